What follows belongs to an exercise in optimizing a design on an open flow for small area, a short achievable clock period and few clock cycles per item; a production flow would make more cautious choices. Where RTL was checked, it was by simulation tests only, not by an equivalence proof against the original. Runs are listed by start time; runs that overlapped did not see each other's results, and the first one shown may already differ from the original design. Not every run is shown, and edits may drop behaviour that the tests do not exercise. Only the layout flow was run in run 1; the RTL was not checked for function there. Power is estimated from default activity; no workload was simulated.

**design.v**
```verilog
package qrs_pkg;
  typedef logic [1:0] kind_t;
  localparam kind_t KIND_TWO    = 2'd0;   
  localparam kind_t KIND_DOUBLE = 2'd1;   
  localparam kind_t KIND_NONE   = 2'd2;   
  localparam kind_t KIND_AZERO  = 2'd3;   
  localparam int ROOT_W    = 32;
  localparam int ROOT_FRAC = 16;
endpackage
module qrs_sqrt #(
  parameter int RW  = 33,
  parameter int SBW = 34
) (
  input  logic              clk,
  input  logic              rst,
  input  logic              en,
  input  logic              in_vld,
  input  logic [2*RW-1:0]   in_rad,
  input  logic [SBW-1:0]    in_sb,
  output logic              out_vld,
  output logic [RW-1:0]     out_root,
  output logic [SBW-1:0]    out_sb
);
  logic              vld  [RW+1];
  logic [2*RW-1:0]   rad  [RW+1];
  logic [RW+1:0]     rem  [RW+1];
  logic [RW-1:0]     root [RW+1];
  logic [SBW-1:0]    sb   [RW+1];
  assign vld[0]  = in_vld;
  assign rad[0]  = in_rad;
  assign rem[0]  = '0;
  assign root[0] = '0;
  assign sb[0]   = in_sb;
  for (genvar k = 0; k < RW; k++) begin : g_stage
    logic [RW+3:0] cur;
    logic [RW+3:0] trial;
    logic [RW+3:0] diff;
    logic          ge;
    assign cur   = {rem[k], rad[k][2*RW-1:2*RW-2]};
    assign trial = (RW+4)'({root[k], 2'b01});
    assign diff  = cur - trial;
    assign ge    = (cur >= trial);
    always_ff @(posedge clk) begin
      if (rst) begin
        vld[k+1] <= 1'b0;
      end else if (en) begin
        vld[k+1] <= vld[k];
      end
    end
    always_ff @(posedge clk) begin
      if (en) begin
        rad[k+1]  <= rad[k] << 2;
        rem[k+1]  <= ge ? diff[RW+1:0] : cur[RW+1:0];
        root[k+1] <= {root[k][RW-2:0], ge};
        sb[k+1]   <= sb[k];
      end
    end
  end
  assign out_vld  = vld[RW];
  assign out_root = root[RW];
  assign out_sb   = sb[RW];
endmodule
module qrs_div #(
  parameter int NW  = 36,
  parameter int DW  = 18,
  parameter int SBW = 1
) (
  input  logic            clk,
  input  logic            rst,
  input  logic            en,
  input  logic            in_vld,
  input  logic [NW-1:0]   in_num,
  input  logic [DW-1:0]   in_den,
  input  logic [SBW-1:0]  in_sb,
  output logic            out_vld,
  output logic [NW-1:0]   out_quo,
  output logic [SBW-1:0]  out_sb
);
  logic            vld [NW+1];
  logic [NW-1:0]   num [NW+1];
  logic [NW-1:0]   quo [NW+1];
  logic [DW-1:0]   rem [NW+1];
  logic [DW-1:0]   den [NW+1];
  logic [SBW-1:0]  sb  [NW+1];
  assign vld[0] = in_vld;
  assign num[0] = in_num;
  assign quo[0] = '0;
  assign rem[0] = '0;
  assign den[0] = in_den;
  assign sb[0]  = in_sb;
  for (genvar k = 0; k < NW; k++) begin : g_stage
    logic [DW:0] cur;
    logic [DW:0] diff;
    logic        ge;
    assign cur  = {rem[k], num[k][NW-1]};
    assign diff = cur - {1'b0, den[k]};
    assign ge   = (cur >= {1'b0, den[k]});
    always_ff @(posedge clk) begin
      if (rst) begin
        vld[k+1] <= 1'b0;
      end else if (en) begin
        vld[k+1] <= vld[k];
      end
    end
    always_ff @(posedge clk) begin
      if (en) begin
        num[k+1] <= num[k] << 1;
        quo[k+1] <= {quo[k][NW-2:0], ge};
        rem[k+1] <= ge ? diff[DW-1:0] : cur[DW-1:0];
        den[k+1] <= den[k];
        sb[k+1]  <= sb[k];
      end
    end
  end
  assign out_vld = vld[NW];
  assign out_quo = quo[NW];
  assign out_sb  = sb[NW];
endmodule
module quadratic_root_solver #(
  parameter int COEF_WIDTH = 16
) (
  input  logic                                  clk,
  input  logic                                  rst,
  input  logic                                  s_tvalid,
  output logic                                  s_tready,
  input  logic [((3*COEF_WIDTH+7)/8)*8-1:0]     s_tdata,
  output logic                                  m_tvalid,
  input  logic                                  m_tready,
  output logic [2*qrs_pkg::ROOT_W-1:0]          m_tdata,
  output logic [1:0]                            m_tuser
);
  localparam int W    = COEF_WIDTH;
  localparam int PW   = 2*W;        
  localparam int DW   = 2*W + 1;    
  localparam int RW   = W + 17;     
  localparam int NUMW = W + 19;     
  localparam int UW   = W + 18;     
  localparam int QW   = W + 20;     
  localparam int DENW = W + 2;      
  localparam int RTW  = qrs_pkg::ROOT_W;
  logic en;
  assign en       = !m_tvalid || m_tready;
  assign s_tready = en;
  logic                v1;
  logic signed [W-1:0] a1, b1, c1;
  always_ff @(posedge clk) begin
    if (rst) begin
      v1 <= 1'b0;
    end else if (en) begin
      v1 <= s_tvalid;
    end
  end
  always_ff @(posedge clk) begin
    if (en) begin
      a1 <= s_tdata[W-1:0];
      b1 <= s_tdata[2*W-1:W];
      c1 <= s_tdata[3*W-1:2*W];
    end
  end
  logic [W-1:0] ma1, mb1, mc1;
  assign ma1 = a1[W-1] ? W'(-a1) : W'(a1);
  assign mb1 = b1[W-1] ? W'(-b1) : W'(b1);
  assign mc1 = c1[W-1] ? W'(-c1) : W'(c1);
  logic                v2;
  logic [PW-1:0]       bsq2, ac2;
  logic signed [W-1:0] a2, b2;
  logic                cn2, az2, cz2;
  always_ff @(posedge clk) begin
    if (rst) begin
      v2 <= 1'b0;
    end else if (en) begin
      v2 <= v1;
    end
  end
  always_ff @(posedge clk) begin
    if (en) begin
      bsq2 <= mb1 * mb1;
      ac2  <= ma1 * mc1;
      a2   <= a1;
      b2   <= b1;
      cn2  <= c1[W-1];
      az2  <= (a1 == '0);
      cz2  <= (c1 == '0);
    end
  end
  logic [DW-1:0]     fac, bsqx, disc;
  qrs_pkg::kind_t    kind;
  assign fac  = DW'({ac2, 2'b00});
  assign bsqx = DW'(bsq2);
  always_comb begin
    disc = '0;
    kind = qrs_pkg::KIND_TWO;
    if (az2) begin
      kind = qrs_pkg::KIND_AZERO;
    end else if ((a2[W-1] != cn2) || cz2) begin
      disc = bsqx + fac;
    end else if (bsqx >= fac) begin
      disc = bsqx - fac;
    end else begin
      kind = qrs_pkg::KIND_NONE;
    end
    if (kind == qrs_pkg::KIND_TWO && disc == '0) begin
      kind = qrs_pkg::KIND_DOUBLE;
    end
  end
  logic                v3;
  logic [DW-1:0]       d3;
  qrs_pkg::kind_t      k3;
  logic signed [W-1:0] a3, b3;
  always_ff @(posedge clk) begin
    if (rst) begin
      v3 <= 1'b0;
    end else if (en) begin
      v3 <= v2;
    end
  end
  always_ff @(posedge clk) begin
    if (en) begin
      d3 <= disc;
      k3 <= kind;
      a3 <= a2;
      b3 <= b2;
    end
  end
  logic           sq_vld;
  logic [RW-1:0]  sq;
  logic [PW+1:0]  sq_sb;
  qrs_sqrt #(
    .RW  (RW),
    .SBW (PW + 2)
  ) u_sqrt (
    .clk      (clk),
    .rst      (rst),
    .en       (en),
    .in_vld   (v3),
    .in_rad   ({1'b0, d3, 32'd0}),
    .in_sb    ({k3, a3, b3}),
    .out_vld  (sq_vld),
    .out_root (sq),
    .out_sb   (sq_sb)
  );
  logic signed [W-1:0]    as4, bs4;
  qrs_pkg::kind_t         ks4;
  logic signed [NUMW-1:0] nb, sqs, nump, numm;
  logic [UW-1:0]          unp, unm;
  logic signed [W:0]      ase;
  logic [W:0]             ud;
  assign ks4  = sq_sb[PW+1:PW];
  assign as4  = sq_sb[PW-1:W];
  assign bs4  = sq_sb[W-1:0];
  assign nb   = -(NUMW'(bs4) <<< qrs_pkg::ROOT_FRAC);
  assign sqs  = $signed({2'b00, sq});
  assign nump = nb + sqs;
  assign numm = nb - sqs;
  assign unp  = nump[NUMW-1] ? UW'(-nump) : UW'(nump);
  assign unm  = numm[NUMW-1] ? UW'(-numm) : UW'(numm);
  assign ase  = (W+1)'(as4);
  assign ud   = ase[W] ? $unsigned(-ase) : $unsigned(ase);
  logic             v4;
  logic [QW-1:0]    np4, nm4;
  logic [DENW-1:0]  den4;
  logic             negp4, negm4;
  qrs_pkg::kind_t   k4;
  always_ff @(posedge clk) begin
    if (rst) begin
      v4 <= 1'b0;
    end else if (en) begin
      v4 <= sq_vld;
    end
  end
  always_ff @(posedge clk) begin
    if (en) begin
      np4   <= QW'({unp, 1'b0}) + QW'({ud, 1'b0});
      nm4   <= QW'({unm, 1'b0}) + QW'({ud, 1'b0});
      den4  <= DENW'({ud, 2'b00});
      negp4 <= nump[NUMW-1] != as4[W-1];
      negm4 <= numm[NUMW-1] != as4[W-1];
      k4    <= ks4;
    end
  end
  logic           dv_vld;
  logic [QW-1:0]  qp, qm;
  logic [2:0]     dp_sb;
  logic           negm5;
  qrs_div #(
    .NW  (QW),
    .DW  (DENW),
    .SBW (3)
  ) u_div_plus (
    .clk     (clk),
    .rst     (rst),
    .en      (en),
    .in_vld  (v4),
    .in_num  (np4),
    .in_den  (den4),
    .in_sb   ({k4, negp4}),
    .out_vld (dv_vld),
    .out_quo (qp),
    .out_sb  (dp_sb)
  );
  qrs_div #(
    .NW  (QW),
    .DW  (DENW),
    .SBW (1)
  ) u_div_minus (
    .clk     (clk),
    .rst     (rst),
    .en      (en),
    .in_vld  (v4),
    .in_num  (nm4),
    .in_den  (den4),
    .in_sb   (negm4),
    .out_vld (),
    .out_quo (qm),
    .out_sb  (negm5)
  );
  qrs_pkg::kind_t  k5;
  logic [63:0]     qpx, qmx;
  logic [RTW-1:0]  rp, rm;
  assign k5  = dp_sb[2:1];
  assign qpx = 64'(qp);
  assign qmx = 64'(qm);
  always_comb begin
    if (dp_sb[0]) begin
      rp = (qpx > 64'h8000_0000) ? 32'h8000_0000 : RTW'(-qpx);
    end else begin
      rp = (qpx > 64'h7FFF_FFFF) ? 32'h7FFF_FFFF : qpx[RTW-1:0];
    end
    if (negm5) begin
      rm = (qmx > 64'h8000_0000) ? 32'h8000_0000 : RTW'(-qmx);
    end else begin
      rm = (qmx > 64'h7FFF_FFFF) ? 32'h7FFF_FFFF : qmx[RTW-1:0];
    end
    if (k5 == qrs_pkg::KIND_NONE || k5 == qrs_pkg::KIND_AZERO) begin
      rp = '0;
      rm = '0;
    end
  end
  always_ff @(posedge clk) begin
    if (rst) begin
      m_tvalid <= 1'b0;
    end else if (en) begin
      m_tvalid <= dv_vld;
    end
  end
  always_ff @(posedge clk) begin
    if (en) begin
      m_tdata <= {rm, rp};
      m_tuser <= k5;
    end
  end
endmodule
```
**run.sh**
```bash
#!/bin/bash
# synth_recipe.tcl (not shown) runs the flow's synth.tcl, then flattens the netlist and writes it again
# the make line also repeats each setting of config.mk as NAME=value (left out here)
make -C /OpenROAD-flow-scripts/flow DESIGN_CONFIG=/design/flow/config.mk WORK_HOME=/design/flow/orfs CLKGATE_MAP_FILE= SYNTH_SCRIPT=/design/flow/synth_recipe.tcl finish
```
**config.mk**
```make
export PLATFORM = sky130hd
export DESIGN_NAME = quadratic_root_solver
export DESIGN_NICKNAME = quadratic_root_solver
export VERILOG_FILES = /design/flow/design.v
export SDC_FILE = /design/flow/constraint.sdc
export NUM_CORES = 4
export LEC_CHECK = 0
export CAP_MARGIN = 20
export CORE_MARGIN = 2
export CORE_UTILIZATION = 40
export SLEW_MARGIN = 20
```
**constraint.sdc**
```tcl
create_clock -name core_clock -period 9.0 [get_ports {clk}]
set_input_delay 1.8000 -clock core_clock [delete_from_list [all_inputs] [get_ports {clk}]]
set_output_delay 1.8000 -clock core_clock [all_outputs]
set_load 0.01 [all_outputs]
```
==> run notes, run 1 <==
status=complete, no violations; Comb power frac=33.1%; Syn. warnings=21; Post-synth EDFFs=7800; Net Switching=45.7 mW; Detail Placement HPWL=595 mm; worst slew pin tran=1180 ps; Residual DRC=0; gr usage total=17.1%; crit path launch type=flip-flop; Synth Register Bits=7874; Post-DP Area=383000 um2; Design Area, Final=411000 um2; Achievable Freq=117 MHz; Switching Share=32.7%; Final period util=95.4%; port buffer count=119; Max clock buf depth=5; final worst setup slack=416 ps; Crit path top cell by count=fa_1; slowest cell on the critical path=fa_1; Area Overhead vs Synth=12.4%; Placed Cells incl. Taps=39000; required time worst endpoint=9770 ps; minimum clock period=8580 ps; HP Class=flip-flop to flip-flop; Leak=159 nW; share of cells above drive strength 1=8.19%; PD cells=340 nW/um2; post-synth top area share=64.1%; Via Count=208000; Mapped Cells=26800; Clk network pwr share=24.3%; most frequent cells in the layout=edfxtp_1, inv_1, ha_1, nor2_1, nand2_1; final layout net count=30200; post-synth top area cell=edfxtp_1; setup violators final=0; CTS tree=built; Root Buffer=clkbuf_16; Seq pwr share=42.6%; Worst EP arrival=9360 ps; I/O Pins=120; largest net degree at the start of global routing=195; Synth async-reset ratio=0%; initial core utilization=40.2%; syn avg cell area=13.6 um2; top area cells in the synthesized netlist=edfxtp_1, ha_1, xnor2_1; CP top delay family=adder cells; max-cap violation count=0; crit-path max FO=4; Int Pwr=94.0 mW; Num CTS Buffers=839; CTS Hold Bufs=0; GR Overflow Total=0; die height=959 um; CP peak stage delay=570 ps; Die W=959 um; Slew headroom=21.6%; vias per cell=5.11; starting DRC count in detailed routing=15400; most common cell after layout, fill and taps aside=edfxtp_1; worst path bufs/invs=6; Netlist cell types=110; worst IR drop on VDD=0.000546 V; H-tree Lvls=6; total clock sinks=7874; detail-routed net length per standard cell=19.9 um; post-synthesis sequential area ratio=64.6%; Layout Cells excl Fill=40700; Post-Route WL=811 mm; first-pass GRT wire length=1230 mm; initial antenna violation count=23; Worst Skew=128 ps; DRT antenna net count=0; CORE AREA=909000 um2; Synth Cell Area=365000 um2; critical path type=flip-flop to flip-flop; die area=920000 um2; Critical Path End Type=flip-flop; final hold vios=0; # rows=350; vias in the first global route=206000; clk slew on worst S/H paths=60 ps; max-slew violations=0; Setup WS pre-CTS=140 ps; RSZ-0062 raised after global routing=yes; DRT Pass-1 Iters=6; Clk Latency, worst-skew pair=1140 ps; Top FF cell, synth=edfxtp_1; Final GP Congestion=0.886
==> worst reg2reg max path, delay by kind of cell, from the launching register on <==
| family | cells | cell delay [ps] |
|---|---|---|
| buffers and inverters | 6 | 570 |
| AOI/OAI and AO/OA | 9 | 2030 |
| DFF | 1 | 430 |
| and+or+nand+nor | 7 | 1330 |
| xor gates and xnor gates | 2 | 300 |
| adders and majority gates | 8 | 3660 |
==> final cells by class <==
| type | count | area, um2 |
|---|---|---|
| clock inverter | 521 | 5240 |
| antenna | 95 | 238 |
| tap | 12100 | 15200 |
| clock buffer | 999 | 21800 |
| timing repair buffer | 451 | 4130 |
| multi-input combinational | 16100 | 119000 |
| fill | 80700 | 499000 |
| sequential | 7874 | 236000 |
| inverter | 2471 | 9280 |
==> per-stage QoR <==
step	util, %	hold WS, ps	TNS, ps	power, mW
2_1_floorplan	-	400	-	90.1
3_3_place_gp	42.1	400	0	106
3_5_place_dp	42.1	405	0	106
4_1_cts	45.1	345	0	141
5_1_grt	45.2	340	-34.0	149
6_report	45.2	334	0	140
==> synth_stat cells (54+ instances only) <==
library cell	n
edfxtp_1	7800
inv_1	2458
ha_1	2015
nor2_1	1988
nand2_1	1635
o21ai_0	1295
a21oi_1	1179
xnor2_1	1091
xor2_1	675
a21o_1	646
mux2_2	594
nor3_1	499
fa_1	446
clkbuf_1	391
a21boi_0	337
nand2b_1	301
nand3_1	259
nor2b_1	243
o31ai_1	217
nand4_1	209
or3_1	207
a211oi_1	203
o21a_1	194
o21bai_1	191
nor4_1	174
a31oi_1	133
and2_1	125
and4_1	111
a221oi_1	92
mux2i_1	86
and3_1	80
dfxtp_1	74
o211ai_1	70
or2_2	69
nor3b_1	61
or4_1	59
nand4b_1	54
==> path summary, 6_finish.rpt <==
check	from	endpoint	slack, ps	cells after the start
hold reg to reg	u_sqrt.sb[32][30]$_DFFE_PP_	u_sqrt.sb[33][30]$_DFFE_PP_	330	0
setup reg to reg	a1[1]$_DFFE_PP_	ac2[30]$_DFFE_PP_	420	32
setup / recovery	a1[1]$_DFFE_PP_	ac2[30]$_DFFE_PP_	420	32
hold / removal	u_sqrt.sb[32][30]$_DFFE_PP_	u_sqrt.sb[33][30]$_DFFE_PP_	330	0
==> power by group through the flow <==
stage | logic, mW | clock network [mW] | registers (mW)
after floorplan | 33.2 | 0 | 56.9
after global placement | 45.8 | 0 | 60.2
after detailed placement | 46.1 | 0 | 60.3
after CTS | 46.5 | 35.0 | 59.7
after global routing | 51.8 | 36.4 | 60.4
final | 46.2 | 33.9 | 59.5
==> cell families after synthesis <==
kind of cell / synth area share, %
mux: 2.08
other cells: 0.00206
compound gates: 8.62
fa+ha+maj: 9.35
simple gates: 8.16
flops: 64.6
xor+xnor: 4.24
buf+inv: 3.00
==> timing repair <==
action / 4_1_cts / 5_1_grt
setup buffers: 0 / 4
resized for setup: 0 / 8
setup endpoints to repair: 0 / 5
==> routing by layer <==
metal,part of all wire (%),global-route usage [%],vias up
li1,-,-,101000
met4,4.5,6.99,4
met2,50,29.8,4139
met5,0.0035,0,-
met1,42,21.6,102000
met3,3.8,2.13,1285
==> state kept, by name, indices dropped and copies added (netlist names), 108 cells and up <==
name             flops
u_div_minus.den    384
u_div_minus.num    590
u_div_minus.quo    666
u_div_minus.rem    628
u_div_plus.den     176
u_div_plus.num     566
u_div_plus.quo     666
u_div_plus.rem     629
u_div_plus.sb      108
u_sqrt.rad         256
u_sqrt.rem        1047
u_sqrt.root        561
u_sqrt.sb         1122
==> run 2, diff against run 1 <==
==> design.v (replaced) <==
package qrs_pkg;
  typedef logic [1:0] kind_t;
  localparam kind_t KIND_TWO    = 2'd0;   
  localparam kind_t KIND_DOUBLE = 2'd1;   
  localparam kind_t KIND_NONE   = 2'd2;   
  localparam kind_t KIND_AZERO  = 2'd3;   
  localparam int ROOT_W    = 32;
  localparam int ROOT_FRAC = 16;
endpackage
module qrs_disc (
  input  logic [15:0] a,
  input  logic [15:0] b,
  input  logic [15:0] c,
  output logic [33:0] ds,
  output logic [33:0] dc
);
  logic t1, t2, t3, t4, t5, t6, t7, t8, t9, t10, t11, t12, t13, t14, t15, t16, t17, t18, t19, t20, t21, t22, t23, t24, t25, t26, t27, t28, t29, t30, t31, t32, t33, t34, t35, t36, t37, t38, t39, t40, t41, t42, t43, t44, t45, t46, t47, t48, t49, t50, t51, t52, t53, t54, t55, t56, t57, t58, t59, t60, t61, t62, t63, t64, t65, t66, t67, t68, t69, t70, t71, t72, t73, t74, t75, t76, t77, t78, t79, t80, t81, t82, t83, t84, t85, t86, t87, t88, t89, t90, t91, t92, t93, t94, t95, t96, t97, t98, t99, t100, t101, t102, t103, t104, t105, t106, t107, t108, t109, t110, t111, t112, t113, t114, t115, t116, t117, t118, t119, t120, t121, t122, t123, t124, t125, t126, t127, t128, t129, t130, t131, t132, t133, t134, t135, t136, t137, t138, t139, t140, t141, t142, t143, t144, t145, t146, t147, t148, t149, t150, t151, t152, t153, t154, t155, t156, t157, t158, t159, t160, t161, t162, t163, t164, t165, t166, t167, t168, t169, t170, t171, t172, t173, t174, t175, t176, t177, t178, t179, t180, t181, t182, t183, t184, t185, t186, t187, t188, t189, t190, t191, t192, t193, t194, t195, t196, t197, t198, t199, t200, t201, t202, t203, t204, t205, t206, t207, t208, t209, t210, t211, t212, t213, t214, t215, t216, t217, t218, t219, t220, t221, t222, t223, t224, t225, t226, t227, t228, t229, t230, t231, t232, t233, t234, t235, t236, t237, t238, t239, t240, t241, t242, t243, t244, t245, t246, t247, t248, t249, t250, t251, t252, t253, t254, t255, t256, t257, t258, t259, t260, t261, t262, t263, t264, t265, t266, t267, t268, t269, t270, t271, t272, t273, t274, t275, t276, t277, t278, t279, t280, t281, t282, t283, t284, t285, t286, t287, t288, t289, t290, t291, t292, t293, t294, t295, t296, t297, t298, t299, t300, t301, t302, t303, t304, t305, t306, t307, t308, t309, t310, t311, t312, t313, t314, t315, t316, t317, t318, t319, t320, t321, t322, t323, t324, t325, t326, t327, t328, t329, t330, t331, t332, t333, t334, t335, t336, t337, t338, t339, t340, t341, t342, t343, t344, t345, t346, t347, t348, t349, t350, t351, t352, t353, t354, t355, t356, t357, t358, t359, t360, t361, t362, t363, t364, t365, t366, t367, t368, t369, t370, t371, t372, t373, t374, t375, t376, t377, t378, t379, t380, t381, t382, t383, t384, t385, t386, t387, t388, t389, t390, t391, t392, t393, t394, t395, t396, t397, t398, t399, t400, t401, t402, t403, t404, t405, t406, t407, t408, t409, t410, t411, t412, t413, t414, t415, t416, t417, t418, t419, t420, t421, t422, t423, t424, t425, t426, t427, t428, t429, t430, t431, t432, t433, t434, t435, t436, t437, t438, t439, t440, t441, t442, t443, t444, t445, t446, t447, t448, t449, t450, t451, t452, t453, t454, t455, t456, t457, t458, t459, t460, t461, t462, t463, t464, t465, t466, t467, t468, t469, t470, t471, t472, t473, t474, t475, t476, t477, t478, t479, t480, t481, t482, t483, t484, t485, t486, t487, t488, t489, t490, t491, t492, t493, t494, t495, t496, t497, t498, t499, t500, t501, t502, t503, t504, t505, t506, t507, t508, t509, t510, t511, t512, t513, t514, t515, t516, t517, t518, t519, t520, t521, t522, t523, t524, t525, t526, t527, t528, t529, t530, t531, t532, t533, t534, t535, t536, t537, t538, t539, t540, t541, t542, t543, t544, t545, t546, t547, t548, t549, t550, t551, t552, t553, t554, t555, t556, t557, t558, t559, t560, t561, t562, t563, t564, t565, t566, t567, t568, t569, t570, t571, t572, t573, t574, t575, t576, t577, t578, t579, t580, t581, t582, t583, t584, t585, t586, t587, t588, t589, t590, t591, t592, t593, t594, t595, t596, t597, t598, t599, t600, t601, t602, t603, t604, t605, t606, t607, t608, t609, t610, t611, t612, t613, t614, t615, t616, t617, t618, t619, t620, t621, t622, t623, t624, t625, t626, t627, t628, t629, t630, t631, t632, t633, t634, t635, t636, t637, t638, t639, t640, t641, t642, t643, t644, t645, t646, t647, t648, t649, t650, t651, t652, t653, t654, t655, t656, t657, t658, t659, t660, t661, t662, t663, t664, t665, t666, t667, t668, t669, t670, t671, t672, t673, t674, t675, t676, t677, t678, t679, t680, t681, t682, t683, t684, t685, t686, t687, t688, t689, t690, t691, t692, t693, t694, t695, t696, t697, t698, t699, t700, t701, t702, t703, t704, t705, t706, t707, t708, t709, t710, t711, t712, t713, t714, t715, t716, t717, t718, t719, t720, t721, t722;
  assign t1 = (b[0] & b[13]) ^ (b[1] & b[12]) ^ (b[2] & b[11]);
  assign t2 = ((b[0] & b[13]) & (b[1] & b[12])) | ((b[0] & b[13]) & (b[2] & b[11])) | ((b[1] & b[12]) & (b[2] & b[11]));
  assign t3 = (b[3] & b[10]) ^ (b[4] & b[9]);
  assign t4 = (b[3] & b[10]) & (b[4] & b[9]);
  assign t5 = (b[0] & b[14]) ^ (b[1] & b[13]) ^ (b[2] & b[12]);
  assign t6 = ((b[0] & b[14]) & (b[1] & b[13])) | ((b[0] & b[14]) & (b[2] & b[12])) | ((b[1] & b[13]) & (b[2] & b[12]));
  assign t7 = (b[3] & b[11]) ^ (b[4] & b[10]) ^ (b[5] & b[9]);
  assign t8 = ((b[3] & b[11]) & (b[4] & b[10])) | ((b[3] & b[11]) & (b[5] & b[9])) | ((b[4] & b[10]) & (b[5] & b[9]));
  assign t9 = (b[6] & b[8]) ^ ~(a[0] & c[13]);
  assign t10 = (b[6] & b[8]) & ~(a[0] & c[13]);
  assign t11 = ~(b[0] & b[15]) ^ (b[1] & b[14]) ^ (b[2] & b[13]);
  assign t12 = (~(b[0] & b[15]) & (b[1] & b[14])) | (~(b[0] & b[15]) & (b[2] & b[13])) | ((b[1] & b[14]) & (b[2] & b[13]));
  assign t13 = (b[3] & b[12]) ^ (b[4] & b[11]) ^ (b[5] & b[10]);
  assign t14 = ((b[3] & b[12]) & (b[4] & b[11])) | ((b[3] & b[12]) & (b[5] & b[10])) | ((b[4] & b[11]) & (b[5] & b[10]));
  assign t15 = (b[6] & b[9]) ^ (b[7] & b[8]) ^ b[8];
  assign t16 = ((b[6] & b[9]) & (b[7] & b[8])) | ((b[6] & b[9]) & b[8]) | ((b[7] & b[8]) & b[8]);
  assign t17 = ~(a[0] & c[14]) ^ ~(a[1] & c[13]) ^ ~(a[2] & c[12]);
  assign t18 = (~(a[0] & c[14]) & ~(a[1] & c[13])) | (~(a[0] & c[14]) & ~(a[2] & c[12])) | (~(a[1] & c[13]) & ~(a[2] & c[12]));
  assign t19 = ~(b[1] & b[15]) ^ (b[2] & b[14]) ^ (b[3] & b[13]);
  assign t20 = (~(b[1] & b[15]) & (b[2] & b[14])) | (~(b[1] & b[15]) & (b[3] & b[13])) | ((b[2] & b[14]) & (b[3] & b[13]));
  assign t21 = (b[4] & b[12]) ^ (b[5] & b[11]) ^ (b[6] & b[10]);
  assign t22 = ((b[4] & b[12]) & (b[5] & b[11])) | ((b[4] & b[12]) & (b[6] & b[10])) | ((b[5] & b[11]) & (b[6] & b[10]));
  assign t23 = (b[7] & b[9]) ^ (a[0] & c[15]) ^ ~(a[1] & c[14]);
  assign t24 = ((b[7] & b[9]) & (a[0] & c[15])) | ((b[7] & b[9]) & ~(a[1] & c[14])) | ((a[0] & c[15]) & ~(a[1] & c[14]));
  assign t25 = ~(a[2] & c[13]) ^ ~(a[3] & c[12]) ^ ~(a[4] & c[11]);
  assign t26 = (~(a[2] & c[13]) & ~(a[3] & c[12])) | (~(a[2] & c[13]) & ~(a[4] & c[11])) | (~(a[3] & c[12]) & ~(a[4] & c[11]));
  assign t27 = ~(b[2] & b[15]) ^ (b[3] & b[14]) ^ (b[4] & b[13]);
  assign t28 = (~(b[2] & b[15]) & (b[3] & b[14])) | (~(b[2] & b[15]) & (b[4] & b[13])) | ((b[3] & b[14]) & (b[4] & b[13]));
  assign t29 = (b[5] & b[12]) ^ (b[6] & b[11]) ^ (b[7] & b[10]);
  assign t30 = ((b[5] & b[12]) & (b[6] & b[11])) | ((b[5] & b[12]) & (b[7] & b[10])) | ((b[6] & b[11]) & (b[7] & b[10]));
  assign t31 = (b[8] & b[9]) ^ b[9] ^ (a[1] & c[15]);
  assign t32 = ((b[8] & b[9]) & b[9]) | ((b[8] & b[9]) & (a[1] & c[15])) | (b[9] & (a[1] & c[15]));
  assign t33 = ~(a[2] & c[14]) ^ ~(a[3] & c[13]) ^ ~(a[4] & c[12]);
  assign t34 = (~(a[2] & c[14]) & ~(a[3] & c[13])) | (~(a[2] & c[14]) & ~(a[4] & c[12])) | (~(a[3] & c[13]) & ~(a[4] & c[12]));
  assign t35 = ~(a[5] & c[11]) ^ ~(a[6] & c[10]);
  assign t36 = ~(a[5] & c[11]) & ~(a[6] & c[10]);
  assign t37 = ~(b[3] & b[15]) ^ (b[4] & b[14]) ^ (b[5] & b[13]);
  assign t38 = (~(b[3] & b[15]) & (b[4] & b[14])) | (~(b[3] & b[15]) & (b[5] & b[13])) | ((b[4] & b[14]) & (b[5] & b[13]));
  assign t39 = (b[6] & b[12]) ^ (b[7] & b[11]) ^ (b[8] & b[10]);
  assign t40 = ((b[6] & b[12]) & (b[7] & b[11])) | ((b[6] & b[12]) & (b[8] & b[10])) | ((b[7] & b[11]) & (b[8] & b[10]));
  assign t41 = (a[2] & c[15]) ^ ~(a[3] & c[14]) ^ ~(a[4] & c[13]);
  assign t42 = ((a[2] & c[15]) & ~(a[3] & c[14])) | ((a[2] & c[15]) & ~(a[4] & c[13])) | (~(a[3] & c[14]) & ~(a[4] & c[13]));
  assign t43 = ~(b[4] & b[15]) ^ (b[5] & b[14]) ^ (b[6] & b[13]);
  assign t44 = (~(b[4] & b[15]) & (b[5] & b[14])) | (~(b[4] & b[15]) & (b[6] & b[13])) | ((b[5] & b[14]) & (b[6] & b[13]));
  assign t45 = (b[7] & b[12]) ^ (b[8] & b[11]) ^ (b[9] & b[10]);
  assign t46 = ((b[7] & b[12]) & (b[8] & b[11])) | ((b[7] & b[12]) & (b[9] & b[10])) | ((b[8] & b[11]) & (b[9] & b[10]));
  assign t47 = (b[0] & b[9]) ^ (b[1] & b[8]) ^ (b[2] & b[7]);
  assign t48 = ((b[0] & b[9]) & (b[1] & b[8])) | ((b[0] & b[9]) & (b[2] & b[7])) | ((b[1] & b[8]) & (b[2] & b[7]));
  assign t49 = (b[3] & b[6]) ^ (b[4] & b[5]);
  assign t50 = (b[3] & b[6]) & (b[4] & b[5]);
  assign t51 = (b[0] & b[10]) ^ (b[1] & b[9]) ^ (b[2] & b[8]);
  assign t52 = ((b[0] & b[10]) & (b[1] & b[9])) | ((b[0] & b[10]) & (b[2] & b[8])) | ((b[1] & b[9]) & (b[2] & b[8]));
  assign t53 = (b[3] & b[7]) ^ (b[4] & b[6]) ^ ~(a[0] & c[9]);
  assign t54 = ((b[3] & b[7]) & (b[4] & b[6])) | ((b[3] & b[7]) & ~(a[0] & c[9])) | ((b[4] & b[6]) & ~(a[0] & c[9]));
  assign t55 = ~(a[1] & c[8]) ^ ~(a[2] & c[7]);
  assign t56 = ~(a[1] & c[8]) & ~(a[2] & c[7]);
  assign t57 = (b[0] & b[11]) ^ (b[1] & b[10]) ^ (b[2] & b[9]);
  assign t58 = ((b[0] & b[11]) & (b[1] & b[10])) | ((b[0] & b[11]) & (b[2] & b[9])) | ((b[1] & b[10]) & (b[2] & b[9]));
  assign t59 = (b[3] & b[8]) ^ (b[4] & b[7]) ^ (b[5] & b[6]);
  assign t60 = ((b[3] & b[8]) & (b[4] & b[7])) | ((b[3] & b[8]) & (b[5] & b[6])) | ((b[4] & b[7]) & (b[5] & b[6]));
  assign t61 = b[6] ^ ~(a[0] & c[10]) ^ ~(a[1] & c[9]);
  assign t62 = (b[6] & ~(a[0] & c[10])) | (b[6] & ~(a[1] & c[9])) | (~(a[0] & c[10]) & ~(a[1] & c[9]));
  assign t63 = ~(a[2] & c[8]) ^ ~(a[3] & c[7]) ^ ~(a[4] & c[6]);
  assign t64 = (~(a[2] & c[8]) & ~(a[3] & c[7])) | (~(a[2] & c[8]) & ~(a[4] & c[6])) | (~(a[3] & c[7]) & ~(a[4] & c[6]));
  assign t65 = ~(a[5] & c[5]) ^ ~(a[6] & c[4]);
  assign t66 = ~(a[5] & c[5]) & ~(a[6] & c[4]);
  assign t67 = (b[0] & b[12]) ^ (b[1] & b[11]) ^ (b[2] & b[10]);
  assign t68 = ((b[0] & b[12]) & (b[1] & b[11])) | ((b[0] & b[12]) & (b[2] & b[10])) | ((b[1] & b[11]) & (b[2] & b[10]));
  assign t69 = (b[3] & b[9]) ^ (b[4] & b[8]) ^ (b[5] & b[7]);
  assign t70 = ((b[3] & b[9]) & (b[4] & b[8])) | ((b[3] & b[9]) & (b[5] & b[7])) | ((b[4] & b[8]) & (b[5] & b[7]));
  assign t71 = ~(a[0] & c[11]) ^ ~(a[1] & c[10]) ^ ~(a[2] & c[9]);
  assign t72 = (~(a[0] & c[11]) & ~(a[1] & c[10])) | (~(a[0] & c[11]) & ~(a[2] & c[9])) | (~(a[1] & c[10]) & ~(a[2] & c[9]));
  assign t73 = ~(a[3] & c[8]) ^ ~(a[4] & c[7]) ^ ~(a[5] & c[6]);
  assign t74 = (~(a[3] & c[8]) & ~(a[4] & c[7])) | (~(a[3] & c[8]) & ~(a[5] & c[6])) | (~(a[4] & c[7]) & ~(a[5] & c[6]));
  assign t75 = ~(a[6] & c[5]) ^ ~(a[7] & c[4]) ^ ~(a[8] & c[3]);
  assign t76 = (~(a[6] & c[5]) & ~(a[7] & c[4])) | (~(a[6] & c[5]) & ~(a[8] & c[3])) | (~(a[7] & c[4]) & ~(a[8] & c[3]));
  assign t77 = ~(a[9] & c[2]) ^ ~(a[10] & c[1]);
  assign t78 = ~(a[9] & c[2]) & ~(a[10] & c[1]);
  assign t79 = (b[5] & b[8]) ^ (b[6] & b[7]) ^ b[7];
  assign t80 = ((b[5] & b[8]) & (b[6] & b[7])) | ((b[5] & b[8]) & b[7]) | ((b[6] & b[7]) & b[7]);
  assign t81 = ~(a[0] & c[12]) ^ ~(a[1] & c[11]) ^ ~(a[2] & c[10]);
  assign t82 = (~(a[0] & c[12]) & ~(a[1] & c[11])) | (~(a[0] & c[12]) & ~(a[2] & c[10])) | (~(a[1] & c[11]) & ~(a[2] & c[10]));
  assign t83 = ~(a[3] & c[9]) ^ ~(a[4] & c[8]) ^ ~(a[5] & c[7]);
  assign t84 = (~(a[3] & c[9]) & ~(a[4] & c[8])) | (~(a[3] & c[9]) & ~(a[5] & c[7])) | (~(a[4] & c[8]) & ~(a[5] & c[7]));
  assign t85 = ~(a[6] & c[6]) ^ ~(a[7] & c[5]) ^ ~(a[8] & c[4]);
  assign t86 = (~(a[6] & c[6]) & ~(a[7] & c[5])) | (~(a[6] & c[6]) & ~(a[8] & c[4])) | (~(a[7] & c[5]) & ~(a[8] & c[4]));
  assign t87 = ~(a[9] & c[3]) ^ ~(a[10] & c[2]) ^ ~(a[11] & c[1]);
  assign t88 = (~(a[9] & c[3]) & ~(a[10] & c[2])) | (~(a[9] & c[3]) & ~(a[11] & c[1])) | (~(a[10] & c[2]) & ~(a[11] & c[1]));
  assign t89 = ~(a[12] & c[0]) ^ 1'b1 ^ t1;
  assign t90 = (~(a[12] & c[0]) & 1'b1) | (~(a[12] & c[0]) & t1) | (1'b1 & t1);
  assign t91 = ~(a[1] & c[12]) ^ ~(a[2] & c[11]) ^ ~(a[3] & c[10]);
  assign t92 = (~(a[1] & c[12]) & ~(a[2] & c[11])) | (~(a[1] & c[12]) & ~(a[3] & c[10])) | (~(a[2] & c[11]) & ~(a[3] & c[10]));
  assign t93 = ~(a[4] & c[9]) ^ ~(a[5] & c[8]) ^ ~(a[6] & c[7]);
  assign t94 = (~(a[4] & c[9]) & ~(a[5] & c[8])) | (~(a[4] & c[9]) & ~(a[6] & c[7])) | (~(a[5] & c[8]) & ~(a[6] & c[7]));
  assign t95 = ~(a[7] & c[6]) ^ ~(a[8] & c[5]) ^ ~(a[9] & c[4]);
  assign t96 = (~(a[7] & c[6]) & ~(a[8] & c[5])) | (~(a[7] & c[6]) & ~(a[9] & c[4])) | (~(a[8] & c[5]) & ~(a[9] & c[4]));
  assign t97 = ~(a[10] & c[3]) ^ ~(a[11] & c[2]) ^ ~(a[12] & c[1]);
  assign t98 = (~(a[10] & c[3]) & ~(a[11] & c[2])) | (~(a[10] & c[3]) & ~(a[12] & c[1])) | (~(a[11] & c[2]) & ~(a[12] & c[1]));
  assign t99 = ~(a[13] & c[0]) ^ 1'b1 ^ t5;
  assign t100 = (~(a[13] & c[0]) & 1'b1) | (~(a[13] & c[0]) & t5) | (1'b1 & t5);
  assign t101 = t7 ^ t9 ^ t2;
  assign t102 = (t7 & t9) | (t7 & t2) | (t9 & t2);
  assign t103 = ~(a[3] & c[11]) ^ ~(a[4] & c[10]) ^ ~(a[5] & c[9]);
  assign t104 = (~(a[3] & c[11]) & ~(a[4] & c[10])) | (~(a[3] & c[11]) & ~(a[5] & c[9])) | (~(a[4] & c[10]) & ~(a[5] & c[9]));
  assign t105 = ~(a[6] & c[8]) ^ ~(a[7] & c[7]) ^ ~(a[8] & c[6]);
  assign t106 = (~(a[6] & c[8]) & ~(a[7] & c[7])) | (~(a[6] & c[8]) & ~(a[8] & c[6])) | (~(a[7] & c[7]) & ~(a[8] & c[6]));
  assign t107 = ~(a[9] & c[5]) ^ ~(a[10] & c[4]) ^ ~(a[11] & c[3]);
  assign t108 = (~(a[9] & c[5]) & ~(a[10] & c[4])) | (~(a[9] & c[5]) & ~(a[11] & c[3])) | (~(a[10] & c[4]) & ~(a[11] & c[3]));
  assign t109 = ~(a[12] & c[2]) ^ ~(a[13] & c[1]) ^ ~(a[14] & c[0]);
  assign t110 = (~(a[12] & c[2]) & ~(a[13] & c[1])) | (~(a[12] & c[2]) & ~(a[14] & c[0])) | (~(a[13] & c[1]) & ~(a[14] & c[0]));
  assign t111 = t11 ^ t13 ^ t15;
  assign t112 = (t11 & t13) | (t11 & t15) | (t13 & t15);
  assign t113 = t17 ^ t6 ^ t8;
  assign t114 = (t17 & t6) | (t17 & t8) | (t6 & t8);
  assign t115 = ~(a[5] & c[10]) ^ ~(a[6] & c[9]) ^ ~(a[7] & c[8]);
  assign t116 = (~(a[5] & c[10]) & ~(a[6] & c[9])) | (~(a[5] & c[10]) & ~(a[7] & c[8])) | (~(a[6] & c[9]) & ~(a[7] & c[8]));
  assign t117 = ~(a[8] & c[7]) ^ ~(a[9] & c[6]) ^ ~(a[10] & c[5]);
  assign t118 = (~(a[8] & c[7]) & ~(a[9] & c[6])) | (~(a[8] & c[7]) & ~(a[10] & c[5])) | (~(a[9] & c[6]) & ~(a[10] & c[5]));
  assign t119 = ~(a[11] & c[4]) ^ ~(a[12] & c[3]) ^ ~(a[13] & c[2]);
  assign t120 = (~(a[11] & c[4]) & ~(a[12] & c[3])) | (~(a[11] & c[4]) & ~(a[13] & c[2])) | (~(a[12] & c[3]) & ~(a[13] & c[2]));
  assign t121 = ~(a[14] & c[1]) ^ (a[15] & c[0]) ^ t19;
  assign t122 = (~(a[14] & c[1]) & (a[15] & c[0])) | (~(a[14] & c[1]) & t19) | ((a[15] & c[0]) & t19);
  assign t123 = t21 ^ t23 ^ t25;
  assign t124 = (t21 & t23) | (t21 & t25) | (t23 & t25);
  assign t125 = t12 ^ t14 ^ t16;
  assign t126 = (t12 & t14) | (t12 & t16) | (t14 & t16);
  assign t127 = ~(a[7] & c[9]) ^ ~(a[8] & c[8]) ^ ~(a[9] & c[7]);
  assign t128 = (~(a[7] & c[9]) & ~(a[8] & c[8])) | (~(a[7] & c[9]) & ~(a[9] & c[7])) | (~(a[8] & c[8]) & ~(a[9] & c[7]));
  assign t129 = ~(a[10] & c[6]) ^ ~(a[11] & c[5]) ^ ~(a[12] & c[4]);
  assign t130 = (~(a[10] & c[6]) & ~(a[11] & c[5])) | (~(a[10] & c[6]) & ~(a[12] & c[4])) | (~(a[11] & c[5]) & ~(a[12] & c[4]));
  assign t131 = ~(a[13] & c[3]) ^ ~(a[14] & c[2]) ^ (a[15] & c[1]);
  assign t132 = (~(a[13] & c[3]) & ~(a[14] & c[2])) | (~(a[13] & c[3]) & (a[15] & c[1])) | (~(a[14] & c[2]) & (a[15] & c[1]));
  assign t133 = 1'b1 ^ t27 ^ t29;
  assign t134 = (1'b1 & t27) | (1'b1 & t29) | (t27 & t29);
  assign t135 = t31 ^ t33 ^ t35;
  assign t136 = (t31 & t33) | (t31 & t35) | (t33 & t35);
  assign t137 = t20 ^ t22 ^ t24;
  assign t138 = (t20 & t22) | (t20 & t24) | (t22 & t24);
  assign t139 = ~(a[5] & c[12]) ^ ~(a[6] & c[11]) ^ ~(a[7] & c[10]);
  assign t140 = (~(a[5] & c[12]) & ~(a[6] & c[11])) | (~(a[5] & c[12]) & ~(a[7] & c[10])) | (~(a[6] & c[11]) & ~(a[7] & c[10]));
  assign t141 = ~(a[8] & c[9]) ^ ~(a[9] & c[8]) ^ ~(a[10] & c[7]);
  assign t142 = (~(a[8] & c[9]) & ~(a[9] & c[8])) | (~(a[8] & c[9]) & ~(a[10] & c[7])) | (~(a[9] & c[8]) & ~(a[10] & c[7]));
  assign t143 = ~(a[11] & c[6]) ^ ~(a[12] & c[5]) ^ ~(a[13] & c[4]);
  assign t144 = (~(a[11] & c[6]) & ~(a[12] & c[5])) | (~(a[11] & c[6]) & ~(a[13] & c[4])) | (~(a[12] & c[5]) & ~(a[13] & c[4]));
  assign t145 = ~(a[14] & c[3]) ^ (a[15] & c[2]) ^ t37;
  assign t146 = (~(a[14] & c[3]) & (a[15] & c[2])) | (~(a[14] & c[3]) & t37) | ((a[15] & c[2]) & t37);
  assign t147 = t39 ^ t41 ^ t28;
  assign t148 = (t39 & t41) | (t39 & t28) | (t41 & t28);
  assign t149 = t30 ^ t32 ^ t34;
  assign t150 = (t30 & t32) | (t30 & t34) | (t32 & t34);
  assign t151 = b[10] ^ (a[3] & c[15]) ^ ~(a[4] & c[14]);
  assign t152 = (b[10] & (a[3] & c[15])) | (b[10] & ~(a[4] & c[14])) | ((a[3] & c[15]) & ~(a[4] & c[14]));
  assign t153 = ~(a[5] & c[13]) ^ ~(a[6] & c[12]) ^ ~(a[7] & c[11]);
  assign t154 = (~(a[5] & c[13]) & ~(a[6] & c[12])) | (~(a[5] & c[13]) & ~(a[7] & c[11])) | (~(a[6] & c[12]) & ~(a[7] & c[11]));
  assign t155 = ~(a[8] & c[10]) ^ ~(a[9] & c[9]) ^ ~(a[10] & c[8]);
  assign t156 = (~(a[8] & c[10]) & ~(a[9] & c[9])) | (~(a[8] & c[10]) & ~(a[10] & c[8])) | (~(a[9] & c[9]) & ~(a[10] & c[8]));
  assign t157 = ~(a[11] & c[7]) ^ ~(a[12] & c[6]) ^ ~(a[13] & c[5]);
  assign t158 = (~(a[11] & c[7]) & ~(a[12] & c[6])) | (~(a[11] & c[7]) & ~(a[13] & c[5])) | (~(a[12] & c[6]) & ~(a[13] & c[5]));
  assign t159 = ~(a[14] & c[4]) ^ (a[15] & c[3]) ^ t43;
  assign t160 = (~(a[14] & c[4]) & (a[15] & c[3])) | (~(a[14] & c[4]) & t43) | ((a[15] & c[3]) & t43);
  assign t161 = t45 ^ t38 ^ t40;
  assign t162 = (t45 & t38) | (t45 & t40) | (t38 & t40);
  assign t163 = ~(b[5] & b[15]) ^ (b[6] & b[14]) ^ (b[7] & b[13]);
  assign t164 = (~(b[5] & b[15]) & (b[6] & b[14])) | (~(b[5] & b[15]) & (b[7] & b[13])) | ((b[6] & b[14]) & (b[7] & b[13]));
  assign t165 = (b[8] & b[12]) ^ (b[9] & b[11]) ^ (a[4] & c[15]);
  assign t166 = ((b[8] & b[12]) & (b[9] & b[11])) | ((b[8] & b[12]) & (a[4] & c[15])) | ((b[9] & b[11]) & (a[4] & c[15]));
  assign t167 = ~(a[5] & c[14]) ^ ~(a[6] & c[13]) ^ ~(a[7] & c[12]);
  assign t168 = (~(a[5] & c[14]) & ~(a[6] & c[13])) | (~(a[5] & c[14]) & ~(a[7] & c[12])) | (~(a[6] & c[13]) & ~(a[7] & c[12]));
  assign t169 = ~(a[8] & c[11]) ^ ~(a[9] & c[10]) ^ ~(a[10] & c[9]);
  assign t170 = (~(a[8] & c[11]) & ~(a[9] & c[10])) | (~(a[8] & c[11]) & ~(a[10] & c[9])) | (~(a[9] & c[10]) & ~(a[10] & c[9]));
  assign t171 = ~(a[11] & c[8]) ^ ~(a[12] & c[7]) ^ ~(a[13] & c[6]);
  assign t172 = (~(a[11] & c[8]) & ~(a[12] & c[7])) | (~(a[11] & c[8]) & ~(a[13] & c[6])) | (~(a[12] & c[7]) & ~(a[13] & c[6]));
  assign t173 = ~(a[14] & c[5]) ^ (a[15] & c[4]) ^ t44;
  assign t174 = (~(a[14] & c[5]) & (a[15] & c[4])) | (~(a[14] & c[5]) & t44) | ((a[15] & c[4]) & t44);
  assign t175 = ~(b[6] & b[15]) ^ (b[7] & b[14]) ^ (b[8] & b[13]);
  assign t176 = (~(b[6] & b[15]) & (b[7] & b[14])) | (~(b[6] & b[15]) & (b[8] & b[13])) | ((b[7] & b[14]) & (b[8] & b[13]));
  assign t177 = (b[9] & b[12]) ^ (b[10] & b[11]) ^ b[11];
  assign t178 = ((b[9] & b[12]) & (b[10] & b[11])) | ((b[9] & b[12]) & b[11]) | ((b[10] & b[11]) & b[11]);
  assign t179 = (a[5] & c[15]) ^ ~(a[6] & c[14]) ^ ~(a[7] & c[13]);
  assign t180 = ((a[5] & c[15]) & ~(a[6] & c[14])) | ((a[5] & c[15]) & ~(a[7] & c[13])) | (~(a[6] & c[14]) & ~(a[7] & c[13]));
  assign t181 = ~(a[8] & c[12]) ^ ~(a[9] & c[11]) ^ ~(a[10] & c[10]);
  assign t182 = (~(a[8] & c[12]) & ~(a[9] & c[11])) | (~(a[8] & c[12]) & ~(a[10] & c[10])) | (~(a[9] & c[11]) & ~(a[10] & c[10]));
  assign t183 = ~(a[11] & c[9]) ^ ~(a[12] & c[8]) ^ ~(a[13] & c[7]);
  assign t184 = (~(a[11] & c[9]) & ~(a[12] & c[8])) | (~(a[11] & c[9]) & ~(a[13] & c[7])) | (~(a[12] & c[8]) & ~(a[13] & c[7]));
  assign t185 = ~(b[7] & b[15]) ^ (b[8] & b[14]) ^ (b[9] & b[13]);
  assign t186 = (~(b[7] & b[15]) & (b[8] & b[14])) | (~(b[7] & b[15]) & (b[9] & b[13])) | ((b[8] & b[14]) & (b[9] & b[13]));
  assign t187 = (b[10] & b[12]) ^ (a[6] & c[15]) ^ ~(a[7] & c[14]);
  assign t188 = ((b[10] & b[12]) & (a[6] & c[15])) | ((b[10] & b[12]) & ~(a[7] & c[14])) | ((a[6] & c[15]) & ~(a[7] & c[14]));
  assign t189 = ~(a[8] & c[13]) ^ ~(a[9] & c[12]) ^ ~(a[10] & c[11]);
  assign t190 = (~(a[8] & c[13]) & ~(a[9] & c[12])) | (~(a[8] & c[13]) & ~(a[10] & c[11])) | (~(a[9] & c[12]) & ~(a[10] & c[11]));
  assign t191 = ~(b[8] & b[15]) ^ (b[9] & b[14]) ^ (b[10] & b[13]);
  assign t192 = (~(b[8] & b[15]) & (b[9] & b[14])) | (~(b[8] & b[15]) & (b[10] & b[13])) | ((b[9] & b[14]) & (b[10] & b[13]));
  assign t193 = (b[11] & b[12]) ^ b[12] ^ (a[7] & c[15]);
  assign t194 = ((b[11] & b[12]) & b[12]) | ((b[11] & b[12]) & (a[7] & c[15])) | (b[12] & (a[7] & c[15]));
  assign t195 = (b[0] & b[5]) ^ (b[1] & b[4]);
  assign t196 = (b[0] & b[5]) & (b[1] & b[4]);
  assign t197 = (b[0] & b[6]) ^ (b[1] & b[5]) ^ (b[2] & b[4]);
  assign t198 = ((b[0] & b[6]) & (b[1] & b[5])) | ((b[0] & b[6]) & (b[2] & b[4])) | ((b[1] & b[5]) & (b[2] & b[4]));
  assign t199 = (b[0] & b[7]) ^ (b[1] & b[6]) ^ (b[2] & b[5]);
  assign t200 = ((b[0] & b[7]) & (b[1] & b[6])) | ((b[0] & b[7]) & (b[2] & b[5])) | ((b[1] & b[6]) & (b[2] & b[5]));
  assign t201 = (b[3] & b[4]) ^ b[4] ^ ~(a[0] & c[6]);
  assign t202 = ((b[3] & b[4]) & b[4]) | ((b[3] & b[4]) & ~(a[0] & c[6])) | (b[4] & ~(a[0] & c[6]));
  assign t203 = ~(a[1] & c[5]) ^ ~(a[2] & c[4]);
  assign t204 = ~(a[1] & c[5]) & ~(a[2] & c[4]);
  assign t205 = (b[0] & b[8]) ^ (b[1] & b[7]) ^ (b[2] & b[6]);
  assign t206 = ((b[0] & b[8]) & (b[1] & b[7])) | ((b[0] & b[8]) & (b[2] & b[6])) | ((b[1] & b[7]) & (b[2] & b[6]));
  assign t207 = (b[3] & b[5]) ^ ~(a[0] & c[7]) ^ ~(a[1] & c[6]);
  assign t208 = ((b[3] & b[5]) & ~(a[0] & c[7])) | ((b[3] & b[5]) & ~(a[1] & c[6])) | (~(a[0] & c[7]) & ~(a[1] & c[6]));
  assign t209 = ~(a[2] & c[5]) ^ ~(a[3] & c[4]) ^ ~(a[4] & c[3]);
  assign t210 = (~(a[2] & c[5]) & ~(a[3] & c[4])) | (~(a[2] & c[5]) & ~(a[4] & c[3])) | (~(a[3] & c[4]) & ~(a[4] & c[3]));
  assign t211 = ~(a[5] & c[2]) ^ ~(a[6] & c[1]);
  assign t212 = ~(a[5] & c[2]) & ~(a[6] & c[1]);
  assign t213 = b[5] ^ ~(a[0] & c[8]) ^ ~(a[1] & c[7]);
  assign t214 = (b[5] & ~(a[0] & c[8])) | (b[5] & ~(a[1] & c[7])) | (~(a[0] & c[8]) & ~(a[1] & c[7]));
  assign t215 = ~(a[2] & c[6]) ^ ~(a[3] & c[5]) ^ ~(a[4] & c[4]);
  assign t216 = (~(a[2] & c[6]) & ~(a[3] & c[5])) | (~(a[2] & c[6]) & ~(a[4] & c[4])) | (~(a[3] & c[5]) & ~(a[4] & c[4]));
  assign t217 = ~(a[5] & c[3]) ^ ~(a[6] & c[2]) ^ ~(a[7] & c[1]);
  assign t218 = (~(a[5] & c[3]) & ~(a[6] & c[2])) | (~(a[5] & c[3]) & ~(a[7] & c[1])) | (~(a[6] & c[2]) & ~(a[7] & c[1]));
  assign t219 = ~(a[8] & c[0]) ^ 1'b1 ^ t47;
  assign t220 = (~(a[8] & c[0]) & 1'b1) | (~(a[8] & c[0]) & t47) | (1'b1 & t47);
  assign t221 = ~(a[3] & c[6]) ^ ~(a[4] & c[5]) ^ ~(a[5] & c[4]);
  assign t222 = (~(a[3] & c[6]) & ~(a[4] & c[5])) | (~(a[3] & c[6]) & ~(a[5] & c[4])) | (~(a[4] & c[5]) & ~(a[5] & c[4]));
  assign t223 = ~(a[6] & c[3]) ^ ~(a[7] & c[2]) ^ ~(a[8] & c[1]);
  assign t224 = (~(a[6] & c[3]) & ~(a[7] & c[2])) | (~(a[6] & c[3]) & ~(a[8] & c[1])) | (~(a[7] & c[2]) & ~(a[8] & c[1]));
  assign t225 = ~(a[9] & c[0]) ^ 1'b1 ^ t51;
  assign t226 = (~(a[9] & c[0]) & 1'b1) | (~(a[9] & c[0]) & t51) | (1'b1 & t51);
  assign t227 = t53 ^ t55 ^ t48;
  assign t228 = (t53 & t55) | (t53 & t48) | (t55 & t48);
  assign t229 = ~(a[7] & c[3]) ^ ~(a[8] & c[2]) ^ ~(a[9] & c[1]);
  assign t230 = (~(a[7] & c[3]) & ~(a[8] & c[2])) | (~(a[7] & c[3]) & ~(a[9] & c[1])) | (~(a[8] & c[2]) & ~(a[9] & c[1]));
  assign t231 = ~(a[10] & c[0]) ^ 1'b1 ^ t57;
  assign t232 = (~(a[10] & c[0]) & 1'b1) | (~(a[10] & c[0]) & t57) | (1'b1 & t57);
  assign t233 = t59 ^ t61 ^ t63;
  assign t234 = (t59 & t61) | (t59 & t63) | (t61 & t63);
  assign t235 = t65 ^ t52 ^ t54;
  assign t236 = (t65 & t52) | (t65 & t54) | (t52 & t54);
  assign t237 = ~(a[11] & c[0]) ^ 1'b1 ^ t67;
  assign t238 = (~(a[11] & c[0]) & 1'b1) | (~(a[11] & c[0]) & t67) | (1'b1 & t67);
  assign t239 = t69 ^ t71 ^ t73;
  assign t240 = (t69 & t71) | (t69 & t73) | (t71 & t73);
  assign t241 = t75 ^ t77 ^ t58;
  assign t242 = (t75 & t77) | (t75 & t58) | (t77 & t58);
  assign t243 = t60 ^ t62 ^ t64;
  assign t244 = (t60 & t62) | (t60 & t64) | (t62 & t64);
  assign t245 = t3 ^ t79 ^ t81;
  assign t246 = (t3 & t79) | (t3 & t81) | (t79 & t81);
  assign t247 = t83 ^ t85 ^ t87;
  assign t248 = (t83 & t85) | (t83 & t87) | (t85 & t87);
  assign t249 = t68 ^ t70 ^ t72;
  assign t250 = (t68 & t70) | (t68 & t72) | (t70 & t72);
  assign t251 = t74 ^ t76 ^ t78;
  assign t252 = (t74 & t76) | (t74 & t78) | (t76 & t78);
  assign t253 = t4 ^ t91 ^ t93;
  assign t254 = (t4 & t91) | (t4 & t93) | (t91 & t93);
  assign t255 = t95 ^ t97 ^ t80;
  assign t256 = (t95 & t97) | (t95 & t80) | (t97 & t80);
  assign t257 = t82 ^ t84 ^ t86;
  assign t258 = (t82 & t84) | (t82 & t86) | (t84 & t86);
  assign t259 = t88 ^ t99 ^ t101;
  assign t260 = (t88 & t99) | (t88 & t101) | (t99 & t101);
  assign t261 = t10 ^ t103 ^ t105;
  assign t262 = (t10 & t103) | (t10 & t105) | (t103 & t105);
  assign t263 = t107 ^ t109 ^ t92;
  assign t264 = (t107 & t109) | (t107 & t92) | (t109 & t92);
  assign t265 = t94 ^ t96 ^ t98;
  assign t266 = (t94 & t96) | (t94 & t98) | (t96 & t98);
  assign t267 = t111 ^ t113 ^ t100;
  assign t268 = (t111 & t113) | (t111 & t100) | (t113 & t100);
  assign t269 = t18 ^ t115 ^ t117;
  assign t270 = (t18 & t115) | (t18 & t117) | (t115 & t117);
  assign t271 = t119 ^ t104 ^ t106;
  assign t272 = (t119 & t104) | (t119 & t106) | (t104 & t106);
  assign t273 = t108 ^ t110 ^ t121;
  assign t274 = (t108 & t110) | (t108 & t121) | (t110 & t121);
  assign t275 = t123 ^ t125 ^ t112;
  assign t276 = (t123 & t125) | (t123 & t112) | (t125 & t112);
  assign t277 = t26 ^ t127 ^ t129;
  assign t278 = (t26 & t127) | (t26 & t129) | (t127 & t129);
  assign t279 = t131 ^ t116 ^ t118;
  assign t280 = (t131 & t116) | (t131 & t118) | (t116 & t118);
  assign t281 = t120 ^ t133 ^ t135;
  assign t282 = (t120 & t133) | (t120 & t135) | (t133 & t135);
  assign t283 = t137 ^ t122 ^ t124;
  assign t284 = (t137 & t122) | (t137 & t124) | (t122 & t124);
  assign t285 = t36 ^ t139 ^ t141;
  assign t286 = (t36 & t139) | (t36 & t141) | (t139 & t141);
  assign t287 = t143 ^ t128 ^ t130;
  assign t288 = (t143 & t128) | (t143 & t130) | (t128 & t130);
  assign t289 = t132 ^ t145 ^ t147;
  assign t290 = (t132 & t145) | (t132 & t147) | (t145 & t147);
  assign t291 = t149 ^ t134 ^ t136;
  assign t292 = (t149 & t134) | (t149 & t136) | (t134 & t136);
  assign t293 = t42 ^ t151 ^ t153;
  assign t294 = (t42 & t151) | (t42 & t153) | (t151 & t153);
  assign t295 = t155 ^ t157 ^ t140;
  assign t296 = (t155 & t157) | (t155 & t140) | (t157 & t140);
  assign t297 = t142 ^ t144 ^ t159;
  assign t298 = (t142 & t144) | (t142 & t159) | (t144 & t159);
  assign t299 = t161 ^ t146 ^ t148;
  assign t300 = (t161 & t146) | (t161 & t148) | (t146 & t148);
  assign t301 = t46 ^ t163 ^ t165;
  assign t302 = (t46 & t163) | (t46 & t165) | (t163 & t165);
  assign t303 = t167 ^ t169 ^ t171;
  assign t304 = (t167 & t169) | (t167 & t171) | (t169 & t171);
  assign t305 = t152 ^ t154 ^ t156;
  assign t306 = (t152 & t154) | (t152 & t156) | (t154 & t156);
  assign t307 = t158 ^ t173 ^ t160;
  assign t308 = (t158 & t173) | (t158 & t160) | (t173 & t160);
  assign t309 = ~(a[14] & c[6]) ^ (a[15] & c[5]) ^ t175;
  assign t310 = (~(a[14] & c[6]) & (a[15] & c[5])) | (~(a[14] & c[6]) & t175) | ((a[15] & c[5]) & t175);
  assign t311 = t177 ^ t179 ^ t181;
  assign t312 = (t177 & t179) | (t177 & t181) | (t179 & t181);
  assign t313 = t183 ^ t164 ^ t166;
  assign t314 = (t183 & t164) | (t183 & t166) | (t164 & t166);
  assign t315 = t168 ^ t170 ^ t172;
  assign t316 = (t168 & t170) | (t168 & t172) | (t170 & t172);
  assign t317 = ~(a[11] & c[10]) ^ ~(a[12] & c[9]) ^ ~(a[13] & c[8]);
  assign t318 = (~(a[11] & c[10]) & ~(a[12] & c[9])) | (~(a[11] & c[10]) & ~(a[13] & c[8])) | (~(a[12] & c[9]) & ~(a[13] & c[8]));
  assign t319 = ~(a[14] & c[7]) ^ (a[15] & c[6]) ^ t185;
  assign t320 = (~(a[14] & c[7]) & (a[15] & c[6])) | (~(a[14] & c[7]) & t185) | ((a[15] & c[6]) & t185);
  assign t321 = t187 ^ t189 ^ t176;
  assign t322 = (t187 & t189) | (t187 & t176) | (t189 & t176);
  assign t323 = t178 ^ t180 ^ t182;
  assign t324 = (t178 & t180) | (t178 & t182) | (t180 & t182);
  assign t325 = ~(a[8] & c[14]) ^ ~(a[9] & c[13]) ^ ~(a[10] & c[12]);
  assign t326 = (~(a[8] & c[14]) & ~(a[9] & c[13])) | (~(a[8] & c[14]) & ~(a[10] & c[12])) | (~(a[9] & c[13]) & ~(a[10] & c[12]));
  assign t327 = ~(a[11] & c[11]) ^ ~(a[12] & c[10]) ^ ~(a[13] & c[9]);
  assign t328 = (~(a[11] & c[11]) & ~(a[12] & c[10])) | (~(a[11] & c[11]) & ~(a[13] & c[9])) | (~(a[12] & c[10]) & ~(a[13] & c[9]));
  assign t329 = ~(a[14] & c[8]) ^ (a[15] & c[7]) ^ t191;
  assign t330 = (~(a[14] & c[8]) & (a[15] & c[7])) | (~(a[14] & c[8]) & t191) | ((a[15] & c[7]) & t191);
  assign t331 = t193 ^ t186 ^ t188;
  assign t332 = (t193 & t186) | (t193 & t188) | (t186 & t188);
  assign t333 = ~(b[9] & b[15]) ^ (b[10] & b[14]) ^ (b[11] & b[13]);
  assign t334 = (~(b[9] & b[15]) & (b[10] & b[14])) | (~(b[9] & b[15]) & (b[11] & b[13])) | ((b[10] & b[14]) & (b[11] & b[13]));
  assign t335 = (a[8] & c[15]) ^ ~(a[9] & c[14]) ^ ~(a[10] & c[13]);
  assign t336 = ((a[8] & c[15]) & ~(a[9] & c[14])) | ((a[8] & c[15]) & ~(a[10] & c[13])) | (~(a[9] & c[14]) & ~(a[10] & c[13]));
  assign t337 = ~(a[11] & c[12]) ^ ~(a[12] & c[11]) ^ ~(a[13] & c[10]);
  assign t338 = (~(a[11] & c[12]) & ~(a[12] & c[11])) | (~(a[11] & c[12]) & ~(a[13] & c[10])) | (~(a[12] & c[11]) & ~(a[13] & c[10]));
  assign t339 = ~(a[14] & c[9]) ^ (a[15] & c[8]) ^ t192;
  assign t340 = (~(a[14] & c[9]) & (a[15] & c[8])) | (~(a[14] & c[9]) & t192) | ((a[15] & c[8]) & t192);
  assign t341 = ~(b[10] & b[15]) ^ (b[11] & b[14]) ^ (b[12] & b[13]);
  assign t342 = (~(b[10] & b[15]) & (b[11] & b[14])) | (~(b[10] & b[15]) & (b[12] & b[13])) | ((b[11] & b[14]) & (b[12] & b[13]));
  assign t343 = b[13] ^ (a[9] & c[15]) ^ ~(a[10] & c[14]);
  assign t344 = (b[13] & (a[9] & c[15])) | (b[13] & ~(a[10] & c[14])) | ((a[9] & c[15]) & ~(a[10] & c[14]));
  assign t345 = ~(a[11] & c[13]) ^ ~(a[12] & c[12]) ^ ~(a[13] & c[11]);
  assign t346 = (~(a[11] & c[13]) & ~(a[12] & c[12])) | (~(a[11] & c[13]) & ~(a[13] & c[11])) | (~(a[12] & c[12]) & ~(a[13] & c[11]));
  assign t347 = ~(b[11] & b[15]) ^ (b[12] & b[14]) ^ (a[10] & c[15]);
  assign t348 = (~(b[11] & b[15]) & (b[12] & b[14])) | (~(b[11] & b[15]) & (a[10] & c[15])) | ((b[12] & b[14]) & (a[10] & c[15]));
  assign t349 = (b[0] & b[3]) ^ (b[1] & b[2]);
  assign t350 = (b[0] & b[3]) & (b[1] & b[2]);
  assign t351 = (b[0] & b[4]) ^ (b[1] & b[3]) ^ ~(a[0] & c[3]);
  assign t352 = ((b[0] & b[4]) & (b[1] & b[3])) | ((b[0] & b[4]) & ~(a[0] & c[3])) | ((b[1] & b[3]) & ~(a[0] & c[3]));
  assign t353 = (b[2] & b[3]) ^ b[3] ^ ~(a[0] & c[4]);
  assign t354 = ((b[2] & b[3]) & b[3]) | ((b[2] & b[3]) & ~(a[0] & c[4])) | (b[3] & ~(a[0] & c[4]));
  assign t355 = ~(a[1] & c[3]) ^ ~(a[2] & c[2]) ^ ~(a[3] & c[1]);
  assign t356 = (~(a[1] & c[3]) & ~(a[2] & c[2])) | (~(a[1] & c[3]) & ~(a[3] & c[1])) | (~(a[2] & c[2]) & ~(a[3] & c[1]));
  assign t357 = ~(a[0] & c[5]) ^ ~(a[1] & c[4]) ^ ~(a[2] & c[3]);
  assign t358 = (~(a[0] & c[5]) & ~(a[1] & c[4])) | (~(a[0] & c[5]) & ~(a[2] & c[3])) | (~(a[1] & c[4]) & ~(a[2] & c[3]));
  assign t359 = ~(a[3] & c[2]) ^ ~(a[4] & c[1]) ^ ~(a[5] & c[0]);
  assign t360 = (~(a[3] & c[2]) & ~(a[4] & c[1])) | (~(a[3] & c[2]) & ~(a[5] & c[0])) | (~(a[4] & c[1]) & ~(a[5] & c[0]));
  assign t361 = 1'b1 ^ t197;
  assign t362 = 1'b1 & t197;
  assign t363 = ~(a[3] & c[3]) ^ ~(a[4] & c[2]) ^ ~(a[5] & c[1]);
  assign t364 = (~(a[3] & c[3]) & ~(a[4] & c[2])) | (~(a[3] & c[3]) & ~(a[5] & c[1])) | (~(a[4] & c[2]) & ~(a[5] & c[1]));
  assign t365 = ~(a[6] & c[0]) ^ 1'b1 ^ t199;
  assign t366 = (~(a[6] & c[0]) & 1'b1) | (~(a[6] & c[0]) & t199) | (1'b1 & t199);
  assign t367 = t201 ^ t203 ^ t198;
  assign t368 = (t201 & t203) | (t201 & t198) | (t203 & t198);
  assign t369 = ~(a[7] & c[0]) ^ 1'b1 ^ t205;
  assign t370 = (~(a[7] & c[0]) & 1'b1) | (~(a[7] & c[0]) & t205) | (1'b1 & t205);
  assign t371 = t207 ^ t209 ^ t211;
  assign t372 = (t207 & t209) | (t207 & t211) | (t209 & t211);
  assign t373 = t200 ^ t202 ^ t204;
  assign t374 = (t200 & t202) | (t200 & t204) | (t202 & t204);
  assign t375 = t49 ^ t213 ^ t215;
  assign t376 = (t49 & t213) | (t49 & t215) | (t213 & t215);
  assign t377 = t217 ^ t206 ^ t208;
  assign t378 = (t217 & t206) | (t217 & t208) | (t206 & t208);
  assign t379 = t210 ^ t212 ^ t219;
  assign t380 = (t210 & t212) | (t210 & t219) | (t212 & t219);
  assign t381 = t50 ^ t221 ^ t223;
  assign t382 = (t50 & t221) | (t50 & t223) | (t221 & t223);
  assign t383 = t214 ^ t216 ^ t218;
  assign t384 = (t214 & t216) | (t214 & t218) | (t216 & t218);
  assign t385 = t225 ^ t227 ^ t220;
  assign t386 = (t225 & t227) | (t225 & t220) | (t227 & t220);
  assign t387 = t56 ^ t229 ^ t222;
  assign t388 = (t56 & t229) | (t56 & t222) | (t229 & t222);
  assign t389 = t224 ^ t231 ^ t233;
  assign t390 = (t224 & t231) | (t224 & t233) | (t231 & t233);
  assign t391 = t235 ^ t226 ^ t228;
  assign t392 = (t235 & t226) | (t235 & t228) | (t226 & t228);
  assign t393 = t66 ^ t230 ^ t237;
  assign t394 = (t66 & t230) | (t66 & t237) | (t230 & t237);
  assign t395 = t239 ^ t241 ^ t243;
  assign t396 = (t239 & t241) | (t239 & t243) | (t241 & t243);
  assign t397 = t232 ^ t234 ^ t236;
  assign t398 = (t232 & t234) | (t232 & t236) | (t234 & t236);
  assign t399 = t89 ^ t245 ^ t247;
  assign t400 = (t89 & t245) | (t89 & t247) | (t245 & t247);
  assign t401 = t249 ^ t251 ^ t238;
  assign t402 = (t249 & t251) | (t249 & t238) | (t251 & t238);
  assign t403 = t240 ^ t242 ^ t244;
  assign t404 = (t240 & t242) | (t240 & t244) | (t242 & t244);
  assign t405 = t90 ^ t253 ^ t255;
  assign t406 = (t90 & t253) | (t90 & t255) | (t253 & t255);
  assign t407 = t257 ^ t246 ^ t248;
  assign t408 = (t257 & t246) | (t257 & t248) | (t246 & t248);
  assign t409 = t250 ^ t252 ^ t259;
  assign t410 = (t250 & t252) | (t250 & t259) | (t252 & t259);
  assign t411 = t102 ^ t261 ^ t263;
  assign t412 = (t102 & t261) | (t102 & t263) | (t261 & t263);
  assign t413 = t265 ^ t254 ^ t256;
  assign t414 = (t265 & t254) | (t265 & t256) | (t254 & t256);
  assign t415 = t258 ^ t267 ^ t260;
  assign t416 = (t258 & t267) | (t258 & t260) | (t267 & t260);
  assign t417 = t114 ^ t269 ^ t271;
  assign t418 = (t114 & t269) | (t114 & t271) | (t269 & t271);
  assign t419 = t262 ^ t264 ^ t266;
  assign t420 = (t262 & t264) | (t262 & t266) | (t264 & t266);
  assign t421 = t273 ^ t275 ^ t268;
  assign t422 = (t273 & t275) | (t273 & t268) | (t275 & t268);
  assign t423 = t126 ^ t277 ^ t279;
  assign t424 = (t126 & t277) | (t126 & t279) | (t277 & t279);
  assign t425 = t270 ^ t272 ^ t281;
  assign t426 = (t270 & t272) | (t270 & t281) | (t272 & t281);
  assign t427 = t283 ^ t274 ^ t276;
  assign t428 = (t283 & t274) | (t283 & t276) | (t274 & t276);
  assign t429 = t138 ^ t285 ^ t287;
  assign t430 = (t138 & t285) | (t138 & t287) | (t285 & t287);
  assign t431 = t278 ^ t280 ^ t289;
  assign t432 = (t278 & t280) | (t278 & t289) | (t280 & t289);
  assign t433 = t291 ^ t282 ^ t284;
  assign t434 = (t291 & t282) | (t291 & t284) | (t282 & t284);
  assign t435 = t150 ^ t293 ^ t295;
  assign t436 = (t150 & t293) | (t150 & t295) | (t293 & t295);
  assign t437 = t286 ^ t288 ^ t297;
  assign t438 = (t286 & t288) | (t286 & t297) | (t288 & t297);
  assign t439 = t299 ^ t290 ^ t292;
  assign t440 = (t299 & t290) | (t299 & t292) | (t290 & t292);
  assign t441 = t162 ^ t301 ^ t303;
  assign t442 = (t162 & t301) | (t162 & t303) | (t301 & t303);
  assign t443 = t305 ^ t294 ^ t296;
  assign t444 = (t305 & t294) | (t305 & t296) | (t294 & t296);
  assign t445 = t307 ^ t298 ^ t300;
  assign t446 = (t307 & t298) | (t307 & t300) | (t298 & t300);
  assign t447 = t174 ^ t309 ^ t311;
  assign t448 = (t174 & t309) | (t174 & t311) | (t309 & t311);
  assign t449 = t313 ^ t315 ^ t302;
  assign t450 = (t313 & t315) | (t313 & t302) | (t315 & t302);
  assign t451 = t304 ^ t306 ^ t308;
  assign t452 = (t304 & t306) | (t304 & t308) | (t306 & t308);
  assign t453 = t184 ^ t317 ^ t319;
  assign t454 = (t184 & t317) | (t184 & t319) | (t317 & t319);
  assign t455 = t321 ^ t323 ^ t310;
  assign t456 = (t321 & t323) | (t321 & t310) | (t323 & t310);
  assign t457 = t312 ^ t314 ^ t316;
  assign t458 = (t312 & t314) | (t312 & t316) | (t314 & t316);
  assign t459 = t190 ^ t325 ^ t327;
  assign t460 = (t190 & t325) | (t190 & t327) | (t325 & t327);
  assign t461 = t318 ^ t329 ^ t331;
  assign t462 = (t318 & t329) | (t318 & t331) | (t329 & t331);
  assign t463 = t320 ^ t322 ^ t324;
  assign t464 = (t320 & t322) | (t320 & t324) | (t322 & t324);
  assign t465 = t194 ^ t333 ^ t335;
  assign t466 = (t194 & t333) | (t194 & t335) | (t333 & t335);
  assign t467 = t337 ^ t326 ^ t328;
  assign t468 = (t337 & t326) | (t337 & t328) | (t326 & t328);
  assign t469 = t339 ^ t330 ^ t332;
  assign t470 = (t339 & t330) | (t339 & t332) | (t330 & t332);
  assign t471 = ~(a[14] & c[10]) ^ (a[15] & c[9]) ^ t341;
  assign t472 = (~(a[14] & c[10]) & (a[15] & c[9])) | (~(a[14] & c[10]) & t341) | ((a[15] & c[9]) & t341);
  assign t473 = t343 ^ t345 ^ t334;
  assign t474 = (t343 & t345) | (t343 & t334) | (t345 & t334);
  assign t475 = t336 ^ t338 ^ t340;
  assign t476 = (t336 & t338) | (t336 & t340) | (t338 & t340);
  assign t477 = ~(a[11] & c[14]) ^ ~(a[12] & c[13]) ^ ~(a[13] & c[12]);
  assign t478 = (~(a[11] & c[14]) & ~(a[12] & c[13])) | (~(a[11] & c[14]) & ~(a[13] & c[12])) | (~(a[12] & c[13]) & ~(a[13] & c[12]));
  assign t479 = ~(a[14] & c[11]) ^ (a[15] & c[10]) ^ t347;
  assign t480 = (~(a[14] & c[11]) & (a[15] & c[10])) | (~(a[14] & c[11]) & t347) | ((a[15] & c[10]) & t347);
  assign t481 = t342 ^ t344 ^ t346;
  assign t482 = (t342 & t344) | (t342 & t346) | (t344 & t346);
  assign t483 = ~(b[12] & b[15]) ^ (b[13] & b[14]) ^ b[14];
  assign t484 = (~(b[12] & b[15]) & (b[13] & b[14])) | (~(b[12] & b[15]) & b[14]) | ((b[13] & b[14]) & b[14]);
  assign t485 = (a[11] & c[15]) ^ ~(a[12] & c[14]) ^ ~(a[13] & c[13]);
  assign t486 = ((a[11] & c[15]) & ~(a[12] & c[14])) | ((a[11] & c[15]) & ~(a[13] & c[13])) | (~(a[12] & c[14]) & ~(a[13] & c[13]));
  assign t487 = ~(a[14] & c[12]) ^ (a[15] & c[11]) ^ t348;
  assign t488 = (~(a[14] & c[12]) & (a[15] & c[11])) | (~(a[14] & c[12]) & t348) | ((a[15] & c[11]) & t348);
  assign t489 = ~(b[13] & b[15]) ^ (a[12] & c[15]) ^ ~(a[13] & c[14]);
  assign t490 = (~(b[13] & b[15]) & (a[12] & c[15])) | (~(b[13] & b[15]) & ~(a[13] & c[14])) | ((a[12] & c[15]) & ~(a[13] & c[14]));
  assign t491 = b[2] ^ ~(a[0] & c[2]) ^ ~(a[1] & c[1]);
  assign t492 = (b[2] & ~(a[0] & c[2])) | (b[2] & ~(a[1] & c[1])) | (~(a[0] & c[2]) & ~(a[1] & c[1]));
  assign t493 = ~(a[1] & c[2]) ^ ~(a[2] & c[1]) ^ ~(a[3] & c[0]);
  assign t494 = (~(a[1] & c[2]) & ~(a[2] & c[1])) | (~(a[1] & c[2]) & ~(a[3] & c[0])) | (~(a[2] & c[1]) & ~(a[3] & c[0]));
  assign t495 = 1'b1 ^ t351;
  assign t496 = 1'b1 & t351;
  assign t497 = ~(a[4] & c[0]) ^ 1'b1 ^ t195;
  assign t498 = (~(a[4] & c[0]) & 1'b1) | (~(a[4] & c[0]) & t195) | (1'b1 & t195);
  assign t499 = t353 ^ t355 ^ t352;
  assign t500 = (t353 & t355) | (t353 & t352) | (t355 & t352);
  assign t501 = t196 ^ t357 ^ t359;
  assign t502 = (t196 & t357) | (t196 & t359) | (t357 & t359);
  assign t503 = t354 ^ t356 ^ t361;
  assign t504 = (t354 & t356) | (t354 & t361) | (t356 & t361);
  assign t505 = t363 ^ t358 ^ t360;
  assign t506 = (t363 & t358) | (t363 & t360) | (t358 & t360);
  assign t507 = t365 ^ t367 ^ t362;
  assign t508 = (t365 & t367) | (t365 & t362) | (t367 & t362);
  assign t509 = t364 ^ t369 ^ t371;
  assign t510 = (t364 & t369) | (t364 & t371) | (t369 & t371);
  assign t511 = t373 ^ t366 ^ t368;
  assign t512 = (t373 & t366) | (t373 & t368) | (t366 & t368);
  assign t513 = t375 ^ t377 ^ t370;
  assign t514 = (t375 & t377) | (t375 & t370) | (t377 & t370);
  assign t515 = t372 ^ t374 ^ t379;
  assign t516 = (t372 & t374) | (t372 & t379) | (t374 & t379);
  assign t517 = t381 ^ t383 ^ t376;
  assign t518 = (t381 & t383) | (t381 & t376) | (t383 & t376);
  assign t519 = t378 ^ t385 ^ t380;
  assign t520 = (t378 & t385) | (t378 & t380) | (t385 & t380);
  assign t521 = t387 ^ t382 ^ t384;
  assign t522 = (t387 & t382) | (t387 & t384) | (t382 & t384);
  assign t523 = t389 ^ t391 ^ t386;
  assign t524 = (t389 & t391) | (t389 & t386) | (t391 & t386);
  assign t525 = t388 ^ t393 ^ t395;
  assign t526 = (t388 & t393) | (t388 & t395) | (t393 & t395);
  assign t527 = t397 ^ t390 ^ t392;
  assign t528 = (t397 & t390) | (t397 & t392) | (t390 & t392);
  assign t529 = t399 ^ t401 ^ t403;
  assign t530 = (t399 & t401) | (t399 & t403) | (t401 & t403);
  assign t531 = t394 ^ t396 ^ t398;
  assign t532 = (t394 & t396) | (t394 & t398) | (t396 & t398);
  assign t533 = t405 ^ t407 ^ t400;
  assign t534 = (t405 & t407) | (t405 & t400) | (t407 & t400);
  assign t535 = t402 ^ t404 ^ t409;
  assign t536 = (t402 & t404) | (t402 & t409) | (t404 & t409);
  assign t537 = t411 ^ t413 ^ t406;
  assign t538 = (t411 & t413) | (t411 & t406) | (t413 & t406);
  assign t539 = t408 ^ t415 ^ t410;
  assign t540 = (t408 & t415) | (t408 & t410) | (t415 & t410);
  assign t541 = t417 ^ t419 ^ t412;
  assign t542 = (t417 & t419) | (t417 & t412) | (t419 & t412);
  assign t543 = t414 ^ t421 ^ t416;
  assign t544 = (t414 & t421) | (t414 & t416) | (t421 & t416);
  assign t545 = t423 ^ t418 ^ t420;
  assign t546 = (t423 & t418) | (t423 & t420) | (t418 & t420);
  assign t547 = t425 ^ t427 ^ t422;
  assign t548 = (t425 & t427) | (t425 & t422) | (t427 & t422);
  assign t549 = t429 ^ t424 ^ t431;
  assign t550 = (t429 & t424) | (t429 & t431) | (t424 & t431);
  assign t551 = t433 ^ t426 ^ t428;
  assign t552 = (t433 & t426) | (t433 & t428) | (t426 & t428);
  assign t553 = t435 ^ t430 ^ t437;
  assign t554 = (t435 & t430) | (t435 & t437) | (t430 & t437);
  assign t555 = t439 ^ t432 ^ t434;
  assign t556 = (t439 & t432) | (t439 & t434) | (t432 & t434);
  assign t557 = t441 ^ t443 ^ t436;
  assign t558 = (t441 & t443) | (t441 & t436) | (t443 & t436);
  assign t559 = t445 ^ t438 ^ t440;
  assign t560 = (t445 & t438) | (t445 & t440) | (t438 & t440);
  assign t561 = t447 ^ t449 ^ t442;
  assign t562 = (t447 & t449) | (t447 & t442) | (t449 & t442);
  assign t563 = t444 ^ t451 ^ t446;
  assign t564 = (t444 & t451) | (t444 & t446) | (t451 & t446);
  assign t565 = t453 ^ t455 ^ t457;
  assign t566 = (t453 & t455) | (t453 & t457) | (t455 & t457);
  assign t567 = t448 ^ t450 ^ t452;
  assign t568 = (t448 & t450) | (t448 & t452) | (t450 & t452);
  assign t569 = t459 ^ t461 ^ t463;
  assign t570 = (t459 & t461) | (t459 & t463) | (t461 & t463);
  assign t571 = t454 ^ t456 ^ t458;
  assign t572 = (t454 & t456) | (t454 & t458) | (t456 & t458);
  assign t573 = t465 ^ t467 ^ t460;
  assign t574 = (t465 & t467) | (t465 & t460) | (t467 & t460);
  assign t575 = t469 ^ t462 ^ t464;
  assign t576 = (t469 & t462) | (t469 & t464) | (t462 & t464);
  assign t577 = t471 ^ t473 ^ t466;
  assign t578 = (t471 & t473) | (t471 & t466) | (t473 & t466);
  assign t579 = t468 ^ t475 ^ t470;
  assign t580 = (t468 & t475) | (t468 & t470) | (t475 & t470);
  assign t581 = t477 ^ t479 ^ t481;
  assign t582 = (t477 & t479) | (t477 & t481) | (t479 & t481);
  assign t583 = t472 ^ t474 ^ t476;
  assign t584 = (t472 & t474) | (t472 & t476) | (t474 & t476);
  assign t585 = t483 ^ t485 ^ t478;
  assign t586 = (t483 & t485) | (t483 & t478) | (t485 & t478);
  assign t587 = t487 ^ t480 ^ t482;
  assign t588 = (t487 & t480) | (t487 & t482) | (t480 & t482);
  assign t589 = ~(a[14] & c[13]) ^ (a[15] & c[12]) ^ t489;
  assign t590 = (~(a[14] & c[13]) & (a[15] & c[12])) | (~(a[14] & c[13]) & t489) | ((a[15] & c[12]) & t489);
  assign t591 = t484 ^ t486 ^ t488;
  assign t592 = (t484 & t486) | (t484 & t488) | (t486 & t488);
  assign t593 = ~(b[14] & b[15]) ^ b[15] ^ (a[13] & c[15]);
  assign t594 = (~(b[14] & b[15]) & b[15]) | (~(b[14] & b[15]) & (a[13] & c[15])) | (b[15] & (a[13] & c[15]));
  assign t595 = ~(a[14] & c[14]) ^ (a[15] & c[13]) ^ t490;
  assign t596 = (~(a[14] & c[14]) & (a[15] & c[13])) | (~(a[14] & c[14]) & t490) | ((a[15] & c[13]) & t490);
  assign t597 = (a[14] & c[15]) ^ (a[15] & c[14]);
  assign t598 = (a[14] & c[15]) & (a[15] & c[14]);
  assign t599 = (b[0] & b[1]) ^ b[1];
  assign t600 = (b[0] & b[1]) & b[1];
  assign t601 = (b[0] & b[2]) ^ ~(a[0] & c[1]) ^ ~(a[1] & c[0]);
  assign t602 = ((b[0] & b[2]) & ~(a[0] & c[1])) | ((b[0] & b[2]) & ~(a[1] & c[0])) | (~(a[0] & c[1]) & ~(a[1] & c[0]));
  assign t603 = ~(a[2] & c[0]) ^ 1'b1 ^ t349;
  assign t604 = (~(a[2] & c[0]) & 1'b1) | (~(a[2] & c[0]) & t349) | (1'b1 & t349);
  assign t605 = t350 ^ t493 ^ t492;
  assign t606 = (t350 & t493) | (t350 & t492) | (t493 & t492);
  assign t607 = t494 ^ t497 ^ t499;
  assign t608 = (t494 & t497) | (t494 & t499) | (t497 & t499);
  assign t609 = t501 ^ t498 ^ t500;
  assign t610 = (t501 & t498) | (t501 & t500) | (t498 & t500);
  assign t611 = t505 ^ t502 ^ t507;
  assign t612 = (t505 & t502) | (t505 & t507) | (t502 & t507);
  assign t613 = t506 ^ t509 ^ t511;
  assign t614 = (t506 & t509) | (t506 & t511) | (t509 & t511);
  assign t615 = t513 ^ t510 ^ t512;
  assign t616 = (t513 & t510) | (t513 & t512) | (t510 & t512);
  assign t617 = t517 ^ t514 ^ t519;
  assign t618 = (t517 & t514) | (t517 & t519) | (t514 & t519);
  assign t619 = t521 ^ t518 ^ t523;
  assign t620 = (t521 & t518) | (t521 & t523) | (t518 & t523);
  assign t621 = t522 ^ t525 ^ t527;
  assign t622 = (t522 & t525) | (t522 & t527) | (t525 & t527);
  assign t623 = t529 ^ t531 ^ t526;
  assign t624 = (t529 & t531) | (t529 & t526) | (t531 & t526);
  assign t625 = t533 ^ t530 ^ t532;
  assign t626 = (t533 & t530) | (t533 & t532) | (t530 & t532);
  assign t627 = t537 ^ t534 ^ t539;
  assign t628 = (t537 & t534) | (t537 & t539) | (t534 & t539);
  assign t629 = t541 ^ t538 ^ t543;
  assign t630 = (t541 & t538) | (t541 & t543) | (t538 & t543);
  assign t631 = t545 ^ t542 ^ t547;
  assign t632 = (t545 & t542) | (t545 & t547) | (t542 & t547);
  assign t633 = t546 ^ t549 ^ t551;
  assign t634 = (t546 & t549) | (t546 & t551) | (t549 & t551);
  assign t635 = t553 ^ t555 ^ t550;
  assign t636 = (t553 & t555) | (t553 & t550) | (t555 & t550);
  assign t637 = t557 ^ t559 ^ t554;
  assign t638 = (t557 & t559) | (t557 & t554) | (t559 & t554);
  assign t639 = t561 ^ t558 ^ t563;
  assign t640 = (t561 & t558) | (t561 & t563) | (t558 & t563);
  assign t641 = t565 ^ t562 ^ t567;
  assign t642 = (t565 & t562) | (t565 & t567) | (t562 & t567);
  assign t643 = t569 ^ t571 ^ t566;
  assign t644 = (t569 & t571) | (t569 & t566) | (t571 & t566);
  assign t645 = t573 ^ t575 ^ t570;
  assign t646 = (t573 & t575) | (t573 & t570) | (t575 & t570);
  assign t647 = t577 ^ t574 ^ t579;
  assign t648 = (t577 & t574) | (t577 & t579) | (t574 & t579);
  assign t649 = t581 ^ t578 ^ t583;
  assign t650 = (t581 & t578) | (t581 & t583) | (t578 & t583);
  assign t651 = t585 ^ t587 ^ t582;
  assign t652 = (t585 & t587) | (t585 & t582) | (t587 & t582);
  assign t653 = t589 ^ t586 ^ t591;
  assign t654 = (t589 & t586) | (t589 & t591) | (t586 & t591);
  assign t655 = t593 ^ t595 ^ t590;
  assign t656 = (t593 & t595) | (t593 & t590) | (t595 & t590);
  assign t657 = 1'b1 ^ t597 ^ t594;
  assign t658 = (1'b1 & t597) | (1'b1 & t594) | (t597 & t594);
  assign t659 = ~(a[15] & c[15]) ^ 1'b1;
  assign t660 = ~(a[15] & c[15]) & 1'b1;
  assign t661 = ~(a[0] & c[0]) ^ 1'b1;
  assign t662 = ~(a[0] & c[0]) & 1'b1;
  assign t663 = 1'b1 ^ t601 ^ t600;
  assign t664 = (1'b1 & t601) | (1'b1 & t600) | (t601 & t600);
  assign t665 = t491 ^ t602 ^ t603;
  assign t666 = (t491 & t602) | (t491 & t603) | (t602 & t603);
  assign t667 = t495 ^ t605 ^ t604;
  assign t668 = (t495 & t605) | (t495 & t604) | (t605 & t604);
  assign t669 = t496 ^ t606 ^ t607;
  assign t670 = (t496 & t606) | (t496 & t607) | (t606 & t607);
  assign t671 = t503 ^ t609 ^ t608;
  assign t672 = (t503 & t609) | (t503 & t608) | (t609 & t608);
  assign t673 = t504 ^ t610 ^ t611;
  assign t674 = (t504 & t610) | (t504 & t611) | (t610 & t611);
  assign t675 = t508 ^ t613 ^ t612;
  assign t676 = (t508 & t613) | (t508 & t612) | (t613 & t612);
  assign t677 = t515 ^ t615 ^ t614;
  assign t678 = (t515 & t615) | (t515 & t614) | (t615 & t614);
  assign t679 = t516 ^ t616 ^ t617;
  assign t680 = (t516 & t616) | (t516 & t617) | (t616 & t617);
  assign t681 = t520 ^ t619 ^ t618;
  assign t682 = (t520 & t619) | (t520 & t618) | (t619 & t618);
  assign t683 = t524 ^ t621 ^ t620;
  assign t684 = (t524 & t621) | (t524 & t620) | (t621 & t620);
  assign t685 = t528 ^ t623 ^ t622;
  assign t686 = (t528 & t623) | (t528 & t622) | (t623 & t622);
  assign t687 = t535 ^ t625 ^ t624;
  assign t688 = (t535 & t625) | (t535 & t624) | (t625 & t624);
  assign t689 = t536 ^ t626 ^ t627;
  assign t690 = (t536 & t626) | (t536 & t627) | (t626 & t627);
  assign t691 = t540 ^ t629 ^ t628;
  assign t692 = (t540 & t629) | (t540 & t628) | (t629 & t628);
  assign t693 = t544 ^ t631 ^ t630;
  assign t694 = (t544 & t631) | (t544 & t630) | (t631 & t630);
  assign t695 = t548 ^ t633 ^ t632;
  assign t696 = (t548 & t633) | (t548 & t632) | (t633 & t632);
  assign t697 = t552 ^ t635 ^ t634;
  assign t698 = (t552 & t635) | (t552 & t634) | (t635 & t634);
  assign t699 = t556 ^ t637 ^ t636;
  assign t700 = (t556 & t637) | (t556 & t636) | (t637 & t636);
  assign t701 = t560 ^ t639 ^ t638;
  assign t702 = (t560 & t639) | (t560 & t638) | (t639 & t638);
  assign t703 = t564 ^ t641 ^ t640;
  assign t704 = (t564 & t641) | (t564 & t640) | (t641 & t640);
  assign t705 = t568 ^ t643 ^ t642;
  assign t706 = (t568 & t643) | (t568 & t642) | (t643 & t642);
  assign t707 = t572 ^ t645 ^ t644;
  assign t708 = (t572 & t645) | (t572 & t644) | (t645 & t644);
  assign t709 = t576 ^ t647 ^ t646;
  assign t710 = (t576 & t647) | (t576 & t646) | (t647 & t646);
  assign t711 = t580 ^ t649 ^ t648;
  assign t712 = (t580 & t649) | (t580 & t648) | (t649 & t648);
  assign t713 = t584 ^ t651 ^ t650;
  assign t714 = (t584 & t651) | (t584 & t650) | (t651 & t650);
  assign t715 = t588 ^ t653 ^ t652;
  assign t716 = (t588 & t653) | (t588 & t652) | (t653 & t652);
  assign t717 = t592 ^ t655 ^ t654;
  assign t718 = (t592 & t655) | (t592 & t654) | (t655 & t654);
  assign t719 = t596 ^ t657 ^ t656;
  assign t720 = (t596 & t657) | (t596 & t656) | (t657 & t656);
  assign t721 = t598 ^ t659 ^ t658;
  assign t722 = (t598 & t659) | (t598 & t658) | (t659 & t658);
  assign ds[0] = b[0];
  assign dc[0] = 1'b0;
  assign ds[1] = 1'b0;
  assign dc[1] = 1'b0;
  assign ds[2] = t599;
  assign dc[2] = t661;
  assign ds[3] = t663;
  assign dc[3] = t662;
  assign ds[4] = t665;
  assign dc[4] = t664;
  assign ds[5] = t667;
  assign dc[5] = t666;
  assign ds[6] = t669;
  assign dc[6] = t668;
  assign ds[7] = t671;
  assign dc[7] = t670;
  assign ds[8] = t673;
  assign dc[8] = t672;
  assign ds[9] = t675;
  assign dc[9] = t674;
  assign ds[10] = t677;
  assign dc[10] = t676;
  assign ds[11] = t679;
  assign dc[11] = t678;
  assign ds[12] = t681;
  assign dc[12] = t680;
  assign ds[13] = t683;
  assign dc[13] = t682;
  assign ds[14] = t685;
  assign dc[14] = t684;
  assign ds[15] = t687;
  assign dc[15] = t686;
  assign ds[16] = t689;
  assign dc[16] = t688;
  assign ds[17] = t691;
  assign dc[17] = t690;
  assign ds[18] = t693;
  assign dc[18] = t692;
  assign ds[19] = t695;
  assign dc[19] = t694;
  assign ds[20] = t697;
  assign dc[20] = t696;
  assign ds[21] = t699;
  assign dc[21] = t698;
  assign ds[22] = t701;
  assign dc[22] = t700;
  assign ds[23] = t703;
  assign dc[23] = t702;
  assign ds[24] = t705;
  assign dc[24] = t704;
  assign ds[25] = t707;
  assign dc[25] = t706;
  assign ds[26] = t709;
  assign dc[26] = t708;
  assign ds[27] = t711;
  assign dc[27] = t710;
  assign ds[28] = t713;
  assign dc[28] = t712;
  assign ds[29] = t715;
  assign dc[29] = t714;
  assign ds[30] = t717;
  assign dc[30] = t716;
  assign ds[31] = t719;
  assign dc[31] = t718;
  assign ds[32] = t721;
  assign dc[32] = t720;
  assign ds[33] = t660;
  assign dc[33] = t722;
endmodule
module qrs_sqrt #(
  parameter int          SBW = 36,
  parameter logic [32:0] CUT = 33'h1_0000_0000
) (
  input  logic            clk,
  input  logic            rst,
  input  logic            en,
  input  logic            in_vld,
  input  logic [33:0]     in_rad,
  input  logic [SBW-1:0]  in_sb,
  output logic            out_vld,
  output logic [32:0]     out_root,
  output logic [SBW-1:0]  out_sb
);
  localparam int N = 33;
  wire           vld  [N+1];
  wire [33:0]    rad  [N+1];
  wire [33:0]    rem  [N+1];
  wire [32:0]    root [N+1];
  wire [SBW-1:0] sb   [N+1];
  assign vld[0]  = in_vld;
  assign rad[0]  = in_rad;
  assign rem[0]  = '0;
  assign root[0] = '0;
  assign sb[0]   = in_sb;
  for (genvar i = 0; i < N; i++) begin : g_it
    localparam int CW = i + 3;
    logic [CW-1:0] cur, trial;
    logic [CW:0]   diff;
    logic          ge;
    logic [33:0]   rem_n;
    logic [32:0]   root_n;
    logic [33:0]   rad_n;
    assign cur   = {rem[i][i:0], rad[i][33:32]};
    assign trial = CW'({root[i], 2'b01});
    assign diff  = {1'b0, cur} - {1'b0, trial};
    assign ge    = !diff[CW];
    always_comb begin
      rem_n = '0;
      rem_n[i+1:0] = ge ? diff[i+1:0] : cur[i+1:0];
    end
    assign root_n = {root[i][31:0], ge};
    assign rad_n  = {rad[i][31:0], 2'b00};
    if (CUT[i]) begin : g_r
      logic           v_q;
      logic [33:0]    rad_q;
      logic [i+1:0]   rem_q;
      logic [i:0]     root_q;
      logic [SBW-1:0] sb_q;
      always_ff @(posedge clk) begin
        if (rst) begin
          v_q <= 1'b0;
        end else if (en) begin
          v_q <= vld[i];
        end
      end
      always_ff @(posedge clk) begin
        if (en) begin
          rad_q  <= rad_n;
          rem_q  <= rem_n[i+1:0];
          root_q <= root_n[i:0];
          sb_q   <= sb[i];
        end
      end
      assign vld[i+1]  = v_q;
      assign rad[i+1]  = rad_q;
      assign rem[i+1]  = 34'(rem_q);
      assign root[i+1] = 33'(root_q);
      assign sb[i+1]   = sb_q;
    end else begin : g_w
      assign vld[i+1]  = vld[i];
      assign rad[i+1]  = rad_n;
      assign rem[i+1]  = rem_n;
      assign root[i+1] = root_n;
      assign sb[i+1]   = sb[i];
    end
  end
  assign out_vld  = vld[N];
  assign out_root = root[N];
  assign out_sb   = sb[N];
endmodule
module qrs_div #(
  parameter int          SBW = 6,
  parameter logic [30:0] CUT = 31'h4000_0000
) (
  input  logic            clk,
  input  logic            rst,
  input  logic            en,
  input  logic            in_vld,
  input  logic [15:0]     in_den,
  input  logic [14:0]     in_rp,
  input  logic [30:0]     in_xp,
  input  logic [14:0]     in_rm,
  input  logic [30:0]     in_xm,
  input  logic [SBW-1:0]  in_sb,
  output logic            out_vld,
  output logic [30:0]     out_qp,
  output logic [30:0]     out_qm,
  output logic [SBW-1:0]  out_sb
);
  localparam int N = 31;
  wire           vld [N+1];
  wire [15:0]    den [N+1];
  wire [14:0]    rp  [N+1];
  wire [30:0]    xp  [N+1];
  wire [14:0]    rm  [N+1];
  wire [30:0]    xm  [N+1];
  wire [SBW-1:0] sb  [N+1];
  assign vld[0] = in_vld;
  assign den[0] = in_den;
  assign rp[0]  = in_rp;
  assign xp[0]  = in_xp;
  assign rm[0]  = in_rm;
  assign xm[0]  = in_xm;
  assign sb[0]  = in_sb;
  for (genvar j = 0; j < N; j++) begin : g_it
    logic [15:0] curp, curm;
    logic [16:0] dp, dm;
    logic        gep, gem;
    logic [14:0] rp_n, rm_n;
    logic [30:0] xp_n, xm_n;
    assign curp = {rp[j], xp[j][30]};
    assign curm = {rm[j], xm[j][30]};
    assign dp   = {1'b0, curp} - {1'b0, den[j]};
    assign dm   = {1'b0, curm} - {1'b0, den[j]};
    assign gep  = !dp[16];
    assign gem  = !dm[16];
    assign rp_n = gep ? dp[14:0] : curp[14:0];
    assign rm_n = gem ? dm[14:0] : curm[14:0];
    assign xp_n = {xp[j][29:0], gep};
    assign xm_n = {xm[j][29:0], gem};
    if (CUT[j]) begin : g_r
      logic           v_q;
      logic [15:0]    den_q;
      logic [14:0]    rp_q, rm_q;
      logic [30:0]    xp_q, xm_q;
      logic [SBW-1:0] sb_q;
      always_ff @(posedge clk) begin
        if (rst) begin
          v_q <= 1'b0;
        end else if (en) begin
          v_q <= vld[j];
        end
      end
      always_ff @(posedge clk) begin
        if (en) begin
          den_q <= den[j];
          rp_q  <= rp_n;
          rm_q  <= rm_n;
          xp_q  <= xp_n;
          xm_q  <= xm_n;
          sb_q  <= sb[j];
        end
      end
      assign vld[j+1] = v_q;
      assign den[j+1] = den_q;
      assign rp[j+1]  = rp_q;
      assign rm[j+1]  = rm_q;
      assign xp[j+1]  = xp_q;
      assign xm[j+1]  = xm_q;
      assign sb[j+1]  = sb_q;
    end else begin : g_w
      assign vld[j+1] = vld[j];
      assign den[j+1] = den[j];
      assign rp[j+1]  = rp_n;
      assign rm[j+1]  = rm_n;
      assign xp[j+1]  = xp_n;
      assign xm[j+1]  = xm_n;
      assign sb[j+1]  = sb[j];
    end
  end
  assign out_vld = vld[N];
  assign out_qp  = xp[N];
  assign out_qm  = xm[N];
  assign out_sb  = sb[N];
endmodule
module quadratic_root_solver (
  input  logic        clk,
  input  logic        rst,
  input  logic        s_tvalid,
  output logic        s_tready,
  input  logic [47:0] s_tdata,
  output logic        m_tvalid,
  input  logic        m_tready,
  output logic [63:0] m_tdata,
  output logic [1:0]  m_tuser
);
  localparam logic [32:0] SQ_CUT  = 33'b1_0101_0101_0101_0101_0101_0101_1001_0010;
  localparam logic [30:0] DV_CUT  = 31'b110_1010_1010_1010_1010_1010_1010_1010;
  localparam bit          PRE_CUT = 1'b1;
  logic en;
  logic en_q;
  logic sk_v;
  assign en       = en_q;
  assign s_tready = !sk_v;
  logic               v0;
  logic signed [15:0] a0, b0, c0;
  always_ff @(posedge clk) begin
    if (rst) begin
      v0 <= 1'b0;
    end else if (en) begin
      v0 <= s_tvalid;
    end
  end
  always_ff @(posedge clk) begin
    if (en) begin
      a0 <= s_tdata[15:0];
      b0 <= s_tdata[31:16];
      c0 <= s_tdata[47:32];
    end
  end
  logic [33:0] ds0, dc0;
  qrs_disc u_disc (
    .a  (a0),
    .b  (b0),
    .c  (c0),
    .ds (ds0),
    .dc (dc0)
  );
  logic               v1;
  logic [33:0]        ds1, dc1;
  logic signed [33:0] d1;
  logic [15:0]        am1;
  logic               as1, az1;
  logic signed [15:0] b1;
  always_ff @(posedge clk) begin
    if (rst) begin
      v1 <= 1'b0;
    end else if (en) begin
      v1 <= v0;
    end
  end
  always_ff @(posedge clk) begin
    if (en) begin
      ds1 <= ds0;
      dc1 <= dc0;
      am1 <= a0[15] ? 16'(-a0) : 16'(a0);
      as1 <= a0[15];
      az1 <= (a0 == '0);
      b1  <= b0;
    end
  end
  qrs_pkg::kind_t kind1;
  assign d1 = ds1 + dc1;
  always_comb begin
    if (az1) begin
      kind1 = qrs_pkg::KIND_AZERO;
    end else if (d1[33]) begin
      kind1 = qrs_pkg::KIND_NONE;
    end else if (d1 == '0) begin
      kind1 = qrs_pkg::KIND_DOUBLE;
    end else begin
      kind1 = qrs_pkg::KIND_TWO;
    end
  end
  logic        sq_vld;
  logic [32:0] sq;
  logic [34:0] sq_sb;
  qrs_sqrt #(
    .SBW (35),
    .CUT (SQ_CUT)
  ) u_sqrt (
    .clk      (clk),
    .rst      (rst),
    .en       (en),
    .in_vld   (v1),
    .in_rad   (d1),
    .in_sb    ({kind1, as1, am1, b1}),
    .out_vld  (sq_vld),
    .out_root (sq),
    .out_sb   (sq_sb)
  );
  qrs_pkg::kind_t     kind2;
  logic               as2;
  logic [15:0]        am2;
  logic signed [15:0] b2;
  logic signed [35:0] bs2, ss2, np2, nm2;
  logic [35:0]        unp2, unm2;
  logic [33:0]        xp2, xm2;
  assign kind2 = sq_sb[34:33];
  assign as2   = sq_sb[32];
  assign am2   = sq_sb[31:16];
  assign b2    = sq_sb[15:0];
  assign bs2   = 36'(b2) <<< 16;
  assign ss2   = $signed({3'b000, sq});
  assign np2   = ss2 - bs2;
  assign nm2   = -ss2 - bs2;
  assign unp2  = np2[35] ? 36'(-np2) : 36'(np2);
  assign unm2  = nm2[35] ? 36'(-nm2) : 36'(nm2);
  assign xp2   = 34'((unp2 + 36'(am2)) >> 1);
  assign xm2   = 34'((unm2 + 36'(am2)) >> 1);
  logic        ovp2, ovm2, ngp2, ngm2;
  assign ovp2 = 16'(xp2[32:31]) >= am2;
  assign ovm2 = 16'(xm2[32:31]) >= am2;
  assign ngp2 = np2[35] != as2;
  assign ngm2 = nm2[35] != as2;
  logic           dv_in_vld;
  logic [15:0]    dv_in_den;
  logic [32:0]    dv_in_xp, dv_in_xm;
  logic [5:0]     dv_in_sb;
  if (PRE_CUT) begin : g_pre_r
    logic        v_q;
    logic [15:0] den_q;
    logic [32:0] xp_q, xm_q;
    logic [5:0]  sb_q;
    always_ff @(posedge clk) begin
      if (rst) begin
        v_q <= 1'b0;
      end else if (en) begin
        v_q <= sq_vld;
      end
    end
    always_ff @(posedge clk) begin
      if (en) begin
        den_q <= am2;
        xp_q  <= xp2[32:0];
        xm_q  <= xm2[32:0];
        sb_q  <= {kind2, ovp2, ngp2, ovm2, ngm2};
      end
    end
    assign dv_in_vld = v_q;
    assign dv_in_den = den_q;
    assign dv_in_xp  = xp_q;
    assign dv_in_xm  = xm_q;
    assign dv_in_sb  = sb_q;
  end else begin : g_pre_w
    assign dv_in_vld = sq_vld;
    assign dv_in_den = am2;
    assign dv_in_xp  = xp2[32:0];
    assign dv_in_xm  = xm2[32:0];
    assign dv_in_sb  = {kind2, ovp2, ngp2, ovm2, ngm2};
  end
  logic        dv_vld;
  logic [30:0] qp, qm;
  logic [5:0]  dv_sb;
  qrs_div #(
    .SBW (6),
    .CUT (DV_CUT)
  ) u_div (
    .clk     (clk),
    .rst     (rst),
    .en      (en),
    .in_vld  (dv_in_vld),
    .in_den  (dv_in_den),
    .in_rp   (15'(dv_in_xp[32:31])),
    .in_xp   (dv_in_xp[30:0]),
    .in_rm   (15'(dv_in_xm[32:31])),
    .in_xm   (dv_in_xm[30:0]),
    .in_sb   (dv_in_sb),
    .out_vld (dv_vld),
    .out_qp  (qp),
    .out_qm  (qm),
    .out_sb  (dv_sb)
  );
  qrs_pkg::kind_t kind3;
  logic [31:0]    rp3, rm3;
  assign kind3 = dv_sb[5:4];
  always_comb begin
    if (dv_sb[3]) begin
      rp3 = dv_sb[2] ? 32'h8000_0000 : 32'h7FFF_FFFF;
    end else begin
      rp3 = dv_sb[2] ? 32'(-{1'b0, qp}) : {1'b0, qp};
    end
    if (dv_sb[1]) begin
      rm3 = dv_sb[0] ? 32'h8000_0000 : 32'h7FFF_FFFF;
    end else begin
      rm3 = dv_sb[0] ? 32'(-{1'b0, qm}) : {1'b0, qm};
    end
    if (kind3[1]) begin
      rp3 = '0;
      rm3 = '0;
    end
  end
  logic        o_free;
  logic [65:0] sk_d;
  assign o_free = !m_tvalid || m_tready;
  always_ff @(posedge clk) begin
    if (rst) begin
      m_tvalid <= 1'b0;
      sk_v     <= 1'b0;
      en_q     <= 1'b1;
    end else if (sk_v) begin
      if (o_free) begin
        m_tvalid <= 1'b1;
        sk_v     <= 1'b0;
        en_q     <= 1'b1;
      end
    end else if (o_free) begin
      m_tvalid <= dv_vld;
    end else if (dv_vld) begin
      sk_v <= 1'b1;
      en_q <= 1'b0;
    end
  end
  always_ff @(posedge clk) begin
    if (en) begin
      sk_d <= {kind3, rm3, rp3};
    end
  end
  always_ff @(posedge clk) begin
    if (o_free) begin
      {m_tuser, m_tdata} <= sk_v ? sk_d : {kind3, rm3, rp3};
    end
  end
endmodule
--- a/config.mk
+++ b/config.mk
@@ -8,4 +8,5 @@
 export CAP_MARGIN = 20
 export CORE_MARGIN = 2
 export CORE_UTILIZATION = 40
+export SETUP_SLACK_MARGIN = 4.5
 export SLEW_MARGIN = 20
==> run 2 against run 1 <==
Still clean on timing, DRC and antenna. Via count decreased by 35%. Clock-buffer cell count decreased by 570. Clock skew decreased by 40 ps. Register-to-register slack improved by 1900 ps. Fmax increased by 28%.
==> run notes, run 2 <==
Root Buffer=clkbuf_16 (unchanged); setup violators final=0 (unchanged); Top FF cell, synth=edfxtp_1 (unchanged); Achievable Freq=149 MHz (was 117 MHz); GR Overflow Total=0 (unchanged); minimum clock period=6690 ps (was 8580 ps); crit path launch type=flip-flop (unchanged); Final GP Congestion=0.875 (was 0.886); total clock sinks=3391 (was 7874); Residual DRC=0 (unchanged); vias per cell=5.22 (was 5.11); syn avg cell area=11.8 um2 (was 13.6 um2); required time worst endpoint=9700 ps (was 9770 ps); Final period util=74.4% (was 95.4%); post-synthesis sequential area ratio=51.7% (was 64.6%); Detail Placement HPWL=312 mm (was 595 mm); port buffer count=119 (unchanged); Layout fillers=41000 (was 80700); RSZ-0062 raised after global routing=yes (unchanged); Synth async-reset ratio=0% (unchanged); Num CTS Buffers=358 (was 839); Die W=704 um (was 959 um); Hold WS=388 ps (was 334 ps); Critical Path End Type=flip-flop (unchanged); die height=704 um (was 959 um); Sum Neg Setup Slack=0 ps (unchanged); # rows=257 (was 350); post-synth top area cell=edfxtp_1 (unchanged); vias in the first global route=134000 (was 206000); most common cell after layout, fill and taps aside=edfxtp_1 (unchanged); slowest cell on the critical path=edfxtp_1 (was fa_1); biggest regs=u_sqrt.g_it.g_r.sb_q: 560 flops, u_div.g_it.g_r.xm_q: 496 flops, u_div.g_it.g_r.xp_q: 496 flops (was u_sqrt.sb: 1122 flops, u_sqrt.rem: 1047 flops); post-synth top area share=51.3% (was 64.1%); Synth Cell Area=196000 um2 (was 365000 um2); count leader, synth=edfxtp_1 (unchanged); Post-Route WL=491 mm (was 811 mm); Max clock buf depth=4 (was 5); Via Count=134000 (was 208000); number of flip-flops in the largest register=560 (was 1122); most frequent cells in the layout=edfxtp_1, buf_4, ha_1, inv_1, nor2_1 (was edfxtp_1, inv_1, ha_1, nor2_1, nand2_1); DRT antenna net count=0 (unchanged); HP Class=flip-flop to flip-flop (unchanged); Syn. warnings=3 (was 21); initial antenna violation count=7 (was 23); status=complete, no violations (unchanged); critical path type=flip-flop to flip-flop (unchanged); max-slew violations=0 (unchanged); R2R Setup Slk=2310 ps (was 420 ps); Netlist cell types=102 (was 110); final layout net count=21100 (was 30200); Post-synth EDFFs=3353 (was 7800); Clk Latency, worst-skew pair=1010 ps (was 1140 ps); crit-path max FO=8 (was 4); largest net degree at the start of global routing=188 (was 195); largest reg by FF count=u_sqrt.g_it.g_r.sb_q (was u_sqrt.sb); Slew headroom=15.1% (was 21.6%); starting DRC count in detailed routing=8885 (was 15400); flip-flop and latch area=101000 um2 (was 236000 um2); share of cells above drive strength 1=29.8% (was 8.19%); detail-routed net length per standard cell=19.0 um (was 19.9 um); worst slew pin tran=1260 ps (was 1180 ps); die area=496000 um2 (was 920000 um2); Worst Skew=87.4 ps (was 128 ps); CP peak stage delay=400 ps (was 570 ps); CTS tree=built (unchanged); final hold vios=0 (unchanged); H-tree Lvls=5 (was 6); DRT Pass-1 Iters=7 (was 6); I/O Pins=120 (unchanged); Multi-input gate area=102000 um2 (was 119000 um2); Area Overhead vs Synth=28.6% (was 12.4%); clk slew on worst S/H paths=60 ps (about the same); initial core utilization=40.1% (was 40.2%); max-cap violation count=0 (unchanged); CORE AREA=489000 um2 (was 909000 um2); top area cells in the synthesized netlist=edfxtp_1, ha_1, fa_1 (was edfxtp_1, ha_1, xnor2_1); Mapped Cells=16600 (was 26800); Commonest cells post-synth=edfxtp_1, ha_1, inv_1 (was edfxtp_1, inv_1, ha_1); gr usage total=18.8% (was 17.1%); Worst EP arrival=7390 ps (was 9360 ps); first-pass GRT wire length=748 mm (was 1230 mm); Synth Register Bits=3391 (was 7874); CTS Hold Bufs=0 (unchanged)
-- run 2: cell types whose count changed in the layout (fill, tap and decap cells not counted), moves of 353 or more --
cell / before / now
a21oi_2: 12 / 489
a21o_1: 645 / 292
a21oi_1: 1175 / 682
edfxtp_1: 7800 / 3353
clkbuf_16: 847 / 365
nand2_1: 1633 / 879
nor2_1: 1985 / 1000
ha_1: 2015 / 1438
inv_1: 2457 / 1386
o21ai_0: 1281 / 380
buf_6: 2 / 375
buf_4: 293 / 1555
-- run 2: worst paths after layout --
path,cells after the start,end,startpoint
setup reg to reg,32,u_sqrt.g_it[26].g_r.rem_q[2]$_DFFE_PP_,u_sqrt.g_it[24].g_r.root_q[0]$_DFFE_PP_
hold / removal,0,u_div.g_it[7].g_r.xm_q[7]$_DFFE_PP_,u_div.g_it[5].g_r.xm_q[5]$_DFFE_PP_
setup / recovery,32,u_sqrt.g_it[26].g_r.rem_q[2]$_DFFE_PP_,u_sqrt.g_it[24].g_r.root_q[0]$_DFFE_PP_
hold reg to reg,0,u_div.g_it[7].g_r.xm_q[7]$_DFFE_PP_,u_div.g_it[5].g_r.xm_q[5]$_DFFE_PP_
-- run 2: final cells by class --
cell class                      instances  share of cell area [%]
Timing Repair Buffer                 2321                    9.05
Clock inverter                        225                   0.931
Sequential cell                      3391                    40.2
Antenna cell                            2                 0.00198
Inverter                             1536                    2.32
Tap cell                             6475                    3.21
Clock buffer                          429                    3.70
Timing Repair inverter                  1                 0.00645
Multi-Input combinational cell      11400                    40.6
-- run 2: critical path: cells and delay by family, from the launching register on --
kind / cells / cell delay (ps)
AO/OA/AOI/OAI: 17 / 3560
adder cells (fa/ha/maj): 3 / 670
buffers and inverters: 6 / 690
flip-flops: 1 / 400
multiplexers: 1 / 350
AND/OR/NAND/NOR: 5 / 710
-- run 2: metal layers --
layer	wire (um)	GRT usage, %	vias to the layer above
met4	21500	7.41	0
met2	244000	33.0	2740
met3	18900	1.99	968
met1	206000	23.8	65900
met5	0	0	-
li1	-	-	64900
-- run 2: through the flow --
stage / instances / utilization (%) / area, um2 / worst slack, ps
CTS: 25400 / 49.9 / 244000 / 2360
finish: 25800 / 51.6 / 252000 / 2310
global placement: 23100 / 42.1 / 206000 / 433
floorplan: 16600 / - / 196000 / -14490
global route: 25800 / 51.6 / 252000 / 2070
detailed placement: 23100 / 42.1 / 206000 / 447
-- run 2: timing repair --
action / 4_1_cts / 5_1_grt
gates resized for setup: 3219 / 1195
setup endpoints to repair: 838 / 807
cloned: 97 / 3
hold endpoints to repair: 0 / 0
pin swaps: 1182 / 996
setup buffers: 1541 / 420
-- run 2: cell families after synthesis --
logic type      share of synthesized area, %
mux                                     4.49
fa+ha+maj                               14.7
xor+xnor                                5.65
simple gates                            9.27
flops                                   51.7
compound gates                          10.6
buf+inv                                 3.56
other cells                          0.00191
Testbench counts for the RTL of run 2, summed over its fixed seeds: cycles 3,488, items 3,200.
Power of run 2 is left out: the tool's default activity adds up to more than one toggle a clock period on the data nets, which glitch-free logic cannot reach.
==> run 3, diff against run 2 <==
--- a/design.v
+++ b/design.v
@@ -808,11 +808,10 @@
 endmodule
 module qrs_sqrt #(
   parameter int          SBW = 36,
-  parameter logic [32:0] CUT = 33'h1_0000_0000
+  parameter logic [16:0] CUT = 17'h1_0000
 ) (
   input  logic            clk,
   input  logic            rst,
-  input  logic            en,
   input  logic            in_vld,
   input  logic [33:0]     in_rad,
   input  logic [SBW-1:0]  in_sb,
@@ -820,166 +819,252 @@
   output logic [32:0]     out_root,
   output logic [SBW-1:0]  out_sb
 );
-  localparam int N = 33;
+  localparam int N = 17;
   wire           vld  [N+1];
   wire [33:0]    rad  [N+1];
   wire [33:0]    rem  [N+1];
   wire [32:0]    root [N+1];
   wire [SBW-1:0] sb   [N+1];
-  assign vld[0]  = in_vld;
-  assign rad[0]  = in_rad;
-  assign rem[0]  = '0;
-  assign root[0] = '0;
-  assign sb[0]   = in_sb;
-  for (genvar i = 0; i < N; i++) begin : g_it
-    localparam int CW = i + 3;
-    logic [CW-1:0] cur, trial;
-    logic [CW:0]   diff;
-    logic          ge;
-    logic [33:0]   rem_n;
-    logic [32:0]   root_n;
-    logic [33:0]   rad_n;
-    assign cur   = {rem[i][i:0], rad[i][33:32]};
-    assign trial = CW'({root[i], 2'b01});
-    assign diff  = {1'b0, cur} - {1'b0, trial};
-    assign ge    = !diff[CW];
-    always_comb begin
-      rem_n = '0;
-      rem_n[i+1:0] = ge ? diff[i+1:0] : cur[i+1:0];
-    end
-    assign root_n = {root[i][31:0], ge};
-    assign rad_n  = {rad[i][31:0], 2'b00};
-    if (CUT[i]) begin : g_r
+  logic       ge0;
+  logic [1:0] rem0;
+  assign ge0  = in_rad[33] | in_rad[32];
+  assign rem0 = in_rad[33:32] - {1'b0, ge0};
+  wire         vld_s0  = in_vld;
+  wire [33:0]  rad_s0  = {in_rad[31:0], 2'b00};
+  wire [33:0]  rem_s0  = 34'(rem0);
+  wire [32:0]  root_s0 = 33'(ge0);
+  for (genvar m = 0; m < N; m++) begin : g_st
+    logic [33:0] rad_n, rem_n;
+    logic [32:0] root_n;
+    if (m == 0) begin : g_r2
+      assign rad_n  = rad_s0;
+      assign rem_n  = rem_s0;
+      assign root_n = root_s0;
+    end else begin : g_r4
+      localparam int RB = 2 * m - 1;
+      localparam int YW = 2 * m + 4;
+      logic [RB-1:0] r;
+      logic [YW-1:0] y, t1, t2, t3a, t3b;
+      logic [YW:0]   d1, d2, d3;
+      logic          g1, g2, g3;
+      logic [1:0]    dg;
+      logic [YW-1:0] rn;
+      assign r   = root[m][RB-1:0];
+      assign y   = {rem[m][2*m-1:0], rad[m][33:30]};
+      assign t1  = YW'({r, 3'b001});
+      assign t2  = YW'({r, 4'b0100});
+      assign t3a = YW'({r, 4'b1001});
+      assign t3b = YW'({r, 3'b000});
+      assign d1  = {1'b0, y} - {1'b0, t1};
+      assign d2  = {1'b0, y} - {1'b0, t2};
+      assign d3  = {1'b0, y} - {1'b0, t3a} - {1'b0, t3b};
+      assign g1  = !d1[YW];
+      assign g2  = !d2[YW];
+      assign g3  = !d3[YW];
+      assign dg  = g3 ? 2'd3 : g2 ? 2'd2 : g1 ? 2'd1 : 2'd0;
+      always_comb begin
+        if (g3) begin
+          rn = d3[YW-1:0];
+        end else if (g2) begin
+          rn = d2[YW-1:0];
+        end else if (g1) begin
+          rn = d1[YW-1:0];
+        end else begin
+          rn = y;
+        end
+      end
+      assign rad_n  = {rad[m][29:0], 4'b0000};
+      assign rem_n  = 34'(rn[2*m+1:0]);
+      assign root_n = 33'({r, dg});
+    end
+    if (CUT[m]) begin : g_q
       logic           v_q;
       logic [33:0]    rad_q;
-      logic [i+1:0]   rem_q;
-      logic [i:0]     root_q;
+      logic [2*m+1:0] rem_q;
+      logic [2*m:0]   root_q;
       logic [SBW-1:0] sb_q;
       always_ff @(posedge clk) begin
         if (rst) begin
           v_q <= 1'b0;
-        end else if (en) begin
-          v_q <= vld[i];
+        end else begin
+          v_q <= (m == 0) ? vld_s0 : vld[m];
         end
       end
       always_ff @(posedge clk) begin
-        if (en) begin
-          rad_q  <= rad_n;
-          rem_q  <= rem_n[i+1:0];
-          root_q <= root_n[i:0];
-          sb_q   <= sb[i];
-        end
+        rad_q  <= rad_n;
+        rem_q  <= rem_n[2*m+1:0];
+        root_q <= root_n[2*m:0];
+        sb_q   <= (m == 0) ? in_sb : sb[m];
       end
-      assign vld[i+1]  = v_q;
-      assign rad[i+1]  = rad_q;
-      assign rem[i+1]  = 34'(rem_q);
-      assign root[i+1] = 33'(root_q);
-      assign sb[i+1]   = sb_q;
+      assign vld[m+1]  = v_q;
+      assign rad[m+1]  = rad_q;
+      assign rem[m+1]  = 34'(rem_q);
+      assign root[m+1] = 33'(root_q);
+      assign sb[m+1]   = sb_q;
     end else begin : g_w
-      assign vld[i+1]  = vld[i];
-      assign rad[i+1]  = rad_n;
-      assign rem[i+1]  = rem_n;
-      assign root[i+1] = root_n;
-      assign sb[i+1]   = sb[i];
+      assign vld[m+1]  = (m == 0) ? vld_s0 : vld[m];
+      assign rad[m+1]  = rad_n;
+      assign rem[m+1]  = rem_n;
+      assign root[m+1] = root_n;
+      assign sb[m+1]   = (m == 0) ? in_sb : sb[m];
     end
   end
+  assign vld[0]  = in_vld;
+  assign rad[0]  = in_rad;
+  assign rem[0]  = '0;
+  assign root[0] = '0;
+  assign sb[0]   = in_sb;
   assign out_vld  = vld[N];
   assign out_root = root[N];
   assign out_sb   = sb[N];
 endmodule
 module qrs_div #(
   parameter int          SBW = 6,
-  parameter logic [30:0] CUT = 31'h4000_0000
+  parameter logic [15:0] CUT = 16'h8000
 ) (
   input  logic            clk,
   input  logic            rst,
-  input  logic            en,
   input  logic            in_vld,
   input  logic [15:0]     in_den,
-  input  logic [14:0]     in_rp,
+  input  logic [17:0]     in_den3,
+  input  logic [1:0]      in_rp,
   input  logic [30:0]     in_xp,
-  input  logic [14:0]     in_rm,
+  input  logic [1:0]      in_rm,
   input  logic [30:0]     in_xm,
   input  logic [SBW-1:0]  in_sb,
   output logic            out_vld,
   output logic [30:0]     out_qp,
   output logic [30:0]     out_qm,
+  output logic [15:0]     out_den,
   output logic [SBW-1:0]  out_sb
 );
-  localparam int N = 31;
-  wire           vld [N+1];
-  wire [15:0]    den [N+1];
-  wire [14:0]    rp  [N+1];
-  wire [30:0]    xp  [N+1];
-  wire [14:0]    rm  [N+1];
-  wire [30:0]    xm  [N+1];
-  wire [SBW-1:0] sb  [N+1];
-  assign vld[0] = in_vld;
-  assign den[0] = in_den;
-  assign rp[0]  = in_rp;
-  assign xp[0]  = in_xp;
-  assign rm[0]  = in_rm;
-  assign xm[0]  = in_xm;
-  assign sb[0]  = in_sb;
-  for (genvar j = 0; j < N; j++) begin : g_it
-    logic [15:0] curp, curm;
-    logic [16:0] dp, dm;
-    logic        gep, gem;
+  localparam int N = 16;
+  wire           vld  [N+1];
+  wire [15:0]    den  [N+1];
+  wire [17:0]    den3 [N+1];
+  wire [14:0]    rp   [N+1];
+  wire [30:0]    xp   [N+1];
+  wire [14:0]    rm   [N+1];
+  wire [30:0]    xm   [N+1];
+  wire [SBW-1:0] sb   [N+1];
+  assign vld[0]  = in_vld;
+  assign den[0]  = in_den;
+  assign den3[0] = in_den3;
+  assign rp[0]   = 15'(in_rp);
+  assign xp[0]   = in_xp;
+  assign rm[0]   = 15'(in_rm);
+  assign xm[0]   = in_xm;
+  assign sb[0]   = in_sb;
+  for (genvar m = 0; m < N; m++) begin : g_st
+    localparam int WI = (m == 0) ? 2 : ((2 * m + 1 < 15) ? 2 * m + 1 : 15);
+    localparam int WO = (m == 0) ? 3 : ((2 * m + 3 < 15) ? 2 * m + 3 : 15);
     logic [14:0] rp_n, rm_n;
     logic [30:0] xp_n, xm_n;
-    assign curp = {rp[j], xp[j][30]};
-    assign curm = {rm[j], xm[j][30]};
-    assign dp   = {1'b0, curp} - {1'b0, den[j]};
-    assign dm   = {1'b0, curm} - {1'b0, den[j]};
-    assign gep  = !dp[16];
-    assign gem  = !dm[16];
-    assign rp_n = gep ? dp[14:0] : curp[14:0];
-    assign rm_n = gem ? dm[14:0] : curm[14:0];
-    assign xp_n = {xp[j][29:0], gep};
-    assign xm_n = {xm[j][29:0], gem};
-    if (CUT[j]) begin : g_r
+    if (m == 0) begin : g_r2
+      logic [2:0]  yp, ym;
+      logic [16:0] dp, dm;
+      logic        gp, gm;
+      assign yp   = {rp[m][1:0], xp[m][30]};
+      assign ym   = {rm[m][1:0], xm[m][30]};
+      assign dp   = 17'(yp) - {1'b0, den[m]};
+      assign dm   = 17'(ym) - {1'b0, den[m]};
+      assign gp   = !dp[16];
+      assign gm   = !dm[16];
+      assign rp_n = 15'(gp ? dp[2:0] : yp);
+      assign rm_n = 15'(gm ? dm[2:0] : ym);
+      assign xp_n = {xp[m][29:0], gp};
+      assign xm_n = {xm[m][29:0], gm};
+    end else begin : g_r4
+      localparam int YW = WI + 2;
+      logic [YW-1:0] yp, ym;
+      logic [18:0]   p1, p2, p3, m1, m2, m3;
+      logic          gp1, gp2, gp3, gm1, gm2, gm3;
+      logic [WO-1:0] rpo, rmo;
+      assign yp  = {rp[m][WI-1:0], xp[m][30:29]};
+      assign ym  = {rm[m][WI-1:0], xm[m][30:29]};
+      assign p1  = 19'(yp) - 19'(den[m]);
+      assign p2  = 19'(yp) - 19'({den[m], 1'b0});
+      assign p3  = 19'(yp) - 19'(den3[m]);
+      assign m1  = 19'(ym) - 19'(den[m]);
+      assign m2  = 19'(ym) - 19'({den[m], 1'b0});
+      assign m3  = 19'(ym) - 19'(den3[m]);
+      assign gp1 = !p1[18];
+      assign gp2 = !p2[18];
+      assign gp3 = !p3[18];
+      assign gm1 = !m1[18];
+      assign gm2 = !m2[18];
+      assign gm3 = !m3[18];
+      always_comb begin
+        if (gp3) begin
+          rpo = p3[WO-1:0];
+        end else if (gp2) begin
+          rpo = p2[WO-1:0];
+        end else if (gp1) begin
+          rpo = p1[WO-1:0];
+        end else begin
+          rpo = WO'(yp);
+        end
+        if (gm3) begin
+          rmo = m3[WO-1:0];
+        end else if (gm2) begin
+          rmo = m2[WO-1:0];
+        end else if (gm1) begin
+          rmo = m1[WO-1:0];
+        end else begin
+          rmo = WO'(ym);
+        end
+      end
+      assign rp_n = 15'(rpo);
+      assign rm_n = 15'(rmo);
+      assign xp_n = {xp[m][28:0], gp2, gp3 | (gp1 & !gp2)};
+      assign xm_n = {xm[m][28:0], gm2, gm3 | (gm1 & !gm2)};
+    end
+    if (CUT[m]) begin : g_q
       logic           v_q;
       logic [15:0]    den_q;
-      logic [14:0]    rp_q, rm_q;
+      logic [17:0]    den3_q;
+      logic [WO-1:0]  rp_q, rm_q;
       logic [30:0]    xp_q, xm_q;
       logic [SBW-1:0] sb_q;
       always_ff @(posedge clk) begin
         if (rst) begin
           v_q <= 1'b0;
-        end else if (en) begin
-          v_q <= vld[j];
+        end else begin
+          v_q <= vld[m];
         end
       end
       always_ff @(posedge clk) begin
-        if (en) begin
-          den_q <= den[j];
-          rp_q  <= rp_n;
-          rm_q  <= rm_n;
-          xp_q  <= xp_n;
-          xm_q  <= xm_n;
-          sb_q  <= sb[j];
-        end
+        den_q  <= den[m];
+        den3_q <= den3[m];
+        rp_q   <= rp_n[WO-1:0];
+        rm_q   <= rm_n[WO-1:0];
+        xp_q   <= xp_n;
+        xm_q   <= xm_n;
+        sb_q   <= sb[m];
       end
-      assign vld[j+1] = v_q;
-      assign den[j+1] = den_q;
-      assign rp[j+1]  = rp_q;
-      assign rm[j+1]  = rm_q;
-      assign xp[j+1]  = xp_q;
-      assign xm[j+1]  = xm_q;
-      assign sb[j+1]  = sb_q;
+      assign vld[m+1]  = v_q;
+      assign den[m+1]  = den_q;
+      assign den3[m+1] = den3_q;
+      assign rp[m+1]   = 15'(rp_q);
+      assign rm[m+1]   = 15'(rm_q);
+      assign xp[m+1]   = xp_q;
+      assign xm[m+1]   = xm_q;
+      assign sb[m+1]   = sb_q;
     end else begin : g_w
-      assign vld[j+1] = vld[j];
-      assign den[j+1] = den[j];
-      assign rp[j+1]  = rp_n;
-      assign rm[j+1]  = rm_n;
-      assign xp[j+1]  = xp_n;
-      assign xm[j+1]  = xm_n;
-      assign sb[j+1]  = sb[j];
+      assign vld[m+1]  = vld[m];
+      assign den[m+1]  = den[m];
+      assign den3[m+1] = den3[m];
+      assign rp[m+1]   = rp_n;
+      assign rm[m+1]   = rm_n;
+      assign xp[m+1]   = xp_n;
+      assign xm[m+1]   = xm_n;
+      assign sb[m+1]   = sb[m];
     end
   end
   assign out_vld = vld[N];
   assign out_qp  = xp[N];
   assign out_qm  = xm[N];
+  assign out_den = den[N];
   assign out_sb  = sb[N];
 endmodule
 module quadratic_root_solver (
@@ -993,25 +1078,42 @@
   output logic [63:0] m_tdata,
   output logic [1:0]  m_tuser
 );
-  localparam logic [32:0] SQ_CUT  = 33'b1_0101_0101_0101_0101_0101_0101_1001_0010;
-  localparam logic [30:0] DV_CUT  = 31'b110_1010_1010_1010_1010_1010_1010_1010;
-  localparam bit          PRE_CUT = 1'b1;
-  logic en;
-  logic en_q;
-  logic sk_v;
-  assign en       = en_q;
-  assign s_tready = !sk_v;
-  logic               v0;
+  localparam logic [16:0] SQ_CUT = 17'b1_1111_1111_1111_0101;
+  localparam logic [15:0] DV_CUT = 16'b1111_1111_1111_0100;
+  localparam int SQB = 52;   
+  localparam int DVB = 40;   
+  logic        dv_vld;
+  logic [39:0] dv_sb;
+  logic [15:0] dv_den;
+  logic        wrap;     
+  logic        sk_v;     
+  logic        dl;       
+  logic        rc;       
+  logic        mke;
+  logic [15:0] ae, be, ce;
+  assign mke = dv_sb[39];
+  assign be  = dv_sb[31:16];
+  assign ce  = dv_sb[15:0];
+  assign ae  = dv_sb[32] ? 16'(-dv_den) : dv_den;
+  assign dl       = dv_vld && (!wrap || mke) && !sk_v;
+  assign rc       = dv_vld && !dl;
+  assign s_tready = !wrap && !(dv_vld && sk_v);
+  logic               v0, mk0;
   logic signed [15:0] a0, b0, c0;
   always_ff @(posedge clk) begin
     if (rst) begin
       v0 <= 1'b0;
-    end else if (en) begin
-      v0 <= s_tvalid;
+    end else begin
+      v0 <= rc || (s_tvalid && s_tready);
     end
   end
   always_ff @(posedge clk) begin
-    if (en) begin
+    mk0 <= rc && (!wrap || mke);
+    if (rc) begin
+      a0 <= ae;
+      b0 <= be;
+      c0 <= ce;
+    end else begin
       a0 <= s_tdata[15:0];
       b0 <= s_tdata[31:16];
       c0 <= s_tdata[47:32];
@@ -1025,30 +1127,30 @@
     .ds (ds0),
     .dc (dc0)
   );
-  logic               v1;
+  logic               v1, mk1;
   logic [33:0]        ds1, dc1;
-  logic signed [33:0] d1;
   logic [15:0]        am1;
   logic               as1, az1;
-  logic signed [15:0] b1;
+  logic signed [15:0] b1, c1;
   always_ff @(posedge clk) begin
     if (rst) begin
       v1 <= 1'b0;
-    end else if (en) begin
+    end else begin
       v1 <= v0;
     end
   end
   always_ff @(posedge clk) begin
-    if (en) begin
-      ds1 <= ds0;
-      dc1 <= dc0;
-      am1 <= a0[15] ? 16'(-a0) : 16'(a0);
-      as1 <= a0[15];
-      az1 <= (a0 == '0);
-      b1  <= b0;
-    end
+    mk1 <= mk0;
+    ds1 <= ds0;
+    dc1 <= dc0;
+    am1 <= a0[15] ? 16'(-a0) : 16'(a0);
+    as1 <= a0[15];
+    az1 <= (a0 == '0);
+    b1  <= b0;
+    c1  <= c0;
   end
-  qrs_pkg::kind_t kind1;
+  logic signed [33:0] d1;
+  qrs_pkg::kind_t     kind1;
   assign d1 = ds1 + dc1;
   always_comb begin
     if (az1) begin
@@ -1061,153 +1163,145 @@
       kind1 = qrs_pkg::KIND_TWO;
     end
   end
-  logic        sq_vld;
-  logic [32:0] sq;
-  logic [34:0] sq_sb;
+  logic           sq_vld;
+  logic [32:0]    sq;
+  logic [SQB-1:0] sq_sb;
   qrs_sqrt #(
-    .SBW (35),
+    .SBW (SQB),
     .CUT (SQ_CUT)
   ) u_sqrt (
     .clk      (clk),
     .rst      (rst),
-    .en       (en),
     .in_vld   (v1),
     .in_rad   (d1),
-    .in_sb    ({kind1, as1, am1, b1}),
+    .in_sb    ({mk1, kind1, as1, am1, b1, c1}),
     .out_vld  (sq_vld),
     .out_root (sq),
     .out_sb   (sq_sb)
   );
+  logic               mk2, as2;
   qrs_pkg::kind_t     kind2;
-  logic               as2;
   logic [15:0]        am2;
-  logic signed [15:0] b2;
-  logic signed [35:0] bs2, ss2, np2, nm2;
-  logic [35:0]        unp2, unm2;
+  logic signed [15:0] b2, c2;
+  logic signed [35:0] bs2, ss2, as2x;
+  logic signed [35:0] tpp2, tpn2, tmp2, tmn2;
+  logic               npn2, nmn2;
   logic [33:0]        xp2, xm2;
-  assign kind2 = sq_sb[34:33];
-  assign as2   = sq_sb[32];
-  assign am2   = sq_sb[31:16];
-  assign b2    = sq_sb[15:0];
+  assign mk2   = sq_sb[51];
+  assign kind2 = sq_sb[50:49];
+  assign as2   = sq_sb[48];
+  assign am2   = sq_sb[47:32];
+  assign b2    = sq_sb[31:16];
+  assign c2    = sq_sb[15:0];
   assign bs2   = 36'(b2) <<< 16;
   assign ss2   = $signed({3'b000, sq});
-  assign np2   = ss2 - bs2;
-  assign nm2   = -ss2 - bs2;
-  assign unp2  = np2[35] ? 36'(-np2) : 36'(np2);
-  assign unm2  = nm2[35] ? 36'(-nm2) : 36'(nm2);
-  assign xp2   = 34'((unp2 + 36'(am2)) >> 1);
-  assign xm2   = 34'((unm2 + 36'(am2)) >> 1);
-  logic        ovp2, ovm2, ngp2, ngm2;
+  assign as2x  = $signed({20'd0, am2});
+  assign tpp2 = ss2 - bs2 + as2x;
+  assign tpn2 = bs2 - ss2 + as2x;
+  assign tmp2 = as2x - ss2 - bs2;
+  assign tmn2 = ss2 + bs2 + as2x;
+  assign npn2 = ss2 < bs2;
+  assign nmn2 = ss2 > -bs2;
+  assign xp2  = npn2 ? tpn2[34:1] : tpp2[34:1];
+  assign xm2  = nmn2 ? tmn2[34:1] : tmp2[34:1];
+  logic ovp2, ovm2, ngp2, ngm2;
   assign ovp2 = 16'(xp2[32:31]) >= am2;
   assign ovm2 = 16'(xm2[32:31]) >= am2;
-  assign ngp2 = np2[35] != as2;
-  assign ngm2 = nm2[35] != as2;
-  logic           dv_in_vld;
-  logic [15:0]    dv_in_den;
-  logic [32:0]    dv_in_xp, dv_in_xm;
-  logic [5:0]     dv_in_sb;
-  if (PRE_CUT) begin : g_pre_r
-    logic        v_q;
-    logic [15:0] den_q;
-    logic [32:0] xp_q, xm_q;
-    logic [5:0]  sb_q;
-    always_ff @(posedge clk) begin
-      if (rst) begin
-        v_q <= 1'b0;
-      end else if (en) begin
-        v_q <= sq_vld;
-      end
-    end
-    always_ff @(posedge clk) begin
-      if (en) begin
-        den_q <= am2;
-        xp_q  <= xp2[32:0];
-        xm_q  <= xm2[32:0];
-        sb_q  <= {kind2, ovp2, ngp2, ovm2, ngm2};
-      end
+  assign ngp2 = npn2 != as2;
+  assign ngm2 = nmn2 != as2;
+  logic           v3;
+  logic [15:0]    den3;
+  logic [17:0]    den33;
+  logic [32:0]    xp3, xm3;
+  logic [DVB-1:0] sb3;
+  always_ff @(posedge clk) begin
+    if (rst) begin
+      v3 <= 1'b0;
+    end else begin
+      v3 <= sq_vld;
     end
-    assign dv_in_vld = v_q;
-    assign dv_in_den = den_q;
-    assign dv_in_xp  = xp_q;
-    assign dv_in_xm  = xm_q;
-    assign dv_in_sb  = sb_q;
-  end else begin : g_pre_w
-    assign dv_in_vld = sq_vld;
-    assign dv_in_den = am2;
-    assign dv_in_xp  = xp2[32:0];
-    assign dv_in_xm  = xm2[32:0];
-    assign dv_in_sb  = {kind2, ovp2, ngp2, ovm2, ngm2};
   end
-  logic        dv_vld;
+  always_ff @(posedge clk) begin
+    den3  <= am2;
+    den33 <= 18'(am2) + 18'({am2, 1'b0});
+    xp3  <= xp2[32:0];
+    xm3  <= xm2[32:0];
+    sb3  <= {mk2, kind2, ovp2, ngp2, ovm2, ngm2, as2, b2, c2};
+  end
   logic [30:0] qp, qm;
-  logic [5:0]  dv_sb;
   qrs_div #(
-    .SBW (6),
+    .SBW (DVB),
     .CUT (DV_CUT)
   ) u_div (
     .clk     (clk),
     .rst     (rst),
-    .en      (en),
-    .in_vld  (dv_in_vld),
-    .in_den  (dv_in_den),
-    .in_rp   (15'(dv_in_xp[32:31])),
-    .in_xp   (dv_in_xp[30:0]),
-    .in_rm   (15'(dv_in_xm[32:31])),
-    .in_xm   (dv_in_xm[30:0]),
-    .in_sb   (dv_in_sb),
+    .in_vld  (v3),
+    .in_den  (den3),
+    .in_den3 (den33),
+    .in_rp   (xp3[32:31]),
+    .in_xp   (xp3[30:0]),
+    .in_rm   (xm3[32:31]),
+    .in_xm   (xm3[30:0]),
+    .in_sb   (sb3),
     .out_vld (dv_vld),
     .out_qp  (qp),
     .out_qm  (qm),
+    .out_den (dv_den),
     .out_sb  (dv_sb)
   );
-  qrs_pkg::kind_t kind3;
-  logic [31:0]    rp3, rm3;
-  assign kind3 = dv_sb[5:4];
+  qrs_pkg::kind_t kind4;
+  logic [31:0]    rp4, rm4;
+  assign kind4 = dv_sb[38:37];
   always_comb begin
-    if (dv_sb[3]) begin
-      rp3 = dv_sb[2] ? 32'h8000_0000 : 32'h7FFF_FFFF;
+    if (dv_sb[36]) begin
+      rp4 = dv_sb[35] ? 32'h8000_0000 : 32'h7FFF_FFFF;
     end else begin
-      rp3 = dv_sb[2] ? 32'(-{1'b0, qp}) : {1'b0, qp};
+      rp4 = dv_sb[35] ? 32'(-{1'b0, qp}) : {1'b0, qp};
     end
-    if (dv_sb[1]) begin
-      rm3 = dv_sb[0] ? 32'h8000_0000 : 32'h7FFF_FFFF;
+    if (dv_sb[34]) begin
+      rm4 = dv_sb[33] ? 32'h8000_0000 : 32'h7FFF_FFFF;
     end else begin
-      rm3 = dv_sb[0] ? 32'(-{1'b0, qm}) : {1'b0, qm};
+      rm4 = dv_sb[33] ? 32'(-{1'b0, qm}) : {1'b0, qm};
     end
-    if (kind3[1]) begin
-      rp3 = '0;
-      rm3 = '0;
+    if (kind4[1]) begin
+      rp4 = '0;
+      rm4 = '0;
     end
   end
-  logic        o_free;
+  always_ff @(posedge clk) begin
+    if (rst) begin
+      wrap <= 1'b0;
+    end else if (rc) begin
+      wrap <= 1'b1;
+    end else if (dl) begin
+      wrap <= 1'b0;
+    end
+  end
+  logic        pop;
   logic [65:0] sk_d;
-  assign o_free = !m_tvalid || m_tready;
+  assign pop = m_tvalid && m_tready;
   always_ff @(posedge clk) begin
     if (rst) begin
       m_tvalid <= 1'b0;
       sk_v     <= 1'b0;
-      en_q     <= 1'b1;
     end else if (sk_v) begin
-      if (o_free) begin
-        m_tvalid <= 1'b1;
-        sk_v     <= 1'b0;
-        en_q     <= 1'b1;
+      if (pop) begin
+        sk_v <= 1'b0;
       end
-    end else if (o_free) begin
-      m_tvalid <= dv_vld;
-    end else if (dv_vld) begin
-      sk_v <= 1'b1;
-      en_q <= 1'b0;
+    end else if (m_tvalid && !pop) begin
+      sk_v <= dl;
+    end else begin
+      m_tvalid <= dl;
     end
   end
   always_ff @(posedge clk) begin
-    if (en) begin
-      sk_d <= {kind3, rm3, rp3};
+    if (!sk_v) begin
+      sk_d <= {kind4, rm4, rp4};
     end
   end
   always_ff @(posedge clk) begin
-    if (o_free) begin
-      {m_tuser, m_tdata} <= sk_v ? sk_d : {kind3, rm3, rp3};
+    if (!m_tvalid || pop) begin
+      {m_tuser, m_tdata} <= sk_v ? sk_d : {kind4, rm4, rp4};
     end
   end
 endmodule
--- a/config.mk
+++ b/config.mk
@@ -8,5 +8,5 @@
 export CAP_MARGIN = 20
 export CORE_MARGIN = 2
 export CORE_UTILIZATION = 40
-export SETUP_SLACK_MARGIN = 4.5
+export SETUP_SLACK_MARGIN = 5
 export SLEW_MARGIN = 20
==> run 3 against run 2 <==
Synthesized area grew 2.8%. Clock-buffer cell count rose by 99. Fmax is 28% higher. Flip-flop and latch count increased by 537. Die area is 2.7% higher. Still clean on timing, DRC and antenna. Highest routed layer is now met5.
==> run notes, run 3 <==
Root Buffer=clkbuf_16 (unchanged); Area Overhead vs Synth=19.2% (was 28.6%); final core occ=47.9% (was 51.6%); Final period util=57.9% (was 74.4%); Layout fillers=46400 (was 41000); status=complete, no violations (unchanged); count leader, synth=dfxtp_1 (was edfxtp_1); Synth Cell Area=202000 um2 (was 196000 um2); DRT antenna net count=0 (unchanged); initial core utilization=40.2% (was 40.1%); # rows=260 (was 257); DRT Pass-1 Iters=6 (was 7); CORE AREA=502000 um2 (was 489000 um2); Placed Cells incl. Taps=27400 (was 23100); detail-routed net length per standard cell=18.8 um (was 19.0 um); Final GP Congestion=0.895 (was 0.875); Max clock buf depth=4 (unchanged); number of flip-flops in the largest register=780 (was 560); CTS tree=built (unchanged); gr usage total=20.2% (was 18.8%); Sum Neg Setup Slack=0 ps (unchanged); HP Class=flip-flop to flip-flop (unchanged); largest net degree at the start of global routing=61 (was 188); die height=714 um (was 704 um); Design Area, Final=240000 um2 (was 252000 um2); final hold vios=0 (unchanged); Slew headroom=26.6% (was 15.1%); Layout Cells excl Fill=28900 (was 25800); port buffer count=119 (unchanged); max-cap violation count=0 (unchanged); Die W=714 um (was 704 um); Mapped Cells=20800 (was 16600); Detail Placement HPWL=400 mm (was 312 mm); post-synth top area cell=dfxtp_1 (was edfxtp_1); max-slew violations=0 (unchanged); Via Count=149000 (was 134000); Clk Latency, worst-skew pair=1000 ps (was 1010 ps); Residual DRC=0 (unchanged); first-pass GRT wire length=824 mm (was 748 mm); Synth Register Bits=3928 (was 3391); Top FF cell, synth=dfxtp_1 (was edfxtp_1); Post-synth EDFFs=66 (was 3353); syn avg cell area=9.67 um2 (was 11.8 um2); vias in the first global route=144000 (was 134000); met1 Track Usage GR=28.4% (was 23.8%); Post-DP Area=212000 um2 (was 206000 um2); required time worst endpoint=9880 ps (was 9700 ps); worst slew pin tran=1100 ps (was 1260 ps); Post-Route WL=542 mm (was 491 mm); Worst Skew=78.5 ps (was 87.4 ps); Netlist cell types=86 (was 102); vias per cell=5.17 (was 5.22); most frequent cells in the layout=dfxtp_1, ha_1, inv_1, nand2_1, nor2_1 (was edfxtp_1, buf_4, ha_1, inv_1, nor2_1); die area=510000 um2 (was 496000 um2); biggest regs=u_sqrt.g_st.g_q.sb_q: 780 flops, u_div.g_st.g_q.sb_q: 520 flops (was u_sqrt.g_it.g_r.sb_q: 560 flops, u_div.g_it.g_r.xm_q: 496 flops, u_div.g_it.g_r.xp_q: 496 flops); Hold Path Stages=0 (unchanged); H-tree Lvls=5 (unchanged); Critical Path End Type=flip-flop (unchanged); clk slew on worst S/H paths=60 ps (about the same); busiest grt layer=met2 (unchanged); top area cells in the synthesized netlist=dfxtp_1, ha_1, fa_1 (was edfxtp_1, ha_1, fa_1); Syn. warnings=3 (unchanged); crit-path max FO=7 (was 8); most common cell after layout, fill and taps aside=dfxtp_1 (was edfxtp_1); met2 usage=32.7% (was 33.0%); I/O Pins=120 (unchanged); Num CTS Buffers=403 (was 358); RSZ-0062 raised after global routing=yes (unchanged); slowest cell on the critical path=fa_2 (was edfxtp_1); Achievable Freq=192 MHz (was 149 MHz); CTS Hold Bufs=0 (unchanged); share of cells above drive strength 1=14.0% (was 29.8%); initial antenna violation count=37 (was 7); post-synthesis sequential area ratio=39.3% (was 51.7%); largest reg by FF count=u_sqrt.g_st.g_q.sb_q (was u_sqrt.g_it.g_r.sb_q); crit path launch type=flip-flop (unchanged); GR Overflow Total=0 (unchanged); post-synth top area share=38.4% (was 51.3%); total clock sinks=3928 (was 3391); starting DRC count in detailed routing=10400 (was 8885); Synth async-reset ratio=0% (unchanged); Worst EP arrival=6090 ps (was 7390 ps); Commonest cells post-synth=dfxtp_1, ha_1, inv_1 (was edfxtp_1, ha_1, inv_1); minimum clock period=5210 ps (was 6690 ps); critical path type=flip-flop to flip-flop (unchanged); Register-to-Register Path Depth=31 (was 32); final layout net count=24900 (was 21100); M3 GR Usage=2.05% (was 1.99%); CP peak stage delay=360 ps (was 400 ps); setup violators final=0 (unchanged)
run 3: cell count changes after synthesis, sizes merged, moves of 135 or more:
cell,before,now
edfxtp,3353,66
inv,1533,1753
o211ai,21,224
nand3,150,285
mux2i,94,275
ha,1676,2323
dfxtp,38,3862
fa,395,667
o21ai,892,1365
nand2,933,1376
mux2,699,122
a211oi,42,252
a21o,293,496
run 3: per-stage QoR:
stage,worst slack [ps],hold WS [ps]
4_1_cts,3920,251
5_1_grt,3490,266
3_3_place_gp,2630,310
6_report,3790,275
2_1_floorplan,4050,310
3_5_place_dp,2660,312
run 3: logic make-up (layout without fill, tap and decap cells):
kind of cell / Yosys count / in the layout / synth area share [%]
AND/OR/NAND/NOR: 4825 / 4828 / 11.4
buffers and inverters: 2172 / 3515 / 4.04
adder cells (fa/ha/maj): 2990 / 2990 / 21.0
flip-flops: 3928 / 3928 / 39.3
XOR/XNOR: 1416 / 1416 / 6.15
AO/OA/AOI/OAI: 5112 / 5120 / 16.0
multiplexers: 397 / 397 / 2.05
other: 1 / 21 / 0.00186
run 3: worst paths after layout:
path                                             end                          startpoint  slack (ps)
setup / recovery   u_div.g_st[2].g_q.rm_q[6]$_DFF_P_                     den3[8]$_DFF_P_        3790
hold / removal    u_div.g_st[15].g_q.xm_q[5]$_DFF_P_  u_div.g_st[14].g_q.xm_q[3]$_DFF_P_         270
setup reg to reg   u_div.g_st[2].g_q.rm_q[6]$_DFF_P_                     den3[8]$_DFF_P_        3790
hold reg to reg   u_div.g_st[15].g_q.xm_q[5]$_DFF_P_  u_div.g_st[14].g_q.xm_q[3]$_DFF_P_         270
run 3: metal layers:
layer  part of all wire [%]  vias to the layer above
li1                       -                    74400
met4                    3.2                        4
met3                    4.9                      900
met1                     47                    70700
met2                     45                     3293
met5                 0.0046                        -
run 3: area by class of cell:
class                   instances  area [um2]  share of cell area, %
multi-input cells           14800      121000                   50.4
flip-flops and latches       3928       79700                   33.2
clock buffers                 528       11300                   4.72
repair buffers               1010        9880                   4.11
well taps                    6681        8360                   3.48
inverters                    1759        6810                   2.83
clock inverters               218        3040                   1.27
diodes                         15        37.5                 0.0156
run 3: what timing repair did:
action | CTS | global route
setup buffers | 442 | 271
cloned | 31 | 28
resized for setup | 1054 | 814
pin swaps | 344 | 450
endpoints found under the setup margin | 626 | 646
run 3: critical path, delay by kind of cell (launching register included):
kind            cells  cell delay (ps)
compound gates      8              840
buf+inv             8              910
mux                 3              810
fa+ha+maj           2              600
flops               1              330
simple gates       10             1600
Testbench counts for the RTL of run 3, summed over its fixed seeds: cycles 3,456, items 3,200.
Power of run 3 is left out for the same reason.
==> run 4, diff against run 3 <==
--- a/design.v
+++ b/design.v
@@ -11,10 +11,12 @@
   input  logic [15:0] a,
   input  logic [15:0] b,
   input  logic [15:0] c,
-  output logic [33:0] ds,
-  output logic [33:0] dc
+  output logic [33:0] d0,
+  output logic [33:0] d1,
+  output logic [33:0] d2,
+  output logic [33:0] d3
 );
-  logic t1, t2, t3, t4, t5, t6, t7, t8, t9, t10, t11, t12, t13, t14, t15, t16, t17, t18, t19, t20, t21, t22, t23, t24, t25, t26, t27, t28, t29, t30, t31, t32, t33, t34, t35, t36, t37, t38, t39, t40, t41, t42, t43, t44, t45, t46, t47, t48, t49, t50, t51, t52, t53, t54, t55, t56, t57, t58, t59, t60, t61, t62, t63, t64, t65, t66, t67, t68, t69, t70, t71, t72, t73, t74, t75, t76, t77, t78, t79, t80, t81, t82, t83, t84, t85, t86, t87, t88, t89, t90, t91, t92, t93, t94, t95, t96, t97, t98, t99, t100, t101, t102, t103, t104, t105, t106, t107, t108, t109, t110, t111, t112, t113, t114, t115, t116, t117, t118, t119, t120, t121, t122, t123, t124, t125, t126, t127, t128, t129, t130, t131, t132, t133, t134, t135, t136, t137, t138, t139, t140, t141, t142, t143, t144, t145, t146, t147, t148, t149, t150, t151, t152, t153, t154, t155, t156, t157, t158, t159, t160, t161, t162, t163, t164, t165, t166, t167, t168, t169, t170, t171, t172, t173, t174, t175, t176, t177, t178, t179, t180, t181, t182, t183, t184, t185, t186, t187, t188, t189, t190, t191, t192, t193, t194, t195, t196, t197, t198, t199, t200, t201, t202, t203, t204, t205, t206, t207, t208, t209, t210, t211, t212, t213, t214, t215, t216, t217, t218, t219, t220, t221, t222, t223, t224, t225, t226, t227, t228, t229, t230, t231, t232, t233, t234, t235, t236, t237, t238, t239, t240, t241, t242, t243, t244, t245, t246, t247, t248, t249, t250, t251, t252, t253, t254, t255, t256, t257, t258, t259, t260, t261, t262, t263, t264, t265, t266, t267, t268, t269, t270, t271, t272, t273, t274, t275, t276, t277, t278, t279, t280, t281, t282, t283, t284, t285, t286, t287, t288, t289, t290, t291, t292, t293, t294, t295, t296, t297, t298, t299, t300, t301, t302, t303, t304, t305, t306, t307, t308, t309, t310, t311, t312, t313, t314, t315, t316, t317, t318, t319, t320, t321, t322, t323, t324, t325, t326, t327, t328, t329, t330, t331, t332, t333, t334, t335, t336, t337, t338, t339, t340, t341, t342, t343, t344, t345, t346, t347, t348, t349, t350, t351, t352, t353, t354, t355, t356, t357, t358, t359, t360, t361, t362, t363, t364, t365, t366, t367, t368, t369, t370, t371, t372, t373, t374, t375, t376, t377, t378, t379, t380, t381, t382, t383, t384, t385, t386, t387, t388, t389, t390, t391, t392, t393, t394, t395, t396, t397, t398, t399, t400, t401, t402, t403, t404, t405, t406, t407, t408, t409, t410, t411, t412, t413, t414, t415, t416, t417, t418, t419, t420, t421, t422, t423, t424, t425, t426, t427, t428, t429, t430, t431, t432, t433, t434, t435, t436, t437, t438, t439, t440, t441, t442, t443, t444, t445, t446, t447, t448, t449, t450, t451, t452, t453, t454, t455, t456, t457, t458, t459, t460, t461, t462, t463, t464, t465, t466, t467, t468, t469, t470, t471, t472, t473, t474, t475, t476, t477, t478, t479, t480, t481, t482, t483, t484, t485, t486, t487, t488, t489, t490, t491, t492, t493, t494, t495, t496, t497, t498, t499, t500, t501, t502, t503, t504, t505, t506, t507, t508, t509, t510, t511, t512, t513, t514, t515, t516, t517, t518, t519, t520, t521, t522, t523, t524, t525, t526, t527, t528, t529, t530, t531, t532, t533, t534, t535, t536, t537, t538, t539, t540, t541, t542, t543, t544, t545, t546, t547, t548, t549, t550, t551, t552, t553, t554, t555, t556, t557, t558, t559, t560, t561, t562, t563, t564, t565, t566, t567, t568, t569, t570, t571, t572, t573, t574, t575, t576, t577, t578, t579, t580, t581, t582, t583, t584, t585, t586, t587, t588, t589, t590, t591, t592, t593, t594, t595, t596, t597, t598, t599, t600, t601, t602, t603, t604, t605, t606, t607, t608, t609, t610, t611, t612, t613, t614, t615, t616, t617, t618, t619, t620, t621, t622, t623, t624, t625, t626, t627, t628, t629, t630, t631, t632, t633, t634, t635, t636, t637, t638, t639, t640, t641, t642, t643, t644, t645, t646, t647, t648, t649, t650, t651, t652, t653, t654, t655, t656, t657, t658, t659, t660, t661, t662, t663, t664, t665, t666, t667, t668, t669, t670, t671, t672, t673, t674, t675, t676, t677, t678, t679, t680, t681, t682, t683, t684, t685, t686, t687, t688, t689, t690, t691, t692, t693, t694, t695, t696, t697, t698, t699, t700, t701, t702, t703, t704, t705, t706, t707, t708, t709, t710, t711, t712, t713, t714, t715, t716, t717, t718, t719, t720, t721, t722;
+  logic t1, t2, t3, t4, t5, t6, t7, t8, t9, t10, t11, t12, t13, t14, t15, t16, t17, t18, t19, t20, t21, t22, t23, t24, t25, t26, t27, t28, t29, t30, t31, t32, t33, t34, t35, t36, t37, t38, t39, t40, t41, t42, t43, t44, t45, t46, t47, t48, t49, t50, t51, t52, t53, t54, t55, t56, t57, t58, t59, t60, t61, t62, t63, t64, t65, t66, t67, t68, t69, t70, t71, t72, t73, t74, t75, t76, t77, t78, t79, t80, t81, t82, t83, t84, t85, t86, t87, t88, t89, t90, t91, t92, t93, t94, t95, t96, t97, t98, t99, t100, t101, t102, t103, t104, t105, t106, t107, t108, t109, t110, t111, t112, t113, t114, t115, t116, t117, t118, t119, t120, t121, t122, t123, t124, t125, t126, t127, t128, t129, t130, t131, t132, t133, t134, t135, t136, t137, t138, t139, t140, t141, t142, t143, t144, t145, t146, t147, t148, t149, t150, t151, t152, t153, t154, t155, t156, t157, t158, t159, t160, t161, t162, t163, t164, t165, t166, t167, t168, t169, t170, t171, t172, t173, t174, t175, t176, t177, t178, t179, t180, t181, t182, t183, t184, t185, t186, t187, t188, t189, t190, t191, t192, t193, t194, t195, t196, t197, t198, t199, t200, t201, t202, t203, t204, t205, t206, t207, t208, t209, t210, t211, t212, t213, t214, t215, t216, t217, t218, t219, t220, t221, t222, t223, t224, t225, t226, t227, t228, t229, t230, t231, t232, t233, t234, t235, t236, t237, t238, t239, t240, t241, t242, t243, t244, t245, t246, t247, t248, t249, t250, t251, t252, t253, t254, t255, t256, t257, t258, t259, t260, t261, t262, t263, t264, t265, t266, t267, t268, t269, t270, t271, t272, t273, t274, t275, t276, t277, t278, t279, t280, t281, t282, t283, t284, t285, t286, t287, t288, t289, t290, t291, t292, t293, t294, t295, t296, t297, t298, t299, t300, t301, t302, t303, t304, t305, t306, t307, t308, t309, t310, t311, t312, t313, t314, t315, t316, t317, t318, t319, t320, t321, t322, t323, t324, t325, t326, t327, t328, t329, t330, t331, t332, t333, t334, t335, t336, t337, t338, t339, t340, t341, t342, t343, t344, t345, t346, t347, t348, t349, t350, t351, t352, t353, t354, t355, t356, t357, t358, t359, t360, t361, t362, t363, t364, t365, t366, t367, t368, t369, t370, t371, t372, t373, t374, t375, t376, t377, t378, t379, t380, t381, t382, t383, t384, t385, t386, t387, t388, t389, t390, t391, t392, t393, t394, t395, t396, t397, t398, t399, t400, t401, t402, t403, t404, t405, t406, t407, t408, t409, t410, t411, t412, t413, t414, t415, t416, t417, t418, t419, t420, t421, t422, t423, t424, t425, t426, t427, t428, t429, t430, t431, t432, t433, t434, t435, t436, t437, t438, t439, t440, t441, t442, t443, t444, t445, t446, t447, t448, t449, t450, t451, t452, t453, t454, t455, t456, t457, t458, t459, t460, t461, t462, t463, t464, t465, t466, t467, t468, t469, t470, t471, t472, t473, t474, t475, t476, t477, t478, t479, t480, t481, t482, t483, t484, t485, t486, t487, t488, t489, t490, t491, t492, t493, t494, t495, t496, t497, t498, t499, t500, t501, t502, t503, t504, t505, t506, t507, t508, t509, t510, t511, t512, t513, t514, t515, t516, t517, t518, t519, t520, t521, t522, t523, t524, t525, t526, t527, t528, t529, t530, t531, t532, t533, t534, t535, t536, t537, t538, t539, t540, t541, t542, t543, t544, t545, t546, t547, t548, t549, t550, t551, t552, t553, t554, t555, t556, t557, t558, t559, t560, t561, t562, t563, t564, t565, t566, t567, t568, t569, t570, t571, t572, t573, t574, t575, t576, t577, t578, t579, t580, t581, t582, t583, t584, t585, t586, t587, t588, t589, t590, t591, t592, t593, t594, t595, t596, t597, t598;
   assign t1 = (b[0] & b[13]) ^ (b[1] & b[12]) ^ (b[2] & b[11]);
   assign t2 = ((b[0] & b[13]) & (b[1] & b[12])) | ((b[0] & b[13]) & (b[2] & b[11])) | ((b[1] & b[12]) & (b[2] & b[11]));
   assign t3 = (b[3] & b[10]) ^ (b[4] & b[9]);
@@ -613,198 +615,142 @@
   assign t596 = (~(a[14] & c[14]) & (a[15] & c[13])) | (~(a[14] & c[14]) & t490) | ((a[15] & c[13]) & t490);
   assign t597 = (a[14] & c[15]) ^ (a[15] & c[14]);
   assign t598 = (a[14] & c[15]) & (a[15] & c[14]);
-  assign t599 = (b[0] & b[1]) ^ b[1];
-  assign t600 = (b[0] & b[1]) & b[1];
-  assign t601 = (b[0] & b[2]) ^ ~(a[0] & c[1]) ^ ~(a[1] & c[0]);
-  assign t602 = ((b[0] & b[2]) & ~(a[0] & c[1])) | ((b[0] & b[2]) & ~(a[1] & c[0])) | (~(a[0] & c[1]) & ~(a[1] & c[0]));
-  assign t603 = ~(a[2] & c[0]) ^ 1'b1 ^ t349;
-  assign t604 = (~(a[2] & c[0]) & 1'b1) | (~(a[2] & c[0]) & t349) | (1'b1 & t349);
-  assign t605 = t350 ^ t493 ^ t492;
-  assign t606 = (t350 & t493) | (t350 & t492) | (t493 & t492);
-  assign t607 = t494 ^ t497 ^ t499;
-  assign t608 = (t494 & t497) | (t494 & t499) | (t497 & t499);
-  assign t609 = t501 ^ t498 ^ t500;
-  assign t610 = (t501 & t498) | (t501 & t500) | (t498 & t500);
-  assign t611 = t505 ^ t502 ^ t507;
-  assign t612 = (t505 & t502) | (t505 & t507) | (t502 & t507);
-  assign t613 = t506 ^ t509 ^ t511;
-  assign t614 = (t506 & t509) | (t506 & t511) | (t509 & t511);
-  assign t615 = t513 ^ t510 ^ t512;
-  assign t616 = (t513 & t510) | (t513 & t512) | (t510 & t512);
-  assign t617 = t517 ^ t514 ^ t519;
-  assign t618 = (t517 & t514) | (t517 & t519) | (t514 & t519);
-  assign t619 = t521 ^ t518 ^ t523;
-  assign t620 = (t521 & t518) | (t521 & t523) | (t518 & t523);
-  assign t621 = t522 ^ t525 ^ t527;
-  assign t622 = (t522 & t525) | (t522 & t527) | (t525 & t527);
-  assign t623 = t529 ^ t531 ^ t526;
-  assign t624 = (t529 & t531) | (t529 & t526) | (t531 & t526);
-  assign t625 = t533 ^ t530 ^ t532;
-  assign t626 = (t533 & t530) | (t533 & t532) | (t530 & t532);
-  assign t627 = t537 ^ t534 ^ t539;
-  assign t628 = (t537 & t534) | (t537 & t539) | (t534 & t539);
-  assign t629 = t541 ^ t538 ^ t543;
-  assign t630 = (t541 & t538) | (t541 & t543) | (t538 & t543);
-  assign t631 = t545 ^ t542 ^ t547;
-  assign t632 = (t545 & t542) | (t545 & t547) | (t542 & t547);
-  assign t633 = t546 ^ t549 ^ t551;
-  assign t634 = (t546 & t549) | (t546 & t551) | (t549 & t551);
-  assign t635 = t553 ^ t555 ^ t550;
-  assign t636 = (t553 & t555) | (t553 & t550) | (t555 & t550);
-  assign t637 = t557 ^ t559 ^ t554;
-  assign t638 = (t557 & t559) | (t557 & t554) | (t559 & t554);
-  assign t639 = t561 ^ t558 ^ t563;
-  assign t640 = (t561 & t558) | (t561 & t563) | (t558 & t563);
-  assign t641 = t565 ^ t562 ^ t567;
-  assign t642 = (t565 & t562) | (t565 & t567) | (t562 & t567);
-  assign t643 = t569 ^ t571 ^ t566;
-  assign t644 = (t569 & t571) | (t569 & t566) | (t571 & t566);
-  assign t645 = t573 ^ t575 ^ t570;
-  assign t646 = (t573 & t575) | (t573 & t570) | (t575 & t570);
-  assign t647 = t577 ^ t574 ^ t579;
-  assign t648 = (t577 & t574) | (t577 & t579) | (t574 & t579);
-  assign t649 = t581 ^ t578 ^ t583;
-  assign t650 = (t581 & t578) | (t581 & t583) | (t578 & t583);
-  assign t651 = t585 ^ t587 ^ t582;
-  assign t652 = (t585 & t587) | (t585 & t582) | (t587 & t582);
-  assign t653 = t589 ^ t586 ^ t591;
-  assign t654 = (t589 & t586) | (t589 & t591) | (t586 & t591);
-  assign t655 = t593 ^ t595 ^ t590;
-  assign t656 = (t593 & t595) | (t593 & t590) | (t595 & t590);
-  assign t657 = 1'b1 ^ t597 ^ t594;
-  assign t658 = (1'b1 & t597) | (1'b1 & t594) | (t597 & t594);
-  assign t659 = ~(a[15] & c[15]) ^ 1'b1;
-  assign t660 = ~(a[15] & c[15]) & 1'b1;
-  assign t661 = ~(a[0] & c[0]) ^ 1'b1;
-  assign t662 = ~(a[0] & c[0]) & 1'b1;
-  assign t663 = 1'b1 ^ t601 ^ t600;
-  assign t664 = (1'b1 & t601) | (1'b1 & t600) | (t601 & t600);
-  assign t665 = t491 ^ t602 ^ t603;
-  assign t666 = (t491 & t602) | (t491 & t603) | (t602 & t603);
-  assign t667 = t495 ^ t605 ^ t604;
-  assign t668 = (t495 & t605) | (t495 & t604) | (t605 & t604);
-  assign t669 = t496 ^ t606 ^ t607;
-  assign t670 = (t496 & t606) | (t496 & t607) | (t606 & t607);
-  assign t671 = t503 ^ t609 ^ t608;
-  assign t672 = (t503 & t609) | (t503 & t608) | (t609 & t608);
-  assign t673 = t504 ^ t610 ^ t611;
-  assign t674 = (t504 & t610) | (t504 & t611) | (t610 & t611);
-  assign t675 = t508 ^ t613 ^ t612;
-  assign t676 = (t508 & t613) | (t508 & t612) | (t613 & t612);
-  assign t677 = t515 ^ t615 ^ t614;
-  assign t678 = (t515 & t615) | (t515 & t614) | (t615 & t614);
-  assign t679 = t516 ^ t616 ^ t617;
-  assign t680 = (t516 & t616) | (t516 & t617) | (t616 & t617);
-  assign t681 = t520 ^ t619 ^ t618;
-  assign t682 = (t520 & t619) | (t520 & t618) | (t619 & t618);
-  assign t683 = t524 ^ t621 ^ t620;
-  assign t684 = (t524 & t621) | (t524 & t620) | (t621 & t620);
-  assign t685 = t528 ^ t623 ^ t622;
-  assign t686 = (t528 & t623) | (t528 & t622) | (t623 & t622);
-  assign t687 = t535 ^ t625 ^ t624;
-  assign t688 = (t535 & t625) | (t535 & t624) | (t625 & t624);
-  assign t689 = t536 ^ t626 ^ t627;
-  assign t690 = (t536 & t626) | (t536 & t627) | (t626 & t627);
-  assign t691 = t540 ^ t629 ^ t628;
-  assign t692 = (t540 & t629) | (t540 & t628) | (t629 & t628);
-  assign t693 = t544 ^ t631 ^ t630;
-  assign t694 = (t544 & t631) | (t544 & t630) | (t631 & t630);
-  assign t695 = t548 ^ t633 ^ t632;
-  assign t696 = (t548 & t633) | (t548 & t632) | (t633 & t632);
-  assign t697 = t552 ^ t635 ^ t634;
-  assign t698 = (t552 & t635) | (t552 & t634) | (t635 & t634);
-  assign t699 = t556 ^ t637 ^ t636;
-  assign t700 = (t556 & t637) | (t556 & t636) | (t637 & t636);
-  assign t701 = t560 ^ t639 ^ t638;
-  assign t702 = (t560 & t639) | (t560 & t638) | (t639 & t638);
-  assign t703 = t564 ^ t641 ^ t640;
-  assign t704 = (t564 & t641) | (t564 & t640) | (t641 & t640);
-  assign t705 = t568 ^ t643 ^ t642;
-  assign t706 = (t568 & t643) | (t568 & t642) | (t643 & t642);
-  assign t707 = t572 ^ t645 ^ t644;
-  assign t708 = (t572 & t645) | (t572 & t644) | (t645 & t644);
-  assign t709 = t576 ^ t647 ^ t646;
-  assign t710 = (t576 & t647) | (t576 & t646) | (t647 & t646);
-  assign t711 = t580 ^ t649 ^ t648;
-  assign t712 = (t580 & t649) | (t580 & t648) | (t649 & t648);
-  assign t713 = t584 ^ t651 ^ t650;
-  assign t714 = (t584 & t651) | (t584 & t650) | (t651 & t650);
-  assign t715 = t588 ^ t653 ^ t652;
-  assign t716 = (t588 & t653) | (t588 & t652) | (t653 & t652);
-  assign t717 = t592 ^ t655 ^ t654;
-  assign t718 = (t592 & t655) | (t592 & t654) | (t655 & t654);
-  assign t719 = t596 ^ t657 ^ t656;
-  assign t720 = (t596 & t657) | (t596 & t656) | (t657 & t656);
-  assign t721 = t598 ^ t659 ^ t658;
-  assign t722 = (t598 & t659) | (t598 & t658) | (t659 & t658);
-  assign ds[0] = b[0];
-  assign dc[0] = 1'b0;
-  assign ds[1] = 1'b0;
-  assign dc[1] = 1'b0;
-  assign ds[2] = t599;
-  assign dc[2] = t661;
-  assign ds[3] = t663;
-  assign dc[3] = t662;
-  assign ds[4] = t665;
-  assign dc[4] = t664;
-  assign ds[5] = t667;
-  assign dc[5] = t666;
-  assign ds[6] = t669;
-  assign dc[6] = t668;
-  assign ds[7] = t671;
-  assign dc[7] = t670;
-  assign ds[8] = t673;
-  assign dc[8] = t672;
-  assign ds[9] = t675;
-  assign dc[9] = t674;
-  assign ds[10] = t677;
-  assign dc[10] = t676;
-  assign ds[11] = t679;
-  assign dc[11] = t678;
-  assign ds[12] = t681;
-  assign dc[12] = t680;
-  assign ds[13] = t683;
-  assign dc[13] = t682;
-  assign ds[14] = t685;
-  assign dc[14] = t684;
-  assign ds[15] = t687;
-  assign dc[15] = t686;
-  assign ds[16] = t689;
-  assign dc[16] = t688;
-  assign ds[17] = t691;
-  assign dc[17] = t690;
-  assign ds[18] = t693;
-  assign dc[18] = t692;
-  assign ds[19] = t695;
-  assign dc[19] = t694;
-  assign ds[20] = t697;
-  assign dc[20] = t696;
-  assign ds[21] = t699;
-  assign dc[21] = t698;
-  assign ds[22] = t701;
-  assign dc[22] = t700;
-  assign ds[23] = t703;
-  assign dc[23] = t702;
-  assign ds[24] = t705;
-  assign dc[24] = t704;
-  assign ds[25] = t707;
-  assign dc[25] = t706;
-  assign ds[26] = t709;
-  assign dc[26] = t708;
-  assign ds[27] = t711;
-  assign dc[27] = t710;
-  assign ds[28] = t713;
-  assign dc[28] = t712;
-  assign ds[29] = t715;
-  assign dc[29] = t714;
-  assign ds[30] = t717;
-  assign dc[30] = t716;
-  assign ds[31] = t719;
-  assign dc[31] = t718;
-  assign ds[32] = t721;
-  assign dc[32] = t720;
-  assign ds[33] = t660;
-  assign dc[33] = t722;
+  assign d0[0] = b[0];
+  assign d1[0] = 1'b0;
+  assign d2[0] = 1'b0;
+  assign d3[0] = 1'b0;
+  assign d0[1] = 1'b0;
+  assign d1[1] = 1'b0;
+  assign d2[1] = 1'b0;
+  assign d3[1] = 1'b0;
+  assign d0[2] = (b[0] & b[1]);
+  assign d1[2] = b[1];
+  assign d2[2] = ~(a[0] & c[0]);
+  assign d3[2] = 1'b1;
+  assign d0[3] = (b[0] & b[2]);
+  assign d1[3] = ~(a[0] & c[1]);
+  assign d2[3] = ~(a[1] & c[0]);
+  assign d3[3] = 1'b1;
+  assign d0[4] = ~(a[2] & c[0]);
+  assign d1[4] = 1'b1;
+  assign d2[4] = t349;
+  assign d3[4] = t491;
+  assign d0[5] = t350;
+  assign d1[5] = t493;
+  assign d2[5] = t495;
+  assign d3[5] = t492;
+  assign d0[6] = t497;
+  assign d1[6] = t499;
+  assign d2[6] = t494;
+  assign d3[6] = t496;
+  assign d0[7] = t501;
+  assign d1[7] = t503;
+  assign d2[7] = t498;
+  assign d3[7] = t500;
+  assign d0[8] = t505;
+  assign d1[8] = t507;
+  assign d2[8] = t502;
+  assign d3[8] = t504;
+  assign d0[9] = t509;
+  assign d1[9] = t511;
+  assign d2[9] = t506;
+  assign d3[9] = t508;
+  assign d0[10] = t513;
+  assign d1[10] = t515;
+  assign d2[10] = t510;
+  assign d3[10] = t512;
+  assign d0[11] = t517;
+  assign d1[11] = t519;
+  assign d2[11] = t514;
+  assign d3[11] = t516;
+  assign d0[12] = t521;
+  assign d1[12] = t523;
+  assign d2[12] = t518;
+  assign d3[12] = t520;
+  assign d0[13] = t525;
+  assign d1[13] = t527;
+  assign d2[13] = t522;
+  assign d3[13] = t524;
+  assign d0[14] = t529;
+  assign d1[14] = t531;
+  assign d2[14] = t526;
+  assign d3[14] = t528;
+  assign d0[15] = t533;
+  assign d1[15] = t535;
+  assign d2[15] = t530;
+  assign d3[15] = t532;
+  assign d0[16] = t537;
+  assign d1[16] = t539;
+  assign d2[16] = t534;
+  assign d3[16] = t536;
+  assign d0[17] = t541;
+  assign d1[17] = t543;
+  assign d2[17] = t538;
+  assign d3[17] = t540;
+  assign d0[18] = t545;
+  assign d1[18] = t547;
+  assign d2[18] = t542;
+  assign d3[18] = t544;
+  assign d0[19] = t549;
+  assign d1[19] = t551;
+  assign d2[19] = t546;
+  assign d3[19] = t548;
+  assign d0[20] = t553;
+  assign d1[20] = t555;
+  assign d2[20] = t550;
+  assign d3[20] = t552;
+  assign d0[21] = t557;
+  assign d1[21] = t559;
+  assign d2[21] = t554;
+  assign d3[21] = t556;
+  assign d0[22] = t561;
+  assign d1[22] = t563;
+  assign d2[22] = t558;
+  assign d3[22] = t560;
+  assign d0[23] = t565;
+  assign d1[23] = t567;
+  assign d2[23] = t562;
+  assign d3[23] = t564;
+  assign d0[24] = t569;
+  assign d1[24] = t571;
+  assign d2[24] = t566;
+  assign d3[24] = t568;
+  assign d0[25] = t573;
+  assign d1[25] = t575;
+  assign d2[25] = t570;
+  assign d3[25] = t572;
+  assign d0[26] = t577;
+  assign d1[26] = t579;
+  assign d2[26] = t574;
+  assign d3[26] = t576;
+  assign d0[27] = t581;
+  assign d1[27] = t583;
+  assign d2[27] = t578;
+  assign d3[27] = t580;
+  assign d0[28] = t585;
+  assign d1[28] = t587;
+  assign d2[28] = t582;
+  assign d3[28] = t584;
+  assign d0[29] = t589;
+  assign d1[29] = t591;
+  assign d2[29] = t586;
+  assign d3[29] = t588;
+  assign d0[30] = t593;
+  assign d1[30] = t595;
+  assign d2[30] = t590;
+  assign d3[30] = t592;
+  assign d0[31] = 1'b1;
+  assign d1[31] = t597;
+  assign d2[31] = t594;
+  assign d3[31] = t596;
+  assign d0[32] = ~(a[15] & c[15]);
+  assign d1[32] = 1'b1;
+  assign d2[32] = t598;
+  assign d3[32] = 1'b0;
+  assign d0[33] = 1'b0;
+  assign d1[33] = 1'b0;
+  assign d2[33] = 1'b0;
+  assign d3[33] = 1'b0;
 endmodule
 module qrs_sqrt #(
   parameter int          SBW = 36,
@@ -1078,8 +1024,8 @@
   output logic [63:0] m_tdata,
   output logic [1:0]  m_tuser
 );
-  localparam logic [16:0] SQ_CUT = 17'b1_1111_1111_1111_0101;
-  localparam logic [15:0] DV_CUT = 16'b1111_1111_1111_0100;
+  localparam logic [16:0] SQ_CUT = 17'b1_1111_1111_1111_1110;
+  localparam logic [15:0] DV_CUT = 16'b1111_1111_1111_1110;
   localparam int SQB = 52;   
   localparam int DVB = 40;   
   logic        dv_vld;
@@ -1119,16 +1065,18 @@
       c0 <= s_tdata[47:32];
     end
   end
-  logic [33:0] ds0, dc0;
+  logic [33:0] dr00, dr01, dr02, dr03;
   qrs_disc u_disc (
     .a  (a0),
     .b  (b0),
     .c  (c0),
-    .ds (ds0),
-    .dc (dc0)
+    .d0 (dr00),
+    .d1 (dr01),
+    .d2 (dr02),
+    .d3 (dr03)
   );
   logic               v1, mk1;
-  logic [33:0]        ds1, dc1;
+  logic [33:0]        dr10, dr11, dr12, dr13;
   logic [15:0]        am1;
   logic               as1, az1;
   logic signed [15:0] b1, c1;
@@ -1141,23 +1089,43 @@
   end
   always_ff @(posedge clk) begin
     mk1 <= mk0;
-    ds1 <= ds0;
-    dc1 <= dc0;
+    dr10 <= dr00;
+    dr11 <= dr01;
+    dr12 <= dr02;
+    dr13 <= dr03;
     am1 <= a0[15] ? 16'(-a0) : 16'(a0);
     as1 <= a0[15];
     az1 <= (a0 == '0);
     b1  <= b0;
     c1  <= c0;
   end
-  logic signed [33:0] d1;
-  qrs_pkg::kind_t     kind1;
-  assign d1 = ds1 + dc1;
+  logic               v2, mk2r, as2r, az2;
+  logic [33:0]        dd2;
+  logic [15:0]        am2r;
+  logic signed [15:0] b2r, c2r;
+  always_ff @(posedge clk) begin
+    if (rst) begin
+      v2 <= 1'b0;
+    end else begin
+      v2 <= v1;
+    end
+  end
+  always_ff @(posedge clk) begin
+    dd2  <= dr10 + dr11 + dr12 + dr13;
+    mk2r <= mk1;
+    as2r <= as1;
+    az2  <= az1;
+    am2r <= am1;
+    b2r  <= b1;
+    c2r  <= c1;
+  end
+  qrs_pkg::kind_t kind1;
   always_comb begin
-    if (az1) begin
+    if (az2) begin
       kind1 = qrs_pkg::KIND_AZERO;
-    end else if (d1[33]) begin
+    end else if (dd2[33]) begin
       kind1 = qrs_pkg::KIND_NONE;
-    end else if (d1 == '0) begin
+    end else if (dd2 == '0) begin
       kind1 = qrs_pkg::KIND_DOUBLE;
     end else begin
       kind1 = qrs_pkg::KIND_TWO;
@@ -1172,9 +1140,9 @@
   ) u_sqrt (
     .clk      (clk),
     .rst      (rst),
-    .in_vld   (v1),
-    .in_rad   (d1),
-    .in_sb    ({mk1, kind1, as1, am1, b1, c1}),
+    .in_vld   (v2),
+    .in_rad   (dd2),
+    .in_sb    ({mk2r, kind1, as2r, am2r, b2r, c2r}),
     .out_vld  (sq_vld),
     .out_root (sq),
     .out_sb   (sq_sb)
@@ -1204,16 +1172,17 @@
   assign nmn2 = ss2 > -bs2;
   assign xp2  = npn2 ? tpn2[34:1] : tpp2[34:1];
   assign xm2  = nmn2 ? tmn2[34:1] : tmp2[34:1];
-  logic ovp2, ovm2, ngp2, ngm2;
-  assign ovp2 = 16'(xp2[32:31]) >= am2;
-  assign ovm2 = 16'(xm2[32:31]) >= am2;
+  logic ngp2, ngm2;
   assign ngp2 = npn2 != as2;
   assign ngm2 = nmn2 != as2;
   logic           v3;
   logic [15:0]    den3;
   logic [17:0]    den33;
   logic [32:0]    xp3, xm3;
-  logic [DVB-1:0] sb3;
+  logic [DVB-3:0] sb3;
+  logic ovp3, ovm3;
+  assign ovp3 = 16'(xp3[32:31]) >= den3;
+  assign ovm3 = 16'(xm3[32:31]) >= den3;
   always_ff @(posedge clk) begin
     if (rst) begin
       v3 <= 1'b0;
@@ -1226,7 +1195,7 @@
     den33 <= 18'(am2) + 18'({am2, 1'b0});
     xp3  <= xp2[32:0];
     xm3  <= xm2[32:0];
-    sb3  <= {mk2, kind2, ovp2, ngp2, ovm2, ngm2, as2, b2, c2};
+    sb3  <= {mk2, kind2, ngp2, ngm2, as2, b2, c2};
   end
   logic [30:0] qp, qm;
   qrs_div #(
@@ -1242,7 +1211,7 @@
     .in_xp   (xp3[30:0]),
     .in_rm   (xm3[32:31]),
     .in_xm   (xm3[30:0]),
-    .in_sb   (sb3),
+    .in_sb   ({sb3[37:35], ovp3, sb3[34], ovm3, sb3[33:0]}),
     .out_vld (dv_vld),
     .out_qp  (qp),
     .out_qm  (qm),
==> run 4 against run 3 <==
Clock skew grew 10 ps. Clock-buffer cell count grew 68. Largest cell class unchanged. First-iteration DRC count shrank 4.9%. Fmax grew 29%. Cell count grew 1.7%. Synthesized area grew 6.3%. Via count grew 1.0%. Hold slack lost 6.8 ps. Critical path type unchanged.
==> run notes, run 4 <==
status=complete, no violations (unchanged); # rows=268 (was 260); Syn. warnings=3 (unchanged); Post-DP Area=224000 um2 (was 212000 um2); Root Buffer=clkbuf_16 (unchanged); initial core utilization=40.2% (about the same); count leader, synth=dfxtp_1 (unchanged); Clk Latency, worst-skew pair=1050 ps (was 1000 ps); crit path launch type=flip-flop (unchanged); minimum clock period=4040 ps (was 5210 ps); Synth async-reset ratio=0% (unchanged); Hold Path Stages=0 (unchanged); Mapped Cells=21500 (was 20800); clk slew on worst S/H paths=70 ps (was 60 ps); Area Overhead vs Synth=14.0% (was 19.2%); biggest regs=u_sqrt.g_st.g_q.sb_q: 831 flops, u_div.g_st.g_q.sb_q: 600 flops (was u_sqrt.g_st.g_q.sb_q: 780 flops, u_div.g_st.g_q.sb_q: 520 flops); hold path endpoint=u_sqrt.g_st[4].g_q.sb_q[10]$_DFF_P_ (was u_div.g_st[15].g_q.xm_q[5]$_DFF_P_); number of flip-flops in the largest register=831 (was 780); Netlist cell types=110 (was 86); I/O Pins=120 (unchanged); share of cells above drive strength 1=8.37% (was 14.0%); required time worst endpoint=9840 ps (was 9880 ps); top area cells in the synthesized netlist=dfxtp_1, ha_1, fa_1 (unchanged); Synth Register Bits=4449 (was 3928); vias per cell=5.13 (was 5.17); Final GP Congestion=0.909 (was 0.895); DRT Pass-1 Iters=7 (was 6); H-tree Lvls=5 (unchanged); Commonest cells post-synth=dfxtp_1, ha_1, inv_1 (unchanged); Sum Neg Setup Slack=0 ps (unchanged); largest net degree at the start of global routing=67 (was 61); Synth Cell Area=214000 um2 (was 202000 um2); critical path type=flip-flop to flip-flop (unchanged); Worst Skew=88.9 ps (was 78.5 ps); syn avg cell area=9.98 um2 (was 9.67 um2); Register-to-Register Path Depth=12 (was 31); post-synthesis sequential area ratio=41.9% (was 39.3%); Via Count=151000 (was 149000); most common cell after layout, fill and taps aside=dfxtp_1 (unchanged); die height=736 um (was 714 um); setup violators final=0 (unchanged); crit-path max FO=13 (was 7); Critical Path End Type=flip-flop (unchanged); largest reg by FF count=u_sqrt.g_st.g_q.sb_q (unchanged); die area=542000 um2 (was 510000 um2); hold_sp=u_sqrt.g_st[3].g_q.sb_q[10]$_DFF_P_ (was u_div.g_st[14].g_q.xm_q[3]$_DFF_P_); R2R Setup Slk=4960 ps (was 3790 ps); most frequent cells in the layout=dfxtp_1, ha_1, inv_1, a21oi_1, nand2_1 (was dfxtp_1, ha_1, inv_1, nand2_1, nor2_1); post-synth top area share=40.9% (was 38.4%); CTS Hold Bufs=0 (unchanged); worst slew pin tran=1430 ps (was 1100 ps); Achievable Freq=248 MHz (was 192 MHz); Post-synth EDFFs=66 (unchanged); total clock sinks=4449 (was 3928); RR Endpoint=u_div.g_st[15].g_q.xp_q[0]$_DFF_P_ (was u_div.g_st[2].g_q.rm_q[6]$_DFF_P_); Num CTS Buffers=447 (was 403); RSZ-0062 raised after global routing=yes (unchanged); HP Class=flip-flop to flip-flop (unchanged); CTS tree=built (unchanged); first-pass GRT wire length=841 mm (was 824 mm); Slew headroom=3.38% (was 26.6%); Residual DRC=0 (unchanged); port buffer count=119 (unchanged); Detail Placement HPWL=424 mm (was 400 mm); max-cap violation count=0 (unchanged); final hold vios=0 (unchanged); Post-Route WL=551 mm (was 542 mm); DRT antenna net count=0 (unchanged); gr usage total=19.4% (was 20.2%); vias in the first global route=146000 (was 144000); starting DRC count in detailed routing=9862 (was 10400); Final period util=44.9% (was 57.9%); Reg2Reg Launch Point=u_div.g_st[14].g_q.den_q[1]$_DFF_P_ (was den3[8]$_DFF_P_); detail-routed net length per standard cell=18.7 um (was 18.8 um); Design Area, Final=244000 um2 (was 240000 um2); final layout net count=25000 (was 24900); post-synth top area cell=dfxtp_1 (unchanged); Die W=736 um (was 714 um); Layout fillers=49900 (was 46400); Max clock buf depth=4 (unchanged); Worst EP arrival=4880 ps (was 6090 ps); flip-flop and latch area=89900 um2 (was 79700 um2); GR Overflow Total=0 (unchanged); Multi-input gate area=119000 um2 (was 121000 um2); initial antenna violation count=41 (was 37); Top FF cell, synth=dfxtp_1 (unchanged); CORE AREA=533000 um2 (was 502000 um2); max-slew violations=0 (unchanged)
-- run 4: cell count changes after synthesis, moves of 61 or more --
cell / before / now
a21boi_0: 217 / 112
clkbuf_1: 397 / 324
dfxtp_1: 3862 / 4383
mux2i_1: 275 / 361
nand2_1: 1376 / 1315
nor2_1: 1297 / 1192
o211ai_1: 223 / 143
o21a_1: 201 / 262
o21ai_0: 1350 / 1211
xor2_1: 456 / 520
-- run 4: kinds of logic (layout without fill, tap and decap cells) --
| group | Yosys count | in the layout | share of synthesized area [%] |
|---|---|---|---|
| other | 1 | 54 | 0.00175 |
| DFF | 4449 | 4449 | 41.9 |
| muxes | 494 | 494 | 2.39 |
| xor gates and xnor gates | 1499 | 1499 | 6.13 |
| AOI/OAI and AO/OA | 5074 | 5078 | 15.2 |
| and+or+nand+nor | 4770 | 4776 | 10.7 |
| buffers and inverters | 2202 | 3033 | 3.90 |
| adders and majority gates | 2988 | 2988 | 19.8 |
-- run 4: cell type report --
cell class              instances  area share (%)
diodes                         48          0.0492
clock buffers                 596            5.19
clock inverters               232            1.24
inverters                    1806            2.79
multi-input cells           14800            48.7
flip-flops and latches       4449            36.8
well taps                    7020            3.60
repair buffers                398            1.61
repair inverters                1         0.00256
-- run 4: worst max path at each step --
stage | from | endpoint | depth (start not counted)
after floorplan | u_sqrt.g_st[13].g_q.root_q[0]$_SDFF_PN1_ | u_sqrt.g_st[14].g_q.rem_q[16]$_DFF_P_ | 17
after global placement | u_sqrt.g_st[12].g_q.root_q[0]$_SDFF_PN1_ | u_sqrt.g_st[13].g_q.rem_q[26]$_DFF_P_ | 18
after detailed placement | u_sqrt.g_st[12].g_q.root_q[0]$_SDFF_PN1_ | u_sqrt.g_st[13].g_q.rem_q[26]$_DFF_P_ | 18
after CTS | u_sqrt.g_st[12].g_q.root_q[1]$_SDFF_PN1_ | u_sqrt.g_st[13].g_q.rem_q[26]$_DFF_P_ | 18
after global routing | u_sqrt.g_st[16].g_q.sb_q[17]$_DFF_P_ | xm3[32]$_DFF_P_ | 16
final | u_div.g_st[14].g_q.den_q[1]$_DFF_P_ | u_div.g_st[15].g_q.xp_q[0]$_DFF_P_ | 12
-- run 4: repair_timing --
item                       CTS  global route
setup endpoints to repair  507           598
gates cloned                10            25
resized for setup          302           433
setup buffers               54            68
pin swaps                   42           108
-- run 4: routing by layer --
layer | share of wire, % | up-vias | GRT usage, %
li1 | - | 75600 | -
met1 | 47 | 71300 | 26.8
met2 | 45 | 3060 | 32.0
met3 | 4.4 | 837 | 2.09
met4 | 3.5 | 8 | 6.03
met5 | 0.0087 | - | 0
-- run 4: per-stage QoR --
stage | hold slack, ps | instances | util, % | setup slack [ps]
after floorplan | 310 | 21500 | - | 5000
after CTS | 261 | 29300 | 45.3 | 4830
final | 268 | 29400 | 45.8 | 4960
after global placement | 310 | 28400 | 42.0 | 3620
after detailed placement | 312 | 28400 | 42.0 | 3620
after global routing | 272 | 29400 | 45.8 | 4780
-- run 4: worst max-delay path, cell delays in order, from the launching register on --
cell and delay [ps]:
dfxtp_1 370, inv_1 140, ha_1 320, a21o_1 160, a21o_1 180, a21o_1 180, a21o_1 180, a21o_1 180
a211oi_1 250, o21ai_0 180, a21oi_1 350, o21ai_2 380, o22ai_2 1010
Testbench counts for the RTL of run 4, summed over its fixed seeds: cycles 3,488, items 3,200.
Power of run 4 is left out for the same reason.
==> run 5, diff against run 4 <==
--- a/design.v
+++ b/design.v
@@ -1024,7 +1024,7 @@
   output logic [63:0] m_tdata,
   output logic [1:0]  m_tuser
 );
-  localparam logic [16:0] SQ_CUT = 17'b1_1111_1111_1111_1110;
+  localparam logic [16:0] SQ_CUT = 17'b1_1111_1111_1111_1100;
   localparam logic [15:0] DV_CUT = 16'b1111_1111_1111_1110;
   localparam int SQB = 52;   
   localparam int DVB = 40;   
--- a/config.mk
+++ b/config.mk
@@ -7,6 +7,6 @@
 export LEC_CHECK = 0
 export CAP_MARGIN = 20
 export CORE_MARGIN = 2
-export CORE_UTILIZATION = 40
+export CORE_UTILIZATION = 60
 export SETUP_SLACK_MARGIN = 5
 export SLEW_MARGIN = 20
==> run 5 against run 4 <==
Via count grew 0.79%. Cell count shrank 7.5%. Still clean. Non-clock buffer count grew 33.
==> run notes, run 5 <==
CP peak stage delay=430 ps (was 1010 ps); max-cap violation count=0 (unchanged); Mapped Cells=21500 (about the same); number of flip-flops in the largest register=779 (was 831); final layout net count=25000 (about the same); post-synthesis sequential area ratio=41.5% (was 41.9%); vias per cell=5.59 (was 5.13); critical path type=flip-flop to flip-flop (unchanged); largest reg by FF count=u_sqrt.g_st.g_q.sb_q (unchanged); top area cells in the synthesized netlist=dfxtp_1, ha_1, fa_1 (unchanged); Synth async-reset ratio=0% (unchanged); CORE AREA=352000 um2 (was 533000 um2); Root Buffer=clkbuf_16 (unchanged); Sum Neg Setup Slack=0 ps (unchanged); final hold vios=0 (unchanged); share of cells above drive strength 1=8.00% (was 8.37%); worst slew pin tran=1070 ps (was 1430 ps); Clk Latency, worst-skew pair=1010 ps (was 1050 ps); first-pass GRT wire length=829 mm (was 841 mm); Worst Skew=102 ps (was 88.9 ps); Synth Cell Area=212000 um2 (was 214000 um2); Final GP Congestion=0.926 (was 0.909); Detail Placement HPWL=415 mm (was 424 mm); required time worst endpoint=9910 ps (was 9840 ps); starting DRC count in detailed routing=10200 (was 9862); Num CTS Buffers=422 (was 447); setup violators final=0 (unchanged); GR Overflow Total=0 (unchanged); Die W=598 um (was 736 um); hold path endpoint=u_div.g_st[1].g_q.sb_q[33]$_DFF_P_ (was u_sqrt.g_st[4].g_q.sb_q[10]$_DFF_P_); RSZ-0062 raised after global routing=yes (unchanged); die area=358000 um2 (was 542000 um2); I/O Pins=120 (unchanged); gr usage total=29.4% (was 19.4%); DRT antenna net count=0 (unchanged); post-synth top area share=40.6% (was 40.9%); crit-path max FO=6 (was 13); status=complete, no violations (unchanged); Final period util=45.2% (was 44.9%); die height=598 um (was 736 um); syn avg cell area=9.86 um2 (was 9.98 um2); initial core utilization=60.2% (was 40.2%); # rows=218 (was 268); R2R Setup Slk=4930 ps (was 4960 ps); Achievable Freq=246 MHz (was 248 MHz); Area Overhead vs Synth=12.8% (was 14.0%); clk slew on worst S/H paths=70 ps (about the same); Register-to-Register Path Depth=18 (was 12); RR Endpoint=u_sqrt.g_st[12].g_q.rem_q[21]$_DFF_P_ (was u_div.g_st[15].g_q.xp_q[0]$_DFF_P_); Top FF cell, synth=dfxtp_1 (unchanged); Synth Register Bits=4363 (was 4449); Hold Path Stages=0 (unchanged); Slew headroom=28.3% (was 3.38%); biggest regs=u_sqrt.g_st.g_q.sb_q: 779 flops, u_div.g_st.g_q.sb_q: 600 flops (was u_sqrt.g_st.g_q.sb_q: 831 flops, u_div.g_st.g_q.sb_q: 600 flops); max-slew violations=0 (unchanged); CTS tree=built (unchanged); Max clock buf depth=4 (unchanged); worst path bufs/invs=3 (was 1); Worst EP arrival=4980 ps (was 4880 ps); Post-Route WL=543 mm (was 551 mm); HP Class=flip-flop to flip-flop (unchanged); slowest cell on the critical path=o211ai_1 (was o22ai_2); Commonest cells post-synth=dfxtp_1, ha_1, inv_1 (unchanged); initial antenna violation count=53 (was 41); DRT Pass-1 Iters=6 (was 7); total clock sinks=4363 (was 4449); largest net degree at the start of global routing=63 (was 67); Via Count=152000 (was 151000); Syn. warnings=3 (unchanged); count leader, synth=dfxtp_1 (unchanged); most frequent cells in the layout=dfxtp_1, ha_1, inv_1, nand2_1, o21ai_0 (was dfxtp_1, ha_1, inv_1, a21oi_1, nand2_1); most common cell after layout, fill and taps aside=dfxtp_1 (unchanged); post-synth top area cell=dfxtp_1 (unchanged); Netlist cell types=90 (was 110); crit path launch type=flip-flop (unchanged); critical-path cell list=inv_4, ha_4, ha_4, or2_4, ha_4, nor3b_1, o211ai_1, o211ai_1, a211oi_2, o21ai_2, a31o_4, o21ai_4, a21oi_4, buf_12, buf_6, or2_4, a211oi_2, a21oi_1 (was inv_1, ha_1, a21o_1, a21o_1, a21o_1, a21o_1, a21o_1, a211oi_1, o21ai_0, a21oi_1, o21ai_2, o22ai_2); Post-synth EDFFs=66 (unchanged); Critical Path End Type=flip-flop (unchanged); detail-routed net length per standard cell=20.0 um (was 18.7 um); hold_sp=sb3[33]$_DFF_P_ (was u_sqrt.g_st[3].g_q.sb_q[10]$_DFF_P_); port buffer count=119 (unchanged); Reg2Reg Launch Point=u_sqrt.g_st[11].g_q.root_q[0]$_SDFF_PN1_ (was u_div.g_st[14].g_q.den_q[1]$_DFF_P_); Residual DRC=0 (unchanged); H-tree Lvls=5 (unchanged); minimum clock period=4070 ps (was 4040 ps); Crit path top cell by count=ha_4 (was a21o_1); CP top delay family=compound AO/OA/AOI/OAI gates (unchanged); vias in the first global route=146000 (about the same)
[run 5: repair_timing]
action	CTS	global route
resized for setup	335	408
gates cloned	20	3
pin swaps	65	115
setup buffers	65	83
hold buffers	0	0
endpoints found under the setup margin	512	576
[run 5: cells by family after synthesis]
logic type                 Yosys count  synth area share, %
DFF                               4363                 41.5
buffers and inverters             2200                 3.90
other                                1              0.00177
xor gates and xnor gates          1449                 5.99
muxes                              329                 1.62
and+or+nand+nor                   4948                 11.2
adders and majority gates         2987                 20.0
AOI/OAI and AO/OA                 5219                 15.8
[run 5: worst register-to-register path, cell delays in order, from the launching register on]
cell	delay [ps]
dfxtp_4	370
inv_4	40
ha_4	240
ha_4	150
or2_4	250
ha_4	280
nor3b_1	390
o211ai_1	190
o211ai_1	440
a211oi_2	160
o21ai_2	250
a31o_4	220
o21ai_4	60
a21oi_4	190
buf_12	140
buf_6	110
or2_4	230
a211oi_2	60
a21oi_1	220
[run 5: area by class of cell]
cell class / instances / area [um2]
multi-input combinational: 14900 / 119000
fill: 27900 / 113000
sequential: 4363 / 88100
clock buffer: 559 / 11900
inverter: 1793 / 6800
tap: 4730 / 5920
timing repair buffer: 431 / 4180
clock inverter: 216 / 3170
antenna: 141 / 353
timing repair inverter: 1 / 5.00
[run 5: per-stage QoR]
step,instances,cell area [um2],utilization [%],worst slack [ps],hold WS [ps]
finish,27200,239000,67.9,4930,263
global route,27200,239000,67.9,4840,253
CTS,27000,236000,67.1,4900,260
detailed placement,26100,219000,62.2,3770,312
global placement,26100,219000,62.2,3800,310
floorplan,21500,212000,-,4940,310
[run 5: how the worst max path moves through the flow]
| stage | from | depth (start not counted) | slack [ps] | end |
|---|---|---|---|---|
| finish | u_sqrt.g_st[11].g_q.root_q[0]$_SDFF_PN1_ | 18 | 4930 | u_sqrt.g_st[12].g_q.rem_q[21]$_DFF_P_ |
| global route | u_sqrt.g_st[11].g_q.root_q[0]$_SDFF_PN1_ | 18 | 4840 | u_sqrt.g_st[12].g_q.rem_q[21]$_DFF_P_ |
| CTS | u_sqrt.g_st[11].g_q.root_q[1]$_SDFF_PN1_ | 18 | 4900 | u_sqrt.g_st[12].g_q.rem_q[11]$_DFF_P_ |
| detailed placement | u_sqrt.g_st[13].g_q.root_q[0]$_SDFF_PN1_ | 16 | 3770 | u_sqrt.g_st[14].g_q.rem_q[4]$_DFF_P_ |
| global placement | u_sqrt.g_st[13].g_q.root_q[0]$_SDFF_PN1_ | 16 | 3800 | u_sqrt.g_st[14].g_q.rem_q[4]$_DFF_P_ |
| floorplan | dd2[33]$_DFF_P_ | 23 | 4940 | u_sqrt.g_st[2].g_q.rem_q[2]$_DFF_P_ |
[run 5: layer usage]
layer / track usage (%) / vias to the layer above / wire (um)
li1: - / 76000 / -
met2: 47.4 / 3648 / 245000
met1: 39.7 / 71400 / 244000
met5: 0 / - / 32
met4: 13.7 / 4 / 27600
met3: 3.43 / 964 / 26600
Testbench counts for the RTL of run 5, summed over its fixed seeds: cycles 3,480, items 3,200.
Power of run 5 is left out for the same reason.
==> run 6, diff against run 5 <==
--- a/config.mk
+++ b/config.mk
@@ -8,5 +8,6 @@
 export CAP_MARGIN = 20
 export CORE_MARGIN = 2
 export CORE_UTILIZATION = 60
+export CTS_BUF_LIST = sky130_fd_sc_hd__clkbuf_8
 export SETUP_SLACK_MARGIN = 5
 export SLEW_MARGIN = 20
==> run 6 against run 5 <==
Still clean. Flip-flop and latch count did not move. Core utilization barely moved. Clock skew fell by 21 ps.
==> run notes, run 6 <==
status=complete, no violations (unchanged); syn avg cell area=9.86 um2 (unchanged); Post-synth EDFFs=66 (unchanged); largest net degree at the start of global routing=63 (unchanged); Worst EP arrival=5090 ps (was 4980 ps); Commonest cells post-synth=dfxtp_1, ha_1, inv_1 (unchanged); DRT antenna net count=0 (unchanged); die height=598 um (unchanged); Layout Cells excl Fill=27600 (was 27200); port buffer count=119 (unchanged); total clock sinks=4363 (unchanged); Post-Route WL=544 mm (was 543 mm); Root Buffer=clkbuf_8 (was clkbuf_16); Hold WS=258 ps (was 263 ps); Synth Cell Area=212000 um2 (unchanged); starting DRC count in detailed routing=9888 (was 10200); final layout net count=25300 (was 25000); DRT Pass-1 Iters=8 (was 6); Synth Register Bits=4363 (unchanged); die area=358000 um2 (unchanged); worst slew pin tran=1200 ps (was 1070 ps); Slew headroom=20.0% (was 28.3%); first-pass GRT wire length=828 mm (was 829 mm); post-synthesis sequential area ratio=41.5% (unchanged); Mapped Cells=21500 (unchanged); Detail Placement HPWL=415 mm (unchanged); CTS Hold Bufs=0 (unchanged); Syn. warnings=3 (unchanged); max-slew violations=0 (unchanged); Top FF cell, synth=dfxtp_1 (unchanged); initial core utilization=60.2% (unchanged); most common cell after layout, fill and taps aside=dfxtp_1 (unchanged); share of cells above drive strength 1=9.30% (was 8.00%); CORE AREA=352000 um2 (unchanged); Residual DRC=0 (unchanged); biggest regs=u_sqrt.g_st.g_q.sb_q: 779 flops, u_div.g_st.g_q.sb_q: 600 flops (unchanged); post-synth top area cell=dfxtp_1 (unchanged); Max clock buf depth=4 (unchanged); HP Class=flip-flop to flip-flop (unchanged); Final GP Congestion=0.926 (unchanged); Achievable Freq=250 MHz (was 246 MHz); CTS tree=built (unchanged); GR Overflow Total=0 (unchanged); minimum clock period=4000 ps (was 4070 ps); Num CTS Buffers=673 (was 422); post-synth top area share=40.6% (unchanged); largest reg by FF count=u_sqrt.g_st.g_q.sb_q (unchanged); gr usage total=29.3% (was 29.4%); Layout fillers=28000 (was 27900); Via Count=153000 (was 152000); required time worst endpoint=10090 ps (was 9910 ps); Worst Skew=80.5 ps (was 102 ps); number of flip-flops in the largest register=779 (unchanged); most frequent cells in the layout=dfxtp_1, ha_1, inv_1, nand2_1, o21ai_0 (unchanged); I/O Pins=120 (unchanged); Clk Latency, worst-skew pair=1230 ps (was 1010 ps); Synth async-reset ratio=0% (unchanged); clk slew on worst S/H paths=70 ps (about the same); final hold vios=0 (unchanged); Placed Cells incl. Taps=26100 (unchanged); setup violators final=0 (unchanged); Netlist cell types=90 (unchanged); Final period util=44.4% (was 45.2%); crit-path max FO=3 (was 6); Die W=598 um (unchanged); critical path type=flip-flop to flip-flop (unchanged); detail-routed net length per standard cell=19.7 um (was 20.0 um); count leader, synth=dfxtp_1 (unchanged); crit path launch type=flip-flop (unchanged); Critical Path End Type=flip-flop (unchanged); initial antenna violation count=51 (was 53); Sum Neg Setup Slack=0 ps (unchanged); # rows=218 (unchanged); R2R Setup Slk=5000 ps (was 4930 ps); RSZ-0062 raised after global routing=yes (unchanged); flip-flop and latch area=88100 um2 (about the same); vias in the first global route=148000 (was 146000); Area Overhead vs Synth=12.8% (about the same); vias per cell=5.56 (was 5.59); max-cap violation count=0 (unchanged); H-tree Lvls=6 (was 5); Multi-input gate area=119000 um2 (about the same); top area cells in the synthesized netlist=dfxtp_1, ha_1, fa_1 (unchanged)
-- run 6: repair_timing --
action / CTS / global route
gates cloned: 13 / 11
setup buffers: 62 / 91
pin swaps: 62 / 117
gates resized for setup: 377 / 423
setup endpoints to repair: 557 / 570
-- run 6: cell type report --
cell class                      count  area share [%]
Multi-Input combinational cell  14900            49.6
Sequential cell                  4363            36.9
Clock buffer                      836            4.81
Inverter                         1793            2.84
Tap cell                         4730            2.48
Timing Repair Buffer              439            1.78
Clock inverter                    360            1.45
Antenna cell                      139           0.146
-- run 6: cell families after synthesis --
| family | synth area share, % |
|---|---|
| simple gates | 11.2 |
| compound gates | 15.8 |
| other cells | 0.00177 |
| flops | 41.5 |
| xor+xnor | 5.99 |
| mux | 1.62 |
| fa+ha+maj | 20.0 |
| buf+inv | 3.90 |
-- run 6: metrics by stage --
step                setup slack, ps  cell area [um2]  util, %
global placement               3800           219000     62.2
detailed placement             3770           219000     62.2
global route                   4780           239000     67.9
CTS                            4960           236000     67.0
floorplan                      4940           212000        -
finish                         5000           239000     67.9
-- run 6: worst paths after layout --
path	to	start	cells past startpoint
max	u_sqrt.g_st[12].g_q.rem_q[4]$_DFF_P_	u_sqrt.g_st[11].g_q.root_q[1]$_SDFF_PN1_	15
min	u_div.g_st[14].g_q.sb_q[21]$_DFF_P_	u_div.g_st[13].g_q.sb_q[21]$_DFF_P_	0
max reg2reg	u_sqrt.g_st[12].g_q.rem_q[4]$_DFF_P_	u_sqrt.g_st[11].g_q.root_q[1]$_SDFF_PN1_	15
min reg2reg	u_div.g_st[14].g_q.sb_q[21]$_DFF_P_	u_div.g_st[13].g_q.sb_q[21]$_DFF_P_	0
-- run 6: per-layer routing --
layer  GRT usage, %  vias to the layer above  routed length [um]
li1               -                    76600                   -
met1           39.4                    71900              244000
met2           46.9                     3869              245000
met3           3.53                     1002               26700
met4           14.5                        8               27900
met5              0                        -                  46
-- run 6: critical path, cell delays in order (launching register included) --
cell and delay (ps):
dfxtp_2 350, inv_4 50, buf_4 130, fa_1 450, a21oi_2 210, o211ai_1 220
nand2_1 200, a31oi_2 160, a41o_1 300, o41ai_2 410, o21a_2 290, o41ai_4 80
buf_4 190, or3_4 450, or2_4 250, a2bb2oi_1 130
Power of run 6 is left out for the same reason.

-- static timing again, ports no longer ideal --
The results above use ideal ports. As a check the final layouts listed here were re-extracted and re-timed, cells and wires unchanged.
Step 1: set_driving_cell puts a clkbuf_16 on clk and a buf_2 on each other input, an assumption about the parent block.
Step 2, shift: input delay + t, output delay - t, t = (earliest + latest rising clock arrival at the registers) / 2. This alone moves slack from input paths to output paths.
Slacks: ideal / step 1 / step 2; pairs: ideal / step 1.
| run | t (ns) | setup slack, ns | worst data-port slew with drivers (ns) | pins driven straight from the clock port |
|---|---|---|---|---|
| run 1 | 1.226 | 0.416 / 0.416 / 0.416 | 0.17 | 1 |
| run 2 | 1.084 | 2.308 / 2.308 / 2.308 | 0.06 | 1 |
| run 3 | 1.084 | 3.789 / 3.789 / 3.789 | 0.08 | 1 |
| run 4 | 1.134 | 4.963 / 4.963 / 4.963 | 0.19 | 1 |
| run 5 | 1.091 | 4.930 / 4.930 / 4.930 | 0.12 | 1 |
| run 6 | 1.315 | 5.003 / 5.003 / 5.003 | 0.13 | 1 |
After both steps every run listed still meets setup and hold.
